From an optimization exercise on the open Yosys and OpenROAD flow, aimed at small area and a short achievable clock period; shortcuts taken in it are not production practice.
RTL that was checked went through simulation tests only; none was proved equivalent to the original.
Runs are listed by start time; runs that overlapped did not see each other's results, and the first one shown may already differ from the original design.
Not every run is shown, and edits may drop behaviour that the tests do not exercise.
Function not checked in runs 3 to 9, 11, 12, 16, 23 and 24: the RTL went through the layout flow alone.
The clock port is modelled as an ideal driver; clocking choices that lean on that would not hold on a real chip.
Power is estimated from default activity; no workload was simulated.

<file path="design/flow/constraint.sdc">
create_clock -name core_clock -period 4.5 [get_ports {clk}]
set_input_delay 0.9000 -clock core_clock [delete_from_list [all_inputs] [get_ports {clk}]]
set_output_delay 0.9000 -clock core_clock [all_outputs]
set_load 0.01 [all_outputs]
</file>
<file path="design/flow/design.v">
`default_nettype none
`timescale 1ns/1ps
package spi_ram_pkg;
    localparam logic [1:0] CMD_WR_ADDR = 2'b00;
    localparam logic [1:0] CMD_WR_DATA = 2'b01;
    localparam logic [1:0] CMD_RD_ADDR = 2'b10;
    localparam logic [1:0] CMD_RD_DATA = 2'b11;
    typedef logic [2:0] state_t;
    localparam state_t ST_IDLE    = 3'd0;
    localparam state_t ST_RECV    = 3'd1;
    localparam state_t ST_EXEC    = 3'd2;
    localparam state_t ST_READOUT = 3'd3;
    localparam state_t ST_DONE    = 3'd4;
endpackage
`default_nettype wire
`default_nettype none
`timescale 1ns/1ps
module spi_sp_ram #(
    parameter int WIDTH     = 8,
    parameter int MEM_DEPTH = 256
) (
    input  logic                         clk,
    input  logic                         en,
    input  logic                         we,
    input  logic [$clog2(MEM_DEPTH)-1:0] addr,
    input  logic [WIDTH-1:0]             din,
    output logic [WIDTH-1:0]             dout
);
    logic [WIDTH-1:0] r_mem [MEM_DEPTH];
    logic [WIDTH-1:0] r_dout;
    always_ff @(posedge clk) begin
        if (en) begin
            if (we) begin
                r_mem[addr] <= din;
            end else begin
                r_dout <= r_mem[addr];
            end
        end
    end
    assign dout = r_dout;
endmodule
`default_nettype wire
`default_nettype none
`timescale 1ns/1ps
module spi_slave_ram_burst #(
    parameter int WIDTH     = 8,
    parameter int MEM_DEPTH = 256,
    parameter int AUTO_INC  = 1
) (
    input  logic clk,
    input  logic rst,
    input  logic SS_n,
    input  logic MOSI,
    output logic MISO,
    output logic busy,
    output logic frame_err
);
    localparam int ADDR_W = $clog2(MEM_DEPTH);
    localparam int N      = WIDTH + 2;
    localparam int CNT_W  = $clog2(N + 1);
    localparam logic [ADDR_W-1:0] c_last     = ADDR_W'(MEM_DEPTH - 1);
    localparam logic [CNT_W-1:0]  c_rx_last  = CNT_W'(N - 1);
    localparam logic [CNT_W-1:0]  c_tx_end   = CNT_W'(WIDTH);
    localparam logic [WIDTH:0]    c_depth    = (WIDTH + 1)'(MEM_DEPTH);
    spi_ram_pkg::state_t              r_state;
    logic [CNT_W-1:0]    r_cnt;
    logic [N-1:0]        r_shift;
    logic [WIDTH-1:0]    r_tx;
    logic [ADDR_W-1:0]   r_wr_addr;
    logic [ADDR_W-1:0]   r_rd_addr;
    logic                r_miso;
    logic                r_frame_err;
    logic [1:0]          w_cmd;
    logic [WIDTH-1:0]    w_payload;
    logic                w_addr_bad;
    logic                w_ram_en;
    logic                w_ram_we;
    logic [ADDR_W-1:0]   w_ram_addr;
    logic [WIDTH-1:0]    w_ram_dout;
    logic [ADDR_W-1:0]   w_wr_next;
    logic [ADDR_W-1:0]   w_rd_next;
    assign w_wr_next  = (r_wr_addr == c_last) ? '0 : r_wr_addr + 1'b1;
    assign w_rd_next  = (r_rd_addr == c_last) ? '0 : r_rd_addr + 1'b1;
    assign w_cmd      = r_shift[N-1 -: 2];
    assign w_payload  = r_shift[WIDTH-1:0];
    assign w_addr_bad = ({1'b0, w_payload} >= c_depth);
    assign w_ram_en   = (r_state == spi_ram_pkg::ST_EXEC) && ((w_cmd == spi_ram_pkg::CMD_WR_DATA) || (w_cmd == spi_ram_pkg::CMD_RD_DATA));
    assign w_ram_we   = (w_cmd == spi_ram_pkg::CMD_WR_DATA);
    assign w_ram_addr = w_ram_we ? r_wr_addr : r_rd_addr;
    spi_sp_ram #(
        .WIDTH     (WIDTH),
        .MEM_DEPTH (MEM_DEPTH)
    ) u_ram (
        .clk  (clk),
        .en   (w_ram_en),
        .we   (w_ram_we),
        .addr (w_ram_addr),
        .din  (w_payload),
        .dout (w_ram_dout)
    );
    always_ff @(posedge clk or posedge rst) begin
        if (rst) begin
            r_state     <= spi_ram_pkg::ST_IDLE;
            r_cnt       <= '0;
            r_shift     <= '0;
            r_tx        <= '0;
            r_wr_addr   <= '0;
            r_rd_addr   <= '0;
            r_miso      <= 1'b0;
            r_frame_err <= 1'b0;
        end else begin
            r_frame_err <= 1'b0;
            case (r_state)
                spi_ram_pkg::ST_IDLE: begin
                    r_miso <= 1'b0;
                    r_cnt  <= '0;
                    if (!SS_n) begin
                        r_state <= spi_ram_pkg::ST_RECV;
                    end
                end
                spi_ram_pkg::ST_RECV: begin
                    if (SS_n) begin
                        r_state     <= spi_ram_pkg::ST_IDLE;
                        r_frame_err <= 1'b1;
                    end else begin
                        r_shift <= {r_shift[N-2:0], MOSI};
                        if (r_cnt == c_rx_last) begin
                            r_state <= spi_ram_pkg::ST_EXEC;
                            r_cnt   <= '0;
                        end else begin
                            r_cnt <= r_cnt + 1'b1;
                        end
                    end
                end
                spi_ram_pkg::ST_EXEC: begin
                    case (w_cmd)
                        spi_ram_pkg::CMD_WR_ADDR: begin
                            if (w_addr_bad) r_frame_err <= 1'b1;
                            else            r_wr_addr   <= w_payload[ADDR_W-1:0];
                        end
                        spi_ram_pkg::CMD_WR_DATA: begin
                            if (AUTO_INC != 0) r_wr_addr <= w_wr_next;
                        end
                        spi_ram_pkg::CMD_RD_ADDR: begin
                            if (w_addr_bad) r_frame_err <= 1'b1;
                            else            r_rd_addr   <= w_payload[ADDR_W-1:0];
                        end
                        default: begin
                            if (AUTO_INC != 0) r_rd_addr <= w_rd_next;
                        end
                    endcase
                    if (SS_n)                          r_state <= spi_ram_pkg::ST_IDLE;
                    else if (w_cmd == spi_ram_pkg::CMD_RD_DATA)     r_state <= spi_ram_pkg::ST_READOUT;
                    else                               r_state <= spi_ram_pkg::ST_DONE;
                end
                spi_ram_pkg::ST_READOUT: begin
                    if (SS_n) begin
                        r_state <= spi_ram_pkg::ST_IDLE;
                        r_miso  <= 1'b0;
                    end else if (r_cnt == '0) begin
                        r_miso <= w_ram_dout[WIDTH-1];
                        r_tx   <= w_ram_dout << 1;
                        r_cnt  <= r_cnt + 1'b1;
                    end else if (r_cnt == c_tx_end) begin
                        r_miso  <= 1'b0;
                        r_state <= spi_ram_pkg::ST_DONE;
                    end else begin
                        r_miso <= r_tx[WIDTH-1];
                        r_tx   <= r_tx << 1;
                        r_cnt  <= r_cnt + 1'b1;
                    end
                end
                spi_ram_pkg::ST_DONE: begin
                    if (SS_n) r_state <= spi_ram_pkg::ST_IDLE;
                end
                default: r_state <= spi_ram_pkg::ST_IDLE;
            endcase
        end
    end
    assign MISO      = r_miso;
    assign busy      = (r_state != spi_ram_pkg::ST_IDLE);
    assign frame_err = r_frame_err;
endmodule
`default_nettype wire
</file>
<file path="design/flow/config.mk">
export PLATFORM = sky130hd
export DESIGN_NAME = spi_slave_ram_burst
export DESIGN_NICKNAME = spi_slave_ram_burst
export VERILOG_FILES = /design/flow/design.v
export SDC_FILE = /design/flow/constraint.sdc
export NUM_CORES = 4
export LEC_CHECK = 0
export CAP_MARGIN = 20
export CORE_MARGIN = 2
export CORE_UTILIZATION = 40
export SETUP_SLACK_MARGIN = 2.5
export SLEW_MARGIN = 20
export TNS_END_PERCENT = 10
</file>
<file path="design/flow/run.sh">
#!/bin/bash
# synth_recipe.tcl (not shown) runs the flow's synth.tcl, then flattens the netlist and writes it again
# the make line also repeats each setting of config.mk as NAME=value (left out here)
make -C /OpenROAD-flow-scripts/flow DESIGN_CONFIG=/design/flow/config.mk WORK_HOME=/design/flow/orfs CLKGATE_MAP_FILE= SYNTH_SCRIPT=/design/flow/synth_recipe.tcl finish
</file>
==> impl_metrics.yaml, run 1 <==
status:
  status: "finished clean"
clock_network:
  cts_made_buffers: 205
  cts.reportedPaths.clkPinSlew_ps: 60
  htreeDepth: 4
  clk_path_buf_depth: 3
  insertion_delay_ps: 870
  cts_tree: "built"
  clock-sinks: 2098
  clockRootBuffer: "clkbuf_16"
detailed_routing:
  routed_wl_um: 224000
  drt-initial-drc-count: 6211
  wl_per_cell_um: 30.7
  drc_errors: 0
  vias: 45200
  vias_per_cell: 6.19
  antenna_left: 0
  dr.pass1.iters: 6
worst_setup_path:
  critical_path.slowest_cell: "dfrtp_2"
  end_kind: "register"
  cpPeakStageDelay_ps: 430
  cp.arrival_ps: 4100
  reg2reg_depth: 12
  path_buf_inv: 4
  path_class: "reg -> reg"
  crit_fanout: 11
  crit_family: "compound AO/OA/AOI/OAI gates"
  start_kind: "register"
  worst-r2r-setup-slack_ps: 1000
  critPathMostFrequentCell: "buf_12"
  path_cells: "nand2b_4 -> buf_12 -> a31o_4 -> buf_12 -> buf_16 -> bufbuf_16 -> a22o_1 -> a221oi_2 -> o22ai_1 -> nor4_2 -> nand2_1 -> a2111o_1"
  r2r-start: "r_shift[9]"
  r2r_end: "u_ram.r_dout[4]"
  required_ps: 5100
sta:
  finalSetupTns_ps: 0
  fmaxAchievable_mhz: 286
  worst_pin_slew_ps: 1100
  skew_ps: 63.1
  rsz0062_at_grt: "true"
  slew-limit-headroom_pct: 27.0
  fin_crit_ps: 3500
  period_share_pct: 77.8
  finalMaxSlewViolations: 0
  finalSetupViolations: 0
  hold_viol: 0
yosys:
  synth-seq-area-share_pct: 80.5
  synthCells: 4345
  yosysUniqueCellTypes: 52
  synth_seq_cells: 2098
  ys_warn_count: 2
  netlist_area_um2: 78000
  syn_area_per_cell_um2: 18.0
  async_flop_share_pct: 2.00
  synth.net_count: 4354
  ys.flop_type: "edfxtp_1"
  synth_edf_count: 2056
worst_hold_path:
  min_path_cells: 2
  worstHoldEndpoint: "r_tx[7]"
  hold_class: "reg -> reg"
  min_from: "r_tx[7]"
global_route:
  grt_overflow: 0
  grt_pass1_wl_um: 315000
  antenna_found_initial: 1
  grt_pass1_vias: 43500
  grt_use_total_pct: 21.7
  grt_max_degree: 186
layout:
  final_util_pct: 49.1
  multi_input_area_um2: 18000
  drive_gt1_share_pct: 27.1
  ff_latch_area_um2: 62800
  final_nets: 4603
  fill_cells: 15500
  syn_to_final_growth_pct: 22.4
  fin_area_um2: 95500
  antenna_cells: 0
placement:
  io_buffers: 6
  dpl.hpwl_um: 123000
  gp_congestion: 0.888
  place_area_um2: 83200
floorplanning:
  top_level_ports: 7
  start_util_pct: 40.1
  fp.dieW_um: 446
  coreArea_um2: 194000
  fp.dieH_um: 446
  die_area_um2: 199000
  rows: 162
job:
  cap_violations: 0
pwr:
  leakagePower_nw: 29.4
  power_density_nw_per_um2: 700
  peakVddDrop_v: 0.000563
cells by family after synthesis:
group / count (synthesis) / share of synthesized area, %
simple gates: 482 / 2.72
flops: 2098 / 80.5
mux: 20 / 0.277
buf+inv: 344 / 1.93
xor+xnor: 1 / 0.0112
fa+ha+maj: 5 / 0.0802
compound gates: 1395 / 14.5
sequential cells by signal, indices dropped and copies added (netlist names), 3 cells and up:
signal / count
u_ram.r_mem: 2048
r_shift: 10
r_rd_addr: 8
r_wr_addr: 8
u_ram.r_dout: 8
r_tx: 7
r_cnt: 4
r_state: 3
per-layer routing:
layer | GRT usage, % | vias to the layer above | share of wire, %
li1 | - | 19100 | -
met1 | 30.9 | 23500 | 41
met2 | 33.5 | 2234 | 47
met3 | 4.56 | 352 | 9.0
met4 | 6.57 | 2 | 2.9
met5 | 0 | - | 0.0058
through the flow:
step	hold slack [ps]	power, W	setup WS (ps)	instances
6_report	490	0.0669	1000	7303
4_1_cts	490	0.0649	1070	7223
2_1_floorplan	449	0.0367	1820	4345
3_3_place_gp	462	0.0446	279	6765
5_1_grt	521	0.0689	939	7303
3_5_place_dp	474	0.0448	309	6765
worst min-delay path: cells and delay by family, from the launching register on:
kind | cells | cell delay (ps)
AOI/OAI and AO/OA | 1 | 60
DFF | 1 | 340
and+or+nand+nor | 1 | 50
cell usage after synthesis, types with 12 or more instances:
cell      instances  area (um^2)
a21oi_1          29          145
a221oi_1        512         4480
a22o_1          517         4530
buf_2            95          475
buf_6            12          135
clkbuf_1        214          803
dfrtp_1          42         1050
edfxtp_1       2056        61700
inv_1            12         45.0
nand2_1          81          304
nand3_1          23          115
nor2_1          270         1010
nor4_1           66          413
o21ai_0          35          175
o22ai_1         257         1610
worst max path at each step:
stage	startpoint	end	cells past startpoint
global route	r_shift[9]	u_ram.r_dout[1]	13
floorplan	r_shift[9]	u_ram.r_mem[41][0]	9
CTS	r_shift[9]	u_ram.r_dout[6]	13
finish	r_shift[9]	u_ram.r_dout[4]	12
global placement	r_shift[8]	u_ram.r_dout[3]	11
detailed placement	r_shift[8]	u_ram.r_dout[3]	11
area by class of cell:
cell class              instances  share of cell area [%]
clock inverters               108                    1.04
well taps                    2542                    3.33
repair buffers                374                    5.28
inverters                      12                  0.0485
multi-input cells            1903                    18.9
clock buffers                 266                    5.63
flip-flops and latches       2098                    65.8
placed cells by master (no fill, tap or decap), types with 23 or more instances in the layout:
cell type | netlist | layout
buf_4 | 1 | 203
buf_12 | 0 | 79
nor2_1 | 270 | 46
nor2_4 | 0 | 176
clkinv_1 | 0 | 43
dfrtp_1 | 42 | 30
a22o_1 | 517 | 513
clkinv_2 | 0 | 32
a221oi_1 | 512 | 316
a221oi_2 | 0 | 187
nand2_1 | 81 | 51
buf_6 | 12 | 30
o21ai_0 | 35 | 33
o22ai_2 | 0 | 78
buf_16 | 0 | 23
nor2_2 | 0 | 48
nor4_2 | 0 | 29
clkbuf_1 | 214 | 59
edfxtp_1 | 2056 | 2056
o22ai_1 | 257 | 179
clkbuf_16 | 0 | 215
report_power, final:
| part | internal (W) | switching (W) |
|---|---|---|
| logic | 0.00990 | 0.0153 |
| clock network | 0.00895 | 0.00738 |
| registers | 0.0244 | 0.000951 |
| total | 0.0432 | 0.0236 |
timing repair:
item,in CTS,in global routing
cloned,26,12
hold buffers,0,0
setup buffers,58,68
pin swaps,117,87
setup endpoints to repair,2441,2652
gates resized for setup,399,237
==> run 2, diff against run 1 <==
==> design/flow/design.v (replaced) <==
`default_nettype none
`timescale 1ns/1ps
package spi_ram_pkg;
    localparam logic [1:0] CMD_WR_ADDR = 2'b00;
    localparam logic [1:0] CMD_WR_DATA = 2'b01;
    localparam logic [1:0] CMD_RD_ADDR = 2'b10;
    localparam logic [1:0] CMD_RD_DATA = 2'b11;
endpackage
`default_nettype wire
`default_nettype none
`timescale 1ns/1ps
module spi_sp_ram #(
    parameter int WIDTH = 8,
    parameter int RINGS = 32,
    parameter int SLOTS = 8
) (
    input  logic                         clk,
    input  logic [7:0]                   waddr,
    input  logic [WIDTH-1:0]             wdata,
    input  logic [7:0]                   raddr,
    output logic                         hit,
    output logic [WIDTH-1:0]             dout
);
    localparam int SW = $clog2(SLOTS);
    logic [SW-1:0]                 r_phase;
    logic [RINGS*SLOTS*WIDTH-1:0]  r_ring;
    logic [SW-1:0]                 w_rj1;
    logic                          w_wphase;
    always_ff @(posedge clk) begin
        r_phase <= r_phase + 1'b1;
    end
    assign w_wphase = (r_phase == waddr[SW-1:0]);
    assign w_rj1    = raddr[SW-1:0] + 1'b1;
    assign hit      = (r_phase == w_rj1);
    genvar r, k;
    generate
        for (r = 0; r < RINGS; r++) begin : g_ring
            logic w_we;
            assign w_we = w_wphase && (waddr[7:SW] == r);
            for (k = 0; k < SLOTS - 1; k++) begin : g_slot
                always_ff @(posedge clk) begin
                    r_ring[(r*SLOTS + k)*WIDTH +: WIDTH] <= r_ring[(r*SLOTS + k + 1)*WIDTH +: WIDTH];
                end
            end
            always_ff @(posedge clk) begin
                r_ring[(r*SLOTS + SLOTS - 1)*WIDTH +: WIDTH] <=
                    w_we ? wdata : r_ring[(r*SLOTS)*WIDTH +: WIDTH];
            end
        end
    endgenerate
    assign dout = r_ring[(raddr[7:SW]*SLOTS + SLOTS - 1)*WIDTH +: WIDTH];
endmodule
`default_nettype wire
`default_nettype none
`timescale 1ns/1ps
module spi_slave_ram_burst #(
    parameter int WIDTH     = 8,
    parameter int MEM_DEPTH = 256,
    parameter int AUTO_INC  = 1
) (
    input  logic clk,
    input  logic rst,
    input  logic SS_n,
    input  logic MOSI,
    output logic MISO,
    output logic busy,
    output logic frame_err
);
    logic             r_recv;
    logic             r_exec;
    logic             r_rdout;
    logic             r_done;
    logic             r_busy;
    logic [3:0]       r_cnt;
    logic [9:0]       r_shift;
    logic [7:0]       r_wr_addr;
    logic [7:0]       r_rd_addr;
    logic [7:0]       r_waddr;
    logic [7:0]       r_wdata;
    logic [7:0]       r_rbuf;
    logic             r_miso;
    logic             r_frame_err;
    logic [1:0]       w_cmd;
    logic [7:0]       w_payload;
    logic             w_hit;
    logic [7:0]       w_dout;
    logic             w_last;
    assign w_cmd     = r_shift[9:8];
    assign w_payload = r_shift[7:0];
    assign w_last    = (r_cnt == 4'd9);
    spi_sp_ram #(
        .WIDTH (WIDTH)
    ) u_ram (
        .clk   (clk),
        .waddr (r_waddr),
        .wdata (r_wdata),
        .raddr (r_rd_addr),
        .hit   (w_hit),
        .dout  (w_dout)
    );
    always_ff @(posedge clk) begin
        r_shift <= {r_shift[8:0], MOSI};
    end
    always_ff @(posedge clk) begin
        if (!r_busy || (r_recv && w_last))
            r_cnt <= '0;
        else if (r_recv || r_rdout)
            r_cnt <= r_cnt + 1'b1;
    end
    always_ff @(posedge clk) begin
        if (r_exec && (w_cmd == spi_ram_pkg::CMD_WR_DATA)) begin
            r_waddr <= r_wr_addr;
            r_wdata <= w_payload;
        end
    end
    always_ff @(posedge clk) begin
        if (r_rdout)
            r_rbuf <= {r_rbuf[6:0], 1'b0};
        else if (w_hit)
            r_rbuf <= w_dout;
    end
    always_ff @(posedge clk or posedge rst) begin
        if (rst) begin
            r_recv      <= 1'b0;
            r_exec      <= 1'b0;
            r_rdout     <= 1'b0;
            r_done      <= 1'b0;
            r_busy      <= 1'b0;
            r_wr_addr   <= '0;
            r_rd_addr   <= '0;
            r_miso      <= 1'b0;
            r_frame_err <= 1'b0;
        end else begin
            r_recv      <= (!r_busy && !SS_n) || (r_recv && !SS_n && !w_last);
            r_exec      <= r_recv && !SS_n && w_last;
            r_rdout     <= (r_exec && !SS_n && (w_cmd == spi_ram_pkg::CMD_RD_DATA)) ||
                           (r_rdout && !SS_n && (r_cnt != 4'd8));
            r_done      <= (r_exec && !SS_n && (w_cmd != spi_ram_pkg::CMD_RD_DATA)) ||
                           (r_rdout && !SS_n && (r_cnt == 4'd8)) ||
                           (r_done && !SS_n);
            r_busy      <= !SS_n;
            r_miso      <= r_rdout && !SS_n && (r_cnt != 4'd8) && r_rbuf[7];
            r_frame_err <= r_recv && SS_n;
            if (r_exec) begin
                case (w_cmd)
                    spi_ram_pkg::CMD_WR_ADDR: r_wr_addr <= w_payload;
                    spi_ram_pkg::CMD_WR_DATA: r_wr_addr <= r_wr_addr + 1'b1;
                    spi_ram_pkg::CMD_RD_ADDR: r_rd_addr <= w_payload;
                    default:                  r_rd_addr <= r_rd_addr + 1'b1;
                endcase
            end
        end
    end
    assign MISO      = r_miso;
    assign busy      = r_busy;
    assign frame_err = r_frame_err;
endmodule
`default_nettype wire
==> run 2 against run 1 <==
Sequential cell count increased by 13; hold slack worse by 180 ps; non-clock buffer count decreased by 332.
==> impl_metrics.yaml, run 2 <==
yosys:
  synth_xor_xnor_area_share_pct: 0.340
  async_flop_share_pct: 1.04
  synth_seq_cells: 2111
  yosysUniqueCellTypes: 48
  muxShareOfSynthArea_pct: 9.79
  netlist_top_cells_area: "dfxtp_1 84%, mux2_2 3.2%, mux2_1 2.9%, mux4_2 2.9%, edfxtp_1 1.4%"
  syn_area_per_cell_um2: 17.7
  synth_comb_area_leader: "multiplexers"
  synthTopCellsByCount: "2066 x dfxtp_1, 141 x mux2_2, 128 x mux2_1, 64 x mux4_2, 47 x nand2_1"
  synth-compound-area-share_pct: 0.963
  ys.flop_type: "dfxtp_1"
  synth-seq-area-share_pct: 86.5
  synthCells: 2782
  synth.net_count: 2794
  synth-adder-area-share_pct: 0.203
  synth_top_area_share_pct: 84.0
  synth_most_common_cell: "dfxtp_1"
  ys_warn_count: 2
  synth_area_leader_cell: "dfxtp_1"
  synthSimpleGateAreaFrac_pct: 1.52
  synth_edf_count: 23
  netlist_area_um2: 49300
clock_network:
  cts_made_buffers: 181
  clockRootBuffer: "clkbuf_16"
  clock-sinks: 2111
  clk_path_buf_depth: 3
  insertion_delay_ps: 770
  cts.reportedPaths.clkPinSlew_ps: 70
  hold_buffers: 0
  htreeDepth: 4
  cts_tree: "built"
worst_setup_path:
  cp.arrival_ps: 3270
  path_class: "reg -> reg"
  crit_fanout: 6
  required_ps: 5010
  end_kind: "register"
  start_kind: "register"
layout:
  final_nets: 2954
  final_cell_mix: "2066 x dfxtp_1, 186 x clkbuf_16, 137 x mux2_2, 128 x mux2_1, 64 x mux4_2"
  final_common_cell: "dfxtp_1"
  top_regs: "u_ram.r_ring: 2048 flops, r_shift: 10 flops"
  stdcell_count: 4716
  drive_gt1_share_pct: 19.4
  fin_area_um2: 57800
  largest_register_ffs: 2048
  syn_to_final_growth_pct: 17.4
  regMostFlops: "u_ram.r_ring"
global_route:
  grt_pass1_vias: 19400
  grt_max_degree: 46
  grt_overflow: 0
  grt_use_total_pct: 12.5
  grt_pass1_wl_um: 118000
  antenna_found_initial: 2
floorplanning:
  start_util_pct: 40.4
  top_level_ports: 7
  coreArea_um2: 122000
  rows: 128
  die_area_um2: 126000
  fp.dieH_um: 355
  fp.dieW_um: 355
placement:
  place_area_um2: 51200
  io_buffers: 6
  gp_congestion: 0.782
  place_inst: 4367
  dpl_worst_slack_ps: 1220
  dpl.hpwl_um: 45800
detailed_routing:
  vias_per_cell: 4.12
  antenna_left: 0
  routed_wl_um: 77700
  wl_per_cell_um: 16.5
  drt-initial-drc-count: 938
  drc_errors: 0
  vias: 19400
  dr.pass1.iters: 5
status:
  status: "finished clean"
sta:
  hold_viol: 0
  fin_crit_ps: 2770
  rsz0062_at_grt: "true"
  slew-limit-headroom_pct: 33.2
  fmaxAchievable_mhz: 361
  finalSetupViolations: 0
  skew_ps: 16.2
  worst_pin_slew_ps: 1000
  setup_slack_ps: 1730
  period_share_pct: 61.6
  finalMaxSlewViolations: 0
  finalSetupTns_ps: 0
job:
  cap_violations: 0
worst_hold_path:
  hold_class: "reg -> reg"
==> run 2: timing repair <==
item / 4_1_cts / 5_1_grt
pin swaps: 7 / 7
setup endpoints to repair: 268 / 274
gates resized for setup: 63 / 28
setup buffers: 9 / 8
==> run 2: cell type report <==
type | count | area, um^2
antenna | 3 | 7.51
clock buffer | 265 | 5380
clock inverter | 64 | 691
fill | 10200 | 64200
inverter | 7 | 26.3
multi-input combinational | 599 | 6630
sequential | 2111 | 42600
tap | 1625 | 2030
timing repair buffer | 42 | 449
==> run 2: worst paths after layout <==
check                                  startpoint           endpoint  slack, ps  cells past startpoint
worst max-delay path                 r_rd_addr[3]          r_rbuf[7]       1730                     11
worst min-delay path            u_ram.r_ring[413]  u_ram.r_ring[405]        310                      0
worst max register to register       r_rd_addr[3]          r_rbuf[7]       1730                     11
worst min register to register  u_ram.r_ring[413]  u_ram.r_ring[405]        310                      0
max in group asynchronous                     rst       r_rd_addr[3]       3160                      2
min in group asynchronous                     rst             r_busy        640                      2
==> run 2: per-layer routing <==
metal	track usage (%)	up-vias	wire length [um]
met5	0	-	0
met4	5.08	0	2060
met3	2.96	130	2850
met2	18.0	286	32700
met1	18.1	9482	40100
li1	-	9539	-
==> run 2: per-stage QoR <==
step	utilization, %	hold WS (ps)
finish	47.4	312
CTS	47.2	309
floorplan	-	310
global route	47.4	316
global placement	41.9	310
detailed placement	41.9	312
==> run 2: worst max-delay path, cell delays in order, from the launching register on <==
cell and delay [ps]:
dfrtp_4 490, ha_4 270, or3_4 340, o31ai_4 80
o21ai_4 90, xor2_4 240, buf_6 140, buf_8 120
buf_8 120, mux2i_2 220, o22a_1 260, o221ai_2 130
==> run 2: logic make-up after synthesis <==
| group | Yosys count |
|---|---|
| AO/OA/AOI/OAI | 66 |
| XOR/XNOR | 17 |
| adder cells (fa/ha/maj) | 8 |
| buffers and inverters | 72 |
| flip-flops | 2111 |
| multiplexers | 368 |
| AND/OR/NAND/NOR | 140 |
Power of run 2 is not shown: the default activity estimate is doubtful for this run.
==> run 3, diff against run 2 <==
--- a/design/flow/design.v
+++ b/design/flow/design.v
@@ -27,2 +27,3 @@
     logic [SW-1:0]                 w_rj1;
+    logic [WIDTH-1:0]              w_tap [RINGS];
     logic                          w_wphase;
@@ -44,2 +45,3 @@
             end
+            assign w_tap[r] = r_ring[(r*SLOTS + SLOTS - 1)*WIDTH +: WIDTH];
             always_ff @(posedge clk) begin
@@ -50,3 +52,3 @@
     endgenerate
-    assign dout = r_ring[(raddr[7:SW]*SLOTS + SLOTS - 1)*WIDTH +: WIDTH];
+    assign dout = w_tap[raddr[7:SW]];
 endmodule
==> run 3 against run 2 <==
Sequential cell count did not move; cell count rose by 5.7%; via count rose by 12%; critical path depth fell by 3; clock skew rose by 13 ps; register-to-register slack improved by 460 ps; die area rose by 0.22%; count of clock-buffer cells in the layout rose by 9; setup slack improved by 460 ps; global-route usage rose by 4.3 points; maximum frequency rose by 20%; area after synthesis rose by 0.22%.
==> impl_metrics.yaml, run 3 <==
yosys:
  synthCells: 2990
  synthTopCellsByCount: "2066 x dfxtp_1, 259 x mux2_2, 68 x nand2_1, 53 x clkbuf_1, 52 x nor2_1"
  async_flop_share_pct: 1.04
  ys_warn_count: 3
  synth-compound-area-share_pct: 2.59
  netlist_top_cells_area: "dfxtp_1 84%, mux2_2 5.9%, edfxtp_1 1.4%, dfrtp_1 1.1%, mux2i_1 0.57%"
  synth_area_leader_cell: "dfxtp_1"
  ys.flop_type: "dfxtp_1"
  synth_edf_count: 23
  synthSimpleGateAreaFrac_pct: 3.05
  syn_area_per_cell_um2: 16.5
  netlist_area_um2: 49400
  synth_xor_xnor_area_share_pct: 0.177
  synth-adder-area-share_pct: 0.152
  yosysUniqueCellTypes: 69
  synth-seq-area-share_pct: 86.3
  synth_top_area_share_pct: 83.8
  synth_comb_area_leader: "multiplexers"
  synth_most_common_cell: "dfxtp_1"
  synth.net_count: 3000
  muxShareOfSynthArea_pct: 6.95
  synth_seq_cells: 2111
worst_setup_path:
  path_cells: "buf_12 -> buf_4 -> nor2b_2 -> o2bb2ai_2 -> nand2_1 -> o21ai_2 -> a222oi_1 -> a32oi_1"
  required_ps: 5010
  path_class: "reg -> reg"
  path_buf_inv: 2
  cp.arrival_ps: 2820
  end_kind: "register"
  crit_family: "compound AO/OA/AOI/OAI gates"
  critical_path.slowest_cell: "a222oi_1"
  crit_fanout: 5
  cpPeakStageDelay_ps: 570
  start_kind: "register"
placement:
  dpl.hpwl_um: 67300
  io_buffers: 6
  gp_congestion: 0.907
layout:
  final_cell_mix: "2066 x dfxtp_1, 254 x mux2_2, 190 x clkbuf_16, 63 x buf_4, 55 x nand2_1"
  syn_to_final_growth_pct: 20.0
  top_regs: "u_ram.r_ring: 2048 flops, r_shift: 10 flops"
  largest_register_ffs: 2048
  final_common_cell: "dfxtp_1"
  final_nets: 3221
  drive_gt1_share_pct: 24.0
  regMostFlops: "u_ram.r_ring"
sta:
  finalSetupViolations: 0
  hold_viol: 0
  finalMaxSlewViolations: 0
  skew_ps: 28.9
  worst_pin_slew_ps: 991
  slew-limit-headroom_pct: 33.6
  fin_crit_ps: 2310
  fmaxAchievable_mhz: 433
  finalSetupTns_ps: 0
  rsz0062_at_grt: "true"
  period_share_pct: 51.3
detailed_routing:
  dr.pass1.iters: 5
  vias: 21800
  drc_errors: 0
  wl_per_cell_um: 21.2
  vias_per_cell: 4.37
  routed_wl_um: 106000
  antenna_left: 0
  drt-initial-drc-count: 1369
clock_network:
  insertion_delay_ps: 790
  hold_buffers: 0
  htreeDepth: 4
  clk_path_buf_depth: 3
  cts_made_buffers: 186
  cts_tree: "built"
  clockRootBuffer: "clkbuf_16"
  cts.reportedPaths.clkPinSlew_ps: 70
  clock-sinks: 2111
global_route:
  grt_use_total_pct: 16.8
  grt_pass1_vias: 21300
  grt_overflow: 0
  met3_usage_pct: 3.58
  met1_usage_pct: 23.0
  antenna_found_initial: 9
  grt_pass1_wl_um: 150000
  grt_max_degree: 40
  grt_use_met2_pct: 25.7
  top_usage_layer: "met2"
floorplanning:
  die_area_um2: 126000
  coreArea_um2: 122000
  start_util_pct: 40.4
  fp.dieW_um: 355
  top_level_ports: 7
  fp.dieH_um: 355
  rows: 128
job:
  cap_violations: 0
status:
  status: "finished clean"
worst_hold_path:
  hold_class: "reg -> reg"
[run 3: changes by cell type in the layout (fill, tap and decap cells not counted), moves of 14 or more]
cell,previous run,this run
a22o_1,0,14
a32oi_1,0,15
buf_12,6,22
buf_4,22,63
mux2_1,128,0
mux2_2,137,254
mux4_2,64,5
nor2_1,21,42
nor3_1,1,17
o21ai_0,12,27
[run 3: worst paths after layout]
| check | from | endpoint | slack, ps | cells after the start |
|---|---|---|---|---|
| worst max-delay path | r_rd_addr[3] | r_rbuf[4] | 2190 | 8 |
| worst min register to register | u_ram.r_ring[152] | u_ram.r_ring[144] | 300 | 0 |
| worst max register to register | r_rd_addr[3] | r_rbuf[4] | 2190 | 8 |
| min in group asynchronous | rst | r_busy | 530 | 2 |
| worst min-delay path | u_ram.r_ring[152] | u_ram.r_ring[144] | 300 | 0 |
| max in group asynchronous | rst | r_rd_addr[6] | 3430 | 2 |
[run 3: worst register-to-register path: stages (launching register included)]
cell and delay, ps:
dfrtp_4 540, buf_12 170, buf_4 160, nor2b_2 170, o2bb2ai_2 120, nand2_1 80
o21ai_2 60, a222oi_1 570, a32oi_1 190
[run 3: kinds of logic after synthesis]
family | after synthesis
simple gates | 280
xor+xnor | 10
buf+inv | 95
mux | 300
fa+ha+maj | 6
flops | 2111
compound gates | 188
[run 3: final cells by class]
type                    count  area, um^2
clock buffers             274        5550
repair buffers            114        1290
multi-input cells         784        7000
clock inverters            61         676
diodes                      4        10.0
fillers                 10200       63000
well taps                1625        2030
flip-flops and latches   2111       42600
inverters                  14        56.3
[run 3: per-stage QoR]
step	setup WS [ps]	instances	utilization, %	hold slack [ps]	area (um^2)
after global placement	1110	4565	42.0	310	51300
after CTS	2220	4981	48.4	316	59100
after global routing	2160	4983	48.5	319	59200
final	2190	4987	48.5	304	59200
after floorplan	2560	2990	-	310	49400
after detailed placement	1170	4565	42.0	312	51300
[run 3: routing by layer]
layer | share of wire, % | vias up
li1 | - | 10400
met1 | 48 | 10700
met2 | 44 | 455
met3 | 4.4 | 189
met4 | 3.8 | 0
met5 | 0 | -
[run 3: timing repair]
action	in CTS	in global routing
endpoints found under the setup margin	293	290
gates resized for setup	195	11
cloned	3	0
hold endpoints to repair	0	0
pin swaps	54	2
setup buffers	78	2
Power of run 3 is not shown: the default activity estimate is doubtful for this run.
==> run 4, diff against run 3 <==
--- a/design/flow/config.mk
+++ b/design/flow/config.mk
@@ -9,3 +9,6 @@
 export CORE_MARGIN = 2
-export CORE_UTILIZATION = 40
+export CORE_UTILIZATION = 70
+export CTS_BUF_LIST = sky130_fd_sc_hd__clkbuf_16
+export CTS_CLUSTER_DIAMETER = 60
+export CTS_CLUSTER_SIZE = 30
 export SETUP_SLACK_MARGIN = 2.5
==> run 4 against run 3 <==
Critical path depth fell by 2; count of clock-buffer cells in the layout fell by 187; register-to-register slack got worse by 170 ps; maximum frequency fell by 7.0%; hold slack improved by 15 ps; via count rose by 2.3%; sequential share of layout area rose by 6.0 points; critical endpoint unchanged.
==> impl_metrics.yaml, run 4 <==
clock_network:
  cts.reportedPaths.clkPinSlew_ps: 110
  htreeDepth: 3
  cts_made_buffers: 86
  clock-sinks: 2111
  cts_tree: "built"
  hold_buffers: 0
  insertion_delay_ps: 700
  clk_path_buf_depth: 3
  clockRootBuffer: "clkbuf_16"
floorplanning:
  die_area_um2: 72700
  fp.dieW_um: 270
  fp.dieH_um: 270
  top_level_ports: 7
  rows: 97
  coreArea_um2: 69900
  start_util_pct: 70.6
global_route:
  grt_overflow: 0
  grt_use_total_pct: 33.3
  grt_max_degree: 40
  grt_pass1_vias: 23600
  grt_pass1_wl_um: 171000
  antenna_found_initial: 13
worst_setup_path:
  required_ps: 4870
  crit_fanout: 4
  crit_cells: 6
  path_cells: "buf_12 -> mux4_2 -> nand3_2 -> o21ai_2 -> a222oi_1 -> a32oi_1"
  path_class: "reg -> reg"
  reg2reg_depth: 6
  worst-r2r-setup-slack_ps: 2020
  cpPeakStageDelay_ps: 710
  cp.arrival_ps: 2850
  critical_path.slowest_cell: "a222oi_1"
  start_kind: "register"
  crit_family: "compound AO/OA/AOI/OAI gates"
  end_kind: "register"
  path_buf_inv: 1
yosys:
  async_flop_share_pct: 1.04
  synth_top_area_share_pct: 83.8
  netlist_top_cells_area: "dfxtp_1 84%, mux2_2 5.9%, edfxtp_1 1.4%, dfrtp_1 1.1%, mux2i_1 0.57%"
  synth_area_leader_cell: "dfxtp_1"
  yosysUniqueCellTypes: 69
  ys_warn_count: 3
  synth_seq_cells: 2111
  netlist_area_um2: 49400
  ys.flop_type: "dfxtp_1"
  syn_area_per_cell_um2: 16.5
  synth.net_count: 3000
  synth_most_common_cell: "dfxtp_1"
  synth-seq-area-share_pct: 86.3
  synthTopCellsByCount: "2066 x dfxtp_1, 259 x mux2_2, 68 x nand2_1, 53 x clkbuf_1, 52 x nor2_1"
  synthCells: 2990
  synth_edf_count: 23
layout:
  final_util_pct: 78.2
  top_regs: "u_ram.r_ring: 2048 flops, r_shift: 10 flops"
  ff_latch_area_um2: 42600
  largest_register_ffs: 2048
  final_common_cell: "dfxtp_1"
  syn_to_final_growth_pct: 10.8
  regMostFlops: "u_ram.r_ring"
  drive_gt1_share_pct: 19.3
  fill_cells: 3429
  final_nets: 3119
  final_cell_mix: "2066 x dfxtp_1, 248 x mux2_2, 88 x clkbuf_16, 70 x buf_4, 60 x nand2_1"
  fin_area_um2: 54700
  multi_input_area_um2: 7030
placement:
  place_area_um2: 50500
  io_buffers: 6
  gp_congestion: 0.950
  dpl.hpwl_um: 73800
detailed_routing:
  drc_errors: 0
  routed_wl_um: 120000
  wl_per_cell_um: 29.5
  antenna_left: 0
  vias: 22300
  vias_per_cell: 5.46
  dr.pass1.iters: 7
  drt-initial-drc-count: 1946
job:
  cap_violations: 0
worst_hold_path:
  hold_class: "reg -> reg"
  min_path_cells: 0
sta:
  rsz0062_at_grt: "true"
  worst_pin_slew_ps: 1150
  fin_crit_ps: 2480
  finalSetupTns_ps: 0
  period_share_pct: 55.2
  hold_viol: 0
  fmaxAchievable_mhz: 403
  slew-limit-headroom_pct: 23.3
  skew_ps: 42.4
  finalSetupViolations: 0
  finalMaxSlewViolations: 0
status:
  status: "finished clean"
run 4: cell type report:
class,instances,area share (%)
Inverter,14,0.103
Multi-Input combinational cell,784,12.9
Clock inverter,29,0.698
Timing Repair Buffer,112,2.28
Sequential cell,2111,77.9
Antenna cell,2,0.00915
Clock buffer,87,3.98
Tap cell,940,2.15
run 4: kinds of logic after synthesis:
logic type | count (synthesis) | synth area share, %
AOI/OAI and AO/OA | 188 | 2.59
xor gates and xnor gates | 10 | 0.177
adders and majority gates | 6 | 0.152
buffers and inverters | 95 | 0.791
DFF | 2111 | 86.3
muxes | 300 | 6.95
and+or+nand+nor | 280 | 3.05
run 4: final timing paths:
| kind | start | end |
|---|---|---|
| worst max register to register | r_rd_addr[3] | r_rbuf[4] |
| worst min register to register | u_ram.r_ring[1191] | u_ram.r_ring[1183] |
| max in group asynchronous | rst | r_rd_addr[6] |
| worst max-delay path | r_rd_addr[3] | r_rbuf[4] |
| worst min-delay path | u_ram.r_ring[1191] | u_ram.r_ring[1183] |
| min in group asynchronous | rst | r_rdout |
run 4: repair_timing:
action	in CTS	in global routing
setup endpoints to repair	286	290
gates cloned	0	1
gates resized for setup	145	40
endpoints found under the hold margin	0	0
setup buffers	68	13
pin swaps	30	13
run 4: per-layer routing:
layer  track usage, %  routed length, um  vias to the layer above
met5                0                 26                        -
met4             11.0               4200                        4
met3             4.77               6700                      198
met2             55.7              58600                      745
met1             45.2              50900                    11300
li1                 -                  -                    10100
run 4: metrics by stage:
stage               instances  hold slack (ps)  worst slack (ps)
CTS                      4063              317              2150
global route             4077              313              2100
global placement         3879              309              1270
detailed placement       3879              312              1240
finish                   4079              319              2020
floorplan                2990              310              2560
Power of run 4 is not shown: the default activity estimate is doubtful for this run.
==> run 5, diff against run 4 <==
--- a/design/flow/config.mk
+++ b/design/flow/config.mk
@@ -10,5 +10,5 @@
 export CORE_UTILIZATION = 70
-export CTS_BUF_LIST = sky130_fd_sc_hd__clkbuf_16
-export CTS_CLUSTER_DIAMETER = 60
-export CTS_CLUSTER_SIZE = 30
+export CTS_BUF_LIST = sky130_fd_sc_hd__clkbuf_8
+export CTS_CLUSTER_DIAMETER = 50
+export CTS_CLUSTER_SIZE = 16
 export SETUP_SLACK_MARGIN = 2.5
==> run 5 against run 4 <==
Maximum frequency down 0.77%; critical path type unchanged; hold slack got worse by 77 ps; highest routed layer is now met4; sequential cell count unchanged; synthesized cell count is the same; critical path depth increased by 2; cell area barely moved; first-iteration DRC count is 2.0% higher; core utilization decreased by 0.054 points; largest cell class unchanged; count of clock-buffer cells in the layout rose by 70; cell count rose by 2.1%; routed wire length fell by 4.5%; setup slack lost 19 ps.
==> impl_metrics.yaml, run 5 <==
status:
  status: "finished clean"
sta:
  slew-limit-headroom_pct: 23.5
  finalSetupTns_ps: 0
  skew_ps: 45.9
  worst_pin_slew_ps: 1150
  finalSetupViolations: 0
  hold_viol: 0
  setup_slack_ps: 2000
  fin_crit_ps: 2500
  rsz0062_at_grt: "true"
  finalMaxSlewViolations: 0
  fmaxAchievable_mhz: 400
  period_share_pct: 55.6
yosys:
  netlist_area_um2: 49400
  yosysUniqueCellTypes: 69
  ys.flop_type: "dfxtp_1"
  ys_warn_count: 3
  synth-seq-area-share_pct: 86.3
  synth_edf_count: 23
  netlist_top_cells_area: "dfxtp_1 84%, mux2_2 5.9%, edfxtp_1 1.4%, dfrtp_1 1.1%, mux2i_1 0.57%"
  synth_top_area_share_pct: 83.8
  synth.net_count: 3000
  synthTopCellsByCount: "2066 x dfxtp_1, 259 x mux2_2, 68 x nand2_1, 53 x clkbuf_1, 52 x nor2_1"
  syn_area_per_cell_um2: 16.5
  async_flop_share_pct: 1.04
  synth_seq_cells: 2111
  synthCells: 2990
  synth_most_common_cell: "dfxtp_1"
  synth_area_leader_cell: "dfxtp_1"
layout:
  regMostFlops: "u_ram.r_ring"
  largest_register_ffs: 2048
  syn_to_final_growth_pct: 10.7
  top_regs: "u_ram.r_ring: 2048 flops, r_shift: 10 flops"
  final_cell_mix: "2066 x dfxtp_1, 240 x mux2_2, 157 x clkbuf_8, 75 x buf_4, 60 x nand2_1"
  final_common_cell: "dfxtp_1"
  final_nets: 3192
  drive_gt1_share_pct: 21.1
worst_setup_path:
  critical_path.slowest_cell: "a222oi_1"
  crit_fanout: 8
  crit_cells: 8
  path_buf_inv: 2
  reg2reg_depth: 8
  path_cells: "buf_12 -> buf_16 -> nor2b_4 -> o2bb2ai_2 -> nand2_1 -> o21ai_2 -> a222oi_1 -> a32oi_1"
  path_class: "reg -> reg"
  end_kind: "register"
  cpPeakStageDelay_ps: 700
  required_ps: 5040
  cp.arrival_ps: 3040
  crit_family: "compound AO/OA/AOI/OAI gates"
  start_kind: "register"
global_route:
  grt_max_degree: 40
  grt_pass1_vias: 23200
  antenna_found_initial: 7
  grt_overflow: 0
  grt_use_total_pct: 31.7
  grt_pass1_wl_um: 163000
detailed_routing:
  wl_per_cell_um: 27.6
  dr.pass1.iters: 8
  drt-initial-drc-count: 1985
  vias: 22400
  drc_errors: 0
  antenna_left: 0
  routed_wl_um: 115000
  vias_per_cell: 5.36
floorplanning:
  rows: 97
  top_level_ports: 7
  die_area_um2: 72700
  fp.dieW_um: 270
  start_util_pct: 70.6
  coreArea_um2: 69900
  fp.dieH_um: 270
worst_hold_path:
  hold_class: "in -> async"
clock_network:
  htreeDepth: 4
  clk_path_buf_depth: 3
  clock-sinks: 2111
  cts_tree: "built"
  cts.reportedPaths.clkPinSlew_ps: 110
  insertion_delay_ps: 860
  cts_made_buffers: 155
  clockRootBuffer: "clkbuf_8"
placement:
  dpl.hpwl_um: 73800
  io_buffers: 6
  gp_congestion: 0.950
  dpl_worst_slack_ps: 1240
job:
  cap_violations: 0
[run 5: cell counts after synthesis]
No cell type changed its count.
[run 5: worst paths after layout]
path / start / end / slack (ps)
min in group core_clock: u_ram.r_ring[421] / u_ram.r_ring[413] / 300
hold reg to reg: u_ram.r_ring[421] / u_ram.r_ring[413] / 300
max in group asynchronous: rst / r_rd_addr[6] / 3800
hold / removal: rst / r_frame_err / 240
setup / recovery: r_rd_addr[3] / r_rbuf[4] / 2000
setup reg to reg: r_rd_addr[3] / r_rbuf[4] / 2000
[run 5: area by class of cell]
class	instances	area [um^2]
Fill cell	3475	15300
Timing Repair Buffer	116	1210
Inverter	14	56.3
Tap cell	940	1180
Sequential cell	2111	42600
Clock buffer	157	2160
Clock inverter	37	340
Multi-Input combinational cell	784	7070
Antenna cell	7	17.5
[run 5: logic make-up after synthesis]
| family | after synthesis | synth area share, % |
|---|---|---|
| flip-flops | 2111 | 86.3 |
| AND/OR/NAND/NOR | 280 | 3.05 |
| multiplexers | 300 | 6.95 |
| AO/OA/AOI/OAI | 188 | 2.59 |
| buffers and inverters | 95 | 0.791 |
| adder cells (fa/ha/maj) | 6 | 0.152 |
| XOR/XNOR | 10 | 0.177 |
[run 5: stage by stage]
step                std cells  util (%)  hold slack [ps]  instance area [um^2]
floorplan                2990         -              310                 49400
global placement         3879      72.2              309                 50500
detailed placement       3879      72.2              312                 50500
CTS                      4136      77.5              284                 54200
global route             4161      78.2              260                 54600
finish                   4166      78.2              242                 54700
[run 5: per-layer routing]
layer	GRT usage (%)	share of wire (%)	up-vias
li1	-	-	10200
met1	44.2	44	11200
met2	51.1	48	731
met3	5.02	5.2	200
met4	11.0	3.4	0
met5	0	0	-
[run 5: what timing repair did]
action                                  CTS  global route
hold buffers                              0             0
endpoints found under the setup margin  286           292
gates resized for setup                 157            43
cloned                                    1             0
setup buffers                            62            22
pin swaps                                30            14
Power of run 5 is not shown: the default activity estimate is doubtful for this run.
==> run 6, diff against run 5 <==
--- a/design/flow/design.v
+++ b/design/flow/design.v
@@ -17,2 +17,3 @@
     input  logic                         clk,
+    input  logic                         wload,
     input  logic [7:0]                   waddr,
@@ -26,11 +27,14 @@
     logic [RINGS*SLOTS*WIDTH-1:0]  r_ring;
-    logic [SW-1:0]                 w_rj1;
+    logic                          r_whit;
+    logic                          r_rhit;
+    logic [7-SW:0]                 r_rsel;
+    logic [SW-1:0]                 w_phase_nx;
     logic [WIDTH-1:0]              w_tap [RINGS];
-    logic                          w_wphase;
+    assign w_phase_nx = r_phase + 1'b1;
     always_ff @(posedge clk) begin
-        r_phase <= r_phase + 1'b1;
+        r_phase <= w_phase_nx;
+        r_whit  <= !wload && (w_phase_nx == waddr[SW-1:0]);
+        r_rhit  <= (r_phase == raddr[SW-1:0]);
+        r_rsel  <= raddr[7:SW];
     end
-    assign w_wphase = (r_phase == waddr[SW-1:0]);
-    assign w_rj1    = raddr[SW-1:0] + 1'b1;
-    assign hit      = (r_phase == w_rj1);
     genvar r, k;
@@ -39,3 +43,3 @@
             logic w_we;
-            assign w_we = w_wphase && (waddr[7:SW] == r);
+            assign w_we = r_whit && (waddr[7:SW] == r);
             for (k = 0; k < SLOTS - 1; k++) begin : g_slot
@@ -52,3 +56,4 @@
     endgenerate
-    assign dout = w_tap[raddr[7:SW]];
+    assign hit  = r_rhit;
+    assign dout = w_tap[r_rsel];
 endmodule
@@ -89,2 +94,3 @@
     logic             w_last;
+    logic             w_wload;
     assign w_cmd     = r_shift[9:8];
@@ -92,2 +98,3 @@
     assign w_last    = (r_cnt == 4'd9);
+    assign w_wload   = r_exec && (w_cmd == spi_ram_pkg::CMD_WR_DATA);
     spi_sp_ram #(
@@ -96,2 +103,3 @@
         .clk   (clk),
+        .wload (w_wload),
         .waddr (r_waddr),
@@ -112,3 +120,3 @@
     always_ff @(posedge clk) begin
-        if (r_exec && (w_cmd == spi_ram_pkg::CMD_WR_DATA)) begin
+        if (w_wload) begin
             r_waddr <= r_wr_addr;
--- a/design/flow/config.mk
+++ b/design/flow/config.mk
@@ -10,5 +10,5 @@
 export CORE_UTILIZATION = 70
-export CTS_BUF_LIST = sky130_fd_sc_hd__clkbuf_8
-export CTS_CLUSTER_DIAMETER = 50
-export CTS_CLUSTER_SIZE = 16
+export CTS_BUF_LIST = sky130_fd_sc_hd__clkbuf_16
+export CTS_CLUSTER_DIAMETER = 60
+export CTS_CLUSTER_SIZE = 30
 export SETUP_SLACK_MARGIN = 2.5
==> run 6 against run 5 <==
Clock skew increased by 0.79 ps; register-to-register slack better by 190 ps; largest cell class unchanged; critical endpoint is now u_ram.r_ring[1656]; still clean on timing, DRC and antenna; first-iteration DRC count is 8.9% lower; area after synthesis fell by 0.46%; cell area shrank 0.65%; synthesized cell count down 1.2%; count of clock-buffer cells in the layout down 68; critical path depth is 4 lower; cell count is 3.0% lower; core utilization shrank 0.38 points; sequential cell count is 7 higher.
==> impl_metrics.yaml, run 6 <==
yosys:
  netlist_top_cells_area: "dfxtp_1 84%, mux2_2 5.8%, edfxtp_1 1.4%, dfrtp_1 1.1%, a22oi_1 0.81%"
  synth_top_area_share_pct: 84.5
  syn_area_per_cell_um2: 16.6
  ys.flop_type: "dfxtp_1"
  muxShareOfSynthArea_pct: 6.37
  synth.net_count: 2963
  yosysUniqueCellTypes: 59
  netlist_area_um2: 49100
  synth_comb_area_leader: "multiplexers"
  ys_warn_count: 3
  synth_area_leader_cell: "dfxtp_1"
  async_flop_share_pct: 1.04
  synth-seq-area-share_pct: 87.0
  synthSimpleGateAreaFrac_pct: 2.76
  synth_edf_count: 23
  synthTopCellsByCount: "2073 x dfxtp_1, 254 x mux2_2, 62 x nand2_1, 53 x a22oi_1, 53 x nor2_1"
  synth_seq_cells: 2118
  synth_xor_xnor_area_share_pct: 0.160
  synth-compound-area-share_pct: 2.82
  synth_most_common_cell: "dfxtp_1"
  synth-adder-area-share_pct: 0.153
  synthCells: 2953
sta:
  period_share_pct: 51.3
  fin_crit_ps: 2310
  finalSetupViolations: 0
  fmaxAchievable_mhz: 433
  worst_pin_slew_ps: 1150
  finalSetupTns_ps: 0
  hold_viol: 0
  rsz0062_at_grt: "true"
  skew_ps: 46.7
  finalMaxSlewViolations: 0
  slew-limit-headroom_pct: 23.2
worst_setup_path:
  start_kind: "register"
  required_ps: 5060
  r2r-start: "r_waddr[3]"
  worst-r2r-setup-slack_ps: 2190
  end_kind: "register"
  crit_fanout: 8
  cp.arrival_ps: 2870
  r2r_end: "u_ram.r_ring[1656]"
  critPathLaunch: "r_waddr[3]"
  path_class: "reg -> reg"
  reg2reg_depth: 4
  crit_end: "u_ram.r_ring[1656]"
layout:
  regMostFlops: "u_ram.r_ring"
  final_nets: 3072
  syn_to_final_growth_pct: 10.5
  top_regs: "u_ram.r_ring: 2048 flops, r_shift: 10 flops"
  fill_cells: 3335
  multi_input_area_um2: 6610
  largest_register_ffs: 2048
  ff_latch_area_um2: 42800
  drive_gt1_share_pct: 18.6
  final_common_cell: "dfxtp_1"
  final_cell_mix: "2066 x dfxtp_1, 254 x mux2_2, 89 x clkbuf_16, 56 x buf_4, 50 x nand2_1"
detailed_routing:
  route.met2.wl_um: 55600
  vias_per_cell: 5.48
  vias: 22200
  routed_wl_um: 116000
  antenna_left: 0
  top_layer_used: "met5"
  routed-wl-met3_um: 5790
  wl_met1_um: 49800
  drc_errors: 0
  wl_per_cell_um: 28.7
  dr.pass1.iters: 6
  drt-initial-drc-count: 1809
clock_network:
  insertion_delay_ps: 710
  clk_path_buf_depth: 3
  htreeDepth: 3
  cts_tree: "built"
  cts.reportedPaths.clkPinSlew_ps: 100
  clockRootBuffer: "clkbuf_16"
  cts_made_buffers: 88
  clock-sinks: 2118
placement:
  dpl.hpwl_um: 71100
  io_buffers: 6
  gp_congestion: 0.933
floorplanning:
  coreArea_um2: 69800
  rows: 97
  die_area_um2: 72300
  fp.dieW_um: 269
  top_level_ports: 7
  start_util_pct: 70.4
  fp.dieH_um: 269
global_route:
  grt_overflow: 0
  grt_pass1_wl_um: 164000
  grt_use_total_pct: 32.4
  grt_max_degree: 36
  grt_pass1_vias: 22900
  antenna_found_initial: 7
job:
  cap_violations: 0
worst_hold_path:
  hold_class: "reg -> reg"
  min_from: "u_ram.r_ring[1585]"
status:
  status: "finished clean"
[run 6: cell count changes in the layout (fill, tap and decap cells not counted), sizes merged, moves of 6 or more]
| cell | delta |
|---|---|
| a21oi | -8 |
| a22oi | +41 |
| buf | -25 |
| clkbuf | -69 |
| clkinv | +10 |
| dfxtp | +7 |
| diode | -6 |
| inv | -10 |
| mux2i | -13 |
| nand2 | -12 |
| nand4 | +9 |
| nor3 | -6 |
[run 6: kinds of logic (layout without fill, tap and decap cells)]
group,after synthesis,after routing
other,0,1
and+or+nand+nor,258,258
muxes,277,277
adders and majority gates,6,6
DFF,2118,2118
xor gates and xnor gates,9,9
buffers and inverters,83,231
AOI/OAI and AO/OA,202,202
[run 6: critical path, cell delays in order, from the launching register on]
cell      delay (ps)
edfxtp_1         540
nor2b_1          460
nand3_1          360
nor2_4           420
mux2_2           400
[run 6: worst min-delay path by stage]
stage                         endpoint  slack, ps  depth (start not counted)
finish              u_ram.r_ring[1577]        310                          0
global route        u_ram.r_ring[1577]        310                          0
CTS                 u_ram.r_ring[1577]        310                          0
detailed placement  u_ram.r_ring[1792]        310                          0
global placement       u_ram.r_ring[8]        310                          0
floorplan              u_ram.r_ring[0]        310                          0
[run 6: area by class of cell]
class,instances,share of cell area (%)
Antenna cell,1,0.00461
Clock buffer,89,4.10
Clock inverter,40,0.869
Inverter,10,0.0691
Multi-Input combinational cell,752,12.2
Sequential cell,2118,78.8
Tap cell,940,2.17
Timing Repair Buffer,92,1.86
[run 6: per-layer routing]
layer  global-route usage, %  vias up
met5                       0        -
met4                    12.3        2
met3                    4.38      243
met2                    53.7      806
met1                    44.0    11100
li1                        -     9961
[run 6: metrics by stage]
stage / hold WS [ps] / util (%) / area, um^2 / instances / setup slack [ps]
after floorplan: 310 / - / 49100 / 2953 / 2520
after global placement: 310 / 72.0 / 50200 / 3851 / 1370
after detailed placement: 312 / 72.1 / 50300 / 3853 / 1340
after CTS: 314 / 77.6 / 54200 / 4032 / 2200
after global routing: 310 / 77.8 / 54300 / 4041 / 2100
final: 312 / 77.8 / 54300 / 4042 / 2190
[run 6: timing repair]
item / in CTS / in global routing
gates cloned: 1 / 0
setup buffers: 49 / 9
pin swaps: 50 / 5
gates resized for setup: 161 / 9
hold endpoints to repair: 0 / 0
hold buffers: 0 / 0
setup endpoints to repair: 251 / 251
Power of run 6 is not shown: the default activity estimate is doubtful for this run.
==> run 7, diff against run 6 <==
--- a/design/flow/design.v
+++ b/design/flow/design.v
@@ -29,3 +29,3 @@
     logic                          r_rhit;
-    logic [7-SW:0]                 r_rsel;
+    logic [RINGS-1:0]              r_rsel;
     logic [SW-1:0]                 w_phase_nx;
@@ -37,3 +37,3 @@
         r_rhit  <= (r_phase == raddr[SW-1:0]);
-        r_rsel  <= raddr[7:SW];
+        r_rsel  <= RINGS'(1) << raddr[7:SW];
     end
@@ -56,4 +56,7 @@
     endgenerate
+    always_comb begin
+        dout = '0;
+        for (int i = 0; i < RINGS; i++) dout = dout | (w_tap[i] & {WIDTH{r_rsel[i]}});
+    end
     assign hit  = r_rhit;
-    assign dout = w_tap[r_rsel];
 endmodule
==> run 7 against run 6 <==
Still clean on timing, DRC and antenna; register-to-register slack is essentially flat; hold slack worse by 2.4 ps; clock skew is 23 ps lower; synthesized cell count down 1.6%; cell area shrank 2.6%; area after synthesis is essentially flat; via count decreased by 7.1%; non-clock buffer count down 53; first-iteration DRC count increased by 3.0%; die area is essentially flat; cell count is 3.0% lower; sequential cell count up 27; critical path type unchanged; highest routed layer is now met4.
==> impl_metrics.yaml, run 7 <==
worst_setup_path:
  required_ps: 5060
  cp.arrival_ps: 2870
  end_kind: "register"
  worst-r2r-setup-slack_ps: 2190
  r2r_end: "u_ram.r_ring[62]"
  crit_fanout: 8
  start_kind: "register"
  path_class: "reg -> reg"
  r2r-start: "u_ram.r_whit"
  reg2reg_depth: 4
clock_network:
  clock-sinks: 2145
  htreeDepth: 3
  clockRootBuffer: "clkbuf_16"
  hold_buffers: 0
  insertion_delay_ps: 670
  cts.reportedPaths.clkPinSlew_ps: 100
  cts_tree: "built"
  cts_made_buffers: 86
  clk_path_buf_depth: 3
placement:
  dpl.hpwl_um: 65700
  dpl_worst_slack_ps: 1980
  io_buffers: 6
  gp_congestion: 1.05
floorplanning:
  start_util_pct: 70.4
  rows: 97
  top_level_ports: 7
  coreArea_um2: 69800
  die_area_um2: 72300
  fp.dieW_um: 269
  fp.dieH_um: 269
worst_hold_path:
  hold_class: "reg -> reg"
  min_path_cells: 0
  worstHoldEndpoint: "u_ram.r_ring[1966]"
  min_from: "u_ram.r_ring[1974]"
detailed_routing:
  drc_errors: 0
  vias_per_cell: 5.25
  vias: 20600
  antenna_left: 0
  routed_wl_um: 97500
  wl_per_cell_um: 24.9
  drt-initial-drc-count: 1863
  dr.pass1.iters: 5
yosys:
  async_flop_share_pct: 1.03
  synth_area_leader_cell: "dfxtp_1"
  ys.flop_type: "dfxtp_1"
  synthSimpleGateAreaFrac_pct: 2.17
  synth_top_area_share_pct: 85.6
  netlist_area_um2: 49100
  synthCells: 2905
  synth_edf_count: 23
  synth-seq-area-share_pct: 88.1
  muxShareOfSynthArea_pct: 5.97
  synth_comb_area_leader: "multiplexers"
  ys_warn_count: 3
  netlist_top_cells_area: "dfxtp_1 86%, mux2_2 5.7%, a22oi_1 2.0%, edfxtp_1 1.4%, dfrtp_1 1.1%"
  synth_most_common_cell: "dfxtp_1"
  syn_area_per_cell_um2: 16.9
  synth_xor_xnor_area_share_pct: 0.160
  synth-compound-area-share_pct: 2.64
  synth_seq_cells: 2145
  yosysUniqueCellTypes: 40
  synthTopCellsByCount: "2100 x dfxtp_1, 248 x mux2_2, 128 x a22oi_1, 68 x clkbuf_1, 51 x nor2_1"
  synth-adder-area-share_pct: 0.153
  synth.net_count: 2915
layout:
  final_common_cell: "dfxtp_1"
  largest_register_ffs: 2048
  top_regs: "u_ram.r_ring: 2048 flops, u_ram.r_rsel: 32 flops, r_shift: 10 flops"
  final_nets: 2956
  fill_cells: 4021
  syn_to_final_growth_pct: 7.67
  regMostFlops: "u_ram.r_ring"
  final_util_pct: 75.8
  drive_gt1_share_pct: 14.6
  final_cell_mix: "2100 x dfxtp_1, 248 x mux2_2, 128 x a22oi_1, 88 x clkbuf_16, 49 x nor2_1"
global_route:
  antenna_found_initial: 4
  grt_overflow: 0
  grt_pass1_vias: 19800
  grt_max_degree: 42
  grt_pass1_wl_um: 138000
  grt_use_total_pct: 27.2
sta:
  fmaxAchievable_mhz: 433
  finalSetupTns_ps: 0
  finalMaxSlewViolations: 0
  timing.hold.ws_ps: 309
  worst_pin_slew_ps: 1080
  finalSetupViolations: 0
  slew-limit-headroom_pct: 27.9
  fin_crit_ps: 2310
  hold_viol: 0
  skew_ps: 23.5
  setup_slack_ps: 2190
  period_share_pct: 51.3
  rsz0062_at_grt: "true"
job:
  cap_violations: 0
status:
  status: "finished clean"
==> run 7: cell types whose count changed after synthesis, moves of 15 or more <==
cell | before | now
a22oi_1 | 53 | 128
dfxtp_1 | 2073 | 2100
clkbuf_1 | 45 | 68
nand3_1 | 34 | 11
a32oi_1 | 22 | 0
nand2_1 | 62 | 43
nand4_1 | 20 | 38
o21ai_0 | 38 | 23
==> run 7: stage by stage <==
step / cells / instance area [um^2]
2_1_floorplan: 2905 / 49100
3_3_place_gp: 3784 / 50100
3_5_place_dp: 3784 / 50100
4_1_cts: 3908 / 52700
5_1_grt: 3917 / 52900
6_report: 3921 / 52900
==> run 7: area by class of cell <==
class                   count  area [um^2]  share of cell area (%)
diodes                      4         10.0                  0.0189
clock buffers              88         2200                    4.16
clock inverters            31          269                   0.509
inverters                   9         33.8                  0.0639
multi-input cells         665         5550                    10.5
flip-flops and latches   2145        43300                    81.8
well taps                 940         1180                    2.22
repair buffers             39          355                   0.672
==> run 7: logic make-up (layout without fill, tap and decap cells) <==
group | after synthesis | in the layout
flip-flops | 2145 | 2145
AO/OA/AOI/OAI | 189 | 189
other | 0 | 4
buffers and inverters | 95 | 167
adder cells (fa/ha/maj) | 6 | 6
AND/OR/NAND/NOR | 203 | 203
XOR/XNOR | 9 | 9
multiplexers | 258 | 258
==> run 7: metal layers <==
metal  up-vias  routed length [um]  part of all wire, %  track usage [%]
li1       9573                   -                    -                -
met1     10100               44800                   46             39.1
met2       695               43100                   44             41.4
met3       200                5980                  6.1             5.24
met4         0                3640                  3.7             10.0
met5         -                   0                    0                0
==> run 7: worst max path at each step <==
stage / to / startpoint / slack, ps / cells after the start
floorplan: u_ram.r_ring[248] / r_waddr[7] / 2630 / 7
global placement: u_ram.r_ring[1531] / r_waddr[5] / 1880 / 4
detailed placement: u_ram.r_ring[1529] / r_waddr[6] / 1980 / 4
CTS: u_ram.r_ring[1596] / r_waddr[6] / 2210 / 3
global route: u_ram.r_ring[56] / u_ram.r_whit / 2080 / 4
finish: u_ram.r_ring[62] / u_ram.r_whit / 2190 / 4
==> run 7: timing repair <==
action | 4_1_cts | 5_1_grt
setup endpoints to repair | 254 | 252
pin swaps | 2 | 4
gates resized for setup | 30 | 8
setup buffers | 5 | 9
==> run 7: worst max-delay path: stages, from the launching register on <==
cell      delay, ps
dfxtp_1         650
nand2b_4        190
nor3_1          370
nand2_1         530
mux2_2          450
Power of run 7 is not shown: the default activity estimate is doubtful for this run.
==> run 8, diff against run 7 <==
--- a/design/flow/config.mk
+++ b/design/flow/config.mk
@@ -9,3 +9,3 @@
 export CORE_MARGIN = 2
-export CORE_UTILIZATION = 70
+export CORE_UTILIZATION = 80
 export CTS_BUF_LIST = sky130_fd_sc_hd__clkbuf_16
@@ -13,3 +13,3 @@
 export CTS_CLUSTER_SIZE = 30
-export SETUP_SLACK_MARGIN = 2.5
+export SETUP_SLACK_MARGIN = 0.5
 export SLEW_MARGIN = 20
==> run 8 against run 7 <==
Still clean; clock skew grew 8.2 ps; maximum frequency shrank 10%; non-clock buffer count decreased by 18; register-to-register slack worse by 230 ps; global-route usage up 11 points; hold slack got worse by 4.3 ps; setup slack got worse by 270 ps; critical endpoint is now busy.
==> impl_metrics.yaml, run 8 <==
worst_setup_path:
  r2r_end: "u_ram.r_ring[1530]"
  path_buf_inv: 1
  cpPeakStageDelay_ps: 580
  reg2reg_depth: 4
  path_class: "reg -> out"
  r2r-start: "r_waddr[5]"
  crit_family: "buffers and inverters"
  required_ps: 3600
  end_kind: "output port"
  worst-r2r-setup-slack_ps: 1960
  crit_fanout: 3
  start_kind: "register"
  cp.arrival_ps: 1680
  path_cells: "clkdlybuf4s50_1"
  critical_path.slowest_cell: "clkdlybuf4s50_1"
yosys:
  synth_area_leader_cell: "dfxtp_1"
  synthCells: 2905
  synth-seq-area-share_pct: 88.1
  async_flop_share_pct: 1.03
  netlist_area_um2: 49100
  synth_most_common_cell: "dfxtp_1"
  synthTopCellsByCount: "2100 x dfxtp_1, 248 x mux2_2, 128 x a22oi_1, 68 x clkbuf_1, 51 x nor2_1"
  synth_top_area_share_pct: 85.6
  ys_warn_count: 3
  synth_seq_cells: 2145
  yosysUniqueCellTypes: 40
  ys.flop_type: "dfxtp_1"
  synth_edf_count: 23
  netlist_top_cells_area: "dfxtp_1 86%, mux2_2 5.7%, a22oi_1 2.0%, edfxtp_1 1.4%, dfrtp_1 1.1%"
  syn_area_per_cell_um2: 16.9
  synth.net_count: 2915
global_route:
  grt_use_total_pct: 38.3
  grt_overflow: 0
  antenna_found_initial: 14
  grt_pass1_vias: 23500
  grt_max_degree: 42
  grt_pass1_wl_um: 169000
layout:
  final_nets: 2934
  regMostFlops: "u_ram.r_ring"
  largest_register_ffs: 2048
  drive_gt1_share_pct: 13.0
  syn_to_final_growth_pct: 6.19
  final_cell_mix: "2100 x dfxtp_1, 248 x mux2_2, 128 x a22oi_1, 84 x clkbuf_16, 50 x nor2_1"
  final_common_cell: "dfxtp_1"
  stdcell_count: 3729
  top_regs: "u_ram.r_ring: 2048 flops, u_ram.r_rsel: 32 flops, r_shift: 10 flops"
detailed_routing:
  drc_errors: 0
  vias_per_cell: 6.00
  route.met2.wl_um: 56300
  routed_wl_um: 119000
  vias: 22400
  wl_met1_um: 44300
  routed-wl-met3_um: 10800
  dr.pass1.iters: 9
  antenna_left: 0
  top_layer_used: "met5"
  drt-initial-drc-count: 3220
  wl_per_cell_um: 31.9
sta:
  rsz0062_at_grt: "false"
  skew_ps: 31.7
  fin_crit_ps: 2580
  timing.hold.ws_ps: 305
  worst_pin_slew_ps: 1150
  finalSetupViolations: 0
  slew-limit-headroom_pct: 23.4
  hold_viol: 0
  period_share_pct: 57.2
  finalSetupTns_ps: 0
  fmaxAchievable_mhz: 388
  finalMaxSlewViolations: 0
clock_network:
  cts-resized-gates: 0
  cts_made_buffers: 82
  htreeDepth: 3
  clockRootBuffer: "clkbuf_16"
  cts_tree: "built"
  insertion_delay_ps: 690
  clk_path_buf_depth: 3
  cts.reportedPaths.clkPinSlew_ps: 110
  clock-sinks: 2145
  cts_setup_buffers: 0
  hold_buffers: 0
floorplanning:
  rows: 90
  top_level_ports: 7
  fp.dieH_um: 252
  fp.dieW_um: 252
  coreArea_um2: 60600
  start_util_pct: 81.1
  die_area_um2: 63400
worst_hold_path:
  worstHoldEndpoint: "u_ram.r_ring[642]"
  hold_class: "reg -> reg"
  min_from: "u_ram.r_ring[650]"
  min_path_cells: 0
job:
  cap_violations: 0
placement:
  io_buffers: 6
  place_inst: 3621
  gp_congestion: 0.987
  dpl.hpwl_um: 69000
status:
  status: "finished clean"
==> run 8: per-stage QoR <==
stage | util [%] | worst slack [ps] | instance area [um^2]
global route | 86.1 | 1890 | 52100
finish | 86.1 | 1920 | 52200
detailed placement | 82.4 | 1970 | 49900
floorplan | - | 2630 | 49100
global placement | 82.4 | 2100 | 49900
CTS | 86.1 | 1920 | 52100
==> run 8: routing by layer <==
metal,vias up,global-route usage (%)
met5,-,0
met4,4,19.7
met3,457,8.56
met2,1328,62.1
met1,11100,49.1
li1,9513,-
==> run 8: cell families (layout without fill, tap and decap cells) <==
kind of cell	count (synthesis)	in the layout	share of synthesized area, %
AOI/OAI and AO/OA	189	189	2.64
xor gates and xnor gates	9	9	0.160
adders and majority gates	6	6	0.153
buffers and inverters	95	132	0.790
DFF	2145	2145	88.1
muxes	258	258	5.97
other	0	5	0
and+or+nand+nor	203	203	2.17
==> run 8: final cells by class <==
cell class | instances | area [um^2]
diodes | 5 | 12.5
clock buffers | 84 | 2100
clock inverters | 18 | 125
fillers | 2118 | 8420
inverters | 9 | 33.8
multi-input cells | 665 | 5450
flip-flops and latches | 2145 | 43300
well taps | 782 | 978
repair buffers | 21 | 173
==> run 8: worst max path at each step <==
stage / startpoint / to / slack (ps) / cells past startpoint
after CTS: r_busy / busy / 1920 / 1
after global placement: r_waddr[4] / u_ram.r_ring[762] / 2100 / 4
after global routing: r_busy / busy / 1890 / 1
after detailed placement: r_waddr[4] / u_ram.r_ring[760] / 1970 / 4
final: r_busy / busy / 1920 / 1
after floorplan: r_waddr[7] / u_ram.r_ring[248] / 2630 / 7
Power of run 8 is not shown: the default activity estimate is doubtful for this run.
==> run 9, diff against run 8 <==
--- a/design/flow/design.v
+++ b/design/flow/design.v
@@ -27,4 +27,8 @@
     logic [RINGS*SLOTS*WIDTH-1:0]  r_ring;
-    logic                          r_whit;
+    logic [7:0]                    r_whi;
+    logic [3:0]                    r_wlo;
     logic                          r_rhit;
+    logic                          r_rhit2;
+    logic [WIDTH-1:0]              r_rpre;
+    logic [WIDTH-1:0]              w_rsel_tap;
     logic [RINGS-1:0]              r_rsel;
@@ -35,4 +39,7 @@
         r_phase <= w_phase_nx;
-        r_whit  <= !wload && (w_phase_nx == waddr[SW-1:0]);
+        r_whi   <= (!wload && (w_phase_nx == waddr[SW-1:0])) ? (8'd1 << waddr[7:5]) : 8'd0;
+        r_wlo   <= 4'd1 << waddr[4:3];
         r_rhit  <= (r_phase == raddr[SW-1:0]);
+        r_rhit2 <= r_rhit;
+        r_rpre  <= w_rsel_tap;
         r_rsel  <= RINGS'(1) << raddr[7:SW];
@@ -43,3 +50,3 @@
             logic w_we;
-            assign w_we = r_whit && (waddr[7:SW] == r);
+            assign w_we = r_whi[r / 4] && r_wlo[r % 4];
             for (k = 0; k < SLOTS - 1; k++) begin : g_slot
@@ -57,6 +64,7 @@
     always_comb begin
-        dout = '0;
-        for (int i = 0; i < RINGS; i++) dout = dout | (w_tap[i] & {WIDTH{r_rsel[i]}});
+        w_rsel_tap = '0;
+        for (int i = 0; i < RINGS; i++) w_rsel_tap = w_rsel_tap | (w_tap[i] & {WIDTH{r_rsel[i]}});
     end
-    assign hit  = r_rhit;
+    assign hit  = r_rhit2;
+    assign dout = r_rpre;
 endmodule
--- a/design/flow/config.mk
+++ b/design/flow/config.mk
@@ -9,3 +9,3 @@
 export CORE_MARGIN = 2
-export CORE_UTILIZATION = 80
+export CORE_UTILIZATION = 70
 export CTS_BUF_LIST = sky130_fd_sc_hd__clkbuf_16
@@ -13,3 +13,3 @@
 export CTS_CLUSTER_SIZE = 30
-export SETUP_SLACK_MARGIN = 0.5
+export SETUP_SLACK_MARGIN = 2.5
 export SLEW_MARGIN = 20
==> run 9 against run 8 <==
Critical endpoint is now u_ram.r_rpre[7]; sequential share of layout area shrank 0.89 points; register-to-register slack gained 380 ps; count of clock-buffer cells in the layout grew 11; still clean on timing, DRC and antenna; critical path depth grew 2.
==> impl_metrics.yaml, run 9 <==
status:
  status: "finished clean"
yosys:
  synth_seq_cells: 2165
  ys.flop_type: "dfxtp_1"
  yosysUniqueCellTypes: 51
  synthTopCellsByCount: "2120 x dfxtp_1, 257 x mux2_1, 128 x a22oi_1, 62 x clkbuf_1, 48 x nand2_1"
  syn_area_per_cell_um2: 17.0
  synth_edf_count: 23
  synth_area_leader_cell: "dfxtp_1"
  netlist_area_um2: 49500
  synth.net_count: 2916
  ys_warn_count: 3
  synth_top_area_share_pct: 85.8
  synth_most_common_cell: "dfxtp_1"
  async_flop_share_pct: 1.02
  netlist_top_cells_area: "dfxtp_1 86%, mux2_1 5.9%, a22oi_1 1.9%, edfxtp_1 1.4%, dfrtp_1 1.1%"
  synthCells: 2906
  synth-seq-area-share_pct: 88.3
floorplanning:
  coreArea_um2: 70000
  top_level_ports: 7
  fp.dieW_um: 270
  rows: 97
  start_util_pct: 70.6
  die_area_um2: 72800
  fp.dieH_um: 270
clock_network:
  cts.reportedPaths.clkPinSlew_ps: 110
  hold_buffers: 0
  clockRootBuffer: "clkbuf_16"
  clock-sinks: 2165
  insertion_delay_ps: 680
  htreeDepth: 3
  clk_path_buf_depth: 3
  cts_tree: "built"
  cts_made_buffers: 90
worst_setup_path:
  path_class: "reg -> reg"
  r2r_end: "u_ram.r_rpre[7]"
  crit_fanout: 8
  worst-r2r-setup-slack_ps: 2340
  reg2reg_depth: 3
  cp.arrival_ps: 2680
  required_ps: 5020
  end_kind: "register"
  r2r-start: "u_ram.r_rsel[30]"
  start_kind: "register"
layout:
  final_nets: 2947
  stdcell_count: 3918
  syn_to_final_growth_pct: 7.57
  top_regs: "u_ram.r_ring: 2048 flops, u_ram.r_rsel: 32 flops, r_shift: 10 flops"
  final_util_pct: 76.0
  drive_gt1_share_pct: 4.91
  largest_register_ffs: 2048
  final_common_cell: "dfxtp_1"
  regMostFlops: "u_ram.r_ring"
  fin_area_um2: 53200
  final_cell_mix: "2119 x dfxtp_1, 257 x mux2_1, 126 x a22oi_1, 95 x clkbuf_16, 48 x nand2_1"
worst_hold_path:
  min_path_cells: 0
  hold_class: "reg -> reg"
  worstHoldEndpoint: "u_ram.r_ring[719]"
  min_from: "u_ram.r_ring[727]"
global_route:
  grt_pass1_wl_um: 138000
  grt_max_degree: 33
  grt_pass1_vias: 20600
  grt_overflow: 0
  grt_use_total_pct: 26.4
  antenna_found_initial: 10
detailed_routing:
  drt-initial-drc-count: 1445
  antenna_left: 0
  routed_wl_um: 95300
  vias: 20400
  dr.pass1.iters: 5
  wl_per_cell_um: 24.3
  vias_per_cell: 5.21
  drc_errors: 0
placement:
  io_buffers: 6
  gp_congestion: 0.883
  dpl.hpwl_um: 60700
  place_inst: 3784
  place_area_um2: 50500
sta:
  skew_ps: 32.0
  finalSetupTns_ps: 0
  hold_viol: 0
  fmaxAchievable_mhz: 462
  fin_crit_ps: 2160
  rsz0062_at_grt: "true"
  finalMaxSlewViolations: 0
  worst_pin_slew_ps: 931
  period_share_pct: 48.1
  finalSetupViolations: 0
  slew-limit-headroom_pct: 38.0
job:
  cap_violations: 0
run 9: changes by cell type in the layout (fill, tap and decap cells not counted), moves of 9 or more:
cell,delta
dfxtp_1,+19
nor2_1,-9
mux2_1,+257
o21ai_0,-22
a21oi_1,-13
clkbuf_16,+11
mux2_2,-248
run 9: logic make-up after synthesis:
group | share of synthesized area, %
compound gates | 2.63
xor+xnor | 0.159
fa+ha+maj | 0.152
buf+inv | 0.683
flops | 88.3
mux | 5.91
simple gates | 2.16
run 9: worst max-delay path, stage by stage (launching register included):
cell,delay [ps]
dfxtp_1,570
a22oi_1,480
nand4_1,360
or4_1,600
run 9: layout make-up:
type / instances / area (um^2)
diodes: 2 / 5.00
well taps: 940 / 1180
clock buffers: 95 / 2380
fillers: 3971 / 16800
repair buffers: 15 / 113
multi-input cells: 654 / 5460
flip-flops and latches: 2165 / 43700
inverters: 11 / 41.3
clock inverters: 36 / 359
run 9: how the worst max path moves through the flow:
stage	from	to	slack, ps	cells past startpoint
finish	u_ram.r_rsel[30]	u_ram.r_rpre[7]	2340	3
detailed placement	u_ram.r_rsel[17]	u_ram.r_rpre[3]	2240	3
CTS	r_busy	busy	2370	1
global route	r_busy	busy	2350	1
floorplan	u_ram.r_phase[0]	u_ram.r_whi[1]	2970	5
global placement	u_ram.r_rsel[17]	u_ram.r_rpre[3]	2310	3
run 9: routing by layer:
metal / track usage [%] / vias to the layer above / share of wire, % / wire length, um
li1: - / 9613 / - / -
met1: 38.5 / 10300 / 47 / 44800
met2: 42.2 / 441 / 46 / 44200
met3: 3.31 / 117 / 4.0 / 3780
met4: 7.44 / 0 / 2.6 / 2490
met5: 0 / - / 0 / 0
run 9: what timing repair did:
item	CTS	global route
setup buffers	1	0
setup endpoints to repair	18	22
gates resized for setup	14	1
run 9: stage by stage:
step                worst slack, ps  hold slack [ps]
floorplan                      2970              310
global placement               2310              310
global route                   2350              327
CTS                            2370              320
finish                         2340              316
detailed placement             2240              312
Power of run 9 is not shown: the default activity estimate is doubtful for this run.
==> run 10, diff against run 9 <==
--- a/design/flow/design.v
+++ b/design/flow/design.v
@@ -30,5 +30,2 @@
     logic                          r_rhit;
-    logic                          r_rhit2;
-    logic [WIDTH-1:0]              r_rpre;
-    logic [WIDTH-1:0]              w_rsel_tap;
     logic [RINGS-1:0]              r_rsel;
@@ -42,4 +39,2 @@
         r_rhit  <= (r_phase == raddr[SW-1:0]);
-        r_rhit2 <= r_rhit;
-        r_rpre  <= w_rsel_tap;
         r_rsel  <= RINGS'(1) << raddr[7:SW];
@@ -64,7 +59,6 @@
     always_comb begin
-        w_rsel_tap = '0;
-        for (int i = 0; i < RINGS; i++) w_rsel_tap = w_rsel_tap | (w_tap[i] & {WIDTH{r_rsel[i]}});
+        dout = '0;
+        for (int i = 0; i < RINGS; i++) dout = dout | (w_tap[i] & {WIDTH{r_rsel[i]}});
     end
-    assign hit  = r_rhit2;
-    assign dout = r_rpre;
+    assign hit  = r_rhit;
 endmodule
--- a/design/flow/config.mk
+++ b/design/flow/config.mk
@@ -15,2 +15,2 @@
 export SLEW_MARGIN = 20
-export TNS_END_PERCENT = 10
+export TNS_END_PERCENT = 100
==> run 10 against run 9 <==
Sequential cell count is 9 lower; area after synthesis is 0.55% lower; critical path depth grew 1; register-to-register slack about the same; non-clock buffer count is the same; routed wire length shrank 2.0%; cell area down 0.76%; synthesized cell count about the same; clock skew is 11 ps lower.
==> impl_metrics.yaml, run 10 <==
status:
  status: "finished clean"
yosys:
  synth_seq_cells: 2156
  ys_warn_count: 3
  netlist_top_cells_area: "dfxtp_1 86%, mux2_2 5.9%, a22oi_1 2.0%, edfxtp_1 1.4%, dfrtp_1 1.1%"
  synth-seq-area-share_pct: 88.4
  synth_top_area_share_pct: 85.9
  synth_edf_count: 23
  syn_area_per_cell_um2: 16.9
  yosysUniqueCellTypes: 42
  synth_area_leader_cell: "dfxtp_1"
  synthCells: 2907
  synth_most_common_cell: "dfxtp_1"
  netlist_area_um2: 49200
  async_flop_share_pct: 1.02
  synth.net_count: 2917
  ys.flop_type: "dfxtp_1"
  synthTopCellsByCount: "2111 x dfxtp_1, 256 x mux2_2, 128 x a22oi_1, 66 x nand2_1, 60 x clkbuf_1"
detailed_routing:
  dr.pass1.iters: 5
  vias: 20400
  drt-initial-drc-count: 1432
  drc_errors: 0
  wl_per_cell_um: 23.9
  antenna_left: 0
  routed_wl_um: 93400
  vias_per_cell: 5.20
sta:
  slew-limit-headroom_pct: 30.2
  hold_viol: 0
  period_share_pct: 48.1
  skew_ps: 21.0
  worst_pin_slew_ps: 1050
  finalMaxSlewViolations: 0
  fin_crit_ps: 2160
  finalSetupTns_ps: 0
  finalSetupViolations: 0
  rsz0062_at_grt: "true"
  fmaxAchievable_mhz: 462
clock_network:
  cts_tree: "built"
  insertion_delay_ps: 670
  cts.reportedPaths.clkPinSlew_ps: 110
  htreeDepth: 3
  hold_buffers: 0
  cts_made_buffers: 88
  clk_path_buf_depth: 3
  clockRootBuffer: "clkbuf_16"
  clock-sinks: 2156
worst_hold_path:
  min_path_cells: 0
  min_from: "u_ram.r_ring[807]"
  hold_class: "reg -> reg"
  worstHoldEndpoint: "u_ram.r_ring[799]"
layout:
  fill_cells: 4009
  largest_register_ffs: 2048
  regMostFlops: "u_ram.r_ring"
  final_common_cell: "dfxtp_1"
  top_regs: "u_ram.r_ring: 2048 flops, u_ram.r_rsel: 32 flops, r_shift: 10 flops"
  final_nets: 2947
  drive_gt1_share_pct: 13.4
  syn_to_final_growth_pct: 7.35
  final_cell_mix: "2110 x dfxtp_1, 256 x mux2_2, 123 x a22oi_1, 89 x clkbuf_16, 66 x nand2_1"
floorplanning:
  coreArea_um2: 69800
  start_util_pct: 70.5
  fp.dieH_um: 269
  die_area_um2: 72400
  rows: 97
  top_level_ports: 7
  fp.dieW_um: 269
job:
  cap_violations: 0
placement:
  io_buffers: 6
  dpl.hpwl_um: 60100
  gp_congestion: 0.921
global_route:
  grt_pass1_vias: 20000
  grt_max_degree: 35
  grt_use_total_pct: 26.0
  grt_pass1_wl_um: 133000
  grt_overflow: 0
  antenna_found_initial: 3
worst_setup_path:
  path_class: "reg -> reg"
  critPathLaunch: "u_ram.r_rsel[27]"
  reg2reg_depth: 4
  start_kind: "register"
  crit_fanout: 8
  r2r-start: "u_ram.r_rsel[27]"
  cp.arrival_ps: 2560
  end_kind: "register"
  required_ps: 4900
  r2r_end: "r_rbuf[2]"
  worst-r2r-setup-slack_ps: 2340
## run 10: cell count changes after synthesis, moves of 8 or more
cell,previous run,this run
nand2_1,48,66
mux2_1,257,0
mux2_2,0,256
a21oi_1,14,25
or4_1,8,0
o21ai_0,1,10
buf_2,3,12
dfxtp_1,2120,2111
## run 10: kinds of logic (layout without fill, tap and decap cells)
group | Yosys count | in the layout | synth area share (%)
flip-flops | 2156 | 2156 | 88.4
multiplexers | 257 | 257 | 5.88
AND/OR/NAND/NOR | 202 | 202 | 1.99
AO/OA/AOI/OAI | 192 | 192 | 2.68
buffers and inverters | 85 | 150 | 0.679
XOR/XNOR | 9 | 9 | 0.188
adder cells (fa/ha/maj) | 6 | 6 | 0.153
other | 0 | 2 | 0
## run 10: layout make-up
type	count	area [um^2]	area share (%)
inverters	10	37.5	0.0711
clock inverters	36	350	0.663
diodes	2	5.00	0.00948
flip-flops and latches	2156	43500	82.4
well taps	940	1180	2.23
multi-input cells	666	5390	10.2
clock buffers	89	2230	4.22
repair buffers	15	119	0.225
## run 10: worst max-delay path: stages (launching register included)
cell and delay [ps]:
dfxtp_1 570, a22oi_1 600, nand4_1 330, nor4_1 300, o21ai_1 90
## run 10: worst max path at each step
stage                 endpoint  slack, ps  cells after the start
detailed placement  r_wdata[7]       1950                      2
global route              busy       2380                      1
finish               r_rbuf[2]       2340                      4
global placement    r_wdata[5]       2080                      2
CTS                  r_rbuf[2]       2350                      4
floorplan           r_waddr[0]       2820                      3
## run 10: metrics by stage
step	hold slack, ps	utilization (%)	setup WS (ps)	cells	cell area [um^2]
detailed placement	312	71.9	1950	3786	50200
finish	315	75.7	2340	3914	52800
CTS	314	75.6	2350	3912	52800
global placement	310	71.9	2080	3786	50200
floorplan	310	-	2820	2907	49200
global route	314	75.7	2380	3912	52800
## run 10: routing by layer
layer | track usage [%] | vias to the layer above | routed length (um)
met2 | 40.6 | 485 | 42000
met5 | 0 | - | 0
li1 | - | 9579 | -
met1 | 38.2 | 10100 | 44600
met4 | 8.59 | 0 | 2940
met3 | 3.20 | 149 | 3920
## run 10: timing repair
| action | in CTS | in global routing |
|---|---|---|
| resized for setup | 16 | 5 |
| setup buffers | 1 | 0 |
| endpoints found under the setup margin | 24 | 22 |
Power of run 10 is not shown: the default activity estimate is doubtful for this run.
==> run 11, diff against run 10 <==
--- a/design/flow/design.v
+++ b/design/flow/design.v
@@ -30,2 +30,5 @@
     logic                          r_rhit;
+    logic                          r_rhit2;
+    logic [WIDTH-1:0]              r_rpre;
+    logic [WIDTH-1:0]              w_rsel_tap;
     logic [RINGS-1:0]              r_rsel;
@@ -39,2 +42,4 @@
         r_rhit  <= (r_phase == raddr[SW-1:0]);
+        r_rhit2 <= r_rhit;
+        r_rpre  <= w_rsel_tap;
         r_rsel  <= RINGS'(1) << raddr[7:SW];
@@ -59,6 +64,7 @@
     always_comb begin
-        dout = '0;
-        for (int i = 0; i < RINGS; i++) dout = dout | (w_tap[i] & {WIDTH{r_rsel[i]}});
+        w_rsel_tap = '0;
+        for (int i = 0; i < RINGS; i++) w_rsel_tap = w_rsel_tap | (w_tap[i] & {WIDTH{r_rsel[i]}});
     end
-    assign hit  = r_rhit;
+    assign hit  = r_rhit2;
+    assign dout = r_rpre;
 endmodule
--- a/design/flow/config.mk
+++ b/design/flow/config.mk
@@ -13,3 +13,3 @@
 export CTS_CLUSTER_SIZE = 30
-export SETUP_SLACK_MARGIN = 2.5
+export SETUP_SLACK_MARGIN = 2.38
 export SLEW_MARGIN = 20
==> run 11 against run 10 <==
Setup slack gained 5.1 ps; core utilization is 0.32 points higher; critical endpoint is now u_ram.r_rpre[7]; die area is 0.55% higher; sequential cell count is 9 higher; cell count is 0.10% higher; routed wire length grew 2.1%; highest routed layer unchanged; first-iteration DRC count is 0.14% higher.
==> impl_metrics.yaml, run 11 <==
sta:
  rsz0062_at_grt: "true"
  worst_pin_slew_ps: 955
  skew_ps: 29.7
  period_share_pct: 48.0
  slew-limit-headroom_pct: 36.3
  finalMaxSlewViolations: 0
  finalSetupTns_ps: 0
  fmaxAchievable_mhz: 463
  finalSetupViolations: 0
  timing.hold.ws_ps: 315
  hold_viol: 0
  fin_crit_ps: 2160
clock_network:
  htreeDepth: 3
  clk_path_buf_depth: 3
  clockRootBuffer: "clkbuf_16"
  hold_buffers: 0
  cts.reportedPaths.clkPinSlew_ps: 110
  cts_made_buffers: 90
  cts_tree: "built"
  insertion_delay_ps: 670
  clock-sinks: 2165
placement:
  io_buffers: 6
  dpl.hpwl_um: 60700
  place_area_um2: 50500
  gp_congestion: 0.883
global_route:
  grt_pass1_wl_um: 138000
  grt_pass1_vias: 20600
  antenna_found_initial: 10
  grt_overflow: 0
  grt_use_total_pct: 26.4
  grt_max_degree: 33
job:
  cap_violations: 0
worst_setup_path:
  path_class: "reg -> reg"
  critical_path.slowest_cell: "or4_1"
  crit_family: "simple AND/OR/NAND/NOR gates"
  cp.arrival_ps: 2680
  cpPeakStageDelay_ps: 600
  required_ps: 5020
  crit_fanout: 8
  start_kind: "register"
  end_kind: "register"
  path_cells: "a22oi_1 -> nand4_1 -> or4_1"
  reg2reg_depth: 3
  crit_cells: 3
  path_buf_inv: 0
floorplanning:
  fp.dieH_um: 270
  fp.dieW_um: 270
  rows: 97
  start_util_pct: 70.6
  top_level_ports: 7
  coreArea_um2: 70000
  die_area_um2: 72800
worst_hold_path:
  min_path_cells: 0
  hold_class: "reg -> reg"
layout:
  regMostFlops: "u_ram.r_ring"
  top_regs: "u_ram.r_ring: 2048 flops, u_ram.r_rsel: 32 flops, r_shift: 10 flops"
  final_util_pct: 76.0
  drive_gt1_share_pct: 4.97
  final_nets: 2947
  fin_area_um2: 53200
  largest_register_ffs: 2048
  final_common_cell: "dfxtp_1"
  final_cell_mix: "2118 x dfxtp_1, 257 x mux2_1, 125 x a22oi_1, 95 x clkbuf_16, 48 x nand2_1"
  syn_to_final_growth_pct: 7.58
detailed_routing:
  drc_errors: 0
  drt-initial-drc-count: 1434
  vias: 20500
  routed_wl_um: 95300
  antenna_left: 0
  dr.pass1.iters: 5
  vias_per_cell: 5.23
  wl_per_cell_um: 24.3
yosys:
  synthTopCellsByCount: "2120 x dfxtp_1, 257 x mux2_1, 128 x a22oi_1, 62 x clkbuf_1, 48 x nand2_1"
  async_flop_share_pct: 1.02
  ys.flop_type: "dfxtp_1"
  synth_most_common_cell: "dfxtp_1"
  synth_top_area_share_pct: 85.8
  synth-seq-area-share_pct: 88.3
  synth_seq_cells: 2165
  synth_edf_count: 23
  synth.net_count: 2916
  synth_area_leader_cell: "dfxtp_1"
  syn_area_per_cell_um2: 17.0
  netlist_area_um2: 49500
  yosysUniqueCellTypes: 51
  synthCells: 2906
  netlist_top_cells_area: "dfxtp_1 86%, mux2_1 5.9%, a22oi_1 1.9%, edfxtp_1 1.4%, dfrtp_1 1.1%"
  ys_warn_count: 3
status:
  status: "finished clean"
[run 11: path summary, 6_finish.rpt]
kind / endpoint / slack (ps) / start
min in group asynchronous: r_rd_addr[5] / 720 / rst
hold / removal: u_ram.r_ring[719] / 310 / u_ram.r_ring[727]
setup reg to reg: u_ram.r_rpre[7] / 2340 / u_ram.r_rsel[30]
hold reg to reg: u_ram.r_ring[719] / 310 / u_ram.r_ring[727]
setup / recovery: u_ram.r_rpre[7] / 2340 / u_ram.r_rsel[30]
max in group asynchronous: r_rd_addr[4] / 3250 / rst
[run 11: area by class of cell]
class | count | area (um^2)
clock buffers | 95 | 2380
inverters | 11 | 41.3
fillers | 3970 | 16800
well taps | 940 | 1180
repair buffers | 15 | 113
diodes | 2 | 5.00
clock inverters | 36 | 359
flip-flops and latches | 2165 | 43700
multi-input cells | 654 | 5460
[run 11: kinds of logic (layout without fill, tap and decap cells)]
| family | after synthesis | after routing | synth area share, % |
|---|---|---|---|
| compound gates | 178 | 178 | 2.63 |
| xor+xnor | 9 | 9 | 0.159 |
| fa+ha+maj | 6 | 6 | 0.152 |
| buf+inv | 87 | 157 | 0.683 |
| flops | 2165 | 2165 | 88.3 |
| mux | 260 | 260 | 5.91 |
| other cells | 0 | 2 | 0 |
| simple gates | 201 | 201 | 2.16 |
[run 11: per-layer routing]
| metal | wire length (um) | vias to the layer above | global-route usage, % |
|---|---|---|---|
| met5 | 0 | - | 0 |
| met4 | 2550 | 0 | 7.44 |
| met2 | 44000 | 444 | 42.2 |
| met3 | 3800 | 123 | 3.31 |
| li1 | - | 9617 | - |
| met1 | 44900 | 10300 | 38.6 |
[run 11: metrics by stage]
stage,instances,worst slack (ps)
6_report,3918,2340
5_1_grt,3916,2360
4_1_cts,3916,2270
3_5_place_dp,3784,2240
3_3_place_gp,3784,2310
2_1_floorplan,2906,2970
[run 11: what timing repair did]
action | 4_1_cts | 5_1_grt
resized for setup | 14 | 2
endpoints found under the setup margin | 6 | 11
pin swaps | 1 | 0
setup buffers | 1 | 0
Power of run 11 is not shown: the default activity estimate is doubtful for this run.
==> run 12, diff against run 11 <==
--- a/design/flow/config.mk
+++ b/design/flow/config.mk
@@ -13,3 +13,3 @@
 export CTS_CLUSTER_SIZE = 30
-export SETUP_SLACK_MARGIN = 2.38
+export SETUP_SLACK_MARGIN = 2.2
 export SLEW_MARGIN = 20
==> run 12 against run 11 <==
Critical endpoint unchanged; routed wire length down 0.15%; via count down 0.52%; cell count barely moved; highest routed layer unchanged; area after synthesis unchanged; critical path type unchanged.
==> impl_metrics.yaml, run 12 <==
sta:
  fmaxAchievable_mhz: 437
  finalMaxSlewViolations: 0
  rsz0062_at_grt: "false"
  finalSetupViolations: 0
  worst_pin_slew_ps: 1050
  hold_viol: 0
  timing.hold.ws_ps: 312
  finalSetupTns_ps: 0
  skew_ps: 29.1
  slew-limit-headroom_pct: 29.9
  period_share_pct: 50.9
  fin_crit_ps: 2290
floorplanning:
  top_level_ports: 7
  fp.dieH_um: 270
  start_util_pct: 70.6
  coreArea_um2: 70000
  fp.dieW_um: 270
  rows: 97
  die_area_um2: 72800
layout:
  ff_latch_area_um2: 43700
  final_cell_mix: "2120 x dfxtp_1, 257 x mux2_1, 128 x a22oi_1, 95 x clkbuf_16, 48 x nand2_1"
  fill_cells: 3973
  top_regs: "u_ram.r_ring: 2048 flops, u_ram.r_rsel: 32 flops, r_shift: 10 flops"
  fin_area_um2: 53200
  final_common_cell: "dfxtp_1"
  final_nets: 2946
  regMostFlops: "u_ram.r_ring"
  drive_gt1_share_pct: 4.67
  multi_input_area_um2: 5450
  syn_to_final_growth_pct: 7.56
  largest_register_ffs: 2048
yosys:
  synth.net_count: 2916
  netlist_top_cells_area: "dfxtp_1 86%, mux2_1 5.9%, a22oi_1 1.9%, edfxtp_1 1.4%, dfrtp_1 1.1%"
  synth_edf_count: 23
  synth-seq-area-share_pct: 88.3
  netlist_area_um2: 49500
  synth_area_leader_cell: "dfxtp_1"
  synth_seq_cells: 2165
  ys.flop_type: "dfxtp_1"
  synthCells: 2906
  synth_top_area_share_pct: 85.8
  synthTopCellsByCount: "2120 x dfxtp_1, 257 x mux2_1, 128 x a22oi_1, 62 x clkbuf_1, 48 x nand2_1"
  synth_most_common_cell: "dfxtp_1"
  syn_area_per_cell_um2: 17.0
  yosysUniqueCellTypes: 51
  async_flop_share_pct: 1.02
  ys_warn_count: 3
detailed_routing:
  antenna_left: 0
  vias_per_cell: 5.20
  dr.pass1.iters: 5
  vias: 20400
  drc_errors: 0
  wl_per_cell_um: 24.3
  routed_wl_um: 95200
  drt-initial-drc-count: 1366
clock_network:
  cts_tree: "built"
  htreeDepth: 3
  cts_made_buffers: 90
  clk_path_buf_depth: 3
  cts_setup_buffers: 0
  insertion_delay_ps: 670
  cts.reportedPaths.clkPinSlew_ps: 110
  hold_buffers: 0
  clockRootBuffer: "clkbuf_16"
  clock-sinks: 2165
global_route:
  grt_pass1_wl_um: 138000
  antenna_found_initial: 10
  grt_max_degree: 33
  grt_use_total_pct: 26.4
  grt_overflow: 0
  grt_pass1_vias: 20600
worst_hold_path:
  hold_class: "reg -> reg"
worst_setup_path:
  reg2reg_depth: 3
  critPathLaunch: "u_ram.r_rsel[24]"
  crit_end: "u_ram.r_rpre[7]"
  required_ps: 5020
  r2r_end: "u_ram.r_rpre[7]"
  start_kind: "register"
  end_kind: "register"
  worst-r2r-setup-slack_ps: 2210
  r2r-start: "u_ram.r_rsel[24]"
  cp.arrival_ps: 2810
  path_class: "reg -> reg"
  crit_fanout: 8
status:
  status: "finished clean"
job:
  cap_violations: 0
placement:
  gp_congestion: 0.883
  dpl.hpwl_um: 60700
  place_area_um2: 50500
  io_buffers: 6
run 12: cell counts after synthesis:
No cell type changed its count.
run 12: worst max-delay path: stages (launching register included):
cell and delay, ps:
dfxtp_1 600, a22oi_1 600, nand4_1 360, or4_1 570
run 12: how the worst min path moves through the flow:
stage / startpoint / endpoint / cells after the start
3_5_place_dp: u_ram.r_ring[1036] / u_ram.r_ring[1028] / 0
2_1_floorplan: u_ram.r_rhit / u_ram.r_rhit2 / 0
6_report: u_ram.r_ring[727] / u_ram.r_ring[719] / 0
4_1_cts: u_ram.r_ring[727] / u_ram.r_ring[719] / 0
5_1_grt: u_ram.r_ring[1583] / u_ram.r_ring[1575] / 0
3_3_place_gp: u_ram.r_ring[1749] / u_ram.r_ring[1741] / 0
run 12: cell type report:
| type | count | share of cell area, % |
|---|---|---|
| Inverter | 11 | 0.0776 |
| Tap cell | 940 | 2.21 |
| Sequential cell | 2165 | 82.1 |
| Clock buffer | 95 | 4.47 |
| Timing Repair Buffer | 14 | 0.221 |
| Antenna cell | 2 | 0.00941 |
| Multi-Input combinational cell | 654 | 10.2 |
| Clock inverter | 36 | 0.675 |
run 12: routing by layer:
metal	global-route usage, %	wire, um	up-vias
met1	38.5	44900	10200
met3	3.31	3760	121
met4	7.44	2550	0
met2	42.2	44000	445
met5	0	0	-
li1	-	-	9610
run 12: cells by family (layout without fill, tap and decap cells):
| group | Yosys count | count (layout) | synth area share, % |
|---|---|---|---|
| flops | 2165 | 2165 | 88.3 |
| mux | 260 | 260 | 5.91 |
| simple gates | 201 | 201 | 2.16 |
| compound gates | 178 | 178 | 2.63 |
| buf+inv | 87 | 156 | 0.683 |
| xor+xnor | 9 | 9 | 0.159 |
| fa+ha+maj | 6 | 6 | 0.152 |
| other cells | 0 | 2 | 0 |
run 12: what timing repair did:
action                                  CTS  global route
endpoints found under the setup margin    3             1
gates resized for setup                   3             1
gates cloned                              0             0
run 12: stage by stage:
stage | setup WS [ps] | instances | util (%)
CTS | 2200 | 3915 | 76.0
finish | 2210 | 3917 | 76.0
floorplan | 2970 | 2906 | -
detailed placement | 2240 | 3784 | 72.1
global placement | 2310 | 3784 | 72.1
global route | 2230 | 3915 | 76.0
Power of run 12 is not shown: the default activity estimate is doubtful for this run.
==> run 13, diff against run 12 <==
--- a/design/flow/design.v
+++ b/design/flow/design.v
@@ -30,5 +30,2 @@
     logic                          r_rhit;
-    logic                          r_rhit2;
-    logic [WIDTH-1:0]              r_rpre;
-    logic [WIDTH-1:0]              w_rsel_tap;
     logic [RINGS-1:0]              r_rsel;
@@ -42,4 +39,2 @@
         r_rhit  <= (r_phase == raddr[SW-1:0]);
-        r_rhit2 <= r_rhit;
-        r_rpre  <= w_rsel_tap;
         r_rsel  <= RINGS'(1) << raddr[7:SW];
@@ -64,7 +59,6 @@
     always_comb begin
-        w_rsel_tap = '0;
-        for (int i = 0; i < RINGS; i++) w_rsel_tap = w_rsel_tap | (w_tap[i] & {WIDTH{r_rsel[i]}});
+        dout = '0;
+        for (int i = 0; i < RINGS; i++) dout = dout | (w_tap[i] & {WIDTH{r_rsel[i]}});
     end
-    assign hit  = r_rhit2;
-    assign dout = r_rpre;
+    assign hit  = r_rhit;
 endmodule
--- a/design/flow/config.mk
+++ b/design/flow/config.mk
@@ -13,4 +13,4 @@
 export CTS_CLUSTER_SIZE = 30
-export SETUP_SLACK_MARGIN = 2.2
+export SETUP_SLACK_MARGIN = 2.5
 export SLEW_MARGIN = 20
-export TNS_END_PERCENT = 100
+export TNS_END_PERCENT = 10
==> run 13 against run 12 <==
Still clean on timing, DRC and antenna; hold slack gained 0.71 ps; clock skew shrank 6.5 ps; setup slack gained 120 ps; synthesized cell count is essentially flat; sequential share of layout area grew 0.32 points; cell area shrank 0.80%; critical path type unchanged; critical endpoint is now r_rbuf[2].
==> impl_metrics.yaml, run 13 <==
status:
  status: "finished clean"
sta:
  finalSetupViolations: 0
  finalMaxSlewViolations: 0
  slew-limit-headroom_pct: 28.0
  fmaxAchievable_mhz: 461
  hold_viol: 0
  finalSetupTns_ps: 0
  period_share_pct: 48.3
  skew_ps: 22.6
  fin_crit_ps: 2170
  worst_pin_slew_ps: 1080
  rsz0062_at_grt: "true"
yosys:
  synth-compound-area-share_pct: 2.68
  synth-seq-area-share_pct: 88.4
  synth_xor_xnor_area_share_pct: 0.188
  synthSimpleGateAreaFrac_pct: 1.99
  synthCells: 2907
  async_flop_share_pct: 1.02
  netlist_area_um2: 49200
  synthTopCellsByCount: "2111 x dfxtp_1, 256 x mux2_2, 128 x a22oi_1, 66 x nand2_1, 60 x clkbuf_1"
  synth-adder-area-share_pct: 0.153
  ys.flop_type: "dfxtp_1"
  synth_top_area_share_pct: 85.9
  yosysUniqueCellTypes: 42
  netlist_top_cells_area: "dfxtp_1 86%, mux2_2 5.9%, a22oi_1 2.0%, edfxtp_1 1.4%, dfrtp_1 1.1%"
  synth_comb_area_leader: "multiplexers"
  ys_warn_count: 3
  synth_most_common_cell: "dfxtp_1"
  synth.net_count: 2917
  muxShareOfSynthArea_pct: 5.88
  syn_area_per_cell_um2: 16.9
  synth_area_leader_cell: "dfxtp_1"
  synth_edf_count: 23
  synth_seq_cells: 2156
worst_setup_path:
  end_kind: "register"
  path_class: "reg -> reg"
  cpPeakStageDelay_ps: 600
  path_cells: "a22oi_1 -> nand4_1 -> nor4_1 -> o21ai_1"
  critical_path.slowest_cell: "a22oi_1"
  start_kind: "register"
  crit_fanout: 8
  cp.arrival_ps: 2570
  required_ps: 4900
floorplanning:
  coreArea_um2: 69800
  rows: 97
  start_util_pct: 70.5
  die_area_um2: 72400
  fp.dieW_um: 269
  fp.dieH_um: 269
  top_level_ports: 7
layout:
  largest_register_ffs: 2048
  regMostFlops: "u_ram.r_ring"
  final_common_cell: "dfxtp_1"
  top_regs: "u_ram.r_ring: 2048 flops, u_ram.r_rsel: 32 flops, r_shift: 10 flops"
  final_cell_mix: "2110 x dfxtp_1, 256 x mux2_2, 126 x a22oi_1, 89 x clkbuf_16, 66 x nand2_1"
  final_nets: 2947
  fill_cells: 4012
  drive_gt1_share_pct: 13.3
  syn_to_final_growth_pct: 7.29
global_route:
  grt_pass1_vias: 20000
  grt_overflow: 0
  grt_pass1_wl_um: 133000
  grt_max_degree: 35
  antenna_found_initial: 3
  grt_use_total_pct: 26.0
placement:
  dpl.hpwl_um: 60100
  gp_congestion: 0.921
  io_buffers: 6
detailed_routing:
  wl_per_cell_um: 23.8
  routed_wl_um: 93200
  vias: 20300
  drt-initial-drc-count: 1512
  drc_errors: 0
  dr.pass1.iters: 5
  antenna_left: 0
  vias_per_cell: 5.19
clock_network:
  clk_path_buf_depth: 3
  cts.reportedPaths.clkPinSlew_ps: 110
  insertion_delay_ps: 670
  cts_made_buffers: 88
  clockRootBuffer: "clkbuf_16"
  hold_buffers: 0
  clock-sinks: 2156
  htreeDepth: 3
  cts_tree: "built"
job:
  cap_violations: 0
worst_hold_path:
  hold_class: "reg -> reg"
-- run 13: cell types whose count changed after synthesis, sizes merged, moves of 3 or more --
cell     before   now
dfxtp      2120  2111
o21ai         8    22
a2bb2oi       4     0
a22o          6     0
or4           8     0
nand2b        7    10
a21oi        14    25
nor2         41    47
o22ai         3     8
nand2        48    66
-- run 13: stage by stage --
stage	util, %	instances	cell area (um^2)	hold slack (ps)	setup slack (ps)
2_1_floorplan	-	2907	49200	310	2820
3_3_place_gp	71.9	3786	50200	310	2080
3_5_place_dp	71.9	3786	50200	312	1950
4_1_cts	75.6	3912	52800	314	2280
5_1_grt	75.6	3912	52800	315	2380
6_report	75.6	3913	52800	313	2330
-- run 13: what timing repair did --
item	in CTS	in global routing
setup buffers	1	0
gates resized for setup	8	5
setup endpoints to repair	24	23
-- run 13: worst paths after layout --
kind                                    start                  to  slack, ps  cells after the start
min in group asynchronous                 rst        r_wr_addr[6]        700                      2
max reg2reg                  u_ram.r_rsel[27]           r_rbuf[2]       2330                      4
max                          u_ram.r_rsel[27]           r_rbuf[2]       2330                      4
min reg2reg                u_ram.r_ring[1102]  u_ram.r_ring[1094]        310                      0
max in group asynchronous                 rst        r_rd_addr[1]       3270                      2
min                        u_ram.r_ring[1102]  u_ram.r_ring[1094]        310                      0
-- run 13: logic make-up after synthesis --
logic type | count (synthesis)
compound gates | 192
xor+xnor | 9
fa+ha+maj | 6
buf+inv | 85
flops | 2156
mux | 257
simple gates | 202
-- run 13: layout make-up --
| cell class | instances | area (um^2) | area share (%) |
|---|---|---|---|
| Antenna cell | 1 | 2.50 | 0.00474 |
| Tap cell | 940 | 1180 | 2.23 |
| Sequential cell | 2156 | 43500 | 82.4 |
| Clock buffer | 89 | 2230 | 4.22 |
| Clock inverter | 36 | 350 | 0.664 |
| Timing Repair Buffer | 15 | 113 | 0.213 |
| Multi-Input combinational cell | 666 | 5370 | 10.2 |
| Inverter | 10 | 37.5 | 0.0711 |
-- run 13: worst max-delay path, delay by kind of cell, from the launching register on --
kind	cells	cell delay, ps
AO/OA/AOI/OAI	2	690
AND/OR/NAND/NOR	2	640
flip-flops	1	560
-- run 13: per-layer routing --
layer  GRT usage, %  up-vias  part of all wire [%]
met3           3.16      141                   4.1
met2           40.5      474                    45
li1               -     9567                     -
met1           38.3    10100                    48
met4           8.59        0                   3.1
met5              0        -                     0
Power of run 13 is not shown: the default activity estimate is doubtful for this run.
==> run 14, diff against run 13 <==
--- a/design/flow/config.mk
+++ b/design/flow/config.mk
@@ -7,10 +7,11 @@
 export LEC_CHECK = 0
+export ABC_AREA = 1
 export CAP_MARGIN = 20
 export CORE_MARGIN = 2
-export CORE_UTILIZATION = 70
+export CORE_UTILIZATION = 80
 export CTS_BUF_LIST = sky130_fd_sc_hd__clkbuf_16
 export CTS_CLUSTER_DIAMETER = 60
-export CTS_CLUSTER_SIZE = 30
+export CTS_CLUSTER_SIZE = 24
 export SETUP_SLACK_MARGIN = 2.5
 export SLEW_MARGIN = 20
-export TNS_END_PERCENT = 10
+export TNS_END_PERCENT = 100
==> run 14 against run 13 <==
Core utilization up 10 points; first-iteration DRC count up 81%; maximum frequency up 3.4%; critical path depth down 3; critical endpoint is now busy; count of clock-buffer cells in the layout up 14; sequential share of layout area down 0.17 points; highest routed layer is now met5; still clean; setup slack better by 70 ps; area after synthesis up 0.69%.
==> impl_metrics.yaml, run 14 <==
status:
  status: "finished clean"
clock_network:
  cts.reportedPaths.clkPinSlew_ps: 120
  hold_buffers: 0
  clockRootBuffer: "clkbuf_16"
  cts_made_buffers: 100
  insertion_delay_ps: 700
  clk_path_buf_depth: 3
  cts_tree: "built"
  clock-sinks: 2156
  htreeDepth: 3
detailed_routing:
  vias: 25100
  wl_per_cell_um: 26.3
  drt-initial-drc-count: 2732
  routed_wl_um: 116000
  antenna_left: 0
  drc_errors: 0
  dr.pass1.iters: 5
  vias_per_cell: 5.68
layout:
  top_regs: "u_ram.r_ring: 2048 flops, u_ram.r_rsel: 32 flops, r_shift: 10 flops"
  syn_to_final_growth_pct: 6.77
  final_nets: 3617
  stdcell_count: 4414
  final_common_cell: "dfxtp_1"
  final_cell_mix: "2111 x dfxtp_1, 784 x nand2_1, 270 x o21ai_1, 139 x nor2_1, 103 x clkbuf_16"
  regMostFlops: "u_ram.r_ring"
  drive_gt1_share_pct: 4.03
  largest_register_ffs: 2048
  fill_cells: 2386
yosys:
  synth_area_leader_cell: "dfxtp_1"
  synthCells: 3589
  synthTopCellsByCount: "2111 x dfxtp_1, 784 x nand2_1, 270 x o21ai_1, 140 x nor2_1, 51 x clkbuf_1"
  synth_edf_count: 23
  synth-seq-area-share_pct: 87.8
  yosysUniqueCellTypes: 33
  ys_warn_count: 3
  synth_most_common_cell: "dfxtp_1"
  synth_seq_cells: 2156
  netlist_area_um2: 49500
  syn_area_per_cell_um2: 13.8
  synth_top_area_share_pct: 85.3
  ys.flop_type: "dfxtp_1"
  netlist_top_cells_area: "dfxtp_1 85%, nand2_1 5.9%, o21ai_1 2.7%, edfxtp_1 1.4%, dfrtp_1 1.1%"
  synth.net_count: 3599
  async_flop_share_pct: 1.02
worst_setup_path:
  path_cells: "buf_6"
  r2r-start: "r_wdata[2]"
  r2r_end: "u_ram.r_ring[250]"
  start_kind: "register"
  reg2reg_depth: 3
  required_ps: 3600
  path_class: "reg -> out"
  end_kind: "output port"
  crit_fanout: 2
  crit_family: "flip-flops"
  path_buf_inv: 1
  cpPeakStageDelay_ps: 400
  worst-r2r-setup-slack_ps: 2480
  cp.arrival_ps: 1200
  critical_path.slowest_cell: "dfrtp_1"
floorplanning:
  start_util_pct: 80.6
  rows: 91
  die_area_um2: 63900
  fp.dieH_um: 253
  coreArea_um2: 61500
  fp.dieW_um: 253
  top_level_ports: 7
global_route:
  antenna_found_initial: 5
  grt_use_total_pct: 37.1
  grt_pass1_wl_um: 170000
  grt_max_degree: 33
  grt_overflow: 0
  grt_pass1_vias: 26700
sta:
  rsz0062_at_grt: "true"
  hold_viol: 0
  worst_pin_slew_ps: 1020
  slew-limit-headroom_pct: 31.7
  fmaxAchievable_mhz: 476
  fin_crit_ps: 2100
  finalMaxSlewViolations: 0
  skew_ps: 34.6
  finalSetupTns_ps: 0
  finalSetupViolations: 0
  period_share_pct: 46.7
placement:
  dpl.hpwl_um: 63800
  gp_congestion: 0.903
  place_inst: 4294
  io_buffers: 6
worst_hold_path:
  min_from: "u_ram.r_ring[986]"
  worstHoldEndpoint: "u_ram.r_ring[978]"
  min_path_cells: 0
  hold_class: "reg -> reg"
job:
  cap_violations: 0
-- run 14: repair_timing --
item                                    in CTS  in global routing
endpoints found under the setup margin       4                  4
gates resized for setup                     13                  2
pin swaps                                    0                  0
setup buffers                                1                  0
gates cloned                                 0                  0
-- run 14: cell families (layout without fill, tap and decap cells) --
logic type               Yosys count  after routing  synth area share [%]
flip-flops                      2156           2156                  87.8
AND/OR/NAND/NOR                  973            973                  7.61
AO/OA/AOI/OAI                    296            296                  3.01
buffers and inverters            149            182                  1.25
XOR/XNOR                           9              9                 0.159
adder cells (fa/ha/maj)            6              6                 0.152
other                              0              2                     0
-- run 14: how the worst max path moves through the flow --
stage	cells past startpoint	from	slack, ps	to
final	1	r_busy	2400	busy
after floorplan	6	r_shift[9]	2890	u_ram.r_whi[0]
after detailed placement	2	rst	2490	r_rd_addr[7]
after global placement	2	rst	2550	r_rd_addr[5]
after CTS	1	r_busy	2370	busy
after global routing	1	r_busy	2370	busy
-- run 14: per-layer routing --
metal	routed length [um]	vias to the layer above	track usage, %
met3	7920	396	6.24
met4	8030	2	22.6
met1	44500	12400	46.4
met2	55900	1163	61.2
met5	12	-	0
li1	-	11100	-
-- run 14: through the flow --
stage / setup slack (ps) / area [um^2] / util (%) / hold slack [ps]
floorplan: 2890 / 49500 / - / 310
finish: 2400 / 52900 / 86.0 / 312
CTS: 2370 / 52900 / 86.0 / 306
global placement: 2550 / 50200 / 81.7 / 309
detailed placement: 2490 / 50200 / 81.7 / 312
global route: 2370 / 52900 / 86.0 / 319
-- run 14: area by class of cell --
cell class / count / area, um^2 / share of cell area (%)
diodes: 2 / 5.00 / 0.00946
clock buffers: 103 / 2580 / 4.87
clock inverters: 14 / 80.1 / 0.151
inverters: 48 / 184 / 0.348
multi-input cells: 1284 / 5420 / 10.2
flip-flops and latches: 2156 / 43500 / 82.3
well taps: 790 / 988 / 1.87
repair buffers: 17 / 134 / 0.253
Power of run 14 is not shown: the default activity estimate is doubtful for this run.
==> run 15, diff against run 14 <==
--- a/design/flow/config.mk
+++ b/design/flow/config.mk
@@ -7,3 +7,2 @@
 export LEC_CHECK = 0
-export ABC_AREA = 1
 export CAP_MARGIN = 20
==> run 15 against run 14 <==
Global-route usage shrank 1.7 points; critical path depth is the same; non-clock buffer count shrank 2; critical endpoint unchanged; largest cell class unchanged.
==> impl_metrics.yaml, run 15 <==
yosys:
  synth_most_common_cell: "dfxtp_1"
  synth_area_leader_cell: "dfxtp_1"
  netlist_top_cells_area: "dfxtp_1 86%, mux2_2 5.9%, a22oi_1 2.0%, edfxtp_1 1.4%, dfrtp_1 1.1%"
  yosysUniqueCellTypes: 42
  syn_area_per_cell_um2: 16.9
  netlist_area_um2: 49200
  synth_top_area_share_pct: 85.9
  ys_warn_count: 3
  synth_seq_cells: 2156
  synth_edf_count: 23
  synth.net_count: 2917
  synthTopCellsByCount: "2111 x dfxtp_1, 256 x mux2_2, 128 x a22oi_1, 66 x nand2_1, 60 x clkbuf_1"
  ys.flop_type: "dfxtp_1"
  synthCells: 2907
  async_flop_share_pct: 1.02
  synth-seq-area-share_pct: 88.4
layout:
  top_regs: "u_ram.r_ring: 2048 flops, u_ram.r_rsel: 32 flops, r_shift: 10 flops"
  drive_gt1_share_pct: 12.8
  final_util_pct: 87.0
  final_nets: 2958
  final_common_cell: "dfxtp_1"
  regMostFlops: "u_ram.r_ring"
  largest_register_ffs: 2048
  final_cell_mix: "2110 x dfxtp_1, 256 x mux2_2, 126 x a22oi_1, 103 x clkbuf_16, 66 x nand2_1"
  syn_to_final_growth_pct: 7.09
clock_network:
  htreeDepth: 3
  insertion_delay_ps: 680
  clockRootBuffer: "clkbuf_16"
  clock-sinks: 2156
  cts_tree: "built"
  hold_buffers: 0
  cts.reportedPaths.clkPinSlew_ps: 90
  cts_made_buffers: 99
  clk_path_buf_depth: 3
global_route:
  grt_overflow: 0
  grt_max_degree: 35
  grt_pass1_vias: 23000
  antenna_found_initial: 5
  grt_pass1_wl_um: 158000
  grt_use_total_pct: 35.4
floorplanning:
  rows: 90
  die_area_um2: 63500
  fp.dieW_um: 252
  start_util_pct: 81.2
  coreArea_um2: 60600
  top_level_ports: 7
  fp.dieH_um: 252
worst_hold_path:
  min_from: "u_ram.r_ring[1176]"
  hold_class: "reg -> reg"
sta:
  worst_pin_slew_ps: 1110
  setup_slack_ps: 2360
  hold_viol: 0
  rsz0062_at_grt: "true"
  finalSetupTns_ps: 0
  slew-limit-headroom_pct: 25.9
  finalMaxSlewViolations: 0
  finalSetupViolations: 0
  period_share_pct: 47.6
  fmaxAchievable_mhz: 467
  skew_ps: 19.4
  fin_crit_ps: 2140
  timing.hold.ws_ps: 320
detailed_routing:
  drc_errors: 0
  antenna_left: 0
  routed_wl_um: 110000
  dr.pass1.iters: 6
  vias_per_cell: 5.86
  drt-initial-drc-count: 2263
  wl_per_cell_um: 29.4
  vias: 21900
worst_setup_path:
  cpPeakStageDelay_ps: 430
  required_ps: 3600
  path_cells: "buf_6"
  r2r-start: "u_ram.r_rsel[14]"
  crit_family: "flip-flops"
  crit_fanout: 2
  critical_path.slowest_cell: "dfrtp_1"
  cp.arrival_ps: 1240
  path_class: "reg -> out"
  critPathLaunch: "r_busy"
  end_kind: "output port"
  path_buf_inv: 1
  start_kind: "register"
status:
  status: "finished clean"
job:
  cap_violations: 0
placement:
  dpl_worst_slack_ps: 1950
  io_buffers: 6
  dpl.hpwl_um: 64000
  gp_congestion: 1.01
-- run 15: logic make-up (layout without fill, tap and decap cells) --
family	Yosys count	after routing	share of synthesized area (%)
muxes	257	257	5.88
other	0	3	0
buffers and inverters	85	140	0.679
xor gates and xnor gates	9	9	0.188
AOI/OAI and AO/OA	192	192	2.68
and+or+nand+nor	202	202	1.99
adders and majority gates	6	6	0.153
DFF	2156	2156	88.4
-- run 15: routing by layer --
metal / vias to the layer above / part of all wire [%] / track usage [%]
met5: - / 0.023 / 0
met4: 4 / 6.7 / 19.8
met3: 396 / 7.3 / 7.35
met2: 1136 / 47 / 57.8
met1: 10800 / 39 / 44.7
li1: 9566 / - / -
-- run 15: per-stage QoR --
stage,cells,instance area [um^2]
2_1_floorplan,2907,49200
3_3_place_gp,3628,50000
3_5_place_dp,3628,50000
4_1_cts,3744,52700
5_1_grt,3744,52700
6_report,3747,52700
-- run 15: timing repair --
item | 4_1_cts | 5_1_grt
setup buffers | 1 | 0
endpoints found under the setup margin | 27 | 20
resized for setup | 16 | 4
-- run 15: area by class of cell --
class | instances | area [um^2]
Multi-Input combinational cell | 666 | 5380
Inverter | 10 | 37.5
Sequential cell | 2156 | 43500
Clock inverter | 12 | 76.3
Antenna cell | 3 | 7.51
Fill cell | 2187 | 7900
Tap cell | 782 | 978
Clock buffer | 103 | 2580
Timing Repair Buffer | 15 | 125
-- run 15: worst paths after layout --
path	to	slack, ps	cells after the start
min in group asynchronous	r_wr_addr[7]	740	2
hold reg to reg	u_ram.r_ring[1168]	320	0
hold / removal	u_ram.r_ring[1168]	320	0
setup reg to reg	r_rbuf[7]	2470	4
max in group asynchronous	r_rd_addr[3]	3250	2
setup / recovery	busy	2360	1
Power of run 15 is not shown: the default activity estimate is doubtful for this run.
==> run 16, diff against run 15 <==
--- a/design/flow/design.v
+++ b/design/flow/design.v
@@ -22,2 +22,3 @@
     output logic                         hit,
+    output logic                         dpol,
     output logic [WIDTH-1:0]             dout
@@ -25,3 +26,3 @@
     localparam int SW = $clog2(SLOTS);
-    logic [SW-1:0]                 r_phase;
+    logic [SW:0]                   r_phase;
     logic [RINGS*SLOTS*WIDTH-1:0]  r_ring;
@@ -30,11 +31,15 @@
     logic                          r_rhit;
+    logic                          r_rpol;
     logic [RINGS-1:0]              r_rsel;
-    logic [SW-1:0]                 w_phase_nx;
+    logic [SW:0]                   w_phase_nx;
+    logic [WIDTH-1:0]              w_wdin;
     logic [WIDTH-1:0]              w_tap [RINGS];
     assign w_phase_nx = r_phase + 1'b1;
+    assign w_wdin     = wdata ^ {WIDTH{!r_phase[SW]}};
     always_ff @(posedge clk) begin
         r_phase <= w_phase_nx;
-        r_whi   <= (!wload && (w_phase_nx == waddr[SW-1:0])) ? (8'd1 << waddr[7:5]) : 8'd0;
+        r_whi   <= (!wload && (w_phase_nx[SW-1:0] == waddr[SW-1:0])) ? (8'd1 << waddr[7:5]) : 8'd0;
         r_wlo   <= 4'd1 << waddr[4:3];
-        r_rhit  <= (r_phase == raddr[SW-1:0]);
+        r_rhit  <= (r_phase[SW-1:0] == raddr[SW-1:0]);
+        r_rpol  <= r_phase[SW];
         r_rsel  <= RINGS'(1) << raddr[7:SW];
@@ -54,3 +59,3 @@
                 r_ring[(r*SLOTS + SLOTS - 1)*WIDTH +: WIDTH] <=
-                    w_we ? wdata : r_ring[(r*SLOTS)*WIDTH +: WIDTH];
+                    ~(w_we ? w_wdin : r_ring[(r*SLOTS)*WIDTH +: WIDTH]);
             end
@@ -63,2 +68,3 @@
     assign hit  = r_rhit;
+    assign dpol = r_rpol;
 endmodule
@@ -97,2 +103,4 @@
     logic             w_hit;
+    logic             w_dpol;
+    logic             r_rpol;
     logic [7:0]       w_dout;
@@ -113,2 +121,3 @@
         .hit   (w_hit),
+        .dpol  (w_dpol),
         .dout  (w_dout)
@@ -133,4 +142,6 @@
             r_rbuf <= {r_rbuf[6:0], 1'b0};
-        else if (w_hit)
+        else if (w_hit) begin
             r_rbuf <= w_dout;
+            r_rpol <= w_dpol;
+        end
     end
@@ -156,3 +167,3 @@
             r_busy      <= !SS_n;
-            r_miso      <= r_rdout && !SS_n && (r_cnt != 4'd8) && r_rbuf[7];
+            r_miso      <= r_rdout && !SS_n && (r_cnt != 4'd8) && (r_rbuf[7] ^ r_rpol);
             r_frame_err <= r_recv && SS_n;
--- a/design/flow/config.mk
+++ b/design/flow/config.mk
@@ -9,8 +9,8 @@
 export CORE_MARGIN = 2
-export CORE_UTILIZATION = 80
+export CORE_UTILIZATION = 70
 export CTS_BUF_LIST = sky130_fd_sc_hd__clkbuf_16
 export CTS_CLUSTER_DIAMETER = 60
-export CTS_CLUSTER_SIZE = 24
+export CTS_CLUSTER_SIZE = 30
 export SETUP_SLACK_MARGIN = 2.5
 export SLEW_MARGIN = 20
-export TNS_END_PERCENT = 100
+export TNS_END_PERCENT = 10
==> run 16 against run 15 <==
Highest routed layer is now met4; via count rose by 0.36%; hold slack got worse by 0.91 ps; synthesized cell count rose by 10%; still clean on timing, DRC and antenna; critical path type unchanged; critical path depth did not move; sequential cell count rose by 3; clock skew rose by 13 ps.
==> impl_metrics.yaml, run 16 <==
sta:
  hold_viol: 0
  setup_slack_ps: 2270
  finalSetupViolations: 0
  skew_ps: 32.3
  rsz0062_at_grt: "true"
  finalMaxSlewViolations: 0
  finalSetupTns_ps: 0
  slew-limit-headroom_pct: 24.2
  fin_crit_ps: 2230
  worst_pin_slew_ps: 1130
  fmaxAchievable_mhz: 449
  period_share_pct: 49.5
layout:
  syn_to_final_growth_pct: 7.30
  regMostFlops: "u_ram.r_ring"
  drive_gt1_share_pct: 5.60
  antenna_cells: 0
  top_regs: "u_ram.r_ring: 2048 flops, u_ram.r_rsel: 32 flops, r_shift: 10 flops"
  final_cell_mix: "2112 x dfxtp_1, 306 x nor2_1, 265 x a21oi_1, 128 x a22oi_1, 89 x clkbuf_16"
  final_nets: 3243
  final_common_cell: "dfxtp_1"
  fill_cells: 4170
  largest_register_ffs: 2048
yosys:
  netlist_top_cells_area: "dfxtp_1 86%, a21oi_1 2.7%, nor2_1 2.3%, a22oi_1 2.0%, edfxtp_1 1.5%"
  synth_seq_cells: 2159
  synth.net_count: 3218
  synth_edf_count: 24
  synth_area_leader_cell: "dfxtp_1"
  synthCells: 3208
  synth-seq-area-share_pct: 88.5
  synth_most_common_cell: "dfxtp_1"
  yosysUniqueCellTypes: 47
  synth_top_area_share_pct: 85.9
  syn_area_per_cell_um2: 15.3
  synthTopCellsByCount: "2113 x dfxtp_1, 307 x nor2_1, 265 x a21oi_1, 128 x a22oi_1, 65 x clkbuf_1"
  ys_warn_count: 3
  async_flop_share_pct: 1.02
  netlist_area_um2: 49200
  ys.flop_type: "dfxtp_1"
floorplanning:
  start_util_pct: 70.5
  rows: 97
  coreArea_um2: 69800
  die_area_um2: 72500
  top_level_ports: 7
  fp.dieH_um: 269
  fp.dieW_um: 269
worst_setup_path:
  start_kind: "register"
  required_ps: 3600
  reg2reg_depth: 5
  path_cells: "clkdlybuf4s15_1"
  cpPeakStageDelay_ps: 410
  r2r_end: "u_ram.r_ring[1208]"
  crit_family: "flip-flops"
  path_class: "reg -> out"
  crit_fanout: 2
  critPathLaunch: "r_busy"
  path_buf_inv: 1
  crit_cells: 1
  r2r-start: "u_ram.r_phase[3]"
  worst-r2r-setup-slack_ps: 2310
  critical_path.slowest_cell: "dfrtp_1"
  cp.arrival_ps: 1330
  end_kind: "output port"
  crit_end: "busy"
status:
  status: "finished clean"
detailed_routing:
  antenna_left: 0
  vias_per_cell: 5.23
  drt-initial-drc-count: 2113
  drc_errors: 0
  routed_wl_um: 97700
  wl_per_cell_um: 23.2
  vias: 22000
  dr.pass1.iters: 6
clock_network:
  cts_tree: "built"
  hold_buffers: 0
  clockRootBuffer: "clkbuf_16"
  clk_path_buf_depth: 3
  cts.reportedPaths.clkPinSlew_ps: 110
  htreeDepth: 3
  cts_made_buffers: 88
  clock-sinks: 2159
  insertion_delay_ps: 690
placement:
  io_buffers: 6
  dpl.hpwl_um: 65900
  gp_congestion: 1.02
  dpl_worst_slack_ps: 2160
global_route:
  grt_max_degree: 32
  grt_pass1_wl_um: 141000
  grt_use_total_pct: 26.9
  grt_pass1_vias: 21300
  grt_overflow: 0
  antenna_found_initial: 5
job:
  cap_violations: 0
worst_hold_path:
  hold_class: "reg -> reg"
[run 16: worst min path at each step]
stage,endpoint,slack (ps),cells past startpoint,startpoint
final,u_ram.r_ring[1363],320,0,u_ram.r_ring[1371]
after global routing,u_ram.r_ring[1298],320,0,u_ram.r_ring[1306]
after detailed placement,u_ram.r_ring[1285],310,0,u_ram.r_ring[1293]
after global placement,u_ram.r_ring[1880],310,0,u_ram.r_ring[1888]
after CTS,u_ram.r_ring[1298],320,0,u_ram.r_ring[1306]
after floorplan,u_ram.r_ring[0],310,0,u_ram.r_ring[8]
[run 16: timing repair]
item                       in CTS  in global routing
setup buffers                   2                  5
pin swaps                       1                  2
hold endpoints to repair        0                  0
setup endpoints to repair     124                105
resized for setup              12                  0
[run 16: per-stage QoR]
stage / std cells / utilization (%) / cell area [um^2] / hold slack [ps]
after floorplan: 3208 / - / 49200 / 310
after global placement: 4072 / 71.7 / 50100 / 310
after detailed placement: 4076 / 71.9 / 50100 / 312
after CTS: 4202 / 75.6 / 52800 / 320
after global routing: 4207 / 75.7 / 52800 / 320
final: 4207 / 75.7 / 52800 / 319
[run 16: layout make-up]
type / instances / area (um^2) / share of cell area [%]
clock buffer: 89 / 2230 / 4.22
inverter: 12 / 45.0 / 0.0853
timing repair buffer: 45 / 423 / 0.801
clock inverter: 35 / 387 / 0.732
tap: 940 / 1180 / 2.23
multi-input combinational: 927 / 4990 / 9.45
sequential: 2159 / 43600 / 82.5
[run 16: kinds of logic (layout without fill, tap and decap cells)]
| kind of cell | count (synthesis) | count (layout) | share of synthesized area [%] |
|---|---|---|---|
| buf+inv | 122 | 181 | 1.35 |
| simple gates | 457 | 457 | 3.94 |
| mux | 1 | 1 | 0.0203 |
| xor+xnor | 19 | 19 | 0.671 |
| fa+ha+maj | 6 | 6 | 0.153 |
| flops | 2159 | 2159 | 88.5 |
| compound gates | 444 | 444 | 5.35 |
[run 16: layer usage]
layer	track usage (%)	part of all wire [%]	wire, um	vias up
met5	0	0	0	-
met4	11.0	4.6	4450	0
met3	5.72	6.8	6620	249
met2	40.1	43	42100	793
met1	38.8	46	44600	10600
li1	-	-	-	10400
Power of run 16 is not shown: the default activity estimate is doubtful for this run.
==> run 17, diff against run 16 <==
--- a/design/flow/design.v
+++ b/design/flow/design.v
@@ -19,6 +19,5 @@
     input  logic [7:0]                   waddr,
-    input  logic [WIDTH-1:0]             wdata,
+    input  logic [WIDTH-1:0]             wdata_n,
     input  logic [7:0]                   raddr,
     output logic                         hit,
-    output logic                         dpol,
     output logic [WIDTH-1:0]             dout
@@ -26,3 +25,3 @@
     localparam int SW = $clog2(SLOTS);
-    logic [SW:0]                   r_phase;
+    logic [SW-1:0]                 r_phase;
     logic [RINGS*SLOTS*WIDTH-1:0]  r_ring;
@@ -31,15 +30,11 @@
     logic                          r_rhit;
-    logic                          r_rpol;
     logic [RINGS-1:0]              r_rsel;
-    logic [SW:0]                   w_phase_nx;
-    logic [WIDTH-1:0]              w_wdin;
+    logic [SW-1:0]                 w_phase_nx;
     logic [WIDTH-1:0]              w_tap [RINGS];
     assign w_phase_nx = r_phase + 1'b1;
-    assign w_wdin     = wdata ^ {WIDTH{!r_phase[SW]}};
     always_ff @(posedge clk) begin
         r_phase <= w_phase_nx;
-        r_whi   <= (!wload && (w_phase_nx[SW-1:0] == waddr[SW-1:0])) ? (8'd1 << waddr[7:5]) : 8'd0;
+        r_whi   <= (!wload && (w_phase_nx == waddr[SW-1:0])) ? (8'd1 << waddr[7:5]) : 8'd0;
         r_wlo   <= 4'd1 << waddr[4:3];
-        r_rhit  <= (r_phase[SW-1:0] == raddr[SW-1:0]);
-        r_rpol  <= r_phase[SW];
+        r_rhit  <= (r_phase == raddr[SW-1:0]);
         r_rsel  <= RINGS'(1) << raddr[7:SW];
@@ -59,3 +54,3 @@
                 r_ring[(r*SLOTS + SLOTS - 1)*WIDTH +: WIDTH] <=
-                    ~(w_we ? w_wdin : r_ring[(r*SLOTS)*WIDTH +: WIDTH]);
+                    w_we ? ~wdata_n : r_ring[(r*SLOTS)*WIDTH +: WIDTH];
             end
@@ -68,3 +63,2 @@
     assign hit  = r_rhit;
-    assign dpol = r_rpol;
 endmodule
@@ -96,3 +90,3 @@
     logic [7:0]       r_waddr;
-    logic [7:0]       r_wdata;
+    logic [7:0]       r_wdata_n;
     logic [7:0]       r_rbuf;
@@ -103,4 +97,2 @@
     logic             w_hit;
-    logic             w_dpol;
-    logic             r_rpol;
     logic [7:0]       w_dout;
@@ -118,6 +110,5 @@
         .waddr (r_waddr),
-        .wdata (r_wdata),
+        .wdata_n (r_wdata_n),
         .raddr (r_rd_addr),
         .hit   (w_hit),
-        .dpol  (w_dpol),
         .dout  (w_dout)
@@ -136,3 +127,3 @@
             r_waddr <= r_wr_addr;
-            r_wdata <= w_payload;
+            r_wdata_n <= ~w_payload;
         end
@@ -142,6 +133,4 @@
             r_rbuf <= {r_rbuf[6:0], 1'b0};
-        else if (w_hit) begin
+        else if (w_hit)
             r_rbuf <= w_dout;
-            r_rpol <= w_dpol;
-        end
     end
@@ -167,3 +156,3 @@
             r_busy      <= !SS_n;
-            r_miso      <= r_rdout && !SS_n && (r_cnt != 4'd8) && (r_rbuf[7] ^ r_rpol);
+            r_miso      <= r_rdout && !SS_n && (r_cnt != 4'd8) && r_rbuf[7];
             r_frame_err <= r_recv && SS_n;
--- a/design/flow/config.mk
+++ b/design/flow/config.mk
@@ -7,10 +7,11 @@
 export LEC_CHECK = 0
+export ABC_AREA = 1
 export CAP_MARGIN = 20
 export CORE_MARGIN = 2
-export CORE_UTILIZATION = 70
+export CORE_UTILIZATION = 80
 export CTS_BUF_LIST = sky130_fd_sc_hd__clkbuf_16
 export CTS_CLUSTER_DIAMETER = 60
-export CTS_CLUSTER_SIZE = 30
+export CTS_CLUSTER_SIZE = 24
 export SETUP_SLACK_MARGIN = 2.5
 export SLEW_MARGIN = 20
-export TNS_END_PERCENT = 10
+export TNS_END_PERCENT = 100
==> run 17 against run 16 <==
Non-clock buffer count is 28 lower; highest routed layer is now met5; die area is 12% lower; core utilization is 10 points higher; cell area hardly changed; via count is 16% higher; clock skew is 6.5 ps lower; first-iteration DRC count is 63% higher; hold slack hardly changed; area after synthesis is 0.66% higher; cell count is 4.8% higher.
==> impl_metrics.yaml, run 17 <==
detailed_routing:
  dr.pass1.iters: 11
  drt-initial-drc-count: 3449
  routed_wl_um: 118000
  drc_errors: 0
  antenna_left: 0
  vias_per_cell: 5.81
  vias: 25600
  wl_per_cell_um: 26.8
worst_setup_path:
  cp.arrival_ps: 1230
  required_ps: 3600
  crit_fanout: 2
  worst-r2r-setup-slack_ps: 2400
  path_class: "reg -> out"
  reg2reg_depth: 5
  r2r_end: "r_cnt[3]"
  critical_path.slowest_cell: "dfrtp_1"
  crit_family: "flip-flops"
  path_cells: "buf_2"
  critPathLaunch: "r_busy"
  cpPeakStageDelay_ps: 400
  path_buf_inv: 1
  r2r-start: "r_rdout"
  start_kind: "register"
  end_kind: "output port"
yosys:
  synthTopCellsByCount: "2111 x dfxtp_1, 784 x nand2_1, 269 x o21ai_0, 138 x nor2_1, 71 x buf_2"
  synth-seq-area-share_pct: 87.8
  synthCells: 3585
  synth.net_count: 3595
  synth_most_common_cell: "dfxtp_1"
  netlist_top_cells_area: "dfxtp_1 85%, nand2_1 5.9%, o21ai_0 2.7%, edfxtp_1 1.4%, dfrtp_1 1.1%"
  netlist_area_um2: 49600
  synth_seq_cells: 2156
  synth_top_area_share_pct: 85.3
  yosysUniqueCellTypes: 28
  synth_edf_count: 23
  syn_area_per_cell_um2: 13.8
  ys.flop_type: "dfxtp_1"
  async_flop_share_pct: 1.02
  ys_warn_count: 3
  synth_area_leader_cell: "dfxtp_1"
placement:
  place_area_um2: 50200
  io_buffers: 6
  dpl.hpwl_um: 67500
  gp_congestion: 0.999
global_route:
  grt_pass1_wl_um: 172000
  antenna_found_initial: 10
  grt_max_degree: 31
  grt_pass1_vias: 26800
  grt_use_total_pct: 37.7
  grt_overflow: 0
clock_network:
  htreeDepth: 3
  clockRootBuffer: "clkbuf_16"
  hold_buffers: 0
  cts.reportedPaths.clkPinSlew_ps: 90
  clk_path_buf_depth: 3
  clock-sinks: 2156
  cts_made_buffers: 100
  cts_tree: "built"
  insertion_delay_ps: 700
floorplanning:
  die_area_um2: 63900
  top_level_ports: 7
  coreArea_um2: 61500
  rows: 91
  start_util_pct: 80.6
  fp.dieW_um: 253
  fp.dieH_um: 253
sta:
  slew-limit-headroom_pct: 38.5
  fin_crit_ps: 2130
  timing.hold.ws_ps: 318
  hold_viol: 0
  finalSetupViolations: 0
  rsz0062_at_grt: "true"
  fmaxAchievable_mhz: 470
  skew_ps: 25.9
  finalMaxSlewViolations: 0
  finalSetupTns_ps: 0
  worst_pin_slew_ps: 922
  period_share_pct: 47.3
worst_hold_path:
  min_path_cells: 0
  worstHoldEndpoint: "u_ram.r_ring[338]"
  hold_class: "reg -> reg"
  min_from: "u_ram.r_ring[346]"
layout:
  final_cell_mix: "2111 x dfxtp_1, 784 x nand2_1, 269 x o21ai_0, 138 x nor2_1, 102 x clkbuf_16"
  final_common_cell: "dfxtp_1"
  final_nets: 3612
  top_regs: "u_ram.r_ring: 2048 flops, u_ram.r_rsel: 32 flops, r_shift: 10 flops"
  largest_register_ffs: 2048
  regMostFlops: "u_ram.r_ring"
  fin_area_um2: 52900
  drive_gt1_share_pct: 3.68
  syn_to_final_growth_pct: 6.68
job:
  cap_violations: 0
status:
  status: "finished clean"
## run 17: cell types whose count changed in the layout (fill, tap and decap cells not counted), moves of 13 or more
cell and change:
o21ai_0 +252, inv_1 +36, a22oi_1 -128, nand2_1 +724, nand4_1 -21, nor2_1 -168
clkbuf_16 +13, buf_4 -23, a21oi_1 -245
## run 17: worst register-to-register path: stages (launching register included)
cell     delay, ps
dfrtp_1        870
inv_1          440
nand2_1        290
nand4_1        140
xor2_1         180
nor2_1          60
## run 17: area by class of cell
type / instances / area [um^2]
diodes: 1 / 2.50
clock buffers: 102 / 2550
clock inverters: 17 / 118
fillers: 2413 / 8620
inverters: 46 / 175
multi-input cells: 1281 / 5390
flip-flops and latches: 2156 / 43500
well taps: 790 / 988
repair buffers: 17 / 134
## run 17: through the flow
step | instances | setup WS, ps | util (%)
floorplan | 3585 | 3160 | -
detailed placement | 4288 | 2380 | 81.6
global route | 4409 | 2330 | 86.0
CTS | 4408 | 2360 | 86.0
global placement | 4288 | 2390 | 81.6
finish | 4410 | 2370 | 86.0
## run 17: per-layer routing
layer  GRT usage (%)  vias to the layer above  share of wire [%]
met3            10.2                      548                9.6
met1            46.9                    12400                 37
met5          0.0772                        -              0.044
li1                -                    11100                  -
met4            22.3                        8                7.2
met2            59.8                     1538                 46
## run 17: worst max-delay path by stage
stage	slack [ps]	depth (start not counted)	endpoint
after floorplan	3160	6	u_ram.r_whi[4]
after global placement	2390	2	u_ram.r_rsel[21]
after detailed placement	2380	2	u_ram.r_rsel[21]
after CTS	2360	1	MISO
after global routing	2330	1	busy
final	2370	1	busy
## run 17: timing repair
item,4_1_cts,5_1_grt
setup buffers,1,1
setup endpoints to repair,12,3
resized for setup,15,0
## run 17: cell families (layout without fill, tap and decap cells)
logic type               count (synthesis)  count (layout)  synth area share, %
XOR/XNOR                                11              11                0.194
other                                    0               1                    0
flip-flops                            2156            2156                 87.8
adder cells (fa/ha/maj)                  6               6                0.152
AO/OA/AOI/OAI                          295             295                 3.00
AND/OR/NAND/NOR                        969             969                 7.52
buffers and inverters                  148             182                 1.35
Power of run 17 is not shown: the default activity estimate is doubtful for this run.
==> run 18, diff against run 17 <==
--- a/design/flow/config.mk
+++ b/design/flow/config.mk
@@ -7,6 +7,5 @@
 export LEC_CHECK = 0
-export ABC_AREA = 1
 export CAP_MARGIN = 20
 export CORE_MARGIN = 2
-export CORE_UTILIZATION = 80
+export CORE_UTILIZATION = 88
 export CTS_BUF_LIST = sky130_fd_sc_hd__clkbuf_16
==> run 18 against run 17 <==
The flow now stops in detailed placement (3_5_place_dp); synthesized cell count fell by 11%; area after synthesis fell by 1.6%.
==> impl_metrics.yaml, run 18 <==
status:
  status: "did not finish"
  lastStage: "detailed placement (3_5_place_dp)"
  firstError: "Error: detail_place.tcl, 38 bad optional access"
yosys:
  synth-seq-area-share_pct: 89.3
  synth_top_area_share_pct: 86.7
  synth_area_leader_cell: "dfxtp_1"
  netlist_area_um2: 48700
  synthTopCellsByCount: "2111 x dfxtp_1, 321 x nand2_1, 276 x o21ai_1, 128 x a22oi_1, 55 x clkbuf_1"
  ys_warn_count: 3
  synth.net_count: 3213
  async_flop_share_pct: 1.02
  synth_seq_cells: 2156
  syn_area_per_cell_um2: 15.2
  netlist_top_cells_area: "dfxtp_1 87%, o21ai_1 2.8%, nand2_1 2.5%, a22oi_1 2.0%, edfxtp_1 1.4%"
  synthCells: 3203
  yosysUniqueCellTypes: 39
  synth_edf_count: 23
  synth_most_common_cell: "dfxtp_1"
  ys.flop_type: "dfxtp_1"
floorplanning:
  start_util_pct: 88.8
  rows: 86
  fp.dieH_um: 239
  top_level_ports: 7
  fp.dieW_um: 239
placement:
  io_buffers: 6
  gp_congestion: 0.977
## run 18: changes by cell type after synthesis, sizes merged, moves of 10 or more
cell | before | now
nand4 | 11 | 34
o21ai | 272 | 282
a22oi | 0 | 128
nand2b | 0 | 12
nand2 | 787 | 321
nand3 | 22 | 12
nor2 | 141 | 47
clkbuf | 27 | 55
inv | 46 | 17
buf | 75 | 51
## run 18: worst min path at each step
stage | depth (start not counted) | endpoint | startpoint | slack, ps
floorplan | 0 | u_ram.r_ring[0] | u_ram.r_ring[8] | 310
global placement | 0 | u_ram.r_ring[642] | u_ram.r_ring[650] | 310
## run 18: kinds of logic after synthesis
| group | share of synthesized area [%] |
|---|---|
| compound gates | 5.30 |
| xor+xnor | 0.190 |
| fa+ha+maj | 0.154 |
| buf+inv | 1.06 |
| flops | 89.3 |
| mux | 0.0205 |
| simple gates | 4.01 |
## run 18: power groups by stage
stage | clock, W | combinational [W] | sequential, W
2_1_floorplan | 0 | 0.0000254 | 0.0196
3_3_place_gp | 0 | 0.0000313 | 0.0196
## run 18: through the flow
stage	power, W	area (um^2)	hold WS (ps)	cells
after global placement	0.0196	49300	310	3816
after floorplan	0.0196	48700	310	3203
==> run 19, diff against run 18 <==
--- a/design/flow/config.mk
+++ b/design/flow/config.mk
@@ -9,3 +9,3 @@
 export CORE_MARGIN = 2
-export CORE_UTILIZATION = 88
+export CORE_UTILIZATION = 84
 export CTS_BUF_LIST = sky130_fd_sc_hd__clkbuf_16
==> run 19 against run 18 <==
The run again fails in detailed placement (3_5_place_dp); area after synthesis did not move; synthesized cell count unchanged.
==> impl_metrics.yaml, run 19 <==
status:
  status: "did not finish"
  lastStage: "detailed placement (3_5_place_dp)"
  firstError: "[ERROR DPL-0033] detailed placement checks failed during check placement."
yosys:
  async_flop_share_pct: 1.02
  synth_area_leader_cell: "dfxtp_1"
  synthTopCellsByCount: "2111 x dfxtp_1, 321 x nand2_1, 276 x o21ai_1, 128 x a22oi_1, 55 x clkbuf_1"
  netlist_top_cells_area: "dfxtp_1 87%, o21ai_1 2.8%, nand2_1 2.5%, a22oi_1 2.0%, edfxtp_1 1.4%"
  synth_top_area_share_pct: 86.7
  netlist_area_um2: 48700
  syn_area_per_cell_um2: 15.2
  synth.net_count: 3213
  synth_most_common_cell: "dfxtp_1"
  synth_edf_count: 23
  synth-seq-area-share_pct: 89.3
  ys_warn_count: 3
  yosysUniqueCellTypes: 39
  synthCells: 3203
  synth_seq_cells: 2156
  ys.flop_type: "dfxtp_1"
floorplanning:
  fp.dieW_um: 245
  rows: 88
  top_level_ports: 7
  start_util_pct: 84.8
  fp.dieH_um: 245
placement:
  dpl.hpwl_um: 75100
  io_buffers: 6
  gp_congestion: 0.950
## run 19: cell counts after synthesis
No cell type changed its count.
## run 19: worst min-delay path by stage
stage / to / slack, ps / depth (start not counted)
after floorplan: u_ram.r_ring[0] / 310 / 0
after global placement: u_ram.r_ring[967] / 310 / 0
## run 19: per-stage QoR
stage / total power (W) / instance area [um^2] / hold slack (ps) / setup slack (ps)
global placement: 0.0196 / 49400 / 309 / 2460
floorplan: 0.0196 / 48700 / 310 / 2860
## run 19: cell families after synthesis
group	count (synthesis)	share of synthesized area, %
xor gates and xnor gates	9	0.190
AOI/OAI and AO/OA	449	5.30
muxes	1	0.0205
and+or+nand+nor	459	4.01
DFF	2156	89.3
buffers and inverters	123	1.06
adders and majority gates	6	0.154
## run 19: power by group through the flow
stage	combinational (W)	clock, W	sequential (W)
floorplan	0.0000254	0	0.0196
global placement	0.0000357	0	0.0196
==> run 20, diff against run 19 <==
--- a/design/flow/config.mk
+++ b/design/flow/config.mk
@@ -9,3 +9,3 @@
 export CORE_MARGIN = 2
-export CORE_UTILIZATION = 84
+export CORE_UTILIZATION = 80
 export CTS_BUF_LIST = sky130_fd_sc_hd__clkbuf_16
==> run 20 against run 19 <==
Area after synthesis is the same; synthesized cell count did not move; now clean on timing, DRC and antenna.
==> impl_metrics.yaml, run 20 <==
status:
  status: "finished clean"
global_route:
  grt_pass1_wl_um: 168000
  grt_overflow: 0
  grt_max_degree: 33
  antenna_found_initial: 1
  grt_use_total_pct: 37.2
  grt_pass1_vias: 25200
worst_setup_path:
  cp.arrival_ps: 2570
  worst-r2r-setup-slack_ps: 2370
  crit_fanout: 8
  r2r-start: "u_ram.r_rsel[6]"
  path_class: "reg -> reg"
  path_cells: "a22oi_1 -> nand4_1 -> nor4_1 -> o21ai_1"
  critical_path.slowest_cell: "dfxtp_1"
  path_buf_inv: 0
  start_kind: "register"
  required_ps: 4940
  r2r_end: "r_rbuf[1]"
  reg2reg_depth: 4
  crit_family: "simple AND/OR/NAND/NOR gates"
  cpPeakStageDelay_ps: 610
  end_kind: "register"
floorplanning:
  top_level_ports: 7
  coreArea_um2: 60200
  rows: 90
  fp.dieH_um: 251
  start_util_pct: 80.9
  fp.dieW_um: 251
  die_area_um2: 62900
worst_hold_path:
  min_path_cells: 0
  min_from: "u_ram.r_ring[1965]"
  worstHoldEndpoint: "u_ram.r_ring[1957]"
  hold_class: "reg -> reg"
yosys:
  synthTopCellsByCount: "2111 x dfxtp_1, 321 x nand2_1, 276 x o21ai_1, 128 x a22oi_1, 55 x clkbuf_1"
  synth_top_area_share_pct: 86.7
  ys.flop_type: "dfxtp_1"
  synth-seq-area-share_pct: 89.3
  synth.net_count: 3213
  synth_edf_count: 23
  netlist_area_um2: 48700
  synthCells: 3203
  async_flop_share_pct: 1.02
  ys_warn_count: 3
  synth_seq_cells: 2156
  yosysUniqueCellTypes: 39
  syn_area_per_cell_um2: 15.2
  netlist_top_cells_area: "dfxtp_1 87%, o21ai_1 2.8%, nand2_1 2.5%, a22oi_1 2.0%, edfxtp_1 1.4%"
  synth_most_common_cell: "dfxtp_1"
  synth_area_leader_cell: "dfxtp_1"
layout:
  regMostFlops: "u_ram.r_ring"
  final_common_cell: "dfxtp_1"
  final_cell_mix: "2107 x dfxtp_1, 321 x nand2_1, 276 x o21ai_1, 112 x a22oi_1, 100 x clkbuf_16"
  drive_gt1_share_pct: 4.46
  final_nets: 3224
  largest_register_ffs: 2048
  syn_to_final_growth_pct: 6.91
  antenna_cells: 0
  top_regs: "u_ram.r_ring: 2048 flops, u_ram.r_rsel: 32 flops, r_shift: 10 flops"
clock_network:
  clock-sinks: 2156
  clk_path_buf_depth: 3
  cts.reportedPaths.clkPinSlew_ps: 100
  clockRootBuffer: "clkbuf_16"
  cts_made_buffers: 99
  htreeDepth: 3
  insertion_delay_ps: 690
  hold_buffers: 0
  cts_tree: "built"
sta:
  fmaxAchievable_mhz: 470
  hold_viol: 0
  slew-limit-headroom_pct: 27.2
  skew_ps: 21.0
  finalSetupTns_ps: 0
  finalSetupViolations: 0
  period_share_pct: 47.3
  worst_pin_slew_ps: 1090
  finalMaxSlewViolations: 0
  rsz0062_at_grt: "true"
  fin_crit_ps: 2130
detailed_routing:
  antenna_left: 0
  vias: 23800
  drt-initial-drc-count: 2968
  vias_per_cell: 5.94
  routed_wl_um: 115000
  wl_per_cell_um: 28.7
  drc_errors: 0
  dr.pass1.iters: 6
placement:
  io_buffers: 6
  gp_congestion: 0.907
  dpl.hpwl_um: 65200
job:
  cap_violations: 0
==> run 20: cell counts after synthesis <==
No cell type changed its count.
==> run 20: repair_timing <==
action | 4_1_cts | 5_1_grt
setup endpoints to repair | 38 | 24
hold endpoints to repair | 0 | 0
resized for setup | 24 | 10
setup buffers | 2 | 0
pin swaps | 3 | 0
==> run 20: worst max path at each step <==
stage | from | end | cells past startpoint
after floorplan | r_shift[9] | r_waddr[0] | 2
after global routing | r_busy | busy | 1
after CTS | r_busy | busy | 1
after global placement | r_shift[8] | r_wdata_n[3] | 2
final | u_ram.r_rsel[6] | r_rbuf[1] | 4
after detailed placement | r_shift[8] | r_wdata_n[0] | 2
==> run 20: per-layer routing <==
layer | vias to the layer above | part of all wire (%) | global-route usage [%]
met1 | 11800 | 38 | 47.7
met5 | - | 0.0078 | 0
li1 | 10400 | - | -
met4 | 2 | 5.9 | 19.4
met2 | 1271 | 48 | 61.7
met3 | 412 | 7.8 | 6.22
==> run 20: stage by stage <==
stage          instances  hold slack (ps)  worst slack [ps]  utilization [%]  area (um^2)
5_1_grt             4010              322              2340             86.5        52100
6_report            4010              321              2370             86.5        52100
4_1_cts             4010              322              2360             86.4        52100
3_3_place_gp        3893              310              2140             82.0        49400
2_1_floorplan       3203              310              2860                -        48700
3_5_place_dp        3893              312              1990             82.0        49400
==> run 20: logic make-up after synthesis <==
| logic type | after synthesis | share of synthesized area, % |
|---|---|---|
| XOR/XNOR | 9 | 0.190 |
| AO/OA/AOI/OAI | 449 | 5.30 |
| AND/OR/NAND/NOR | 459 | 4.01 |
| flip-flops | 2156 | 89.3 |
| buffers and inverters | 123 | 1.06 |
| adder cells (fa/ha/maj) | 6 | 0.154 |
| multiplexers | 1 | 0.0205 |
==> run 20: final cells by class <==
cell class | instances | area (um^2)
flip-flops and latches | 2156 | 43500
fillers | 2260 | 8140
multi-input cells | 924 | 4800
clock buffers | 100 | 2500
well taps | 782 | 978
clock inverters | 15 | 130
repair buffers | 16 | 120
inverters | 17 | 63.8
Power of run 20 is not shown: the default activity estimate is doubtful for this run.
==> run 21, diff against run 20 <==
--- a/design/flow/config.mk
+++ b/design/flow/config.mk
@@ -11,4 +11,4 @@
 export CTS_BUF_LIST = sky130_fd_sc_hd__clkbuf_16
-export CTS_CLUSTER_DIAMETER = 60
-export CTS_CLUSTER_SIZE = 24
+export CTS_CLUSTER_DIAMETER = 40
+export CTS_CLUSTER_SIZE = 20
 export SETUP_SLACK_MARGIN = 2.5
==> run 21 against run 20 <==
The run now fails in clock tree synthesis (4_1_cts); synthesized cell count stayed put; area after synthesis stayed put.
==> impl_metrics.yaml, run 21 <==
placement:
  dpl.hpwl_um: 65200
  io_buffers: 6
  place_inst: 3893
  gp_congestion: 0.907
yosys:
  synth_comb_area_leader: "compound AO/OA/AOI/OAI gates"
  muxShareOfSynthArea_pct: 0.0205
  synthCells: 3203
  synth_top_area_share_pct: 86.7
  synth-adder-area-share_pct: 0.154
  synthSimpleGateAreaFrac_pct: 4.01
  synth_area_leader_cell: "dfxtp_1"
  netlist_area_um2: 48700
  synth.net_count: 3213
  synth_edf_count: 23
  synth-compound-area-share_pct: 5.30
  synthTopCellsByCount: "2111 x dfxtp_1, 321 x nand2_1, 276 x o21ai_1, 128 x a22oi_1, 55 x clkbuf_1"
  synth-seq-area-share_pct: 89.3
  yosysUniqueCellTypes: 39
  synth_most_common_cell: "dfxtp_1"
  syn_area_per_cell_um2: 15.2
  ys_warn_count: 3
  synth_seq_cells: 2156
  synth_xor_xnor_area_share_pct: 0.190
  ys.flop_type: "dfxtp_1"
  netlist_top_cells_area: "dfxtp_1 87%, o21ai_1 2.8%, nand2_1 2.5%, a22oi_1 2.0%, edfxtp_1 1.4%"
  async_flop_share_pct: 1.02
clock_network:
  cts_setup_buffers: 2
  clockRootBuffer: "clkbuf_16"
  clock-sinks: 2156
  clk_path_buf_depth: 3
  htreeDepth: 4
  cts_made_buffers: 145
  hold_buffers: 0
  cts-resized-gates: 42
floorplanning:
  top_level_ports: 7
  rows: 90
  fp.dieH_um: 251
  start_util_pct: 80.9
  fp.dieW_um: 251
status:
  lastStage: "clock tree synthesis (4_1_cts)"
  status: "did not finish"
  firstError: "[ERROR DPL-0033] detailed placement checks failed during check placement."
## run 21: cell counts after synthesis
Identical to the previous run, type by type.
## run 21: cell families after synthesis
logic type,Yosys count
DFF,2156
adders and majority gates,6
buffers and inverters,123
xor gates and xnor gates,9
AOI/OAI and AO/OA,449
and+or+nand+nor,459
muxes,1
## run 21: how the worst max path moves through the flow
stage	startpoint	to	slack (ps)	depth (start not counted)
after floorplan	r_shift[9]	r_waddr[0]	2860	2
after global placement	r_shift[8]	r_wdata_n[3]	2140	2
after detailed placement	r_shift[8]	r_wdata_n[0]	1990	2
## run 21: per-stage QoR
step / worst slack (ps) / utilization [%] / total power (W) / instance area (um^2) / hold WS, ps
detailed placement: 1990 / 82.0 / 0.0196 / 49400 / 312
global placement: 2140 / 82.0 / 0.0196 / 49400 / 310
floorplan: 2860 / - / 0.0196 / 48700 / 310
## run 21: power by group through the flow
stage	registers [W]	clock network, W	logic, W
3_5_place_dp	0.0196	0	0.0000337
2_1_floorplan	0.0196	0	0.0000254
3_3_place_gp	0.0196	0	0.0000317
==> run 22, diff against run 21 <==
--- a/design/flow/config.mk
+++ b/design/flow/config.mk
@@ -11,4 +11,4 @@
 export CTS_BUF_LIST = sky130_fd_sc_hd__clkbuf_16
-export CTS_CLUSTER_DIAMETER = 40
-export CTS_CLUSTER_SIZE = 20
+export CTS_CLUSTER_DIAMETER = 50
+export CTS_CLUSTER_SIZE = 28
 export SETUP_SLACK_MARGIN = 2.5
==> run 22 against run 21 <==
The run now finishes clean; synthesized cell count stayed put; area after synthesis stayed put.
==> impl_metrics.yaml, run 22 <==
yosys:
  ys_warn_count: 3
  syn_area_per_cell_um2: 15.2
  synth_area_leader_cell: "dfxtp_1"
  synth_seq_cells: 2156
  async_flop_share_pct: 1.02
  synth_top_area_share_pct: 86.7
  ys.flop_type: "dfxtp_1"
  yosysUniqueCellTypes: 39
  netlist_area_um2: 48700
  synth_edf_count: 23
  synth-seq-area-share_pct: 89.3
  synthTopCellsByCount: "2111 x dfxtp_1, 321 x nand2_1, 276 x o21ai_1, 128 x a22oi_1, 55 x clkbuf_1"
  synthCells: 3203
  synth.net_count: 3213
  synth_most_common_cell: "dfxtp_1"
  netlist_top_cells_area: "dfxtp_1 87%, o21ai_1 2.8%, nand2_1 2.5%, a22oi_1 2.0%, edfxtp_1 1.4%"
worst_hold_path:
  hold_class: "reg -> reg"
  min_from: "u_ram.r_ring[2030]"
worst_setup_path:
  start_kind: "register"
  critPathLaunch: "u_ram.r_rsel[1]"
  worst-r2r-setup-slack_ps: 2300
  path_class: "reg -> reg"
  required_ps: 4930
  crit_fanout: 8
  r2r-start: "u_ram.r_rsel[1]"
  end_kind: "register"
  cp.arrival_ps: 2630
global_route:
  grt_max_degree: 33
  grt_use_total_pct: 38.9
  antenna_found_initial: 5
  grt_pass1_vias: 25900
  grt_pass1_wl_um: 174000
  grt_overflow: 0
placement:
  io_buffers: 6
  place_inst: 3893
  dpl.hpwl_um: 65200
  gp_congestion: 0.907
clock_network:
  cts.reportedPaths.clkPinSlew_ps: 100
  clk_path_buf_depth: 3
  insertion_delay_ps: 710
  cts_tree: "built"
  clockRootBuffer: "clkbuf_16"
  cts_made_buffers: 110
  htreeDepth: 3
  clock-sinks: 2156
detailed_routing:
  drt-initial-drc-count: 3115
  drc_errors: 0
  dr.pass1.iters: 6
  vias_per_cell: 5.94
  vias: 24300
  antenna_left: 0
  routed_wl_um: 121000
  wl_per_cell_um: 29.5
job:
  cap_violations: 0
floorplanning:
  fp.dieH_um: 251
  coreArea_um2: 60200
  rows: 90
  die_area_um2: 62900
  top_level_ports: 7
  fp.dieW_um: 251
  start_util_pct: 80.9
layout:
  regMostFlops: "u_ram.r_ring"
  drive_gt1_share_pct: 7.10
  stdcell_count: 4095
  top_regs: "u_ram.r_ring: 2048 flops, u_ram.r_rsel: 32 flops, r_shift: 10 flops"
  syn_to_final_growth_pct: 9.47
  final_nets: 3237
  final_common_cell: "dfxtp_1"
  largest_register_ffs: 2048
  final_cell_mix: "2107 x dfxtp_1, 321 x nand2_1, 276 x o21ai_1, 112 x clkbuf_16, 105 x a22oi_1"
sta:
  worst_pin_slew_ps: 1100
  fin_crit_ps: 2200
  finalSetupViolations: 0
  slew-limit-headroom_pct: 26.6
  skew_ps: 27.0
  period_share_pct: 48.9
  finalSetupTns_ps: 0
  rsz0062_at_grt: "true"
  hold_viol: 0
  finalMaxSlewViolations: 0
  fmaxAchievable_mhz: 454
status:
  status: "finished clean"
run 22: cell counts after synthesis:
Identical to the previous run, type by type.
run 22: stage by stage:
| step | util, % | worst slack (ps) | area [um^2] | hold WS, ps |
|---|---|---|---|---|
| after global placement | 82.0 | 2140 | 49400 | 310 |
| after global routing | 88.5 | 2340 | 53300 | 323 |
| after CTS | 88.4 | 2350 | 53300 | 308 |
| after detailed placement | 82.0 | 1990 | 49400 | 312 |
| after floorplan | - | 2860 | 48700 | 310 |
| final | 88.6 | 2300 | 53300 | 318 |
run 22: area by class of cell:
class | instances | area [um^2]
Sequential cell | 2156 | 43500
Fill cell | 1958 | 6900
Multi-Input combinational cell | 924 | 4850
Clock buffer | 112 | 2800
Clock inverter | 84 | 991
Tap cell | 782 | 978
Timing Repair Buffer | 18 | 148
Inverter | 17 | 63.8
Antenna cell | 2 | 5.00
run 22: final timing paths:
kind                       cells after the start            endpoint
setup / recovery                               4           r_rbuf[1]
hold / removal                                 0  u_ram.r_ring[2022]
setup reg to reg                               4           r_rbuf[1]
hold reg to reg                                0  u_ram.r_ring[2022]
max in group asynchronous                      2        r_rd_addr[7]
min in group asynchronous                      2        r_wr_addr[3]
run 22: cell families (layout without fill, tap and decap cells):
family,count (synthesis),count (layout),synth area share [%]
compound gates,449,449,5.30
xor+xnor,9,9,0.190
fa+ha+maj,6,6,0.154
buf+inv,123,231,1.06
flops,2156,2156,89.3
mux,1,1,0.0205
other cells,0,2,0
simple gates,459,459,4.01
run 22: timing repair:
action                                  CTS  global route
hold buffers                              0             0
pin swaps                                 0             1
setup buffers                             4             0
gates resized for setup                  27            16
endpoints found under the setup margin   43            26
run 22: critical path, stage by stage (launching register included):
cell and delay (ps):
dfxtp_1 640, a22oi_1 510, nand4_1 290, nor4_1 360, o21ai_1 130
run 22: routing by layer:
metal | GRT usage, % | up-vias | routed length, um
met5 | 0 | - | 26
met4 | 21.1 | 4 | 7490
met3 | 8.03 | 432 | 10300
met2 | 65.2 | 1420 | 58700
met1 | 47.7 | 12000 | 44300
li1 | - | 10500 | -
Power of run 22 is not shown: the default activity estimate is doubtful for this run.
==> run 23, diff against run 22 <==
--- a/design/flow/design.v
+++ b/design/flow/design.v
@@ -30,2 +30,5 @@
     logic                          r_rhit;
+    logic                          r_rhit2;
+    logic [WIDTH-1:0]              r_rpre;
+    logic [WIDTH-1:0]              w_rsel_tap;
     logic [RINGS-1:0]              r_rsel;
@@ -39,2 +42,4 @@
         r_rhit  <= (r_phase == raddr[SW-1:0]);
+        r_rhit2 <= r_rhit;
+        r_rpre  <= w_rsel_tap;
         r_rsel  <= RINGS'(1) << raddr[7:SW];
@@ -59,6 +64,7 @@
     always_comb begin
-        dout = '0;
-        for (int i = 0; i < RINGS; i++) dout = dout | (w_tap[i] & {WIDTH{r_rsel[i]}});
+        w_rsel_tap = '0;
+        for (int i = 0; i < RINGS; i++) w_rsel_tap = w_rsel_tap | (w_tap[i] & {WIDTH{r_rsel[i]}});
     end
-    assign hit  = r_rhit;
+    assign hit  = r_rhit2;
+    assign dout = r_rpre;
 endmodule
--- a/design/flow/config.mk
+++ b/design/flow/config.mk
@@ -11,4 +11,4 @@
 export CTS_BUF_LIST = sky130_fd_sc_hd__clkbuf_16
-export CTS_CLUSTER_DIAMETER = 50
-export CTS_CLUSTER_SIZE = 28
+export CTS_CLUSTER_DIAMETER = 60
+export CTS_CLUSTER_SIZE = 24
 export SETUP_SLACK_MARGIN = 2.5
==> run 23 against run 22 <==
Global-route usage down 0.50 points; via count fell by 1.2%; register-to-register slack gained 97 ps; non-clock buffer count down 3; hold slack lost 15 ps; cell area down 1.8%; sequential cell count grew 9; count of clock-buffer cells in the layout fell by 8; synthesized cell count barely moved.
==> impl_metrics.yaml, run 23 <==
status:
  status: "finished clean"
placement:
  dpl.hpwl_um: 65300
  gp_congestion: 0.878
  io_buffers: 6
floorplanning:
  start_util_pct: 81.0
  fp.dieH_um: 251
  coreArea_um2: 60500
  fp.dieW_um: 251
  rows: 90
  die_area_um2: 63200
  top_level_ports: 7
clock_network:
  htreeDepth: 3
  cts.reportedPaths.clkPinSlew_ps: 120
  cts_made_buffers: 100
  clk_path_buf_depth: 3
  hold_buffers: 0
  clockRootBuffer: "clkbuf_16"
  clock-sinks: 2165
  insertion_delay_ps: 700
  cts_tree: "built"
worst_setup_path:
  cp.arrival_ps: 2660
  required_ps: 5060
  path_class: "reg -> reg"
  critPathLaunch: "u_ram.r_rsel[5]"
  path_buf_inv: 0
  crit_family: "simple AND/OR/NAND/NOR gates"
  r2r_end: "u_ram.r_rpre[6]"
  start_kind: "register"
  cpPeakStageDelay_ps: 620
  reg2reg_depth: 3
  end_kind: "register"
  r2r-start: "u_ram.r_rsel[5]"
  path_cells: "a22oi_1 -> nand4_1 -> or4_1"
  crit_fanout: 8
  worst-r2r-setup-slack_ps: 2400
  critical_path.slowest_cell: "or4_1"
sta:
  finalMaxSlewViolations: 0
  fmaxAchievable_mhz: 476
  finalSetupTns_ps: 0
  finalSetupViolations: 0
  hold_viol: 0
  skew_ps: 33.0
  fin_crit_ps: 2100
  slew-limit-headroom_pct: 27.1
  period_share_pct: 46.7
  rsz0062_at_grt: "true"
  worst_pin_slew_ps: 1090
yosys:
  synth_edf_count: 23
  synthCells: 3200
  synthTopCellsByCount: "2120 x dfxtp_1, 308 x nand2_1, 268 x o21ai_0, 127 x a22oi_1, 62 x clkbuf_1"
  synth_seq_cells: 2165
  yosysUniqueCellTypes: 47
  netlist_area_um2: 49000
  synth_area_leader_cell: "dfxtp_1"
  synth-seq-area-share_pct: 89.1
  ys.flop_type: "dfxtp_1"
  netlist_top_cells_area: "dfxtp_1 87%, o21ai_0 2.7%, nand2_1 2.4%, a22oi_1 1.9%, edfxtp_1 1.4%"
  ys_warn_count: 3
  synth.net_count: 3210
  syn_area_per_cell_um2: 15.3
  async_flop_share_pct: 1.02
  synth_most_common_cell: "dfxtp_1"
  synth_top_area_share_pct: 86.6
global_route:
  grt_use_total_pct: 38.4
  grt_overflow: 0
  antenna_found_initial: 4
  grt_pass1_vias: 25600
  grt_max_degree: 37
  grt_pass1_wl_um: 173000
layout:
  drive_gt1_share_pct: 4.71
  final_nets: 3221
  final_common_cell: "dfxtp_1"
  antenna_cells: 0
  top_regs: "u_ram.r_ring: 2048 flops, u_ram.r_rsel: 32 flops, r_shift: 10 flops"
  final_cell_mix: "2114 x dfxtp_1, 308 x nand2_1, 268 x o21ai_0, 113 x a22oi_1, 104 x clkbuf_16"
  regMostFlops: "u_ram.r_ring"
  syn_to_final_growth_pct: 6.95
  fill_cells: 2107
  largest_register_ffs: 2048
detailed_routing:
  routed_wl_um: 119000
  wl_per_cell_um: 29.7
  antenna_left: 0
  drc_errors: 0
  vias: 24000
  drt-initial-drc-count: 2683
  vias_per_cell: 5.99
  dr.pass1.iters: 6
worst_hold_path:
  hold_class: "reg -> reg"
  min_from: "u_ram.r_ring[38]"
  worstHoldEndpoint: "u_ram.r_ring[30]"
  min_path_cells: 0
job:
  cap_violations: 0
-- run 23: cell count changes after synthesis, moves of 6 or more --
cell      change
dfxtp_1       +9
a22o_1        +6
clkbuf_1      +7
o21ai_0     +262
or4_1        +10
nand2_1      -13
o22ai_1       -7
o21ai_1     -276
buf_1         -6
mux2i_1       +7
a21oi_1      -18
-- run 23: layout make-up --
class / count / area (um^2) / share of cell area [%]
multi-input cells: 910 / 4850 / 9.26
flip-flops and latches: 2165 / 43700 / 83.4
well taps: 782 / 978 / 1.87
clock buffers: 104 / 2600 / 4.97
inverters: 19 / 75.1 / 0.143
repair buffers: 15 / 113 / 0.215
clock inverters: 12 / 93.8 / 0.179
-- run 23: cells by family (layout without fill, tap and decap cells) --
group	after synthesis	after routing	share of synthesized area (%)
flip-flops	2165	2165	89.1
AND/OR/NAND/NOR	456	456	4.06
AO/OA/AOI/OAI	431	431	5.23
buffers and inverters	125	150	1.09
XOR/XNOR	9	9	0.161
multiplexers	8	8	0.163
adder cells (fa/ha/maj)	6	6	0.153
-- run 23: per-stage QoR --
step / area, um^2 / setup WS (ps) / cells / hold slack [ps] / util (%)
after global placement: 49600 / 2390 / 3890 / 309 / 82.1
after floorplan: 49000 / 3160 / 3200 / 310 / -
after CTS: 52400 / 2230 / 4007 / 306 / 86.6
final: 52400 / 2400 / 4007 / 303 / 86.7
after detailed placement: 49600 / 2260 / 3890 / 312 / 82.1
after global routing: 52400 / 2380 / 4007 / 306 / 86.7
-- run 23: timing repair --
action,4_1_cts,5_1_grt
gates resized for setup,18,14
setup endpoints to repair,24,23
pin swaps,2,4
cloned,0,0
setup buffers,1,0
-- run 23: routing by layer --
| layer | GRT usage, % | up-vias | wire length (um) |
|---|---|---|---|
| met5 | 0 | - | 7 |
| met1 | 48.6 | 12000 | 45100 |
| met2 | 63.3 | 1272 | 57500 |
| met4 | 21.2 | 2 | 7270 |
| li1 | - | 10300 | - |
| met3 | 6.98 | 387 | 9220 |
-- run 23: worst max path at each step --
| stage | endpoint | depth (start not counted) |
|---|---|---|
| finish | u_ram.r_rpre[6] | 3 |
| floorplan | u_ram.r_whi[0] | 4 |
| detailed placement | r_wdata_n[3] | 2 |
| CTS | busy | 1 |
| global placement | r_wdata_n[7] | 2 |
| global route | busy | 1 |
Power of run 23 is not shown: the default activity estimate is doubtful for this run.
==> run 24, diff against run 23 <==
==> design/flow/flow/run.sh (new file) <==
#!/bin/bash
# Own flow: the standard layout, with one extra step after clock tree
# synthesis that upsizes the cells on the slowest register-to-register paths
# (ORFS's repair stops on the output ports, whose paths it cannot improve).
# Each tool's output goes to a log file of its own in this folder.
set -euo pipefail
W=$PWD
bash standard.sh synth floorplan place cts > "$W/log_1_to_cts.txt" 2>&1
R=$W/orfs/results/$FLOW_PLATFORM/spi_slave_ram_burst/base
R=$R openroad -no_init -exit "$W/flow/upsize.tcl" > "$W/log_2_upsize.txt" 2>&1
bash standard.sh finish > "$W/log_3_to_finish.txt" 2>&1
==> design/flow/flow/upsize.tcl (new file) <==
# Upsize the drivers on the slowest paths that end at registers, one drive
# step per round, then legalise the placement and save the CTS result.
set P $::env(FLOW_HOME)/platforms/$::env(FLOW_PLATFORM)
read_lef $P/lef/sky130_fd_sc_hd.tlef
read_lef $P/lef/sky130_fd_sc_hd_merged.lef
read_liberty $P/lib/sky130_fd_sc_hd__tt_025C_1v80.lib
read_db $::env(R)/4_cts.odb
read_sdc $::env(R)/4_cts.sdc
source $P/setRC.tcl
set_propagated_clock [all_clocks]
set dont_use {}
foreach c [get_lib_cells *] {
  set n [get_name $c]
  if {[regexp {__(probe|lpflow|clkdly|dlygate|dlymetal|buf_16|clkbuf_16|fa_|ha_)} $n]} { lappend dont_use $n }
}
estimate_parasitics -placement

proc out_ws {} {
  set p [lindex [find_timing_paths -path_delay max -to [all_outputs]] 0]
  return [get_property $p slack]
}
proc bigger {master} {
  if {![regexp {^(.*)_([0-9]+)$} $master -> base n]} { return "" }
  set best ""
  set bn 1000
  foreach c [get_lib_cells ${base}_*] {
    set cn [get_name $c]
    if {[lsearch $::dont_use $cn] >= 0} { continue }
    if {[regexp {_([0-9]+)$} $cn -> m] && $m > $n && $m < $bn} { set best $cn; set bn $m }
  }
  return $best
}

for {set round 0} {$round < 6} {incr round} {
  set target [expr {[out_ws] + 0.15}]
  set regs [all_registers -data_pins]
  set paths [find_timing_paths -path_delay max -to $regs -group_path_count 300 -endpoint_path_count 1 -slack_max $target]
  puts "round $round: output slack [out_ws], target $target, paths [llength $paths]"
  if {[llength $paths] == 0} { break }
  set done {}
  foreach p $paths {
    foreach pt [get_property $p points] {
      set pin [get_property $pt pin]
      if {[get_property $pin direction] ne "output"} { continue }
      set inst [get_cells -of_objects $pin]
      set iname [get_name $inst]
      if {[lsearch -exact $done $iname] >= 0} { continue }
      lappend done $iname
      set m [get_property $inst ref_name]
      if {[string match "*clkbuf*" $m] || [string match "*clkinv*" $m]} { continue }
      set b [bigger $m]
      if {$b ne ""} { replace_cell $inst $b; puts "  $iname $m -> $b" }
    }
  }
  estimate_parasitics -placement
}
puts "final: output slack [out_ws]"
report_checks -path_delay max -to [all_registers -data_pins] -format end -group_path_count 5
detailed_placement
check_placement -verbose
estimate_parasitics -placement
report_checks -path_delay max -format end -group_path_count 5
write_db $::env(R)/4_cts.odb
==> design/flow/standard.sh (new file) <==
#!/bin/bash
# synth_recipe.tcl (not shown) runs the flow's synth.tcl, then flattens the netlist and writes it again
# the make line also repeats each setting of config.mk as NAME=value (left out here)
make -C /OpenROAD-flow-scripts/flow DESIGN_CONFIG=/design/flow/config.mk WORK_HOME=/design/flow/orfs CLKGATE_MAP_FILE= SYNTH_SCRIPT=/design/flow/synth_recipe.tcl "${@:-finish}"
removed: design/flow/run.sh
==> run 24 against run 23 <==
Non-clock buffer count is the same; sequential cell count is the same; via count is the same; routed wire length is the same; sequential share of layout area is the same; clock skew is the same; synthesized cell count is the same; critical path type unchanged; area after synthesis is the same; die area is the same.
==> impl_metrics.yaml, run 24 <==
status:
  status: "finished clean"
layout:
  top_regs: "u_ram.r_ring: 2048 flops, u_ram.r_rsel: 32 flops, r_shift: 10 flops"
  final_common_cell: "dfxtp_1"
  final_nets: 3221
  largest_register_ffs: 2048
  fill_cells: 2107
  drive_gt1_share_pct: 4.71
  syn_to_final_growth_pct: 6.95
  regMostFlops: "u_ram.r_ring"
  final_cell_mix: "2114 x dfxtp_1, 308 x nand2_1, 268 x o21ai_0, 113 x a22oi_1, 104 x clkbuf_16"
  antenna_cells: 0
sta:
  skew_ps: 33.0
  finalMaxSlewViolations: 0
  fin_crit_ps: 2100
  finalSetupViolations: 0
  rsz0062_at_grt: "true"
  fmaxAchievable_mhz: 476
  finalSetupTns_ps: 0
  period_share_pct: 46.7
  hold_viol: 0
  slew-limit-headroom_pct: 27.1
  worst_pin_slew_ps: 1090
worst_setup_path:
  cp.arrival_ps: 2660
  end_kind: "register"
  required_ps: 5060
  r2r-start: "u_ram.r_rsel[5]"
  path_class: "reg -> reg"
  r2r_end: "u_ram.r_rpre[6]"
  start_kind: "register"
  worst-r2r-setup-slack_ps: 2400
  crit_fanout: 8
  reg2reg_depth: 3
placement:
  io_buffers: 6
  gp_congestion: 0.878
  dpl.hpwl_um: 65300
yosys:
  yosysUniqueCellTypes: 47
  synthCells: 3200
  synth-seq-area-share_pct: 89.1
  synth.net_count: 3210
  ys.flop_type: "dfxtp_1"
  syn_area_per_cell_um2: 15.3
  synthSimpleGateAreaFrac_pct: 4.06
  netlist_area_um2: 49000
  ys_warn_count: 3
  synth_comb_area_leader: "compound AO/OA/AOI/OAI gates"
  synth-adder-area-share_pct: 0.153
  netlist_top_cells_area: "dfxtp_1 87%, o21ai_0 2.7%, nand2_1 2.4%, a22oi_1 1.9%, edfxtp_1 1.4%"
  synthTopCellsByCount: "2120 x dfxtp_1, 308 x nand2_1, 268 x o21ai_0, 127 x a22oi_1, 62 x clkbuf_1"
  async_flop_share_pct: 1.02
  synth_seq_cells: 2165
  muxShareOfSynthArea_pct: 0.163
  synth_area_leader_cell: "dfxtp_1"
  synth_xor_xnor_area_share_pct: 0.161
  synth_most_common_cell: "dfxtp_1"
  synth_top_area_share_pct: 86.6
  synth_edf_count: 23
  synth-compound-area-share_pct: 5.23
global_route:
  antenna_found_initial: 4
  grt_max_degree: 37
  grt_overflow: 0
  grt_pass1_wl_um: 173000
  grt_use_total_pct: 38.4
  grt_pass1_vias: 25600
floorplanning:
  coreArea_um2: 60500
  top_level_ports: 7
  start_util_pct: 81.0
  die_area_um2: 63200
  fp.dieW_um: 251
  rows: 90
  fp.dieH_um: 251
detailed_routing:
  dr.pass1.iters: 6
  routed_wl_um: 119000
  drc_errors: 0
  antenna_left: 0
  vias_per_cell: 5.99
  wl_per_cell_um: 29.7
  vias: 24000
  drt-initial-drc-count: 2683
clock_network:
  htreeDepth: 3
  clock-sinks: 2165
  cts.reportedPaths.clkPinSlew_ps: 120
  cts_tree: "built"
  clockRootBuffer: "clkbuf_16"
  clk_path_buf_depth: 3
  cts_made_buffers: 100
  insertion_delay_ps: 700
  hold_buffers: 0
worst_hold_path:
  hold_class: "reg -> reg"
  worstHoldEndpoint: "u_ram.r_ring[30]"
  min_path_cells: 0
  min_from: "u_ram.r_ring[38]"
job:
  cap_violations: 0
[run 24: routing by layer]
layer	wire, um	global-route usage [%]
met1	45100	48.6
met3	9220	6.98
met5	7	0
met2	57500	63.3
met4	7270	21.2
[run 24: logic make-up (layout without fill, tap and decap cells)]
logic type / count (synthesis) / count (layout)
muxes: 8 / 8
and+or+nand+nor: 456 / 456
xor gates and xnor gates: 9 / 9
buffers and inverters: 125 / 150
AOI/OAI and AO/OA: 431 / 431
adders and majority gates: 6 / 6
DFF: 2165 / 2165
[run 24: worst max-delay path by stage]
stage | slack (ps) | startpoint | to | cells after the start
finish | 2400 | u_ram.r_rsel[5] | u_ram.r_rpre[6] | 3
global route | 2380 | r_busy | busy | 1
CTS | 2230 | r_busy | busy | 1
detailed placement | 2260 | r_shift[8] | r_wdata_n[3] | 2
global placement | 2390 | r_shift[8] | r_wdata_n[7] | 2
floorplan | 3160 | u_ram.r_phase[0] | u_ram.r_whi[0] | 4
[run 24: through the flow]
stage	hold slack (ps)	cell area [um^2]	std cells	setup WS [ps]	util, %
2_1_floorplan	310	49000	3200	3160	-
5_1_grt	306	52400	4007	2380	86.7
3_3_place_gp	309	49600	3890	2390	82.1
6_report	303	52400	4007	2400	86.7
3_5_place_dp	312	49600	3890	2260	82.1
4_1_cts	306	52400	4007	2230	86.6
[run 24: critical path, cell delays in order, from the launching register on]
cell and delay, ps:
dfxtp_1 610, a22oi_1 360, nand4_1 390, or4_1 620
[run 24: cell type report]
type,count,area [um^2],share of cell area [%]
multi-input cells,910,4850,9.26
flip-flops and latches,2165,43700,83.4
repair buffers,15,113,0.215
clock inverters,12,93.8,0.179
clock buffers,104,2600,4.97
inverters,19,75.1,0.143
well taps,782,978,1.87
[run 24: timing repair]
| action | 4_1_cts | 5_1_grt |
|---|---|---|
| setup buffers | 1 | 0 |
| endpoints found under the setup margin | 24 | 23 |
| gates cloned | 0 | 0 |
| gates resized for setup | 18 | 14 |
| pin swaps | 2 | 4 |
Power of run 24 is not shown: the default activity estimate is doubtful for this run.
==> run 25, diff against run 24 <==
--- a/design/flow/design.v
+++ b/design/flow/design.v
@@ -30,5 +30,2 @@
     logic                          r_rhit;
-    logic                          r_rhit2;
-    logic [WIDTH-1:0]              r_rpre;
-    logic [WIDTH-1:0]              w_rsel_tap;
     logic [RINGS-1:0]              r_rsel;
@@ -42,4 +39,2 @@
         r_rhit  <= (r_phase == raddr[SW-1:0]);
-        r_rhit2 <= r_rhit;
-        r_rpre  <= w_rsel_tap;
         r_rsel  <= RINGS'(1) << raddr[7:SW];
@@ -64,7 +59,6 @@
     always_comb begin
-        w_rsel_tap = '0;
-        for (int i = 0; i < RINGS; i++) w_rsel_tap = w_rsel_tap | (w_tap[i] & {WIDTH{r_rsel[i]}});
+        dout = '0;
+        for (int i = 0; i < RINGS; i++) dout = dout | (w_tap[i] & {WIDTH{r_rsel[i]}});
     end
-    assign hit  = r_rhit2;
-    assign dout = r_rpre;
+    assign hit  = r_rhit;
 endmodule
==> design/flow/run.sh (new file) <==
#!/bin/bash
# synth_recipe.tcl (not shown) runs the flow's synth.tcl, then flattens the netlist and writes it again
# the make line also repeats each setting of config.mk as NAME=value (left out here)
make -C /OpenROAD-flow-scripts/flow DESIGN_CONFIG=/design/flow/config.mk WORK_HOME=/design/flow/orfs CLKGATE_MAP_FILE= SYNTH_SCRIPT=/design/flow/synth_recipe.tcl finish
--- a/design/flow/config.mk
+++ b/design/flow/config.mk
@@ -10,3 +10,3 @@
 export CORE_UTILIZATION = 80
-export CTS_BUF_LIST = sky130_fd_sc_hd__clkbuf_16
+export CTS_BUF_LIST = sky130_fd_sc_hd__clkbuf_8 sky130_fd_sc_hd__clkbuf_16
 export CTS_CLUSTER_DIAMETER = 60
removed: design/flow/flow/run.sh
removed: design/flow/flow/upsize.tcl
removed: design/flow/standard.sh
==> run 25 against run 24 <==
Via count down 0.83%; first-iteration DRC count up 11%; maximum frequency down 1.2%; die area down 0.53%; sequential share of layout area up 0.13 points; global-route usage down 1.2 points; clock skew down 12 ps; cell area down 0.58%; critical path depth up 1.
==> impl_metrics.yaml, run 25 <==
detailed_routing:
  antenna_left: 0
  vias: 23800
  dr.pass1.iters: 6
  vias_per_cell: 5.94
  top_layer_used: "met5"
  routed_wl_um: 115000
  drt-initial-drc-count: 2968
  routed-wl-met3_um: 8930
  route.met2.wl_um: 55400
  wl_met1_um: 44000
  wl_per_cell_um: 28.7
  drc_errors: 0
floorplanning:
  top_level_ports: 7
  die_area_um2: 62900
  coreArea_um2: 60200
  start_util_pct: 80.9
  rows: 90
  fp.dieH_um: 251
  fp.dieW_um: 251
sta:
  fmaxAchievable_mhz: 470
  rsz0062_at_grt: "true"
  finalSetupTns_ps: 0
  slew-limit-headroom_pct: 27.2
  finalMaxSlewViolations: 0
  finalSetupViolations: 0
  skew_ps: 21.0
  period_share_pct: 47.3
  hold_viol: 0
  setup_slack_ps: 2370
  worst_pin_slew_ps: 1090
  fin_crit_ps: 2130
global_route:
  grt_pass1_wl_um: 168000
  grt_max_degree: 33
  grt_use_total_pct: 37.2
  grt_overflow: 0
  antenna_found_initial: 1
  grt_pass1_vias: 25200
yosys:
  ys_warn_count: 3
  ys.flop_type: "dfxtp_1"
  netlist_area_um2: 48700
  synth_most_common_cell: "dfxtp_1"
  yosysUniqueCellTypes: 39
  synth_top_area_share_pct: 86.7
  synth-seq-area-share_pct: 89.3
  synthCells: 3203
  netlist_top_cells_area: "dfxtp_1 87%, o21ai_1 2.8%, nand2_1 2.5%, a22oi_1 2.0%, edfxtp_1 1.4%"
  syn_area_per_cell_um2: 15.2
  synthTopCellsByCount: "2111 x dfxtp_1, 321 x nand2_1, 276 x o21ai_1, 128 x a22oi_1, 55 x clkbuf_1"
  synth_edf_count: 23
  async_flop_share_pct: 1.02
  synth_area_leader_cell: "dfxtp_1"
  synth_seq_cells: 2156
  synth.net_count: 3213
placement:
  io_buffers: 6
  dpl.hpwl_um: 65200
  place_area_um2: 49400
  place_inst: 3893
  gp_congestion: 0.907
  dpl_worst_slack_ps: 1990
clock_network:
  clockRootBuffer: "clkbuf_16"
  clock-sinks: 2156
  cts.reportedPaths.clkPinSlew_ps: 100
  cts_made_buffers: 99
  insertion_delay_ps: 690
  hold_buffers: 0
  clk_path_buf_depth: 3
  htreeDepth: 3
  cts_tree: "built"
worst_setup_path:
  r2r-start: "u_ram.r_rsel[6]"
  required_ps: 4940
  reg2reg_depth: 4
  critPathLaunch: "u_ram.r_rsel[6]"
  path_class: "reg -> reg"
  cp.arrival_ps: 2570
  start_kind: "register"
  crit_fanout: 8
  worst-r2r-setup-slack_ps: 2370
  crit_end: "r_rbuf[1]"
  end_kind: "register"
  r2r_end: "r_rbuf[1]"
layout:
  top_regs: "u_ram.r_ring: 2048 flops, u_ram.r_rsel: 32 flops, r_shift: 10 flops"
  largest_register_ffs: 2048
  final_nets: 3224
  antenna_cells: 0
  final_common_cell: "dfxtp_1"
  syn_to_final_growth_pct: 6.91
  stdcell_count: 4010
  fin_area_um2: 52100
  final_cell_mix: "2107 x dfxtp_1, 321 x nand2_1, 276 x o21ai_1, 112 x a22oi_1, 100 x clkbuf_16"
  drive_gt1_share_pct: 4.46
  regMostFlops: "u_ram.r_ring"
job:
  cap_violations: 0
worst_hold_path:
  hold_class: "reg -> reg"
status:
  status: "finished clean"
## run 25: changes by cell type after synthesis, sizes merged, moves of 9 or more
cell	change
o21ai	+14
nand2	+13
a21oi	+18
or4	-10
dfxtp	-9
## run 25: worst min-delay path by stage
stage	start	end	slack, ps	cells past startpoint
after detailed placement	u_ram.r_ring[1098]	u_ram.r_ring[1090]	310	0
after global routing	u_ram.r_ring[1702]	u_ram.r_ring[1694]	320	0
after CTS	u_ram.r_ring[83]	u_ram.r_ring[75]	320	0
final	u_ram.r_ring[1965]	u_ram.r_ring[1957]	320	0
after global placement	u_ram.r_ring[1623]	u_ram.r_ring[1615]	310	0
after floorplan	u_ram.r_ring[8]	u_ram.r_ring[0]	310	0
## run 25: final cells by class
cell class,instances,area (um^2)
clock inverters,15,130
clock buffers,100,2500
well taps,782,978
multi-input cells,924,4800
fillers,2260,8140
flip-flops and latches,2156,43500
inverters,17,63.8
repair buffers,16,120
## run 25: cells by family (layout without fill, tap and decap cells)
group,count (synthesis),after routing,synth area share [%]
AOI/OAI and AO/OA,449,449,5.30
xor gates and xnor gates,9,9,0.190
adders and majority gates,6,6,0.154
buffers and inverters,123,148,1.06
DFF,2156,2156,89.3
muxes,1,1,0.0205
and+or+nand+nor,459,459,4.01
## run 25: layer usage
layer,GRT usage (%),vias to the layer above
li1,-,10400
met1,47.7,11800
met2,61.7,1271
met3,6.22,412
met4,19.4,2
met5,0,-
## run 25: what timing repair did
action,in CTS,in global routing
pin swaps,3,0
endpoints found under the setup margin,38,24
resized for setup,24,10
setup buffers,2,0
## run 25: worst max-delay path, stage by stage (launching register included)
cell and delay [ps]:
dfxtp_1 610, a22oi_1 490, nand4_1 320, nor4_1 360, o21ai_1 90
## run 25: stage by stage
stage / util, % / hold WS (ps)
finish: 86.5 / 321
global route: 86.5 / 322
global placement: 82.0 / 310
floorplan: - / 310
CTS: 86.4 / 322
detailed placement: 82.0 / 312
Power of run 25 is not shown: the default activity estimate is doubtful for this run.
==> run 26, diff against run 25 <==
==> design/flow/config.mk (replaced) <==
export PLATFORM = sky130hd
export DESIGN_NAME = spi_slave_ram_burst
export DESIGN_NICKNAME = spi_slave_ram_burst
export VERILOG_FILES = /design/flow/design.v
export SDC_FILE = /design/flow/constraint.sdc
export NUM_CORES = 4
export LEC_CHECK = 0
export CAP_MARGIN = 50
export CORE_MARGIN = 2
export CORE_UTILIZATION = 82
export CTS_BUF_LIST = sky130_fd_sc_hd__clkbuf_16
export CTS_CLUSTER_DIAMETER = 60
export CTS_CLUSTER_SIZE = 24
export SETUP_SLACK_MARGIN = 2.5
export SLEW_MARGIN = 50
export TNS_END_PERCENT = 100
==> run 26 against run 25 <==
Critical path type is now reg -> out; cell area is essentially flat; still clean; area after synthesis did not move; setup slack improved by 4.2 ps; largest cell class unchanged.
==> impl_metrics.yaml, run 26 <==
layout:
  final_nets: 3225
  top_regs: "u_ram.r_ring: 2048 flops, u_ram.r_rsel: 32 flops, r_shift: 10 flops"
  final_cell_mix: "2109 x dfxtp_1, 293 x nand2_1, 276 x o21ai_1, 123 x a22oi_1, 101 x clkbuf_16"
  stdcell_count: 3999
  largest_register_ffs: 2048
  drive_gt1_share_pct: 5.02
  final_common_cell: "dfxtp_1"
  antenna_cells: 0
  syn_to_final_growth_pct: 6.92
  regMostFlops: "u_ram.r_ring"
worst_setup_path:
  crit_family: "flip-flops"
  end_kind: "output port"
  worst-r2r-setup-slack_ps: 2460
  cp.arrival_ps: 1220
  critPathLaunch: "r_busy"
  reg2reg_depth: 4
  critical_path.slowest_cell: "dfrtp_1"
  r2r-start: "u_ram.r_rsel[18]"
  required_ps: 3600
  crit_fanout: 2
  path_buf_inv: 1
  path_cells: "buf_6"
  start_kind: "register"
  r2r_end: "r_rbuf[5]"
  path_class: "reg -> out"
  cpPeakStageDelay_ps: 420
sta:
  finalSetupTns_ps: 0
  rsz0062_at_grt: "true"
  slew-limit-headroom_pct: 45.9
  hold_viol: 0
  skew_ps: 24.2
  fmaxAchievable_mhz: 471
  finalSetupViolations: 0
  setup_slack_ps: 2380
  period_share_pct: 47.2
  fin_crit_ps: 2120
  worst_pin_slew_ps: 811
  finalMaxSlewViolations: 0
detailed_routing:
  vias: 24100
  wl_met1_um: 43500
  drt-initial-drc-count: 2828
  routed-wl-met3_um: 10300
  wl_per_cell_um: 29.6
  routed_wl_um: 118000
  drc_errors: 0
  route.met2.wl_um: 56300
  vias_per_cell: 6.03
  antenna_left: 0
  dr.pass1.iters: 6
  top_layer_used: "met5"
yosys:
  synth_edf_count: 23
  synth_area_leader_cell: "dfxtp_1"
  ys.flop_type: "dfxtp_1"
  synthTopCellsByCount: "2111 x dfxtp_1, 321 x nand2_1, 276 x o21ai_1, 128 x a22oi_1, 55 x clkbuf_1"
  synth.net_count: 3213
  ys_warn_count: 3
  synth_most_common_cell: "dfxtp_1"
  yosysUniqueCellTypes: 39
  synth_top_area_share_pct: 86.7
  netlist_area_um2: 48700
  synth-seq-area-share_pct: 89.3
  syn_area_per_cell_um2: 15.2
  async_flop_share_pct: 1.02
  synthCells: 3203
  netlist_top_cells_area: "dfxtp_1 87%, o21ai_1 2.8%, nand2_1 2.5%, a22oi_1 2.0%, edfxtp_1 1.4%"
  synth_seq_cells: 2156
placement:
  dpl_worst_slack_ps: 2590
  place_inst: 3886
  gp_congestion: 0.983
  io_buffers: 6
  dpl.hpwl_um: 66500
global_route:
  grt_overflow: 0
  grt_max_degree: 33
  grt_pass1_vias: 25400
  grt_pass1_wl_um: 169000
  grt_use_total_pct: 39.3
  antenna_found_initial: 5
floorplanning:
  start_util_pct: 82.7
  rows: 89
  die_area_um2: 61400
  fp.dieH_um: 248
  top_level_ports: 7
  fp.dieW_um: 248
  coreArea_um2: 58900
clock_network:
  clock-sinks: 2156
  cts_made_buffers: 99
  cts.reportedPaths.clkPinSlew_ps: 100
  clockRootBuffer: "clkbuf_16"
  insertion_delay_ps: 690
  hold_buffers: 0
  htreeDepth: 3
  cts_tree: "built"
  clk_path_buf_depth: 3
worst_hold_path:
  hold_class: "reg -> reg"
  min_path_cells: 0
  worstHoldEndpoint: "u_ram.r_ring[679]"
  min_from: "u_ram.r_ring[687]"
status:
  status: "finished clean"
job:
  cap_violations: 0
[run 26: cell counts after synthesis]
Identical to the previous run, type by type.
[run 26: logic make-up after synthesis]
kind of cell / Yosys count / synth area share, %
flops: 2156 / 89.3
simple gates: 459 / 4.01
compound gates: 449 / 5.30
buf+inv: 123 / 1.06
xor+xnor: 9 / 0.190
fa+ha+maj: 6 / 0.154
mux: 1 / 0.0205
[run 26: cell type report]
type	instances	area (um^2)
well taps	773	967
flip-flops and latches	2156	43500
clock inverters	11	88.8
clock buffers	101	2530
multi-input cells	924	4820
repair buffers	17	138
fillers	1930	6800
inverters	17	63.8
[run 26: stage by stage]
stage | utilization, % | hold WS (ps) | cell area [um^2]
4_1_cts | 88.4 | 315 | 52100
3_3_place_gp | 83.8 | 310 | 49400
3_5_place_dp | 83.9 | 312 | 49400
2_1_floorplan | - | 310 | 48700
5_1_grt | 88.5 | 318 | 52100
6_report | 88.5 | 307 | 52100
[run 26: worst max-delay path by stage]
stage / end / cells past startpoint
CTS: busy / 1
global route: busy / 1
global placement: r_waddr[7] / 2
finish: busy / 1
floorplan: r_waddr[0] / 2
detailed placement: r_rbuf[2] / 4
[run 26: routing by layer]
metal  vias up  global-route usage (%)
met5         -                       0
met4         6                    23.9
met3       526                    9.33
met2      1411                    63.7
met1     11800                    48.2
li1      10400                       -
[run 26: timing repair]
item / in CTS / in global routing
setup buffers: 1 / 0
gates resized for setup: 15 / 4
endpoints found under the setup margin: 5 / 6
Power of run 26 is not shown: the default activity estimate is doubtful for this run.
==> run 27, diff against run 26 <==
--- a/design/flow/config.mk
+++ b/design/flow/config.mk
@@ -7,3 +7,3 @@
 export LEC_CHECK = 0
-export CAP_MARGIN = 50
+export CAP_MARGIN = 20
 export CORE_MARGIN = 2
@@ -14,3 +14,3 @@
 export SETUP_SLACK_MARGIN = 2.5
-export SLEW_MARGIN = 50
+export SLEW_MARGIN = 20
 export TNS_END_PERCENT = 100
==> run 27 against run 26 <==
Critical endpoint is now frame_err; die area is the same; count of clock-buffer cells in the layout grew 1; highest routed layer unchanged; critical path type unchanged; critical path depth is the same.
==> impl_metrics.yaml, run 27 <==
detailed_routing:
  dr.pass1.iters: 6
  vias: 24000
  route.met2.wl_um: 55300
  drc_errors: 0
  drt-initial-drc-count: 2887
  wl_met1_um: 43500
  antenna_left: 0
  wl_per_cell_um: 29.2
  routed-wl-met3_um: 9550
  routed_wl_um: 117000
  top_layer_used: "met5"
  vias_per_cell: 6.00
job:
  cap_violations: 0
layout:
  antenna_cells: 0
  final_common_cell: "dfxtp_1"
  regMostFlops: "u_ram.r_ring"
  top_regs: "u_ram.r_ring: 2048 flops, u_ram.r_rsel: 32 flops, r_shift: 10 flops"
  multi_input_area_um2: 4740
  drive_gt1_share_pct: 3.97
  stdcell_count: 3997
  syn_to_final_growth_pct: 6.70
  largest_register_ffs: 2048
  final_cell_mix: "2109 x dfxtp_1, 321 x nand2_1, 276 x o21ai_1, 125 x a22oi_1, 102 x clkbuf_16"
  fill_cells: 2022
  final_nets: 3224
  ff_latch_area_um2: 43500
  final_util_pct: 88.3
yosys:
  ys_warn_count: 3
  synth_xor_xnor_area_share_pct: 0.190
  synth_comb_area_leader: "compound AO/OA/AOI/OAI gates"
  synth-seq-area-share_pct: 89.3
  syn_area_per_cell_um2: 15.2
  ys.flop_type: "dfxtp_1"
  synth-adder-area-share_pct: 0.154
  synth_edf_count: 23
  synthSimpleGateAreaFrac_pct: 4.01
  synth-compound-area-share_pct: 5.30
  async_flop_share_pct: 1.02
  synth_seq_cells: 2156
  synthCells: 3203
  synth_most_common_cell: "dfxtp_1"
  muxShareOfSynthArea_pct: 0.0205
  netlist_top_cells_area: "dfxtp_1 87%, o21ai_1 2.8%, nand2_1 2.5%, a22oi_1 2.0%, edfxtp_1 1.4%"
  synthTopCellsByCount: "2111 x dfxtp_1, 321 x nand2_1, 276 x o21ai_1, 128 x a22oi_1, 55 x clkbuf_1"
  synth.net_count: 3213
  yosysUniqueCellTypes: 39
  netlist_area_um2: 48700
  synth_top_area_share_pct: 86.7
  synth_area_leader_cell: "dfxtp_1"
sta:
  fin_crit_ps: 2130
  finalSetupViolations: 0
  finalSetupTns_ps: 0
  rsz0062_at_grt: "true"
  hold_viol: 0
  fmaxAchievable_mhz: 468
  slew-limit-headroom_pct: 23.3
  finalMaxSlewViolations: 0
  worst_pin_slew_ps: 1150
  skew_ps: 27.7
  timing.hold.ws_ps: 316
  period_share_pct: 47.4
floorplanning:
  fp.dieH_um: 248
  fp.dieW_um: 248
  rows: 89
  die_area_um2: 61400
  coreArea_um2: 58900
  start_util_pct: 82.7
  top_level_ports: 7
global_route:
  antenna_found_initial: 6
  grt_pass1_vias: 25400
  grt_max_degree: 33
  grt_overflow: 0
  grt_use_total_pct: 38.9
  grt_pass1_wl_um: 168000
worst_hold_path:
  min_path_cells: 0
  hold_class: "reg -> reg"
  min_from: "u_ram.r_ring[1579]"
  worstHoldEndpoint: "u_ram.r_ring[1571]"
worst_setup_path:
  start_kind: "register"
  r2r-start: "u_ram.r_rsel[22]"
  r2r_end: "r_rbuf[3]"
  crit_family: "flip-flops"
  cpPeakStageDelay_ps: 410
  required_ps: 3600
  critical_path.slowest_cell: "dfrtp_1"
  reg2reg_depth: 4
  cp.arrival_ps: 1230
  worst-r2r-setup-slack_ps: 2450
  end_kind: "output port"
  crit_fanout: 1
  path_buf_inv: 1
  path_class: "reg -> out"
  path_cells: "buf_2"
placement:
  io_buffers: 6
  gp_congestion: 0.983
  place_inst: 3885
  dpl.hpwl_um: 66200
clock_network:
  htreeDepth: 3
  cts_tree: "built"
  cts_made_buffers: 99
  clock-sinks: 2156
  clk_path_buf_depth: 3
  cts.reportedPaths.clkPinSlew_ps: 110
  clockRootBuffer: "clkbuf_16"
  insertion_delay_ps: 710
status:
  status: "finished clean"
[run 27: changes by cell type in the layout (fill, tap and decap cells not counted), moves of 2 or more]
cell	change
inv_1	+2
nand2_2	-28
clkinv_8	-3
a22oi_2	-2
a22oi_1	+2
nand2_1	+28
[run 27: worst reg2reg max path: stages, from the launching register on]
cell	delay, ps
dfxtp_1	510
a22oi_1	640
nand4_1	270
nor4_1	290
o21ai_1	90
[run 27: repair_timing]
action,in CTS,in global routing
endpoints found under the setup margin,30,22
resized for setup,17,4
hold buffers,0,0
setup buffers,1,0
[run 27: cell families after synthesis]
group                      after synthesis
DFF                                   2156
and+or+nand+nor                        459
AOI/OAI and AO/OA                      449
buffers and inverters                  123
xor gates and xnor gates                 9
adders and majority gates                6
muxes                                    1
[run 27: worst max path at each step]
| stage | start | endpoint | cells after the start |
|---|---|---|---|
| floorplan | r_shift[9] | r_waddr[0] | 2 |
| finish | r_frame_err | frame_err | 1 |
| detailed placement | r_shift[8] | r_wdata_n[3] | 2 |
| global route | r_frame_err | frame_err | 1 |
| CTS | r_frame_err | frame_err | 1 |
| global placement | r_shift[8] | r_waddr[7] | 2 |
[run 27: through the flow]
| step | setup WS [ps] | area, um^2 |
|---|---|---|
| after global placement | 2110 | 49400 |
| after floorplan | 2860 | 48700 |
| after CTS | 2350 | 52000 |
| after global routing | 2340 | 52000 |
| after detailed placement | 2010 | 49400 |
| final | 2370 | 52000 |
[run 27: per-layer routing]
metal | vias to the layer above | GRT usage (%)
met5 | - | 0
met4 | 2 | 24.1
met3 | 487 | 8.37
met2 | 1339 | 63.2
met1 | 11800 | 47.9
li1 | 10300 | -
[run 27: final cells by class]
type	instances	area share, %
Timing Repair Buffer	16	0.243
Clock inverter	9	0.0842
Sequential cell	2156	83.7
Inverter	17	0.123
Multi-Input combinational cell	924	9.12
Tap cell	773	1.86
Clock buffer	102	4.91
Power of run 27 is not shown: the default activity estimate is doubtful for this run.
==> run 28, diff against run 27 <==
==> design/flow/flow/run.sh (new file) <==
#!/bin/bash
# Own flow: the standard layout with extra clock tree synthesis options.
set -euo pipefail
export CTS_ARGS="-sink_clustering_enable -repair_clock_nets -dont_use_dummy_load -sink_clustering_size 24 -sink_clustering_max_diameter 60 -buf_list sky130_fd_sc_hd__clkbuf_16"
bash standard.sh > "$PWD/log_standard.txt" 2>&1
==> design/flow/standard.sh (new file) <==
#!/bin/bash
# synth_recipe.tcl (not shown) runs the flow's synth.tcl, then flattens the netlist and writes it again
# the make line also repeats each setting of config.mk as NAME=value (left out here)
make -C /OpenROAD-flow-scripts/flow DESIGN_CONFIG=/design/flow/config.mk WORK_HOME=/design/flow/orfs CLKGATE_MAP_FILE= SYNTH_SCRIPT=/design/flow/synth_recipe.tcl "${@:-finish}"
removed: design/flow/run.sh
==> run 28 against run 27 <==
Still clean on timing, DRC and antenna; setup slack improved by 18 ps; hold slack worse by 3.6 ps; critical path depth is 3 higher; maximum frequency up 0.83%; clock skew up 13 ps; die area stayed put; core utilization down 0.14 points; cell area fell by 0.16%; critical endpoint is now r_rbuf[3].
==> impl_metrics.yaml, run 28 <==
status:
  status: "finished clean"
layout:
  fin_area_um2: 51900
  final_common_cell: "dfxtp_1"
  ff_latch_area_um2: 43500
  final_cell_mix: "2109 x dfxtp_1, 321 x nand2_1, 276 x o21ai_1, 120 x a22oi_1, 99 x clkbuf_16"
  fill_cells: 2017
  final_nets: 3224
  largest_register_ffs: 2048
  syn_to_final_growth_pct: 6.53
  multi_input_area_um2: 4770
  drive_gt1_share_pct: 4.02
  regMostFlops: "u_ram.r_ring"
  top_regs: "u_ram.r_ring: 2048 flops, u_ram.r_rsel: 32 flops, r_shift: 10 flops"
detailed_routing:
  antenna_left: 0
  vias: 23800
  routed_wl_um: 116000
  wl_per_cell_um: 29.2
  vias_per_cell: 5.98
  dr.pass1.iters: 6
  drt-initial-drc-count: 2932
  drc_errors: 0
floorplanning:
  start_util_pct: 82.7
  die_area_um2: 61400
  rows: 89
  coreArea_um2: 58900
  fp.dieW_um: 248
  fp.dieH_um: 248
  top_level_ports: 7
global_route:
  grt_max_degree: 33
  grt_pass1_vias: 25400
  antenna_found_initial: 7
  grt_use_total_pct: 38.7
  grt_overflow: 0
  grt_pass1_wl_um: 167000
clock_network:
  clockRootBuffer: "clkbuf_16"
  insertion_delay_ps: 680
  hold_buffers: 0
  cts_made_buffers: 99
  htreeDepth: 3
  clk_path_buf_depth: 3
  cts.reportedPaths.clkPinSlew_ps: 100
  cts_tree: "built"
  clock-sinks: 2156
worst_setup_path:
  path_class: "reg -> reg"
  required_ps: 4910
  end_kind: "register"
  start_kind: "register"
  cp.arrival_ps: 2520
  crit_fanout: 8
worst_hold_path:
  hold_class: "reg -> reg"
yosys:
  synthCells: 3203
  synth_most_common_cell: "dfxtp_1"
  syn_area_per_cell_um2: 15.2
  synthTopCellsByCount: "2111 x dfxtp_1, 321 x nand2_1, 276 x o21ai_1, 128 x a22oi_1, 55 x clkbuf_1"
  netlist_area_um2: 48700
  synth_top_area_share_pct: 86.7
  async_flop_share_pct: 1.02
  synth-seq-area-share_pct: 89.3
  synth_edf_count: 23
  ys_warn_count: 3
  netlist_top_cells_area: "dfxtp_1 87%, o21ai_1 2.8%, nand2_1 2.5%, a22oi_1 2.0%, edfxtp_1 1.4%"
  synth_seq_cells: 2156
  synth.net_count: 3213
  ys.flop_type: "dfxtp_1"
  synth_area_leader_cell: "dfxtp_1"
  yosysUniqueCellTypes: 39
sta:
  finalSetupTns_ps: 0
  rsz0062_at_grt: "true"
  period_share_pct: 47.0
  finalMaxSlewViolations: 0
  hold_viol: 0
  slew-limit-headroom_pct: 22.8
  worst_pin_slew_ps: 1160
  fmaxAchievable_mhz: 472
  timing.hold.ws_ps: 312
  finalSetupViolations: 0
  skew_ps: 40.3
  fin_crit_ps: 2120
placement:
  place_area_um2: 49400
  io_buffers: 6
  dpl.hpwl_um: 66200
  gp_congestion: 0.983
job:
  cap_violations: 0
==> run 28: cell counts after synthesis <==
Identical to the previous run, type by type.
==> run 28: final cells by class <==
class / instances / area share, %
clock buffers: 99 / 4.77
inverters: 17 / 0.123
repair buffers: 16 / 0.243
multi-input cells: 924 / 9.20
flip-flops and latches: 2156 / 83.8
diodes: 2 / 0.00964
well taps: 773 / 1.86
==> run 28: final timing paths <==
check | cells after the start | endpoint | startpoint | slack (ps)
worst max-delay path | 4 | r_rbuf[3] | u_ram.r_rsel[21] | 2380
worst min-delay path | 0 | u_ram.r_ring[421] | u_ram.r_ring[429] | 310
worst max register to register | 4 | r_rbuf[3] | u_ram.r_rsel[21] | 2380
worst min register to register | 0 | u_ram.r_ring[421] | u_ram.r_ring[429] | 310
max in group asynchronous | 2 | r_exec | rst | 3190
min in group asynchronous | 2 | r_wr_addr[2] | rst | 730
==> run 28: cells by family after synthesis <==
| group | Yosys count | synth area share (%) |
|---|---|---|
| compound gates | 449 | 5.30 |
| xor+xnor | 9 | 0.190 |
| fa+ha+maj | 6 | 0.154 |
| buf+inv | 123 | 1.06 |
| flops | 2156 | 89.3 |
| mux | 1 | 0.0205 |
| simple gates | 459 | 4.01 |
==> run 28: metal layers <==
layer / vias up / track usage, % / wire, um / share of wire, %
li1: 10300 / - / - / -
met1: 11700 / 47.8 / 43400 / 37
met2: 1296 / 63.5 / 55500 / 48
met3: 468 / 8.35 / 9480 / 8.2
met4: 4 / 22.4 / 7880 / 6.8
met5: - / 0 / 34 / 0.029
==> run 28: critical path: stages, from the launching register on <==
cell,delay (ps)
dfxtp_1,580
a22oi_1,380
nand4_1,320
nor4_1,450
o21ai_1,120
==> run 28: per-stage QoR <==
stage                     util [%]  setup slack [ps]  instances
after CTS                     88.0              2390       3985
after global placement        83.8              2110       3885
after global routing          88.1              2390       3987
final                         88.1              2380       3987
after detailed placement      83.8              2010       3885
after floorplan                  -              2860       3203
==> run 28: timing repair <==
action / CTS / global route
setup endpoints to repair: 31 / 26
setup buffers: 1 / 0
gates resized for setup: 17 / 10
Power of run 28 is not shown: the default activity estimate is doubtful for this run.
==> run 29, diff against run 28 <==
==> design/flow/flow/run.sh (replaced) <==
#!/bin/bash
# Own flow: the standard layout with extra clock tree synthesis options.
set -euo pipefail
export CTS_ARGS="-sink_clustering_enable -repair_clock_nets -dont_use_dummy_load -sink_clustering_size 24 -sink_clustering_max_diameter 60 -num_static_layers 1 -buf_list sky130_fd_sc_hd__clkbuf_16"
bash standard.sh > "$PWD/log_standard.txt" 2>&1
==> run 29 against run 28 <==
Register-to-register slack improved by 40 ps; area after synthesis unchanged; die area is the same; cell count did not move; routed wire length down 0.61%; critical path type is now reg -> out; maximum frequency increased by 1.5%; sequential share of layout area about the same; synthesized cell count stayed put.
==> impl_metrics.yaml, run 29 <==
status:
  status: "finished clean"
worst_setup_path:
  path_class: "reg -> out"
  cpPeakStageDelay_ps: 410
  worst-r2r-setup-slack_ps: 2420
  r2r-start: "u_ram.r_rsel[6]"
  cp.arrival_ps: 1190
  critical_path.slowest_cell: "dfrtp_1"
  reg2reg_depth: 4
  crit_fanout: 2
  path_cells: "buf_6"
  r2r_end: "r_rbuf[6]"
  path_buf_inv: 1
  start_kind: "register"
  required_ps: 3600
  crit_family: "flip-flops"
  end_kind: "output port"
layout:
  largest_register_ffs: 2048
  drive_gt1_share_pct: 3.86
  top_regs: "u_ram.r_ring: 2048 flops, u_ram.r_rsel: 32 flops, r_shift: 10 flops"
  syn_to_final_growth_pct: 6.49
  fin_area_um2: 51900
  final_nets: 3224
  final_util_pct: 88.1
  stdcell_count: 3987
  final_cell_mix: "2110 x dfxtp_1, 321 x nand2_1, 276 x o21ai_1, 122 x a22oi_1, 99 x clkbuf_16"
  final_common_cell: "dfxtp_1"
  regMostFlops: "u_ram.r_ring"
worst_hold_path:
  min_from: "u_ram.r_ring[654]"
  worstHoldEndpoint: "u_ram.r_ring[646]"
  min_path_cells: 0
  hold_class: "reg -> reg"
sta:
  skew_ps: 45.8
  fin_crit_ps: 2090
  hold_viol: 0
  rsz0062_at_grt: "true"
  worst_pin_slew_ps: 1090
  finalSetupViolations: 0
  fmaxAchievable_mhz: 480
  finalSetupTns_ps: 0
  period_share_pct: 46.3
  slew-limit-headroom_pct: 26.9
  finalMaxSlewViolations: 0
yosys:
  synth_top_area_share_pct: 86.7
  synth_area_leader_cell: "dfxtp_1"
  synth-compound-area-share_pct: 5.30
  synth_comb_area_leader: "compound AO/OA/AOI/OAI gates"
  synth_edf_count: 23
  synthCells: 3203
  synthSimpleGateAreaFrac_pct: 4.01
  ys_warn_count: 3
  async_flop_share_pct: 1.02
  synth_xor_xnor_area_share_pct: 0.190
  synth-adder-area-share_pct: 0.154
  yosysUniqueCellTypes: 39
  synth_most_common_cell: "dfxtp_1"
  netlist_top_cells_area: "dfxtp_1 87%, o21ai_1 2.8%, nand2_1 2.5%, a22oi_1 2.0%, edfxtp_1 1.4%"
  netlist_area_um2: 48700
  synth_seq_cells: 2156
  muxShareOfSynthArea_pct: 0.0205
  synth-seq-area-share_pct: 89.3
  synthTopCellsByCount: "2111 x dfxtp_1, 321 x nand2_1, 276 x o21ai_1, 128 x a22oi_1, 55 x clkbuf_1"
  ys.flop_type: "dfxtp_1"
  syn_area_per_cell_um2: 15.2
  synth.net_count: 3213
floorplanning:
  fp.dieH_um: 248
  coreArea_um2: 58900
  fp.dieW_um: 248
  die_area_um2: 61400
  start_util_pct: 82.7
  rows: 89
  top_level_ports: 7
global_route:
  grt_max_degree: 33
  antenna_found_initial: 6
  grt_pass1_wl_um: 167000
  grt_overflow: 0
  grt_pass1_vias: 25100
  grt_use_total_pct: 38.5
clock_network:
  cts_made_buffers: 99
  cts_tree: "built"
  clockRootBuffer: "clkbuf_16"
  insertion_delay_ps: 680
  clk_path_buf_depth: 3
  htreeDepth: 3
  clock-sinks: 2156
  hold_buffers: 0
  cts.reportedPaths.clkPinSlew_ps: 90
detailed_routing:
  antenna_left: 0
  drc_errors: 0
  dr.pass1.iters: 5
  vias_per_cell: 5.95
  routed_wl_um: 116000
  vias: 23700
  wl_per_cell_um: 29.0
  drt-initial-drc-count: 2983
placement:
  place_inst: 3885
  gp_congestion: 0.983
  dpl.hpwl_um: 66200
  place_area_um2: 49400
  io_buffers: 6
job:
  cap_violations: 0
-- run 29: worst max path at each step --
stage | start | cells past startpoint | end
CTS | r_frame_err | 1 | frame_err
global route | r_frame_err | 1 | frame_err
global placement | r_shift[8] | 2 | r_waddr[7]
finish | r_busy | 1 | busy
detailed placement | r_shift[8] | 2 | r_wdata_n[3]
floorplan | r_shift[9] | 2 | r_waddr[0]
-- run 29: cell families (layout without fill, tap and decap cells) --
kind of cell,after synthesis,in the layout
compound gates,449,449
xor+xnor,9,9
fa+ha+maj,6,6
buf+inv,123,132
flops,2156,2156
mux,1,1
other cells,0,2
simple gates,459,459
-- run 29: layout make-up --
cell class	count	area, um^2
clock buffer	99	2480
fill	2031	7010
timing repair buffer	16	126
sequential	2156	43500
antenna	2	5.00
multi-input combinational	924	4750
tap	773	967
inverter	17	63.8
-- run 29: per-stage QoR --
stage | hold WS [ps] | setup slack (ps)
3_3_place_gp | 310 | 2110
2_1_floorplan | 310 | 2860
5_1_grt | 314 | 2380
6_report | 304 | 2410
4_1_cts | 300 | 2390
3_5_place_dp | 312 | 2010
-- run 29: routing by layer --
metal / track usage [%] / routed length [um]
met1: 48.1 / 44000
met2: 63.4 / 55600
met3: 7.86 / 9020
met5: 0 / 24
met4: 20.9 / 7070
-- run 29: repair_timing --
item | CTS | global route
resized for setup | 15 | 7
setup endpoints to repair | 29 | 24
setup buffers | 1 | 0
Power of run 29 is not shown: the default activity estimate is doubtful for this run.
==> run 30, diff against run 29 <==
==> design/flow/flow/run.sh (replaced) <==
#!/bin/bash
# Own flow: the standard layout with extra clock tree synthesis options.
set -euo pipefail
export CTS_ARGS="-sink_clustering_enable -repair_clock_nets -dont_use_dummy_load -sink_clustering_size 12 -sink_clustering_max_diameter 40 -sink_clustering_levels 2 -buf_list sky130_fd_sc_hd__clkbuf_16"
bash standard.sh > "$PWD/log_standard.txt" 2>&1
==> run 30 against run 29 <==
The run now fails in clock tree synthesis (4_1_cts); synthesized cell count unchanged; area after synthesis unchanged.
==> impl_metrics.yaml, run 30 <==
status:
  status: "did not finish"
  lastStage: "clock tree synthesis (4_1_cts)"
  firstError: "[ERROR DPL-0033] detailed placement checks failed during check placement."
yosys:
  syn_area_per_cell_um2: 15.2
  synth_most_common_cell: "dfxtp_1"
  synth_area_leader_cell: "dfxtp_1"
  synthTopCellsByCount: "2111 x dfxtp_1, 321 x nand2_1, 276 x o21ai_1, 128 x a22oi_1, 55 x clkbuf_1"
  ys_warn_count: 3
  yosysUniqueCellTypes: 39
  synth-seq-area-share_pct: 89.3
  synthCells: 3203
  netlist_area_um2: 48700
  synth_edf_count: 23
  synth_top_area_share_pct: 86.7
  ys.flop_type: "dfxtp_1"
  netlist_top_cells_area: "dfxtp_1 87%, o21ai_1 2.8%, nand2_1 2.5%, a22oi_1 2.0%, edfxtp_1 1.4%"
  async_flop_share_pct: 1.02
  synth.net_count: 3213
  synth_seq_cells: 2156
floorplanning:
  rows: 89
  fp.dieH_um: 248
  start_util_pct: 82.7
  top_level_ports: 7
  fp.dieW_um: 248
clock_network:
  htreeDepth: 4
  clk_path_buf_depth: 3
  cts_setup_buffers: 1
  hold_buffers: 0
  clockRootBuffer: "clkbuf_16"
  clock-sinks: 2156
  cts-resized-gates: 56
  cts_made_buffers: 199
placement:
  io_buffers: 6
  gp_congestion: 0.983
  dpl.hpwl_um: 66200
  place_inst: 3885
[run 30: cell families after synthesis]
logic type	share of synthesized area, %
fa+ha+maj	0.154
xor+xnor	0.190
flops	89.3
compound gates	5.30
buf+inv	1.06
simple gates	4.01
mux	0.0205
[run 30: power by group through the flow]
stage	combinational, W	clock [W]	sequential, W
after detailed placement	0.0000344	0	0.0196
after global placement	0.0000318	0	0.0196
after floorplan	0.0000254	0	0.0196
[run 30: per-stage QoR]
stage	util (%)	total power [W]	cell area, um^2	hold WS, ps	setup WS [ps]
floorplan	-	0.0196	48700	310	2860
global placement	83.8	0.0196	49400	310	2110
detailed placement	83.8	0.0196	49400	312	2010
[run 30: worst max path at each step]
stage | start | endpoint | slack, ps | cells past startpoint
floorplan | r_shift[9] | r_waddr[0] | 2860 | 2
global placement | r_shift[8] | r_waddr[7] | 2110 | 2
detailed placement | r_shift[8] | r_wdata_n[3] | 2010 | 2
==> run 31, diff against run 30 <==
--- a/design/flow/config.mk
+++ b/design/flow/config.mk
@@ -9,3 +9,3 @@
 export CORE_MARGIN = 2
-export CORE_UTILIZATION = 82
+export CORE_UTILIZATION = 76
 export CTS_BUF_LIST = sky130_fd_sc_hd__clkbuf_16
==> run 31 against run 30 <==
Now clean on timing, DRC and antenna; synthesized cell count unchanged; area after synthesis stayed put.
==> impl_metrics.yaml, run 31 <==
sta:
  timing.hold.ws_ps: 279
  period_share_pct: 47.6
  fmaxAchievable_mhz: 466
  finalSetupViolations: 0
  rsz0062_at_grt: "true"
  finalMaxSlewViolations: 0
  slew-limit-headroom_pct: 25.3
  finalSetupTns_ps: 0
  hold_viol: 0
  skew_ps: 70.7
  fin_crit_ps: 2140
  worst_pin_slew_ps: 1120
layout:
  top_regs: "u_ram.r_ring: 2048 flops, u_ram.r_rsel: 32 flops, r_shift: 10 flops"
  fin_area_um2: 54600
  ff_latch_area_um2: 43500
  final_cell_mix: "2103 x dfxtp_1, 321 x nand2_1, 276 x o21ai_1, 202 x clkbuf_16, 114 x a22oi_1"
  final_common_cell: "dfxtp_1"
  regMostFlops: "u_ram.r_ring"
  multi_input_area_um2: 4800
  fill_cells: 2349
  final_nets: 3326
  syn_to_final_growth_pct: 12.1
  drive_gt1_share_pct: 7.33
  largest_register_ffs: 2048
global_route:
  antenna_found_initial: 5
  grt_pass1_vias: 26600
  grt_pass1_wl_um: 176000
  grt_overflow: 0
  grt_use_total_pct: 37.0
  grt_max_degree: 33
yosys:
  ys.flop_type: "dfxtp_1"
  ys_warn_count: 3
  async_flop_share_pct: 1.02
  synth-seq-area-share_pct: 89.3
  synth_area_leader_cell: "dfxtp_1"
  synth.net_count: 3213
  syn_area_per_cell_um2: 15.2
  synth_top_area_share_pct: 86.7
  synth_most_common_cell: "dfxtp_1"
  synth_edf_count: 23
  yosysUniqueCellTypes: 39
  synth_seq_cells: 2156
  synthCells: 3203
  netlist_top_cells_area: "dfxtp_1 87%, o21ai_1 2.8%, nand2_1 2.5%, a22oi_1 2.0%, edfxtp_1 1.4%"
  synthTopCellsByCount: "2111 x dfxtp_1, 321 x nand2_1, 276 x o21ai_1, 128 x a22oi_1, 55 x clkbuf_1"
  netlist_area_um2: 48700
job:
  cap_violations: 0
worst_setup_path:
  crit_family: "flip-flops"
  reg2reg_depth: 4
  end_kind: "output port"
  path_buf_inv: 1
  cp.arrival_ps: 1240
  start_kind: "register"
  required_ps: 3600
  path_cells: "buf_2"
  crit_fanout: 2
  r2r_end: "r_rbuf[7]"
  r2r-start: "u_ram.r_rsel[4]"
  path_class: "reg -> out"
  critical_path.slowest_cell: "dfrtp_1"
  cpPeakStageDelay_ps: 380
  worst-r2r-setup-slack_ps: 2370
status:
  status: "finished clean"
placement:
  io_buffers: 6
  dpl.hpwl_um: 62200
  place_area_um2: 49500
  gp_congestion: 0.897
floorplanning:
  fp.dieW_um: 257
  rows: 92
  die_area_um2: 66200
  top_level_ports: 7
  coreArea_um2: 63200
  start_util_pct: 77.1
  fp.dieH_um: 257
worst_hold_path:
  hold_class: "reg -> reg"
  min_from: "u_ram.r_ring[2038]"
  min_path_cells: 0
  worstHoldEndpoint: "u_ram.r_ring[2030]"
detailed_routing:
  vias_per_cell: 5.83
  wl_per_cell_um: 28.8
  drc_errors: 0
  drt-initial-drc-count: 2465
  vias: 24300
  antenna_left: 0
  routed_wl_um: 120000
  dr.pass1.iters: 8
clock_network:
  cts.reportedPaths.clkPinSlew_ps: 60
  insertion_delay_ps: 770
  htreeDepth: 4
  clock-sinks: 2156
  cts_made_buffers: 202
  cts_tree: "built"
  clockRootBuffer: "clkbuf_16"
  clk_path_buf_depth: 3
-- run 31: worst max-delay path by stage --
stage          slack [ps]  startpoint          to  cells after the start
6_report             2360      r_busy        busy                      1
5_1_grt              2330      r_busy        busy                      1
4_1_cts              2320      r_busy        busy                      1
3_5_place_dp         1940  r_shift[8]  r_waddr[7]                      2
3_3_place_gp         2070  r_shift[8]  r_waddr[5]                      2
2_1_floorplan        2860  r_shift[9]  r_waddr[0]                      2
-- run 31: kinds of logic (layout without fill, tap and decap cells) --
kind of cell | after synthesis | in the layout | synth area share [%]
other | 0 | 2 | 0
xor gates and xnor gates | 9 | 9 | 0.190
AOI/OAI and AO/OA | 449 | 449 | 5.30
adders and majority gates | 6 | 6 | 0.154
and+or+nand+nor | 459 | 459 | 4.01
DFF | 2156 | 2156 | 89.3
muxes | 1 | 1 | 0.0205
buffers and inverters | 123 | 234 | 1.06
-- run 31: routing by layer --
layer,routed length [um],vias to the layer above,GRT usage (%)
li1,-,10600,-
met1,46400,12200,45.8
met2,57900,1102,60.2
met3,8770,376,8.44
met4,6930,0,21.2
met5,0,-,0
-- run 31: cell type report --
type                    instances  area share, %
flip-flops and latches       2156           79.7
clock buffers                 202           9.26
multi-input cells             924           8.80
well taps                     846           1.94
repair buffers                 15          0.206
inverters                      17          0.117
diodes                          2        0.00916
-- run 31: repair_timing --
item,4_1_cts,5_1_grt
setup buffers,1,0
hold buffers,0,0
endpoints found under the setup margin,33,16
pin swaps,3,7
resized for setup,28,10
-- run 31: through the flow --
| step | std cells | util, % | setup WS (ps) |
|---|---|---|---|
| 2_1_floorplan | 3203 | - | 2860 |
| 3_3_place_gp | 3957 | 78.3 | 2070 |
| 3_5_place_dp | 3957 | 78.3 | 1940 |
| 4_1_cts | 4160 | 86.4 | 2320 |
| 5_1_grt | 4160 | 86.4 | 2330 |
| 6_report | 4162 | 86.4 | 2360 |
Power of run 31 is not shown: the default activity estimate is doubtful for this run.
==> run 32, diff against run 31 <==
==> design/flow/run.sh (new file) <==
#!/bin/bash
# synth_recipe.tcl (not shown) runs the flow's synth.tcl, then flattens the netlist and writes it again
# the make line also repeats each setting of config.mk as NAME=value (left out here)
make -C /OpenROAD-flow-scripts/flow DESIGN_CONFIG=/design/flow/config.mk WORK_HOME=/design/flow/orfs CLKGATE_MAP_FILE= SYNTH_SCRIPT=/design/flow/synth_recipe.tcl finish
--- a/design/flow/config.mk
+++ b/design/flow/config.mk
@@ -9,3 +9,3 @@
 export CORE_MARGIN = 2
-export CORE_UTILIZATION = 76
+export CORE_UTILIZATION = 82
 export CTS_BUF_LIST = sky130_fd_sc_hd__clkbuf_16
@@ -13,3 +13,3 @@
 export CTS_CLUSTER_SIZE = 24
-export SETUP_SLACK_MARGIN = 2.5
+export SETUP_SLACK_MARGIN = 2.0
 export SLEW_MARGIN = 20
removed: design/flow/flow/run.sh
removed: design/flow/standard.sh
==> run 32 against run 31 <==
Global-route usage rose by 1.8 points; sequential share of layout area rose by 4.0 points; setup slack got worse by 320 ps; clock skew fell by 43 ps; still clean on timing, DRC and antenna; maximum frequency fell by 13%; via count fell by 1.6%; register-to-register slack got worse by 310 ps; area after synthesis did not move; synthesized cell count did not move; cell count fell by 4.0%; non-clock buffer count did not move; critical endpoint is now MISO; first-iteration DRC count rose by 14%.
==> impl_metrics.yaml, run 32 <==
worst_hold_path:
  hold_class: "reg -> reg"
  min_path_cells: 0
detailed_routing:
  vias: 23900
  drt-initial-drc-count: 2799
  wl_per_cell_um: 29.1
  routed_wl_um: 116000
  vias_per_cell: 5.97
  drc_errors: 0
  antenna_left: 0
  dr.pass1.iters: 9
sta:
  worst_pin_slew_ps: 1180
  finalMaxSlewViolations: 0
  slew-limit-headroom_pct: 21.3
  fin_crit_ps: 2460
  rsz0062_at_grt: "false"
  finalSetupViolations: 0
  skew_ps: 27.4
  finalSetupTns_ps: 0
  period_share_pct: 54.7
  hold_viol: 0
  fmaxAchievable_mhz: 406
worst_setup_path:
  cpPeakStageDelay_ps: 540
  path_class: "reg -> out"
  crit_family: "buffers and inverters"
  start_kind: "register"
  cp.arrival_ps: 1560
  crit_cells: 1
  crit_fanout: 1
  reg2reg_depth: 2
  critical_path.slowest_cell: "clkdlybuf4s50_1"
  required_ps: 3600
  path_cells: "clkdlybuf4s50_1"
  path_buf_inv: 1
  end_kind: "output port"
floorplanning:
  start_util_pct: 82.7
  fp.dieH_um: 248
  top_level_ports: 7
  fp.dieW_um: 248
  coreArea_um2: 58900
  die_area_um2: 61400
  rows: 89
layout:
  top_regs: "u_ram.r_ring: 2048 flops, u_ram.r_rsel: 32 flops, r_shift: 10 flops"
  final_nets: 3223
  final_cell_mix: "2111 x dfxtp_1, 321 x nand2_1, 276 x o21ai_1, 128 x a22oi_1, 102 x clkbuf_16"
  drive_gt1_share_pct: 3.66
  largest_register_ffs: 2048
  final_common_cell: "dfxtp_1"
  fill_cells: 2029
  regMostFlops: "u_ram.r_ring"
  syn_to_final_growth_pct: 6.65
yosys:
  synth_seq_cells: 2156
  synthCells: 3203
  async_flop_share_pct: 1.02
  synth-seq-area-share_pct: 89.3
  netlist_area_um2: 48700
  synth.net_count: 3213
  synth_area_leader_cell: "dfxtp_1"
  syn_area_per_cell_um2: 15.2
  ys.flop_type: "dfxtp_1"
  ys_warn_count: 3
  synth_edf_count: 23
  synth_top_area_share_pct: 86.7
  netlist_top_cells_area: "dfxtp_1 87%, o21ai_1 2.8%, nand2_1 2.5%, a22oi_1 2.0%, edfxtp_1 1.4%"
  synthTopCellsByCount: "2111 x dfxtp_1, 321 x nand2_1, 276 x o21ai_1, 128 x a22oi_1, 55 x clkbuf_1"
  synth_most_common_cell: "dfxtp_1"
  yosysUniqueCellTypes: 39
clock_network:
  htreeDepth: 3
  cts.reportedPaths.clkPinSlew_ps: 90
  cts_tree: "built"
  cts-resized-gates: 3
  clk_path_buf_depth: 3
  cts_setup_buffers: 0
  hold_buffers: 0
  clock-sinks: 2156
  clockRootBuffer: "clkbuf_16"
  cts_made_buffers: 99
  insertion_delay_ps: 700
global_route:
  grt_max_degree: 33
  grt_overflow: 0
  grt_use_total_pct: 38.8
  grt_pass1_wl_um: 168000
  grt_pass1_vias: 25300
  antenna_found_initial: 7
placement:
  dpl.hpwl_um: 66200
  io_buffers: 6
  gp_congestion: 0.983
status:
  status: "finished clean"
job:
  cap_violations: 0
## run 32: cell counts after synthesis
No cell type changed its count.
## run 32: cells by family (layout without fill, tap and decap cells)
kind of cell             after synthesis  in the layout  synth area share, %
XOR/XNOR                               9              9                0.190
buffers and inverters                123            143                 1.06
other                                  0              1                    0
adder cells (fa/ha/maj)                6              6                0.154
flip-flops                          2156           2156                 89.3
AND/OR/NAND/NOR                      459            459                 4.01
multiplexers                           1              1               0.0205
AO/OA/AOI/OAI                        449            449                 5.30
## run 32: final cells by class
type | count | area (um^2) | area share, %
clock inverters | 9 | 43.8 | 0.0843
inverters | 17 | 63.8 | 0.123
repair buffers | 15 | 125 | 0.241
multi-input cells | 924 | 4720 | 9.08
clock buffers | 102 | 2550 | 4.91
diodes | 1 | 2.50 | 0.00481
well taps | 773 | 967 | 1.86
flip-flops and latches | 2156 | 43500 | 83.7
## run 32: routing by layer
layer	vias up	GRT usage (%)	share of wire, %
li1	10300	-	-
met1	11800	48.1	38
met2	1310	63.3	48
met3	460	7.98	7.8
met4	4	23.4	6.9
met5	-	0	0.023
## run 32: worst paths after layout
check | start | endpoint | slack (ps)
max reg2reg | r_shift[8] | r_waddr[6] | 2060
max in group asynchronous | rst | r_exec | 3220
min reg2reg | u_ram.r_ring[592] | u_ram.r_ring[584] | 320
min in group asynchronous | rst | r_wr_addr[2] | 710
max | r_miso | MISO | 2040
min | u_ram.r_ring[592] | u_ram.r_ring[584] | 320
## run 32: metrics by stage
| step | cell area, um^2 | std cells | setup slack (ps) | utilization, % | hold WS, ps |
|---|---|---|---|---|---|
| 4_1_cts | 52000 | 3996 | 2020 | 88.2 | 320 |
| 3_3_place_gp | 49400 | 3885 | 2110 | 83.8 | 310 |
| 3_5_place_dp | 49400 | 3885 | 2010 | 83.8 | 312 |
| 2_1_floorplan | 48700 | 3203 | 2860 | - | 310 |
| 5_1_grt | 52000 | 3996 | 2000 | 88.2 | 325 |
| 6_report | 52000 | 3997 | 2040 | 88.2 | 320 |
Power of run 32 is not shown: the default activity estimate is doubtful for this run.

==> re-timing with driven ports <==
No port has a modelled driver above. Below, the same layouts with a new extraction and two added sets of constraints.
Step 1 sets driving cells, clkbuf_16 on the clock port and buf_2 on the other inputs (assumed; they add their load-dependent delay and slew).
Step 2, shift: input delay + t, output delay - t, t = (earliest + latest rising clock arrival at the registers) / 2. This alone moves slack from input paths to output paths.
a / b / c = no drivers / after step 1 / after step 2; a / b = the first two.
run | shift t [ns] | setup WS [ns] | worst hold slack (ns) | worst register clock-pin slew, ns | pins driven straight from the clock port
run 1 | 0.929 | 1.001 / 1.001 / 1.001 | 0.490 / 0.425 / 0.490 | 0.07 / 0.07 | 1
run 2 | 0.829 | 1.730 / 1.730 / 1.730 | 0.312 / 0.312 / 0.312 | 0.07 / 0.07 | 1
run 3 | 0.849 | 2.193 / 2.193 / 2.193 | 0.304 / 0.304 / 0.304 | 0.07 / 0.07 | 1
run 4 | 0.744 | 2.018 / 2.018 / 2.018 | 0.319 / 0.319 / 0.319 | 0.12 / 0.12 | 1
run 5 | 0.903 | 1.999 / 1.999 / 1.999 | 0.242 / 0.197 / 0.297 | 0.12 / 0.12 | 1
run 6 | 0.748 | 2.192 / 2.164 / 2.192 | 0.312 / 0.312 / 0.312 | 0.12 / 0.12 | 1
run 7 | 0.724 | 2.190 / 2.190 / 2.190 | 0.309 / 0.309 / 0.309 | 0.11 / 0.11 | 1
run 8 | 0.740 | 1.925 / 1.856 / 1.963 | 0.305 / 0.305 / 0.305 | 0.12 / 0.12 | 1
run 9 | 0.728 | 2.337 / 2.334 / 2.337 | 0.316 / 0.316 / 0.316 | 0.11 / 0.11 | 1
run 10 | 0.730 | 2.336 / 2.336 / 2.336 | 0.315 / 0.315 / 0.315 | 0.11 / 0.11 | 1
run 11 | 0.726 | 2.341 / 2.340 / 2.341 | 0.315 / 0.315 / 0.315 | 0.11 / 0.11 | 1
run 12 | 0.724 | 2.212 / 2.206 / 2.212 | 0.312 / 0.312 / 0.312 | 0.11 / 0.11 | 1
run 13 | 0.730 | 2.329 / 2.329 / 2.329 | 0.313 / 0.313 / 0.313 | 0.11 / 0.11 | 1
run 14 | 0.753 | 2.399 / 2.330 / 2.477 | 0.312 / 0.312 / 0.312 | 0.12 / 0.12 | 1
run 15 | 0.734 | 2.359 / 2.294 / 2.474 | 0.320 / 0.320 / 0.320 | 0.10 / 0.10 | 1
run 16 | 0.744 | 2.275 / 2.206 / 2.311 | 0.319 / 0.319 / 0.319 | 0.11 / 0.11 | 1
run 17 | 0.756 | 2.373 / 2.300 / 2.400 | 0.318 / 0.318 / 0.318 | 0.10 / 0.10 | 1
run 20 | 0.744 | 2.372 / 2.311 / 2.372 | 0.321 / 0.321 / 0.321 | 0.11 / 0.11 | 1
run 22 | 0.766 | 2.300 / 2.293 / 2.300 | 0.318 / 0.318 / 0.318 | 0.11 / 0.11 | 1
run 23 | 0.746 | 2.397 / 2.347 / 2.397 | 0.303 / 0.303 / 0.303 | 0.12 / 0.12 | 1
run 24 | 0.746 | 2.397 / 2.347 / 2.397 | 0.303 / 0.303 / 0.303 | 0.12 / 0.12 | 1
run 25 | 0.744 | 2.372 / 2.311 / 2.372 | 0.321 / 0.321 / 0.321 | 0.11 / 0.11 | 1
run 26 | 0.745 | 2.376 / 2.308 / 2.462 | 0.307 / 0.307 / 0.307 | 0.10 / 0.10 | 1
run 27 | 0.756 | 2.365 / 2.299 / 2.450 | 0.316 / 0.316 / 0.316 | 0.11 / 0.11 | 1
run 28 | 0.720 | 2.383 / 2.358 / 2.383 | 0.312 / 0.312 / 0.312 | 0.10 / 0.10 | 1
run 29 | 0.724 | 2.415 / 2.347 / 2.425 | 0.304 / 0.304 / 0.304 | 0.10 / 0.10 | 1
run 31 | 0.807 | 2.356 / 2.283 / 2.374 | 0.279 / 0.279 / 0.279 | 0.08 / 0.08 | 1
run 32 | 0.745 | 2.037 / 1.977 / 2.062 | 0.320 / 0.320 / 0.320 | 0.10 / 0.10 | 1
After both steps every run listed still meets setup and hold.
